Source: an optimization exercise on an open RTL-to-GDS flow (aim: small area, a short achievable clock period and few clock cycles per item). Production flows keep margins and buffers that such runs may drop. RTL that was checked went through simulation tests only; none was proved equivalent to the original. Order is by start time. A run may have started before the one above it ended, and the first run may already hold edits. The series may have gaps, and a smaller design here may also do less where the tests do not look. The RTL of runs 1, 3 to 5, 10, 11 and 13 was laid out without a check of its function. Power and IR drop assume default switching activity.

===== design/flow/design.v =====
`timescale 1ns / 1ps
package kpa_pkg;
    localparam int NUM_CLUSTERS_DEF  = 6;
    localparam int NUM_CENTROID_REGS = 6;
    localparam int PIXEL_W     = 8;
    localparam int CENTROID_W  = 16;
    localparam int CLUSTER_W   = 3;
    localparam int SUM_W       = 28;
    localparam int COUNT_W     = 21;
    localparam int CFG_INDEX_W = 3;
    localparam logic [SUM_W-1:0]   SUM_MAX   = {SUM_W{1'b1}};
    localparam logic [COUNT_W-1:0] COUNT_MAX = {COUNT_W{1'b1}};
    localparam logic [CENTROID_W-1:0] CENTROID_FIXED = 16'hFF00;
    localparam int QUEUE_DEPTH = 4;
    localparam int QPTR_W      = $clog2(QUEUE_DEPTH);
    localparam logic KIND_LABEL   = 1'b0;
    localparam logic KIND_SUMMARY = 1'b1;
    typedef struct packed {
        logic [PIXEL_W-1:0]   pixel;
        logic [CLUSTER_W-1:0] cluster;
        logic                 first_pixel;
        logic                 last_pixel;
    } queue_item_t;
    typedef enum logic {
        BACK_LABEL,
        BACK_SUMMARY
    } back_state_t;
    function automatic logic [CENTROID_W-1:0] centroid_reset_value(input int k);
        case (k)
            0:       centroid_reset_value = 16'd0;
            1:       centroid_reset_value = 16'd16640;
            2:       centroid_reset_value = 16'd25600;
            3:       centroid_reset_value = 16'd32000;
            4:       centroid_reset_value = 16'd48640;
            default: centroid_reset_value = CENTROID_FIXED;
        endcase
    endfunction
endpackage
`timescale 1ns / 1ps
module kpa_classify
#(
    parameter int NUM_CLUSTERS = kpa_pkg::NUM_CLUSTERS_DEF
) (
    input  logic                                clk,
    input  logic                                rst_n,
    input  logic                                pixels_valid,
    output logic                                pixels_ready,
    input  logic [kpa_pkg::PIXEL_W-1:0]         pixels_pixel,
    input  logic                                pixels_first_pixel,
    input  logic                                pixels_last_pixel,
    input  logic                                cfg_write,
    input  logic [kpa_pkg::CFG_INDEX_W-1:0]     cfg_index,
    input  logic [kpa_pkg::CENTROID_W-1:0]      cfg_data,
    output logic                                push_valid,
    output kpa_pkg::queue_item_t                push_item,
    input  logic                                push_ready
);
    logic [kpa_pkg::CENTROID_W-1:0] centroid_reg [kpa_pkg::NUM_CENTROID_REGS];
    logic [kpa_pkg::CENTROID_W-1:0] centroid [NUM_CLUSTERS];
    logic [kpa_pkg::CENTROID_W-1:0] scaled;
    logic [kpa_pkg::CENTROID_W-1:0] dist_next [NUM_CLUSTERS];
    logic [kpa_pkg::CENTROID_W-1:0] dist_reg [NUM_CLUSTERS];
    logic [kpa_pkg::PIXEL_W-1:0]    pixel_reg;
    logic                  first_reg;
    logic                  last_reg;
    logic                  stage_valid_reg;
    logic [kpa_pkg::CENTROID_W-1:0] best_dist;
    logic [kpa_pkg::CLUSTER_W-1:0]  best_idx;
    logic                  stage_advance;
    always_ff @(posedge clk or negedge rst_n)
    begin
        if (!rst_n)
        begin
            for (int k = 0; k < kpa_pkg::NUM_CENTROID_REGS; k++)
            begin
                centroid_reg[k] <= kpa_pkg::centroid_reset_value(k);
            end
        end
        else
        begin
            for (int k = 0; k < kpa_pkg::NUM_CENTROID_REGS; k++)
            begin
                if (cfg_write && cfg_index == kpa_pkg::CFG_INDEX_W'(k) && k < NUM_CLUSTERS)
                begin
                    centroid_reg[k] <= cfg_data;
                end
            end
        end
    end
    always_comb
    begin
        for (int k = 0; k < NUM_CLUSTERS; k++)
        begin
            centroid[k] = (k < kpa_pkg::NUM_CENTROID_REGS) ? centroid_reg[k] : kpa_pkg::CENTROID_FIXED;
        end
    end
    always_comb
    begin
        scaled = {pixels_pixel, 8'h00};
        for (int k = 0; k < NUM_CLUSTERS; k++)
        begin
            dist_next[k] = (scaled >= centroid[k]) ? (scaled - centroid[k])
                                                   : (centroid[k] - scaled);
        end
    end
    assign stage_advance = !stage_valid_reg || push_ready;
    assign pixels_ready  = stage_advance;
    always_ff @(posedge clk or negedge rst_n)
    begin
        if (!rst_n)
        begin
            stage_valid_reg <= 1'b0;
        end
        else if (stage_advance)
        begin
            stage_valid_reg <= pixels_valid;
        end
    end
    always_ff @(posedge clk)
    begin
        if (stage_advance && pixels_valid)
        begin
            for (int k = 0; k < NUM_CLUSTERS; k++)
            begin
                dist_reg[k] <= dist_next[k];
            end
            pixel_reg <= pixels_pixel;
            first_reg <= pixels_first_pixel;
            last_reg  <= pixels_last_pixel;
        end
    end
    always_comb
    begin
        best_dist = dist_reg[0];
        best_idx  = '0;
        for (int k = 1; k < NUM_CLUSTERS; k++)
        begin
            if (dist_reg[k] < best_dist)
            begin
                best_dist = dist_reg[k];
                best_idx  = kpa_pkg::CLUSTER_W'(k);
            end
        end
    end
    assign push_valid             = stage_valid_reg;
    assign push_item.pixel        = pixel_reg;
    assign push_item.cluster      = best_idx;
    assign push_item.first_pixel  = first_reg;
    assign push_item.last_pixel   = last_reg;
endmodule
`timescale 1ns / 1ps
module kpa_fifo
(
    input  logic                 clk,
    input  logic                 rst_n,
    input  logic                 push_valid,
    input  kpa_pkg::queue_item_t push_item,
    output logic                 push_ready,
    output logic                 pop_valid,
    output kpa_pkg::queue_item_t pop_item,
    input  logic                 pop
);
    localparam int ITEM_W = kpa_pkg::PIXEL_W + kpa_pkg::CLUSTER_W + 2;
    logic [ITEM_W-1:0] mem [kpa_pkg::QUEUE_DEPTH];
    logic [kpa_pkg::QPTR_W-1:0] wr_ptr_reg;
    logic [kpa_pkg::QPTR_W-1:0] rd_ptr_reg;
    logic [kpa_pkg::QPTR_W:0]   count_reg;
    logic              do_push;
    logic              do_pop;
    assign push_ready = (count_reg != (kpa_pkg::QPTR_W+1)'(kpa_pkg::QUEUE_DEPTH));
    assign pop_valid  = (count_reg != '0);
    assign do_push    = push_valid && push_ready;
    assign do_pop     = pop && pop_valid;
    assign pop_item   = mem[rd_ptr_reg];
    always_ff @(posedge clk)
    begin
        if (do_push)
        begin
            mem[wr_ptr_reg] <= push_item;
        end
    end
    always_ff @(posedge clk or negedge rst_n)
    begin
        if (!rst_n)
        begin
            wr_ptr_reg <= '0;
            rd_ptr_reg <= '0;
            count_reg  <= '0;
        end
        else
        begin
            if (do_push)
            begin
                wr_ptr_reg <= wr_ptr_reg + 1'b1;
            end
            if (do_pop)
            begin
                rd_ptr_reg <= rd_ptr_reg + 1'b1;
            end
            if (do_push && !do_pop)
            begin
                count_reg <= count_reg + 1'b1;
            end
            else if (do_pop && !do_push)
            begin
                count_reg <= count_reg - 1'b1;
            end
        end
    end
endmodule
`timescale 1ns / 1ps
module kpa_accum
#(
    parameter int NUM_CLUSTERS = kpa_pkg::NUM_CLUSTERS_DEF
) (
    input  logic                 clk,
    input  logic                 rst_n,
    input  logic                 pop_valid,
    input  kpa_pkg::queue_item_t pop_item,
    output logic                 pop,
    output logic                 results_valid,
    input  logic                 results_ready,
    output logic                 results_item_kind,
    output logic [kpa_pkg::CLUSTER_W-1:0] results_cluster,
    output logic [kpa_pkg::SUM_W-1:0]     results_pixel_sum,
    output logic [kpa_pkg::COUNT_W-1:0]   results_pixel_count,
    output logic                 results_end_of_run
);
    localparam int IDX_W = $clog2(NUM_CLUSTERS);
    kpa_pkg::back_state_t          state_reg;
    kpa_pkg::back_state_t          state_next;
    logic [IDX_W-1:0]     idx_reg;
    logic [IDX_W-1:0]     idx_next;
    logic                 idx_last;
    logic [kpa_pkg::SUM_W-1:0]     sums_reg [NUM_CLUSTERS];
    logic [kpa_pkg::SUM_W-1:0]     sums_next [NUM_CLUSTERS];
    logic [kpa_pkg::COUNT_W-1:0]   counts_reg [NUM_CLUSTERS];
    logic [kpa_pkg::COUNT_W-1:0]   counts_next [NUM_CLUSTERS];
    logic [kpa_pkg::SUM_W-1:0]     sum_base;
    logic [kpa_pkg::COUNT_W-1:0]   count_base;
    logic [kpa_pkg::SUM_W:0]       sum_wide;
    logic                 res_valid_reg;
    logic                 res_valid_next;
    logic                 res_kind_reg;
    logic                 res_kind_next;
    logic [kpa_pkg::CLUSTER_W-1:0] res_cluster_reg;
    logic [kpa_pkg::CLUSTER_W-1:0] res_cluster_next;
    logic [kpa_pkg::SUM_W-1:0]     res_sum_reg;
    logic [kpa_pkg::SUM_W-1:0]     res_sum_next;
    logic [kpa_pkg::COUNT_W-1:0]   res_count_reg;
    logic [kpa_pkg::COUNT_W-1:0]   res_count_next;
    logic                 res_end_reg;
    logic                 res_end_next;
    logic                 out_free;
    assign out_free = !res_valid_reg || results_ready;
    assign idx_last = (idx_reg == IDX_W'(NUM_CLUSTERS - 1));
    always_comb
    begin
        state_next = state_reg;
        unique case (state_reg)
            kpa_pkg::BACK_LABEL:
            begin
                if (pop_valid && out_free && pop_item.last_pixel)
                begin
                    state_next = kpa_pkg::BACK_SUMMARY;
                end
            end
            kpa_pkg::BACK_SUMMARY:
            begin
                if (out_free && idx_last)
                begin
                    state_next = kpa_pkg::BACK_LABEL;
                end
            end
            default:
            begin
                state_next = kpa_pkg::BACK_LABEL;
            end
        endcase
    end
    always_comb
    begin
        pop              = 1'b0;
        idx_next         = idx_reg;
        res_valid_next   = res_valid_reg && !results_ready;
        res_kind_next    = res_kind_reg;
        res_cluster_next = res_cluster_reg;
        res_sum_next     = res_sum_reg;
        res_count_next   = res_count_reg;
        res_end_next     = res_end_reg;
        unique case (state_reg)
            kpa_pkg::BACK_LABEL:
            begin
                if (pop_valid && out_free)
                begin
                    pop              = 1'b1;
                    idx_next         = '0;
                    res_valid_next   = 1'b1;
                    res_kind_next    = kpa_pkg::KIND_LABEL;
                    res_cluster_next = pop_item.cluster;
                    res_sum_next     = '0;
                    res_count_next   = '0;
                    res_end_next     = !pop_item.last_pixel;
                end
            end
            kpa_pkg::BACK_SUMMARY:
            begin
                if (out_free)
                begin
                    idx_next         = idx_last ? '0 : idx_reg + 1'b1;
                    res_valid_next   = 1'b1;
                    res_kind_next    = kpa_pkg::KIND_SUMMARY;
                    res_cluster_next = kpa_pkg::CLUSTER_W'(idx_reg);
                    res_sum_next     = sums_reg[idx_reg];
                    res_count_next   = counts_reg[idx_reg];
                    res_end_next     = idx_last;
                end
            end
            default:
            begin
                pop = 1'b0;
            end
        endcase
    end
    always_comb
    begin
        sum_base   = '0;
        count_base = '0;
        sum_wide   = '0;
        for (int k = 0; k < NUM_CLUSTERS; k++)
        begin
            sums_next[k]   = sums_reg[k];
            counts_next[k] = counts_reg[k];
            if (pop)
            begin
                sum_base   = pop_item.first_pixel ? '0 : sums_reg[k];
                count_base = pop_item.first_pixel ? '0 : counts_reg[k];
                sums_next[k]   = sum_base;
                counts_next[k] = count_base;
                if (pop_item.cluster == kpa_pkg::CLUSTER_W'(k))
                begin
                    sum_wide = {1'b0, sum_base} + (kpa_pkg::SUM_W+1)'(pop_item.pixel);
                    sums_next[k] = sum_wide[kpa_pkg::SUM_W] ? kpa_pkg::SUM_MAX : sum_wide[kpa_pkg::SUM_W-1:0];
                    counts_next[k] = (count_base == kpa_pkg::COUNT_MAX) ? kpa_pkg::COUNT_MAX
                                                               : count_base + 1'b1;
                end
            end
        end
    end
    always_ff @(posedge clk or negedge rst_n)
    begin
        if (!rst_n)
        begin
            state_reg     <= kpa_pkg::BACK_LABEL;
            idx_reg       <= '0;
            res_valid_reg <= 1'b0;
            for (int k = 0; k < NUM_CLUSTERS; k++)
            begin
                sums_reg[k]   <= '0;
                counts_reg[k] <= '0;
            end
        end
        else
        begin
            state_reg     <= state_next;
            idx_reg       <= idx_next;
            res_valid_reg <= res_valid_next;
            for (int k = 0; k < NUM_CLUSTERS; k++)
            begin
                sums_reg[k]   <= sums_next[k];
                counts_reg[k] <= counts_next[k];
            end
        end
    end
    always_ff @(posedge clk)
    begin
        res_kind_reg    <= res_kind_next;
        res_cluster_reg <= res_cluster_next;
        res_sum_reg     <= res_sum_next;
        res_count_reg   <= res_count_next;
        res_end_reg     <= res_end_next;
    end
    assign results_valid       = res_valid_reg;
    assign results_item_kind   = res_kind_reg;
    assign results_cluster     = res_cluster_reg;
    assign results_pixel_sum   = res_sum_reg;
    assign results_pixel_count = res_count_reg;
    assign results_end_of_run  = res_end_reg;
endmodule
`timescale 1ns / 1ps
module kmeans_pixel_assign_accumulate
#(
    parameter int NUM_CLUSTERS = kpa_pkg::NUM_CLUSTERS_DEF
) (
    input  logic                            clk,
    input  logic                            rst_n,
    input  logic                            pixels_valid,
    output logic                            pixels_ready,
    input  logic [kpa_pkg::PIXEL_W-1:0]     pixels_pixel,
    input  logic                            pixels_first_pixel,
    input  logic                            pixels_last_pixel,
    output logic                            results_valid,
    input  logic                            results_ready,
    output logic                            results_item_kind,
    output logic [kpa_pkg::CLUSTER_W-1:0]   results_cluster,
    output logic [kpa_pkg::SUM_W-1:0]       results_pixel_sum,
    output logic [kpa_pkg::COUNT_W-1:0]     results_pixel_count,
    output logic                            results_end_of_run,
    input  logic                            cfg_write,
    input  logic [kpa_pkg::CFG_INDEX_W-1:0] cfg_index,
    input  logic [kpa_pkg::CENTROID_W-1:0]  cfg_data
);
    logic        push_valid;
    logic        push_ready;
    kpa_pkg::queue_item_t push_item;
    logic        pop_valid;
    logic        pop;
    kpa_pkg::queue_item_t pop_item;
    kpa_classify #(
        .NUM_CLUSTERS (NUM_CLUSTERS)
    ) u_classify (
        .clk        (clk),
        .rst_n      (rst_n),
        .pixels_valid       (pixels_valid),
        .pixels_ready       (pixels_ready),
        .pixels_pixel       (pixels_pixel),
        .pixels_first_pixel (pixels_first_pixel),
        .pixels_last_pixel  (pixels_last_pixel),
        .cfg_write  (cfg_write),
        .cfg_index  (cfg_index),
        .cfg_data   (cfg_data),
        .push_valid (push_valid),
        .push_item  (push_item),
        .push_ready (push_ready)
    );
    kpa_fifo u_fifo (
        .clk        (clk),
        .rst_n      (rst_n),
        .push_valid (push_valid),
        .push_item  (push_item),
        .push_ready (push_ready),
        .pop_valid  (pop_valid),
        .pop_item   (pop_item),
        .pop        (pop)
    );
    kpa_accum #(
        .NUM_CLUSTERS (NUM_CLUSTERS)
    ) u_accum (
        .clk       (clk),
        .rst_n     (rst_n),
        .pop_valid (pop_valid),
        .pop_item  (pop_item),
        .pop       (pop),
        .results_valid       (results_valid),
        .results_ready       (results_ready),
        .results_item_kind   (results_item_kind),
        .results_cluster     (results_cluster),
        .results_pixel_sum   (results_pixel_sum),
        .results_pixel_count (results_pixel_count),
        .results_end_of_run  (results_end_of_run)
    );
endmodule

===== design/flow/run.sh =====
#!/bin/bash
# synth_recipe.tcl (not shown) runs the flow's synth.tcl, then flattens the netlist and writes it again
# the make line also repeats each setting of config.mk as NAME=value (left out here)
make -C /OpenROAD-flow-scripts/flow DESIGN_CONFIG=/design/flow/config.mk WORK_HOME=/design/flow/orfs CLKGATE_MAP_FILE= SYNTH_SCRIPT=/design/flow/synth_recipe.tcl finish

===== design/flow/config.mk =====
export PLATFORM = sky130hd
export DESIGN_NAME = kmeans_pixel_assign_accumulate
export DESIGN_NICKNAME = kmeans_pixel_assign_accumulate
export VERILOG_FILES = /design/flow/design.v
export SDC_FILE = /design/flow/constraint.sdc
export NUM_CORES = 4
export LEC_CHECK = 0
export CAP_MARGIN = 20
export CORE_MARGIN = 2
export CORE_UTILIZATION = 40
export PLACE_DENSITY = 0.6
export SLEW_MARGIN = 20

===== design/flow/constraint.sdc =====
create_clock -name core_clock -period 11.0 [get_ports {clk}]
set_input_delay 2.2000 -clock core_clock [delete_from_list [all_inputs] [get_ports {clk}]]
set_output_delay 2.2000 -clock core_clock [all_outputs]
set_load 0.01 [all_outputs]

==> results of run 1 <==
[cells in the final DEF (no fill, tap or decap), types with 19 or more instances in the layout]
cell type        instances
nor4_1                  19
and3_1                  56
mux2_2                  75
a41oi_1                 30
a211oi_1                26
nor3_1                  73
clkdlybuf4s50_1         88
clkbuf_1                20
mux2i_1                 49
nand4_1                 40
nand3_1                120
xnor2_1                 66
buf_4                   83
o22a_1                  65
nor2_1                 339
clkbuf_16               77
o21ai_0                405
a21oi_1                491
nor2b_1                 78
a21o_1                  69
o22ai_1                 68
inv_1                  248
dfrtp_1                374
nand2_1                292
ha_1                   218
dfstp_2                 25
edfxtp_1               212
and2_1                  22
xor2_1                  51
a221oi_1                53
a31oi_1                 70
o21a_1                  38
[path summary, 6_finish.rpt]
| kind | startpoint | to | slack, ns | cells after the start |
|---|---|---|---|---|
| worst min register to register | u_accum.sums_reg[5][0]$_DFFE_PN0P_ | u_accum.sums_reg[5][0]$_DFFE_PN0P_ | 0.48 | 2 |
| worst max register to register | u_classify.dist_reg[1][13]$_DFFE_PP_ | u_fifo.mem[1][3]$_DFFE_PP_ | 0.43 | 47 |
| worst max-delay path | u_classify.dist_reg[1][13]$_DFFE_PP_ | u_fifo.mem[1][3]$_DFFE_PP_ | 0.43 | 47 |
| worst min-delay path | u_accum.sums_reg[5][0]$_DFFE_PN0P_ | u_accum.sums_reg[5][0]$_DFFE_PN0P_ | 0.48 | 2 |
| min in group asynchronous | rst_n | u_accum.sums_reg[3][26]$_DFFE_PN0P_ | 1.54 | 1 |
| max in group asynchronous | rst_n | u_accum.counts_reg[4][14]$_DFFE_PN0P_ | 7.26 | 3 |
[logic make-up (layout without fill, tap and decap cells)]
group / after synthesis / count (layout) / synth area share (%)
XOR/XNOR: 117 / 117 / 2.63
flip-flops: 615 / 615 / 42.4
multiplexers: 149 / 149 / 4.60
adder cells (fa/ha/maj): 237 / 237 / 7.86
AND/OR/NAND/NOR: 1146 / 1146 / 14.0
other: 0 / 1 / 0
AO/OA/AOI/OAI: 1505 / 1505 / 23.7
buffers and inverters: 487 / 570 / 4.82
[stage by stage]
stage               TNS [ns]  power (uW)
CTS                        0       14500
global placement       -1.68       11500
finish                     0       14700
detailed placement     -5.02       11600
floorplan                  0        9380
global route          -0.267       15800
[final cells by class]
| class | count | area (sq um) | area share, % |
|---|---|---|---|
| Clock inverter | 35 | 500 | 1.13 |
| Multi-Input combinational cell | 3154 | 20800 | 47.2 |
| Sequential cell | 615 | 16500 | 37.4 |
| Tap cell | 1276 | 1600 | 3.62 |
| Timing Repair Buffer | 182 | 1700 | 3.85 |
| Clock buffer | 103 | 2070 | 4.70 |
| Antenna cell | 1 | 2.50 | 0.00567 |
| Inverter | 250 | 943 | 2.14 |
[worst reg2reg max path: cells and delay by family (launching register included)]
kind / cells / cell delay, ns
simple gates: 10 / 1.95
buf+inv: 5 / 0.65
flops: 1 / 0.40
fa+ha+maj: 5 / 1.53
compound gates: 25 / 5.21
mux: 2 / 0.52
[power by group through the flow]
stage	registers, uW	clock network (uW)	logic, uW
6_report	4180	2630	7920
5_1_grt	4280	2770	8790
4_1_cts	4160	2680	7640
3_5_place_dp	4190	0	7420
3_3_place_gp	4180	0	7300
2_1_floorplan	3940	0	5430
[routing by layer]
metal | vias up | GRT usage, % | wire length, um
met2 | 1046 | 36.7 | 53100
met1 | 16000 | 31.6 | 51000
met4 | 0 | 6.09 | 2480
met5 | - | 0 | 0
li1 | 15700 | - | -
met3 | 170 | 2.95 | 6690
[repair_timing]
| action | CTS | global route |
|---|---|---|
| cloned | 1 | 1 |
| setup buffers | 4 | 11 |
| pin swaps | 1 | 7 |
| resized for setup | 15 | 30 |
| endpoints found under the setup margin | 12 | 12 |
==> metrics.yaml, run 1 <==
layout:
  largest_reg_flops: 168
  design_area_sq_um: 44100
  syn_to_final_growth_pct: 13.4
  fin_cells: 5616
  nFillCells: 9133
  final_nets: 4546
  drive_gt1_share_pct: 9.73
  fin_util_pct: 45.7
grt:
  grt_pass1_vias: 31000
  grt_start_max_net_pins: 160
  grt_use_total_pct: 22.5
  antenna_found_initial: 2
  globalRouteOverflowTotal: 0
  grt_pass1_wl_mm: 179
setup_path:
  worstSetupPathType: "reg -> reg"
  critPathBufInv: 5
  cp-end-kind: "flop"
  crit_family: "compound AO/OA/AOI/OAI gates"
  cp_slowest_cell: "a2111oi_0"
  slowest_delay_ns: 0.69
  arrival_ns: 10.95
  cpMostUsedCell: "a21o_1"
  cp-start-kind: "flop"
  path_max_fanout: 17
  required_ns: 11.38
flow_run:
  drv_cap: 0
yosys:
  synth_area_sq_um: 38900
  synthesis.nets: 4524
  synth_top_cell_area_share_pct: 24.3
  synth.avg_cell_area_sq_um: 9.14
  synth_edf_count: 212
  yosys.area.top_type: "dfrtp_1"
  ys_seq_elements: 615
  ys.warnings.count: 11
  synthTopCellsByCount: "509 x a21oi_1, 408 x o21ai_0, 378 x dfrtp_1"
  ys_seq_area_share_pct: 42.4
  async_flop_share_pct: 65.5
  synthCells: 4256
  ys.flop_type: "dfrtp_1"
  synth_area_leaders: "dfrtp_1 24%, edfxtp_1 16%, ha_1 7.1%, a21oi_1 6.6%, o21ai_0 5.3%"
  synth_most_common_cell: "a21oi_1"
  synth.distinct_cells: 90
timing:
  post-route-period-util_pct: 96.1
  maxSlewHeadroom_pct: 21.9
  hold_viol: 0
  period_needed_ns: 10.57
  setup_viol: 0
  setup_slack_ns: 0.430
  fmax_ghz: 0.0946
  tightest_slew_ns: 1.16
  maxSlewViolCount: 0
  whs_ns: 0.481
  skew_ns: 0.0282
clock_network:
  clock_path_buffers: 3
  cts_sinks: 615
  htreeDepth: 3
  cts_tree: "built"
  insertion_delay_ns: 0.64
  ctsHoldBuffers: 0
  path_clk_slew_ns: 0.06
  numCtsBuffers: 75
  clockRootBuffer: "clkbuf_16"
placed_design:
  gp_congestion: 0.881
  dp_hpwl_mm: 79.2
  io_buffers: 89
  dp.cells: 5460
  post-place-ws_ns: -0.477
  postPlaceCellArea_sq_um: 41100
power:
  switching_share_pct: 43.8
  intPower_uw: 8280
  p_sw_uw: 6450
  seqPwrFrac_pct: 28.4
  clock_power_share_pct: 17.9
  p_comb_share_pct: 53.8
  p_leak_uw: 0.0181
  powerDensity_nw_per_um2: 334
  peakVddDrop_v: 0.000238
drt:
  first_iter_violations: 2796
  via_count: 32900
  wl_per_cell_um: 20.2
  drtAntennaViolNets: 0
  viasPerCell: 5.86
  postRouteWirelength_mm: 113
  drc_errors: 0
  drt-pass1-iter-count: 6
die:
  dieArea_sq_um: 99700
  die_h_um: 316
  start_util_pct: 40.3
  num_rows: 114
  fp.dieW_um: 316
  fp.coreArea_sq_um: 96600
  io_pins: 90
run_status:
  status: "no timing/DRC/antenna violations"
worst_hold_path:
  hp-class: "reg -> reg"
==> run 2, diff against run 1 <==
==> design/flow/design.v (replaced) <==
`timescale 1ns / 1ps
package kpa_pkg;
    localparam int NUM_CLUSTERS_DEF  = 6;
    localparam int NUM_CENTROID_REGS = 6;
    localparam int PIXEL_W     = 8;
    localparam int CENTROID_W  = 16;
    localparam int CLUSTER_W   = 3;
    localparam int SUM_W       = 28;
    localparam int COUNT_W     = 21;
    localparam int CFG_INDEX_W = 3;
    localparam logic [SUM_W-1:0]   SUM_MAX   = {SUM_W{1'b1}};
    localparam logic [COUNT_W-1:0] COUNT_MAX = {COUNT_W{1'b1}};
    localparam int QUEUE_DEPTH = 3;
    localparam logic KIND_LABEL   = 1'b0;
    localparam logic KIND_SUMMARY = 1'b1;
    function automatic logic [CENTROID_W-1:0] centroid_reset_value(input int k);
        case (k)
            0:       centroid_reset_value = 16'd0;
            1:       centroid_reset_value = 16'd16640;
            2:       centroid_reset_value = 16'd25600;
            3:       centroid_reset_value = 16'd32000;
            4:       centroid_reset_value = 16'd48640;
            default: centroid_reset_value = 16'hFF00;
        endcase
    endfunction
endpackage
`timescale 1ns / 1ps
module kpa_classify
(
    input  logic [kpa_pkg::PIXEL_W-1:0]    pixel,
    input  logic [6*kpa_pkg::CENTROID_W-1:0] centroids,
    output logic [kpa_pkg::CLUSTER_W-1:0]  label
);
    logic [15:0] scaled;
    logic [15:0] dst [6];
    logic [15:0] c;
    always_comb
    begin
        scaled = {pixel, 8'h00};
        for (int k = 0; k < 6; k++)
        begin
            c = centroids[16*k +: 16];
            dst[k] = (scaled >= c) ? (scaled - c) : (c - scaled);
        end
    end
    logic        w01, w23, w45;
    logic [15:0] d01, d23, d45;
    logic [2:0]  i01, i23, i45;
    logic [15:0] d03;
    logic [2:0]  i03;
    always_comb
    begin
        w01 = dst[1] < dst[0];
        w23 = dst[3] < dst[2];
        w45 = dst[5] < dst[4];
        d01 = w01 ? dst[1] : dst[0];
        d23 = w23 ? dst[3] : dst[2];
        d45 = w45 ? dst[5] : dst[4];
        i01 = w01 ? 3'd1 : 3'd0;
        i23 = w23 ? 3'd3 : 3'd2;
        i45 = w45 ? 3'd5 : 3'd4;
        if (d23 < d01)
        begin
            d03 = d23;
            i03 = i23;
        end
        else
        begin
            d03 = d01;
            i03 = i01;
        end
        label = (d45 < d03) ? i45 : i03;
    end
endmodule
`timescale 1ns / 1ps
module kpa_fifo
#(
    parameter int DEPTH = kpa_pkg::QUEUE_DEPTH,
    parameter int W     = 13
) (
    input  logic         clk,
    input  logic         rst_n,
    input  logic         push,
    input  logic [W-1:0] push_item,
    input  logic         pop,
    output logic [W-1:0] head,
    output logic [$clog2(DEPTH+1)-1:0] count
);
    localparam int PW = (DEPTH > 1) ? $clog2(DEPTH) : 1;
    logic [W-1:0]  mem [DEPTH];
    logic [PW-1:0] wr_ptr_reg;
    logic [PW-1:0] rd_ptr_reg;
    logic [$clog2(DEPTH+1)-1:0] count_reg;
    assign head  = mem[rd_ptr_reg];
    assign count = count_reg;
    always_ff @(posedge clk)
    begin
        if (push)
        begin
            mem[wr_ptr_reg] <= push_item;
        end
    end
    always_ff @(posedge clk or negedge rst_n)
    begin
        if (!rst_n)
        begin
            wr_ptr_reg <= '0;
            rd_ptr_reg <= '0;
            count_reg  <= '0;
        end
        else
        begin
            if (push)
            begin
                wr_ptr_reg <= (wr_ptr_reg == PW'(DEPTH - 1)) ? '0 : wr_ptr_reg + 1'b1;
            end
            if (pop)
            begin
                rd_ptr_reg <= (rd_ptr_reg == PW'(DEPTH - 1)) ? '0 : rd_ptr_reg + 1'b1;
            end
            count_reg <= count_reg + (push ? 1'b1 : 1'b0) - (pop ? 1'b1 : 1'b0);
        end
    end
endmodule
`timescale 1ns / 1ps
module kpa_accum
(
    input  logic                          clk,
    input  logic                          rst_n,
    input  logic                          q_valid,
    input  logic [kpa_pkg::CLUSTER_W-1:0] q_cluster,
    input  logic [kpa_pkg::PIXEL_W-1:0]   q_pixel,
    input  logic                          q_first,
    input  logic                          q_last,
    output logic                          q_pop,
    output logic                          results_valid,
    input  logic                          results_ready,
    output logic                          results_item_kind,
    output logic [kpa_pkg::CLUSTER_W-1:0] results_cluster,
    output logic [kpa_pkg::SUM_W-1:0]     results_pixel_sum,
    output logic [kpa_pkg::COUNT_W-1:0]   results_pixel_count,
    output logic                          results_end_of_run
);
    localparam int SW = kpa_pkg::SUM_W;
    localparam int CW = kpa_pkg::COUNT_W;
    logic                          ov_reg;
    logic                          okind_reg;
    logic [kpa_pkg::CLUSTER_W-1:0] ocl_reg;
    logic                          oend_reg;
    logic [kpa_pkg::PIXEL_W-1:0]   opix_reg;
    logic                          ofirst_reg;
    logic                          acc_pend_reg;
    logic          out_free;
    logic          more_sum;
    logic          load_sum;
    logic          load_label;
    logic [SW-1:0] sums_reg   [6];
    logic [CW-1:0] counts_reg [6];
    logic [5:0]    zero_reg;
    logic [SW-1:0] sel_sum;
    logic [CW-1:0] sel_count;
    logic          sel_zero;
    logic [SW-1:0] base_sum;
    logic [CW-1:0] base_count;
    logic [SW:0]   sum_wide;
    logic [SW-1:0] new_sum;
    logic [CW-1:0] new_count;
    assign out_free   = !ov_reg || results_ready;
    assign more_sum   = ov_reg && (okind_reg ? (ocl_reg != 3'd5) : !oend_reg);
    assign load_sum   = out_free && more_sum;
    assign load_label = out_free && !more_sum && q_valid;
    assign q_pop      = load_label;
    always_ff @(posedge clk or negedge rst_n)
    begin
        if (!rst_n)
        begin
            ov_reg       <= 1'b0;
            acc_pend_reg <= 1'b0;
        end
        else
        begin
            if (out_free)
            begin
                ov_reg <= more_sum || q_valid;
            end
            acc_pend_reg <= load_label;
        end
    end
    always_ff @(posedge clk)
    begin
        if (load_sum)
        begin
            okind_reg <= kpa_pkg::KIND_SUMMARY;
            ocl_reg   <= okind_reg ? ocl_reg + 3'd1 : 3'd0;
            oend_reg  <= okind_reg && (ocl_reg == 3'd4);
        end
        else if (load_label)
        begin
            okind_reg  <= kpa_pkg::KIND_LABEL;
            ocl_reg    <= q_cluster;
            oend_reg   <= !q_last;
            opix_reg   <= q_pixel;
            ofirst_reg <= q_first;
        end
    end
    always_comb
    begin
        sel_sum   = sums_reg[0];
        sel_count = counts_reg[0];
        sel_zero  = zero_reg[0];
        for (int k = 1; k < 6; k++)
        begin
            if (ocl_reg == 3'(k))
            begin
                sel_sum   = sums_reg[k];
                sel_count = counts_reg[k];
                sel_zero  = zero_reg[k];
            end
        end
    end
    always_comb
    begin
        base_sum   = (sel_zero || ofirst_reg) ? '0 : sel_sum;
        base_count = (sel_zero || ofirst_reg) ? '0 : sel_count;
        sum_wide   = {1'b0, base_sum} + (SW+1)'(opix_reg);
        new_sum    = sum_wide[SW] ? kpa_pkg::SUM_MAX : sum_wide[SW-1:0];
        new_count  = (base_count == kpa_pkg::COUNT_MAX) ? kpa_pkg::COUNT_MAX : base_count + 1'b1;
    end
    always_ff @(posedge clk or negedge rst_n)
    begin
        if (!rst_n)
        begin
            zero_reg <= '1;
        end
        else if (acc_pend_reg)
        begin
            for (int k = 0; k < 6; k++)
            begin
                if (ocl_reg == 3'(k))
                begin
                    zero_reg[k] <= 1'b0;
                end
                else if (ofirst_reg)
                begin
                    zero_reg[k] <= 1'b1;
                end
            end
        end
    end
    always_ff @(posedge clk)
    begin
        if (acc_pend_reg)
        begin
            for (int k = 0; k < 6; k++)
            begin
                if (ocl_reg == 3'(k))
                begin
                    sums_reg[k]   <= new_sum;
                    counts_reg[k] <= new_count;
                end
            end
        end
    end
    assign results_valid       = ov_reg;
    assign results_item_kind   = okind_reg;
    assign results_cluster     = ocl_reg;
    assign results_end_of_run  = oend_reg;
    assign results_pixel_sum   = (okind_reg && !sel_zero) ? sel_sum : '0;
    assign results_pixel_count = (okind_reg && !sel_zero) ? sel_count : '0;
endmodule
`timescale 1ns / 1ps
module kmeans_pixel_assign_accumulate
#(
    parameter int NUM_CLUSTERS = kpa_pkg::NUM_CLUSTERS_DEF
) (
    input  logic                            clk,
    input  logic                            rst_n,
    input  logic                            pixels_valid,
    output logic                            pixels_ready,
    input  logic [kpa_pkg::PIXEL_W-1:0]     pixels_pixel,
    input  logic                            pixels_first_pixel,
    input  logic                            pixels_last_pixel,
    output logic                            results_valid,
    input  logic                            results_ready,
    output logic                            results_item_kind,
    output logic [kpa_pkg::CLUSTER_W-1:0]   results_cluster,
    output logic [kpa_pkg::SUM_W-1:0]       results_pixel_sum,
    output logic [kpa_pkg::COUNT_W-1:0]     results_pixel_count,
    output logic                            results_end_of_run,
    input  logic                            cfg_write,
    input  logic [kpa_pkg::CFG_INDEX_W-1:0] cfg_index,
    input  logic [kpa_pkg::CENTROID_W-1:0]  cfg_data
);
    localparam int D  = kpa_pkg::QUEUE_DEPTH;
    localparam int CN = $clog2(D + 1);
    logic                              cfg_we_reg;
    logic [kpa_pkg::CFG_INDEX_W-1:0]   cfg_idx_reg;
    logic [kpa_pkg::CENTROID_W-1:0]    cfg_dat_reg;
    logic [6*kpa_pkg::CENTROID_W-1:0]  centroid_reg;
    always_ff @(posedge clk or negedge rst_n)
    begin
        if (!rst_n)
        begin
            cfg_we_reg <= 1'b0;
        end
        else
        begin
            cfg_we_reg <= cfg_write && (cfg_index < 3'd6);
        end
    end
    always_ff @(posedge clk)
    begin
        cfg_idx_reg <= cfg_index;
        cfg_dat_reg <= cfg_data;
    end
    always_ff @(posedge clk or negedge rst_n)
    begin
        if (!rst_n)
        begin
            for (int k = 0; k < 6; k++)
            begin
                centroid_reg[16*k +: 16] <= kpa_pkg::centroid_reset_value(k);
            end
        end
        else
        begin
            for (int k = 0; k < 6; k++)
            begin
                if (cfg_we_reg && cfg_idx_reg == 3'(k))
                begin
                    centroid_reg[16*k +: 16] <= cfg_dat_reg;
                end
            end
        end
    end
    logic                        in_valid_reg;
    logic [kpa_pkg::PIXEL_W-1:0] in_pixel_reg;
    logic                        in_first_reg;
    logic                        in_last_reg;
    logic                        ready_reg;
    logic                        accept;
    assign pixels_ready = ready_reg;
    assign accept       = pixels_valid && ready_reg;
    always_ff @(posedge clk)
    begin
        in_pixel_reg <= pixels_pixel;
        in_first_reg <= pixels_first_pixel;
        in_last_reg  <= pixels_last_pixel;
    end
    logic [kpa_pkg::CLUSTER_W-1:0] label;
    kpa_classify u_classify (
        .pixel     (in_pixel_reg),
        .centroids (centroid_reg),
        .label     (label)
    );
    logic          q_pop;
    logic [12:0]   q_head;
    logic [CN-1:0] q_count;
    logic [CN-1:0] q_count_next;
    kpa_fifo #(.DEPTH(D), .W(13)) u_fifo (
        .clk       (clk),
        .rst_n     (rst_n),
        .push      (in_valid_reg),
        .push_item ({label, in_pixel_reg, in_first_reg, in_last_reg}),
        .pop       (q_pop),
        .head      (q_head),
        .count     (q_count)
    );
    assign q_count_next = q_count + (in_valid_reg ? 1'b1 : 1'b0) - (q_pop ? 1'b1 : 1'b0);
    always_ff @(posedge clk or negedge rst_n)
    begin
        if (!rst_n)
        begin
            in_valid_reg <= 1'b0;
            ready_reg    <= 1'b0;
        end
        else
        begin
            in_valid_reg <= accept;
            ready_reg    <= ({1'b0, q_count_next} + (accept ? 1'b1 : 1'b0)) < (CN+1)'(D);
        end
    end
    kpa_accum u_accum (
        .clk                 (clk),
        .rst_n               (rst_n),
        .q_valid             (q_count != '0),
        .q_cluster           (q_head[12:10]),
        .q_pixel             (q_head[9:2]),
        .q_first             (q_head[1]),
        .q_last              (q_head[0]),
        .q_pop               (q_pop),
        .results_valid       (results_valid),
        .results_ready       (results_ready),
        .results_item_kind   (results_item_kind),
        .results_cluster     (results_cluster),
        .results_pixel_sum   (results_pixel_sum),
        .results_pixel_count (results_pixel_count),
        .results_end_of_run  (results_end_of_run)
    );
endmodule
==> metrics.yaml, run 2 <==
grt:
  grt_pass1_vias: 20800
  grt_start_max_net_pins: 72
  globalRouteOverflowTotal: 0
  antenna_found_initial: 2
  grt_pass1_wl_mm: 123
  grt_use_total_pct: 22.6
yosys:
  synth_top_cell_area_share_pct: 37.5
  ys_seq_elements: 489
  synth.avg_cell_area_sq_um: 10.5
  synth_area_sq_um: 27700
  synthesis.nets: 2856
  async_flop_share_pct: 23.1
  ys.flop_type: "edfxtp_1"
  yosys.area.top_type: "edfxtp_1"
  synth_most_common_cell: "edfxtp_1"
  ys.warnings.count: 7
  synthTopCellsByCount: "346 x edfxtp_1, 264 x nor2_1, 252 x nand2_1"
  synth_area_leaders: "edfxtp_1 38%, ha_1 8.3%, dfrtp_1 7.4%, nor2_1 3.6%, a21oi_1 3.5%"
  synth.distinct_cells: 93
  synth_edf_count: 346
  synthCells: 2631
  ys_seq_area_share_pct: 50.0
drt:
  viasPerCell: 5.64
  postRouteWirelength_mm: 81.0
  drt-pass1-iter-count: 6
  first_iter_violations: 1561
  drc_errors: 0
  via_count: 20700
  wl_per_cell_um: 22.1
  drtAntennaViolNets: 0
die:
  dieArea_sq_um: 71400
  num_rows: 96
  fp.dieW_um: 267
  fp.coreArea_sq_um: 68600
  io_pins: 90
  start_util_pct: 40.4
  die_h_um: 267
power:
  switching_share_pct: 44.5
  powerDensity_nw_per_um2: 346
  p_leak_uw: 0.0122
  intPower_uw: 6040
  seqPwrFrac_pct: 26.1
  p_comb_share_pct: 57.1
  p_sw_uw: 4840
  finalPower_uw: 10900
  peakVddDrop_v: 0.000194
  clock_power_share_pct: 16.8
layout:
  final_cell_mix: "346 x edfxtp_1, 263 x nor2_1, 251 x nand2_1, 195 x a21oi_1, 182 x ha_1"
  final_common_cell: "edfxtp_1"
  largest_reg_flops: 168
  final_nets: 2920
  syn_to_final_growth_pct: 13.5
  drive_gt1_share_pct: 11.7
  antenna_cells: 0
  fin_util_pct: 45.8
placed_design:
  io_buffers: 89
  gp_congestion: 0.952
  dp_hpwl_mm: 55.2
  post-place-ws_ns: 0.988
setup_path:
  path_max_fanout: 14
  worstSetupPathType: "reg -> reg"
  cp-start-kind: "flop"
  cp_slowest_cell: "dfxtp_1"
  arrival_ns: 10.55
  slowest_delay_ns: 0.78
  required_ns: 11.33
  cp-end-kind: "flop"
timing:
  fmax_ghz: 0.0979
  setup_slack_ns: 0.784
  setup_viol: 0
  maxSlewViolCount: 0
  tightest_slew_ns: 0.967
  whs_ns: 0.447
  post-route-period-util_pct: 92.9
  skew_ns: 0.0320
  tns_ns: 0
  period_needed_ns: 10.22
  hold_viol: 0
  maxSlewHeadroom_pct: 35.2
  rsz0062_at_grt: "false"
worst_hold_path:
  hp-class: "reg -> reg"
clock_network:
  insertion_delay_ns: 0.64
  htreeDepth: 2
  ctsResizeCount: 0
  cts_tree: "built"
  clock_path_buffers: 3
  path_clk_slew_ns: 0.06
  clockRootBuffer: "clkbuf_16"
  post-cts-setup-buffers: 0
  cts_sinks: 489
  numCtsBuffers: 55
  ctsHoldBuffers: 0
run_status:
  status: "no timing/DRC/antenna violations"
flow_run:
  drv_cap: 0
run 2: cell types whose count changed after synthesis, sizes merged, moves of 44 or more:
cell / delta
edfxtp: +134
clkbuf: -130
nor2: -78
o21ai: -271
dfrtp: -296
inv: -112
a31oi: -51
nor3: -44
a221oi: -51
nand3: -88
o22a: -65
a21oi: -314
o22ai: -44
run 2: stage by stage:
stage,cells,cell area [sq um]
3_5_place_dp,3568,29600
3_3_place_gp,3568,29600
6_report,3672,31400
4_1_cts,3671,31400
2_1_floorplan,2631,27700
5_1_grt,3672,31400
run 2: layer usage:
metal | global-route usage, % | share of wire, % | vias to the layer above
li1 | - | - | 9730
met1 | 28.1 | 42 | 10100
met2 | 39.9 | 49 | 679
met3 | 2.75 | 5.4 | 163
met4 | 8.50 | 3.7 | 0
met5 | 0 | 0 | -
run 2: path summary, 6_finish.rpt:
check	startpoint	end	slack, ns	depth (start not counted)
worst min register to register	in_first_reg$_DFF_P_	u_fifo.mem[1][1]$_DFFE_PP_	0.45	0
worst max-delay path	in_pixel_reg[1]$_DFF_P_	u_fifo.mem[1][10]$_DFFE_PP_	0.78	34
worst max register to register	in_pixel_reg[1]$_DFF_P_	u_fifo.mem[1][10]$_DFFE_PP_	0.78	34
min in group asynchronous	rst_n	centroid_reg[64]$_DFFE_PN0P_	1.61	1
max in group asynchronous	rst_n	u_fifo.rd_ptr_reg[0]$_DFFE_PN0P_	7.99	2
worst min-delay path	in_first_reg$_DFF_P_	u_fifo.mem[1][1]$_DFFE_PP_	0.45	0
run 2: worst max-delay path: cells and delay by family (launching register included):
| family | cells | cell delay [ns] |
|---|---|---|
| AO/OA/AOI/OAI | 19 | 5.25 |
| XOR/XNOR | 1 | 0.31 |
| adder cells (fa/ha/maj) | 4 | 1.32 |
| buffers and inverters | 2 | 0.35 |
| flip-flops | 1 | 0.78 |
| multiplexers | 2 | 0.85 |
| AND/OR/NAND/NOR | 6 | 1.07 |
run 2: cell type report:
type | instances | area (sq um)
tap | 931 | 1160
multi-input combinational | 1881 | 12900
timing repair buffer | 131 | 1210
sequential | 489 | 13900
clock inverter | 37 | 358
inverter | 137 | 514
fill | 6325 | 37200
clock buffer | 66 | 1440
run 2: power groups by stage:
stage          registers [uW]  logic, uW  clock network (uW)
2_1_floorplan            2780       4350                   0
3_3_place_gp             2860       6040                   0
3_5_place_dp             2870       6160                   0
4_1_cts                  2840       6200                1870
5_1_grt                  2870       6900                1940
6_report                 2840       6220                1830
run 2: cells by family after synthesis:
family / synth area share (%)
compound gates: 15.6
xor+xnor: 3.67
fa+ha+maj: 8.93
buf+inv: 3.81
flops: 50.0
mux: 4.58
simple gates: 13.4
Testbench counts for the RTL of run 2, summed over its fixed seeds: cycles 31,896, pixels 30,720.
==> run 3, diff against run 2 <==
--- a/design/flow/design.v
+++ b/design/flow/design.v
@@ -28,47 +28,77 @@
 module kpa_classify
 (
-    input  logic [kpa_pkg::PIXEL_W-1:0]    pixel,
-    input  logic [6*kpa_pkg::CENTROID_W-1:0] centroids,
-    output logic [kpa_pkg::CLUSTER_W-1:0]  label
+    input  logic [kpa_pkg::PIXEL_W-1:0]   pixel,
+    input  logic [6*17-1:0]               centroids,
+    output logic [kpa_pkg::CLUSTER_W-1:0] label
 );
-    logic [15:0] scaled;
     logic [15:0] dst [6];
-    logic [15:0] c;
+    logic [5:0]  win;
+    function automatic logic less16(input logic [15:0] a, input logic [15:0] b);
+        logic [15:0] g;
+        logic [15:0] e;
+        logic [7:0]  g2, e2;
+        logic [3:0]  g4, e4;
+        logic [1:0]  g8, e8;
+        g = ~a & b;
+        e = ~(a ^ b);
+        for (int i = 0; i < 8; i++)
+        begin
+            g2[i] = g[2*i+1] | (e[2*i+1] & g[2*i]);
+            e2[i] = e[2*i+1] & e[2*i];
+        end
+        for (int i = 0; i < 4; i++)
+        begin
+            g4[i] = g2[2*i+1] | (e2[2*i+1] & g2[2*i]);
+            e4[i] = e2[2*i+1] & e2[2*i];
+        end
+        for (int i = 0; i < 2; i++)
+        begin
+            g8[i] = g4[2*i+1] | (e4[2*i+1] & g4[2*i]);
+            e8[i] = e4[2*i+1] & e4[2*i];
+        end
+        less16 = g8[1] | (e8[1] & g8[0]);
+    endfunction
     always_comb
     begin
-        scaled = {pixel, 8'h00};
         for (int k = 0; k < 6; k++)
         begin
-            c = centroids[16*k +: 16];
-            dst[k] = (scaled >= c) ? (scaled - c) : (c - scaled);
+            logic [8:0] u;
+            logic [7:0] lo;
+            logic       nz;
+            logic [9:0] a;
+            logic [7:0] b;
+            u  = centroids[17*k + 8 +: 9];
+            lo = centroids[17*k +: 8];
+            nz = (lo != 8'd0);
+            a  = {2'b00, pixel} - {1'b0, u};
+            b  = u[7:0] - pixel - {7'd0, nz};
+            dst[k] = a[9] ? {b, lo} : {a[7:0], 8'd0 - lo};
         end
     end
-    logic        w01, w23, w45;
-    logic [15:0] d01, d23, d45;
-    logic [2:0]  i01, i23, i45;
-    logic [15:0] d03;
-    logic [2:0]  i03;
     always_comb
     begin
-        w01 = dst[1] < dst[0];
-        w23 = dst[3] < dst[2];
-        w45 = dst[5] < dst[4];
-        d01 = w01 ? dst[1] : dst[0];
-        d23 = w23 ? dst[3] : dst[2];
-        d45 = w45 ? dst[5] : dst[4];
-        i01 = w01 ? 3'd1 : 3'd0;
-        i23 = w23 ? 3'd3 : 3'd2;
-        i45 = w45 ? 3'd5 : 3'd4;
-        if (d23 < d01)
+        for (int k = 0; k < 6; k++)
         begin
-            d03 = d23;
-            i03 = i23;
+            win[k] = 1'b1;
+            for (int j = 0; j < 6; j++)
+            begin
+                if (j < k && !less16(dst[k], dst[j]))
+                begin
+                    win[k] = 1'b0;
+                end
+                if (j > k && less16(dst[j], dst[k]))
+                begin
+                    win[k] = 1'b0;
+                end
+            end
         end
-        else
+        label = 3'd0;
+        for (int k = 5; k >= 1; k--)
         begin
-            d03 = d01;
-            i03 = i01;
+            if (win[k])
+            begin
+                label = 3'(k);
+            end
         end
-        label = (d45 < d03) ? i45 : i03;
     end
 endmodule
@@ -85,18 +115,39 @@
     input  logic         pop,
     output logic [W-1:0] head,
+    output logic [W-1:0] head_next,
     output logic [$clog2(DEPTH+1)-1:0] count
 );
-    localparam int PW = (DEPTH > 1) ? $clog2(DEPTH) : 1;
-    logic [W-1:0]  mem [DEPTH];
-    logic [PW-1:0] wr_ptr_reg;
-    logic [PW-1:0] rd_ptr_reg;
-    logic [$clog2(DEPTH+1)-1:0] count_reg;
-    assign head  = mem[rd_ptr_reg];
-    assign count = count_reg;
+    localparam int CW = $clog2(DEPTH + 1);
+    logic [W-1:0]  mem      [DEPTH];
+    logic [W-1:0]  mem_next [DEPTH];
+    logic [CW-1:0] count_reg;
+    logic [CW-1:0] wr_idx;
+    assign head      = mem[0];
+    assign head_next = mem_next[0];
+    assign count     = count_reg;
+    assign wr_idx    = count_reg - (pop ? 1'b1 : 1'b0);
+    always_comb
+    begin
+        for (int i = 0; i < DEPTH; i++)
+        begin
+            if (push && wr_idx == CW'(i))
+            begin
+                mem_next[i] = push_item;
+            end
+            else if (pop && i + 1 < DEPTH)
+            begin
+                mem_next[i] = mem[(i + 1 < DEPTH) ? i + 1 : i];
+            end
+            else
+            begin
+                mem_next[i] = mem[i];
+            end
+        end
+    end
     always_ff @(posedge clk)
     begin
-        if (push)
+        for (int i = 0; i < DEPTH; i++)
         begin
-            mem[wr_ptr_reg] <= push_item;
+            mem[i] <= mem_next[i];
         end
     end
@@ -105,18 +156,8 @@
         if (!rst_n)
         begin
-            wr_ptr_reg <= '0;
-            rd_ptr_reg <= '0;
-            count_reg  <= '0;
+            count_reg <= '0;
         end
         else
         begin
-            if (push)
-            begin
-                wr_ptr_reg <= (wr_ptr_reg == PW'(DEPTH - 1)) ? '0 : wr_ptr_reg + 1'b1;
-            end
-            if (pop)
-            begin
-                rd_ptr_reg <= (rd_ptr_reg == PW'(DEPTH - 1)) ? '0 : rd_ptr_reg + 1'b1;
-            end
             count_reg <= count_reg + (push ? 1'b1 : 1'b0) - (pop ? 1'b1 : 1'b0);
         end
@@ -133,4 +174,5 @@
     input  logic                          q_first,
     input  logic                          q_last,
+    input  logic [kpa_pkg::CLUSTER_W-1:0] q_cluster_next,
     output logic                          q_pop,
     output logic                          results_valid,
@@ -148,17 +190,19 @@
     logic [kpa_pkg::CLUSTER_W-1:0] ocl_reg;
     logic                          oend_reg;
-    logic [kpa_pkg::PIXEL_W-1:0]   opix_reg;
-    logic                          ofirst_reg;
-    logic                          acc_pend_reg;
+    logic [SW-1:0]                 osum_reg;
+    logic [CW-1:0]                 ocount_reg;
+    logic [kpa_pkg::CLUSTER_W-1:0] sel_reg;
     logic          out_free;
     logic          more_sum;
     logic          load_sum;
     logic          load_label;
+    logic [2:0]    sum_idx;
+    logic          more_sum_next;
     logic [SW-1:0] sums_reg   [6];
     logic [CW-1:0] counts_reg [6];
     logic [5:0]    zero_reg;
-    logic [SW-1:0] sel_sum;
-    logic [CW-1:0] sel_count;
-    logic          sel_zero;
+    logic [SW-1:0] rd_sum;
+    logic [CW-1:0] rd_count;
+    logic          rd_zero;
     logic [SW-1:0] base_sum;
     logic [CW-1:0] base_count;
@@ -168,13 +212,29 @@
     assign out_free   = !ov_reg || results_ready;
     assign more_sum   = ov_reg && (okind_reg ? (ocl_reg != 3'd5) : !oend_reg);
+    assign sum_idx    = okind_reg ? ocl_reg + 3'd1 : 3'd0;
     assign load_sum   = out_free && more_sum;
     assign load_label = out_free && !more_sum && q_valid;
     assign q_pop      = load_label;
+    always_comb
+    begin
+        if (load_sum)
+        begin
+            more_sum_next = (sum_idx != 3'd5);
+        end
+        else if (load_label)
+        begin
+            more_sum_next = q_last;
+        end
+        else
+        begin
+            more_sum_next = more_sum && ov_reg;
+        end
+    end
     always_ff @(posedge clk or negedge rst_n)
     begin
         if (!rst_n)
         begin
-            ov_reg       <= 1'b0;
-            acc_pend_reg <= 1'b0;
+            ov_reg  <= 1'b0;
+            sel_reg <= 3'd0;
         end
         else
@@ -184,5 +244,12 @@
                 ov_reg <= more_sum || q_valid;
             end
-            acc_pend_reg <= load_label;
+            if (more_sum_next)
+            begin
+                sel_reg <= load_sum ? sum_idx + 3'd1 : (load_label ? 3'd0 : sel_reg);
+            end
+            else
+            begin
+                sel_reg <= q_cluster_next;
+            end
         end
     end
@@ -192,28 +259,31 @@
         begin
             okind_reg <= kpa_pkg::KIND_SUMMARY;
-            ocl_reg   <= okind_reg ? ocl_reg + 3'd1 : 3'd0;
-            oend_reg  <= okind_reg && (ocl_reg == 3'd4);
+            ocl_reg   <= sum_idx;
+            oend_reg  <= (sum_idx == 3'd5);
         end
         else if (load_label)
         begin
-            okind_reg  <= kpa_pkg::KIND_LABEL;
-            ocl_reg    <= q_cluster;
-            oend_reg   <= !q_last;
-            opix_reg   <= q_pixel;
-            ofirst_reg <= q_first;
+            okind_reg <= kpa_pkg::KIND_LABEL;
+            ocl_reg   <= q_cluster;
+            oend_reg  <= !q_last;
+        end
+        if (load_sum || load_label)
+        begin
+            osum_reg   <= (more_sum && !rd_zero) ? rd_sum : '0;
+            ocount_reg <= (more_sum && !rd_zero) ? rd_count : '0;
         end
     end
     always_comb
     begin
-        sel_sum   = sums_reg[0];
-        sel_count = counts_reg[0];
-        sel_zero  = zero_reg[0];
+        rd_sum   = sums_reg[0];
+        rd_count = counts_reg[0];
+        rd_zero  = zero_reg[0];
         for (int k = 1; k < 6; k++)
         begin
-            if (ocl_reg == 3'(k))
+            if (sel_reg == 3'(k))
             begin
-                sel_sum   = sums_reg[k];
-                sel_count = counts_reg[k];
-                sel_zero  = zero_reg[k];
+                rd_sum   = sums_reg[k];
+                rd_count = counts_reg[k];
+                rd_zero  = zero_reg[k];
             end
         end
@@ -221,7 +291,7 @@
     always_comb
     begin
-        base_sum   = (sel_zero || ofirst_reg) ? '0 : sel_sum;
-        base_count = (sel_zero || ofirst_reg) ? '0 : sel_count;
-        sum_wide   = {1'b0, base_sum} + (SW+1)'(opix_reg);
+        base_sum   = (rd_zero || q_first) ? '0 : rd_sum;
+        base_count = (rd_zero || q_first) ? '0 : rd_count;
+        sum_wide   = {1'b0, base_sum} + (SW+1)'(q_pixel);
         new_sum    = sum_wide[SW] ? kpa_pkg::SUM_MAX : sum_wide[SW-1:0];
         new_count  = (base_count == kpa_pkg::COUNT_MAX) ? kpa_pkg::COUNT_MAX : base_count + 1'b1;
@@ -233,13 +303,13 @@
             zero_reg <= '1;
         end
-        else if (acc_pend_reg)
+        else if (load_label)
         begin
             for (int k = 0; k < 6; k++)
             begin
-                if (ocl_reg == 3'(k))
+                if (q_cluster == 3'(k))
                 begin
                     zero_reg[k] <= 1'b0;
                 end
-                else if (ofirst_reg)
+                else if (q_first)
                 begin
                     zero_reg[k] <= 1'b1;
@@ -250,13 +320,10 @@
     always_ff @(posedge clk)
     begin
-        if (acc_pend_reg)
+        for (int k = 0; k < 6; k++)
         begin
-            for (int k = 0; k < 6; k++)
+            if (load_label && q_cluster == 3'(k))
             begin
-                if (ocl_reg == 3'(k))
-                begin
-                    sums_reg[k]   <= new_sum;
-                    counts_reg[k] <= new_count;
-                end
+                sums_reg[k]   <= new_sum;
+                counts_reg[k] <= new_count;
             end
         end
@@ -266,6 +333,6 @@
     assign results_cluster     = ocl_reg;
     assign results_end_of_run  = oend_reg;
-    assign results_pixel_sum   = (okind_reg && !sel_zero) ? sel_sum : '0;
-    assign results_pixel_count = (okind_reg && !sel_zero) ? sel_count : '0;
+    assign results_pixel_sum   = osum_reg;
+    assign results_pixel_count = ocount_reg;
 endmodule
 `timescale 1ns / 1ps
@@ -297,5 +364,6 @@
     logic [kpa_pkg::CFG_INDEX_W-1:0]   cfg_idx_reg;
     logic [kpa_pkg::CENTROID_W-1:0]    cfg_dat_reg;
-    logic [6*kpa_pkg::CENTROID_W-1:0]  centroid_reg;
+    logic [6*17-1:0]                   centroid_reg;
+    logic [16:0]                       cfg_form;
     always_ff @(posedge clk or negedge rst_n)
     begin
@@ -314,4 +382,5 @@
         cfg_dat_reg <= cfg_data;
     end
+    assign cfg_form = {{1'b0, cfg_dat_reg[15:8]} + {8'd0, cfg_dat_reg[7:0] != 8'd0}, cfg_dat_reg[7:0]};
     always_ff @(posedge clk or negedge rst_n)
     begin
@@ -320,5 +389,5 @@
             for (int k = 0; k < 6; k++)
             begin
-                centroid_reg[16*k +: 16] <= kpa_pkg::centroid_reset_value(k);
+                centroid_reg[17*k +: 17] <= {1'b0, kpa_pkg::centroid_reset_value(k)};
             end
         end
@@ -329,5 +398,5 @@
                 if (cfg_we_reg && cfg_idx_reg == 3'(k))
                 begin
-                    centroid_reg[16*k +: 16] <= cfg_dat_reg;
+                    centroid_reg[17*k +: 17] <= cfg_form;
                 end
             end
@@ -356,4 +425,5 @@
     logic          q_pop;
     logic [12:0]   q_head;
+    logic [12:0]   q_head_next;
     logic [CN-1:0] q_count;
     logic [CN-1:0] q_count_next;
@@ -365,4 +435,5 @@
         .pop       (q_pop),
         .head      (q_head),
+        .head_next (q_head_next),
         .count     (q_count)
     );
@@ -389,4 +460,5 @@
         .q_first             (q_head[1]),
         .q_last              (q_head[0]),
+        .q_cluster_next      (q_head_next[12:10]),
         .q_pop               (q_pop),
         .results_valid       (results_valid),
--- a/design/flow/config.mk
+++ b/design/flow/config.mk
@@ -8,5 +8,6 @@
 export CAP_MARGIN = 20
 export CORE_MARGIN = 2
-export CORE_UTILIZATION = 40
-export PLACE_DENSITY = 0.6
+export CORE_UTILIZATION = 50
+export PLACE_DENSITY = 0.65
+export SETUP_SLACK_MARGIN = 5
 export SLEW_MARGIN = 20
==> metrics.yaml, run 3 <==
timing:
  maxSlewHeadroom_pct: 15.5
  whs_ns: 0.478
  tns_ns: 0
  post-route-period-util_pct: 53.3
  period_needed_ns: 5.86
  setup_viol: 0
  hold_viol: 0
  rsz0062_at_grt: "true"
  fmax_ghz: 0.171
  tightest_slew_ns: 1.24
  skew_ns: 0.0391
  maxSlewViolCount: 0
  setup_slack_ns: 5.14
clock_network:
  numCtsBuffers: 57
  cts_tree: "built"
  clock_path_buffers: 3
  clockRootBuffer: "clkbuf_16"
  cts_sinks: 533
  path_clk_slew_ns: 0.06
  htreeDepth: 2
  insertion_delay_ns: 0.65
setup_path:
  worstSetupPathType: "reg -> reg"
  required_ns: 11.38
  slowest_delay_ns: 0.51
  arrival_ns: 6.24
  cp-end-kind: "flop"
  cp_slowest_cell: "a2111oi_2"
  cp-start-kind: "flop"
  path_max_fanout: 9
  cp_cell_sequence: "inv_1, ha_1, nand2_1, or3_1, or3_4, fa_1, inv_1, ha_1, nand2_1, a21boi_0, o21a_1, or2_4, ha_1, a21oi_1, o21ai_0, a2111oi_2, a21oi_2, o32ai_1, a31oi_1, o22ai_1, nor4_2, a41o_1, mux2_2"
  cpMostUsedCell: "ha_1"
drt:
  drc_errors: 0
  viasPerCell: 5.96
  via_count: 24300
  first_iter_violations: 1745
  wl_per_cell_um: 22.0
  drtAntennaViolNets: 0
  drt-pass1-iter-count: 5
  postRouteWirelength_mm: 89.8
grt:
  grt_pass1_wl_mm: 137
  globalRouteOverflowTotal: 0
  grt_use_total_pct: 25.9
  grt_pass1_vias: 24400
  antenna_found_initial: 0
  grt_start_max_net_pins: 68
yosys:
  yosys.area.top_type: "edfxtp_1"
  synth_area_leaders: "edfxtp_1 35%, ha_1 12%, dfrtp_1 6.5%, a21oi_1 3.0%, mux2_2 3.0%"
  synthesis.nets: 3468
  ys.warnings.count: 9
  ys.flop_type: "edfxtp_1"
  synth.avg_cell_area_sq_um: 10.8
  synth_area_sq_um: 33300
  async_flop_share_pct: 22.0
  synthTopCellsByCount: "383 x edfxtp_1, 326 x ha_1, 248 x nor2_1"
  synth_most_common_cell: "edfxtp_1"
  synthCells: 3076
  synth.distinct_cells: 108
  synth_edf_count: 383
  ys_seq_elements: 533
  synth_top_cell_area_share_pct: 34.5
  ys_seq_area_share_pct: 45.4
die:
  num_rows: 94
  fp.dieW_um: 262
  start_util_pct: 50.6
  fp.coreArea_sq_um: 65900
  dieArea_sq_um: 68700
  die_h_um: 262
  io_pins: 90
layout:
  design_area_sq_um: 37200
  nFillCells: 5611
  drive_gt1_share_pct: 11.6
  antenna_cells: 0
  final_nets: 3559
  final_common_cell: "edfxtp_1"
  final_cell_mix: "383 x edfxtp_1, 326 x ha_1, 243 x nand2_1, 242 x nor2_1, 223 x inv_1"
  largest_reg_flops: 168
  syn_to_final_growth_pct: 11.6
placed_design:
  dp_hpwl_mm: 62.9
  postPlaceCellArea_sq_um: 35000
  post-place-ws_ns: 4.24
  io_buffers: 89
  gp_congestion: 0.968
run_status:
  status: "no timing/DRC/antenna violations"
power:
  peakVddDrop_v: 0.000173
  p_leak_uw: 0.0151
  powerDensity_nw_per_um2: 310
  finalPower_uw: 11500
flow_run:
  drv_cap: 0
worst_hold_path:
  hp-class: "reg -> reg"
==> run 3: cell types whose count changed in the layout (fill, tap and decap cells not counted), moves of 20 or more <==
cell	change
a211oi_1	-20
ha_1	+144
mux2i_1	+51
o21ai_0	+40
fa_1	+25
a311oi_1	-21
edfxtp_1	+37
nor2b_1	+44
inv_1	+87
nor2_1	-21
==> run 3: final timing paths <==
path / start / end / slack (ns) / cells past startpoint
worst min-delay path: centroid_reg[62]$_DFFE_PN1P_ / centroid_reg[62]$_DFFE_PN1P_ / 0.48 / 2
worst max register to register: centroid_reg[51]$_DFFE_PN0P_ / u_fifo.mem[1][11]$_DFFE_PP_ / 5.14 / 23
max in group asynchronous: rst_n / centroid_reg[51]$_DFFE_PN0P_ / 7.94 / 2
worst max-delay path: centroid_reg[51]$_DFFE_PN0P_ / u_fifo.mem[1][11]$_DFFE_PP_ / 5.14 / 23
min in group asynchronous: rst_n / centroid_reg[29]$_DFFE_PN0P_ / 1.62 / 1
worst min register to register: centroid_reg[62]$_DFFE_PN1P_ / centroid_reg[62]$_DFFE_PN1P_ / 0.48 / 2
==> run 3: report_power, final <==
part	internal [uW]	switching, uW
registers	2910	282
clock network	1020	818
logic	2530	3990
==> run 3: critical path: cells and delay by family (launching register included) <==
family / cells / cell delay (ns)
compound gates: 10 / 2.22
flops: 1 / 0.49
buf+inv: 2 / 0.17
fa+ha+maj: 4 / 1.17
simple gates: 6 / 1.30
mux: 1 / 0.27
==> run 3: final cells by class <==
class	instances	area [sq um]	area share, %
Multi-Input combinational cell	2216	17100	45.9
Sequential cell	533	15100	40.7
Clock buffer	71	1490	4.00
Timing Repair Buffer	130	1260	3.39
Tap cell	864	1080	2.91
Inverter	229	863	2.32
Clock inverter	33	298	0.801
==> run 3: routing by layer <==
metal / vias to the layer above / wire [um] / track usage [%] / part of all wire (%)
li1: 11400 / - / - / -
met1: 12000 / 37200 / 32.2 / 41
met2: 732 / 44200 / 45.5 / 49
met3: 203 / 4220 / 3.12 / 4.7
met4: 0 / 4120 / 11.0 / 4.6
met5: - / 0 / 0 / 0
==> run 3: kinds of logic after synthesis <==
kind of cell             synth area share [%]
multiplexers                             6.78
adder cells (fa/ha/maj)                  14.5
flip-flops                               45.4
buffers and inverters                    4.42
AO/OA/AOI/OAI                            13.3
XOR/XNOR                                 3.31
AND/OR/NAND/NOR                          12.3
==> run 3: repair_timing <==
item | in CTS | in global routing
pin swaps | 0 | 6
gates resized for setup | 20 | 47
setup endpoints to repair | 180 | 180
setup buffers | 3 | 7
hold buffers | 0 | 0
gates cloned | 1 | 1
==> run 3: through the flow <==
stage | instances | utilization (%)
after floorplan | 3076 | -
after global placement | 3960 | 53.1
after detailed placement | 3960 | 53.1
after CTS | 4068 | 56.1
after global routing | 4076 | 56.5
final | 4076 | 56.5
==> run 4, diff against run 3 <==
--- a/design/flow/design.v
+++ b/design/flow/design.v
@@ -28,50 +28,71 @@
 module kpa_classify
 (
+    input  logic                          clk,
+    input  logic                          rst_n,
+    input  logic                          cfg_we,
+    input  logic [2:0]                    cfg_idx,
+    input  logic [15:0]                   cfg_dat,
     input  logic [kpa_pkg::PIXEL_W-1:0]   pixel,
-    input  logic [6*17-1:0]               centroids,
     output logic [kpa_pkg::CLUSTER_W-1:0] label
 );
-    logic [15:0] dst [6];
-    logic [5:0]  win;
-    function automatic logic less16(input logic [15:0] a, input logic [15:0] b);
-        logic [15:0] g;
-        logic [15:0] e;
-        logic [7:0]  g2, e2;
-        logic [3:0]  g4, e4;
-        logic [1:0]  g8, e8;
-        g = ~a & b;
-        e = ~(a ^ b);
-        for (int i = 0; i < 8; i++)
-        begin
-            g2[i] = g[2*i+1] | (e[2*i+1] & g[2*i]);
-            e2[i] = e[2*i+1] & e[2*i];
-        end
-        for (int i = 0; i < 4; i++)
-        begin
-            g4[i] = g2[2*i+1] | (e2[2*i+1] & g2[2*i]);
-            e4[i] = e2[2*i+1] & e2[2*i];
+    logic [7:0] hi_reg [6];
+    logic [7:0] lo_reg [6];
+    logic [5:0] lt_reg [6];
+    logic [5:0] gt_reg [6];
+    logic [5:0] w_lt;    
+    logic [5:0] w_gt;    
+    always_comb
+    begin
+        for (int j = 0; j < 6; j++)
+        begin
+            w_lt[j] = cfg_dat < {hi_reg[j], lo_reg[j]};
+            w_gt[j] = !w_lt[j] && (cfg_dat != {hi_reg[j], lo_reg[j]});
+        end
+    end
+    always_ff @(posedge clk or negedge rst_n)
+    begin
+        if (!rst_n)
+        begin
+            for (int k = 0; k < 6; k++)
+            begin
+                hi_reg[k] <= kpa_pkg::centroid_reset_value(k) >> 8;
+                lo_reg[k] <= kpa_pkg::centroid_reset_value(k);
+                lt_reg[k] <= '1;
+                gt_reg[k] <= '0;
+            end
         end
-        for (int i = 0; i < 2; i++)
+        else if (cfg_we)
         begin
-            g8[i] = g4[2*i+1] | (e4[2*i+1] & g4[2*i]);
-            e8[i] = e4[2*i+1] & e4[2*i];
+            for (int k = 0; k < 6; k++)
+            begin
+                if (cfg_idx == 3'(k))
+                begin
+                    hi_reg[k] <= cfg_dat[15:8];
+                    lo_reg[k] <= cfg_dat[7:0];
+                end
+                for (int j = 0; j < k; j++)
+                begin
+                    if (cfg_idx == 3'(k))
+                    begin
+                        lt_reg[j][k] <= w_gt[j];
+                        gt_reg[j][k] <= w_lt[j];
+                    end
+                    else if (cfg_idx == 3'(j))
+                    begin
+                        lt_reg[j][k] <= w_lt[k];
+                        gt_reg[j][k] <= w_gt[k];
+                    end
+                end
+            end
         end
-        less16 = g8[1] | (e8[1] & g8[0]);
-    endfunction
+    end
+    logic [5:0] s;
+    logic [5:0] is_l;
+    logic [5:0] is_h;
     always_comb
     begin
         for (int k = 0; k < 6; k++)
         begin
-            logic [8:0] u;
-            logic [7:0] lo;
-            logic       nz;
-            logic [9:0] a;
-            logic [7:0] b;
-            u  = centroids[17*k + 8 +: 9];
-            lo = centroids[17*k +: 8];
-            nz = (lo != 8'd0);
-            a  = {2'b00, pixel} - {1'b0, u};
-            b  = u[7:0] - pixel - {7'd0, nz};
-            dst[k] = a[9] ? {b, lo} : {a[7:0], 8'd0 - lo};
+            s[k] = (pixel > hi_reg[k]) || (pixel == hi_reg[k] && lo_reg[k] == 8'd0);
         end
     end
@@ -80,24 +101,75 @@
         for (int k = 0; k < 6; k++)
         begin
-            win[k] = 1'b1;
+            is_l[k] = s[k];
+            is_h[k] = !s[k];
             for (int j = 0; j < 6; j++)
             begin
-                if (j < k && !less16(dst[k], dst[j]))
+                if (j < k)
                 begin
-                    win[k] = 1'b0;
+                    if (s[j] && !lt_reg[j][k])
+                    begin
+                        is_l[k] = 1'b0;
+                    end
+                    if (!s[j] && !gt_reg[j][k])
+                    begin
+                        is_h[k] = 1'b0;
+                    end
                 end
-                if (j > k && less16(dst[j], dst[k]))
+                else if (j > k)
                 begin
-                    win[k] = 1'b0;
+                    if (s[j] && lt_reg[k][j])
+                    begin
+                        is_l[k] = 1'b0;
+                    end
+                    if (!s[j] && gt_reg[k][j])
+                    begin
+                        is_h[k] = 1'b0;
+                    end
                 end
             end
         end
-        label = 3'd0;
-        for (int k = 5; k >= 1; k--)
+    end
+    logic [15:0] c_l;
+    logic [15:0] c_h;
+    logic [2:0]  i_l;
+    logic [2:0]  i_h;
+    logic [16:0] t;
+    logic        has_l;
+    logic        has_h;
+    always_comb
+    begin
+        c_l = '0;
+        c_h = '0;
+        i_l = '0;
+        i_h = '0;
+        for (int k = 0; k < 6; k++)
         begin
-            if (win[k])
-            begin
-                label = 3'(k);
-            end
+            c_l = c_l | ({16{is_l[k]}} & {hi_reg[k], lo_reg[k]});
+            c_h = c_h | ({16{is_h[k]}} & {hi_reg[k], lo_reg[k]});
+            i_l = i_l | ({3{is_l[k]}} & 3'(k));
+            i_h = i_h | ({3{is_h[k]}} & 3'(k));
+        end
+        t     = {1'b0, c_l} + {1'b0, c_h};
+        has_l = |s;
+        has_h = !(&s);
+        if (!has_l)
+        begin
+            label = i_h;
+        end
+        else if (!has_h)
+        begin
+            label = i_l;
+        end
+        else if (pixel < t[16:9] || (pixel == t[16:9] && t[8:0] != 9'd0))
+        begin
+            label = i_l;
+        end
+        else if (pixel > t[16:9])
+        begin
+            label = i_h;
+        end
+        else
+        begin
+            label = (i_l < i_h) ? i_l : i_h;
         end
     end
@@ -364,6 +436,4 @@
     logic [kpa_pkg::CFG_INDEX_W-1:0]   cfg_idx_reg;
     logic [kpa_pkg::CENTROID_W-1:0]    cfg_dat_reg;
-    logic [6*17-1:0]                   centroid_reg;
-    logic [16:0]                       cfg_form;
     always_ff @(posedge clk or negedge rst_n)
     begin
@@ -382,25 +452,4 @@
         cfg_dat_reg <= cfg_data;
     end
-    assign cfg_form = {{1'b0, cfg_dat_reg[15:8]} + {8'd0, cfg_dat_reg[7:0] != 8'd0}, cfg_dat_reg[7:0]};
-    always_ff @(posedge clk or negedge rst_n)
-    begin
-        if (!rst_n)
-        begin
-            for (int k = 0; k < 6; k++)
-            begin
-                centroid_reg[17*k +: 17] <= {1'b0, kpa_pkg::centroid_reset_value(k)};
-            end
-        end
-        else
-        begin
-            for (int k = 0; k < 6; k++)
-            begin
-                if (cfg_we_reg && cfg_idx_reg == 3'(k))
-                begin
-                    centroid_reg[17*k +: 17] <= cfg_form;
-                end
-            end
-        end
-    end
     logic                        in_valid_reg;
     logic [kpa_pkg::PIXEL_W-1:0] in_pixel_reg;
@@ -419,6 +468,10 @@
     logic [kpa_pkg::CLUSTER_W-1:0] label;
     kpa_classify u_classify (
+        .clk       (clk),
+        .rst_n     (rst_n),
+        .cfg_we    (cfg_we_reg),
+        .cfg_idx   (cfg_idx_reg),
+        .cfg_dat   (cfg_dat_reg),
         .pixel     (in_pixel_reg),
-        .centroids (centroid_reg),
         .label     (label)
     );
==> design/flow/flow/run.sh (new file) <==
#!/bin/bash
set -euo pipefail
bash standard.sh SETUP_SLACK_MARGIN=7.5 finish > orfs_make.log 2>&1
==> design/flow/standard.sh (new file) <==
#!/bin/bash
# synth_recipe.tcl (not shown) runs the flow's synth.tcl, then flattens the netlist and writes it again
# the make line also repeats each setting of config.mk as NAME=value (left out here)
make -C /OpenROAD-flow-scripts/flow DESIGN_CONFIG=/design/flow/config.mk WORK_HOME=/design/flow/orfs CLKGATE_MAP_FILE= SYNTH_SCRIPT=/design/flow/synth_recipe.tcl "${@:-finish}"
--- a/design/flow/config.mk
+++ b/design/flow/config.mk
@@ -10,4 +10,3 @@
 export CORE_UTILIZATION = 50
 export PLACE_DENSITY = 0.65
-export SETUP_SLACK_MARGIN = 5
 export SLEW_MARGIN = 20
removed: design/flow/run.sh
==> metrics.yaml, run 4 <==
worst_hold_path:
  hp-class: "reg -> reg"
timing:
  setup_viol: 0
  post-route-period-util_pct: 64.0
  maxSlewHeadroom_pct: 23.9
  rsz0062_at_grt: "true"
  period_needed_ns: 7.04
  skew_ns: 0.0185
  hold_viol: 0
  maxSlewViolCount: 0
  fmax_ghz: 0.142
  tightest_slew_ns: 1.13
  tns_ns: 0
power:
  peakVddDrop_v: 0.000243
  powerDensity_nw_per_um2: 292
  intPower_uw: 6300
  clock_power_share_pct: 18.3
  switching_share_pct: 40.6
  p_leak_uw: 0.0139
  seqPwrFrac_pct: 31.8
  p_comb_share_pct: 49.8
  p_sw_uw: 4300
die:
  die_h_um: 245
  fp.dieW_um: 245
  dieArea_sq_um: 59800
  fp.coreArea_sq_um: 57500
  num_rows: 88
  io_pins: 90
  start_util_pct: 50.3
setup_path:
  r2r_end: "u_fifo.mem[1][11]$_DFFE_PP_"
  arrival_ns: 7.42
  endpoint: "u_fifo.mem[1][11]$_DFFE_PP_"
  cp-start-kind: "flop"
  r2r_slack_ns: 3.96
  cp_slowest_cell: "dfstp_2"
  reg2reg_depth: 34
  worstSetupPathType: "reg -> reg"
  cpMostUsedCell: "a21o_1"
  crit_start: "u_classify.hi_reg[4][4]$_DFFE_PN1P_"
  reg2reg_from: "u_classify.hi_reg[4][4]$_DFFE_PN1P_"
  path_max_fanout: 18
  slowest_delay_ns: 0.57
  required_ns: 11.39
  cp-end-kind: "flop"
drt:
  postRouteWirelength_mm: 95.1
  viasPerCell: 6.20
  drt-pass1-iter-count: 6
  via_count: 22700
  first_iter_violations: 2215
  drtAntennaViolNets: 0
  wl_per_cell_um: 26.0
  drc_errors: 0
layout:
  drive_gt1_share_pct: 23.4
  final_nets: 3068
  antenna_cells: 0
  nFillCells: 4451
  fin_util_pct: 63.2
  largest_reg_flops: 168
  multi_input_area_sq_um: 14300
  final_cell_mix: "383 x edfxtp_1, 224 x nand2_1, 166 x nor2_1, 165 x ha_1, 158 x o21ai_0"
  seqCellArea_sq_um: 15800
  final_common_cell: "edfxtp_1"
  syn_to_final_growth_pct: 25.6
yosys:
  synthesis.nets: 2833
  synth_compound_area_share_pct: 16.1
  synth_most_common_cell: "edfxtp_1"
  synth_edf_count: 383
  synth_mux_area_share_pct: 3.74
  synth_area_leaders: "edfxtp_1 40%, dfrtp_1 8.2%, ha_1 8.1%, dfstp_2 4.2%, nand2_1 3.4%"
  synth_comb_area_leader: "compound AO/OA/AOI/OAI gates"
  ys.warnings.count: 12
  synth_top_cell_area_share_pct: 39.8
  yosys.area_share.simple_pct: 12.5
  async_flop_share_pct: 25.3
  synth.distinct_cells: 92
  synthCells: 2610
  synthAdderAreaFrac_pct: 8.23
  ys_seq_elements: 557
  ys_seq_area_share_pct: 54.5
  ys.flop_type: "edfxtp_1"
  synth-xor-area-share_pct: 1.45
  synth_area_sq_um: 28900
  synthTopCellsByCount: "383 x edfxtp_1, 259 x nand2_1, 191 x o21ai_0"
  synth.avg_cell_area_sq_um: 11.1
  yosys.area.top_type: "edfxtp_1"
run_status:
  status: "no timing/DRC/antenna violations"
clock_network:
  cts_sinks: 557
  numCtsBuffers: 60
  path_clk_slew_ns: 0.06
  clock_path_buffers: 3
  htreeDepth: 2
  insertion_delay_ns: 0.63
  clockRootBuffer: "clkbuf_16"
  cts_tree: "built"
  ctsHoldBuffers: 0
grt:
  grt_start_max_net_pins: 74
  globalRouteOverflowTotal: 0
  grt_use_total_pct: 31.5
  antenna_found_initial: 0
  grt_pass1_vias: 22900
  grt_pass1_wl_mm: 142
placed_design:
  gp_congestion: 0.952
  io_buffers: 89
  dp_hpwl_mm: 57.5
flow_run:
  drv_cap: 0
## run 4: cell types whose count changed in the layout (fill, tap and decap cells not counted), sizes merged, moves of 44 or more
cell | previous run | this run
clkdlybuf4s50 | 88 | 31
xnor2 | 73 | 29
nor2 | 249 | 181
mux2 | 89 | 29
ha | 326 | 187
a22oi | 8 | 130
a21oi | 201 | 145
buf | 41 | 206
inv | 232 | 122
## run 4: layout make-up
cell class / count / share of cell area (%)
clock buffers: 83 / 4.66
clock inverters: 26 / 0.523
inverters: 122 / 1.32
multi-input cells: 1816 / 39.3
flip-flops and latches: 557 / 43.4
well taps: 765 / 2.63
repair buffers: 288 / 8.21
## run 4: stage by stage
step / total power, uW / std cells / hold WS, ns / cell area (sq um) / setup slack, ns
after global placement: 7530 / 3385 / 0.438 / 31500 / 3.14
after CTS: 10300 / 3633 / 0.473 / 35700 / 4.11
after global routing: 11100 / 3657 / 0.492 / 36300 / 3.65
after detailed placement: 7630 / 3385 / 0.461 / 31500 / 2.96
after floorplan: 6320 / 2610 / 0.425 / 30100 / 4.42
final: 10600 / 3657 / 0.473 / 36300 / 3.96
## run 4: worst max-delay path: cells and delay by family (launching register included)
kind,cells,cell delay [ns]
xor+xnor,1,0.14
buf+inv,4,0.62
compound gates,14,2.58
flops,1,0.57
fa+ha+maj,4,1.19
simple gates,10,1.41
mux,1,0.27
## run 4: power groups by stage
stage	registers (uW)	clock network, uW	logic (uW)
2_1_floorplan	3330	0	2990
3_3_place_gp	3410	0	4120
3_5_place_dp	3420	0	4210
4_1_cts	3360	1970	4950
5_1_grt	3400	2060	5660
6_report	3380	1950	5280
## run 4: layer usage
| metal | vias to the layer above | routed length, um | share of wire, % | global-route usage, % |
|---|---|---|---|---|
| met4 | 0 | 5020 | 5.3 | 14.7 |
| li1 | 10200 | - | - | - |
| met1 | 11200 | 37600 | 40 | 38.9 |
| met3 | 273 | 5700 | 6.0 | 4.64 |
| met2 | 977 | 46800 | 49 | 54.4 |
| met5 | - | 0 | 0 | 0 |
## run 4: cells by family after synthesis
logic type                 after synthesis
muxes                                  102
and+or+nand+nor                        756
buffers and inverters                  242
DFF                                    557
AOI/OAI and AO/OA                      716
adders and majority gates              189
xor gates and xnor gates                48
## run 4: worst min path at each step
stage                                       start                    endpoint  slack (ns)  cells past startpoint
after floorplan           in_pixel_reg[0]$_DFF_P_  u_fifo.mem[2][2]$_DFFE_PP_        0.42                      0
after global placement    in_pixel_reg[0]$_DFF_P_  u_fifo.mem[2][2]$_DFFE_PP_        0.44                      0
after detailed placement  in_pixel_reg[0]$_DFF_P_  u_fifo.mem[2][2]$_DFFE_PP_        0.46                      0
after CTS                     in_last_reg$_DFF_P_  u_fifo.mem[2][0]$_DFFE_PP_        0.47                      0
after global routing          in_last_reg$_DFF_P_  u_fifo.mem[2][0]$_DFFE_PP_        0.49                      0
final                         in_last_reg$_DFF_P_  u_fifo.mem[2][0]$_DFFE_PP_        0.47                      0
## run 4: timing repair
action	CTS	global route
setup buffers	124	22
setup endpoints to repair	727	523
resized for setup	340	106
gates cloned	15	2
pin swaps	50	36
==> run 5, diff against run 4 <==
--- a/design/flow/design.v
+++ b/design/flow/design.v
@@ -11,5 +11,5 @@
     localparam logic [SUM_W-1:0]   SUM_MAX   = {SUM_W{1'b1}};
     localparam logic [COUNT_W-1:0] COUNT_MAX = {COUNT_W{1'b1}};
-    localparam int QUEUE_DEPTH = 3;
+    localparam int QUEUE_DEPTH = 4;
     localparam logic KIND_LABEL   = 1'b0;
     localparam logic KIND_SUMMARY = 1'b1;
@@ -33,6 +33,13 @@
     input  logic [2:0]                    cfg_idx,
     input  logic [15:0]                   cfg_dat,
-    input  logic [kpa_pkg::PIXEL_W-1:0]   pixel,
-    output logic [kpa_pkg::CLUSTER_W-1:0] label
+    input  logic                          in_valid,
+    input  logic [kpa_pkg::PIXEL_W-1:0]   in_pixel,
+    input  logic                          in_first,
+    input  logic                          in_last,
+    output logic                          out_valid,
+    output logic [kpa_pkg::CLUSTER_W-1:0] out_label,
+    output logic [kpa_pkg::PIXEL_W-1:0]   out_pixel,
+    output logic                          out_first,
+    output logic                          out_last
 );
     logic [7:0] hi_reg [6];
@@ -87,5 +94,5 @@
         end
     end
-    logic [5:0] s;
+    logic [5:0] s;       
     logic [5:0] is_l;
     logic [5:0] is_h;
@@ -94,5 +101,5 @@
         for (int k = 0; k < 6; k++)
         begin
-            s[k] = (pixel > hi_reg[k]) || (pixel == hi_reg[k] && lo_reg[k] == 8'd0);
+            s[k] = (in_pixel > hi_reg[k]) || (in_pixel == hi_reg[k] && lo_reg[k] == 8'd0);
         end
     end
@@ -134,7 +141,4 @@
     logic [2:0]  i_l;
     logic [2:0]  i_h;
-    logic [16:0] t;
-    logic        has_l;
-    logic        has_h;
     always_comb
     begin
@@ -150,28 +154,55 @@
             i_h = i_h | ({3{is_h[k]}} & 3'(k));
         end
-        t     = {1'b0, c_l} + {1'b0, c_h};
-        has_l = |s;
-        has_h = !(&s);
-        if (!has_l)
+    end
+    logic                        b_valid_reg;
+    logic [15:0]                 b_cl_reg;
+    logic [15:0]                 b_ch_reg;
+    logic [2:0]                  b_il_reg;
+    logic [2:0]                  b_ih_reg;
+    logic [kpa_pkg::PIXEL_W-1:0] b_pixel_reg;
+    logic                        b_first_reg;
+    logic                        b_last_reg;
+    always_ff @(posedge clk or negedge rst_n)
+    begin
+        if (!rst_n)
         begin
-            label = i_h;
+            b_valid_reg <= 1'b0;
         end
-        else if (!has_h)
+        else
         begin
-            label = i_l;
+            b_valid_reg <= in_valid;
         end
-        else if (pixel < t[16:9] || (pixel == t[16:9] && t[8:0] != 9'd0))
+    end
+    always_ff @(posedge clk)
+    begin
+        b_cl_reg    <= c_l;
+        b_ch_reg    <= c_h;
+        b_il_reg    <= (|s) ? i_l : i_h;
+        b_ih_reg    <= (&s) ? i_l : i_h;
+        b_pixel_reg <= in_pixel;
+        b_first_reg <= in_first;
+        b_last_reg  <= in_last;
+    end
+    logic [16:0] t;
+    always_comb
+    begin
+        t = {1'b0, b_cl_reg} + {1'b0, b_ch_reg};
+        if (b_pixel_reg < t[16:9] || (b_pixel_reg == t[16:9] && t[8:0] != 9'd0))
         begin
-            label = i_l;
+            out_label = b_il_reg;
         end
-        else if (pixel > t[16:9])
+        else if (b_pixel_reg > t[16:9])
         begin
-            label = i_h;
+            out_label = b_ih_reg;
         end
         else
         begin
-            label = (i_l < i_h) ? i_l : i_h;
+            out_label = (b_il_reg < b_ih_reg) ? b_il_reg : b_ih_reg;
         end
     end
+    assign out_valid = b_valid_reg;
+    assign out_pixel = b_pixel_reg;
+    assign out_first = b_first_reg;
+    assign out_last  = b_last_reg;
 endmodule
 `timescale 1ns / 1ps
@@ -187,31 +218,29 @@
     input  logic         pop,
     output logic [W-1:0] head,
-    output logic [W-1:0] head_next,
+    output logic [W-1:0] head_if_pop,
+    output logic [W-1:0] head_if_stay,
     output logic [$clog2(DEPTH+1)-1:0] count
 );
     localparam int CW = $clog2(DEPTH + 1);
     logic [W-1:0]  mem      [DEPTH];
-    logic [W-1:0]  mem_next [DEPTH];
+    logic [W-1:0]  mem_pop  [DEPTH];
+    logic [W-1:0]  mem_stay [DEPTH];
     logic [CW-1:0] count_reg;
-    logic [CW-1:0] wr_idx;
-    assign head      = mem[0];
-    assign head_next = mem_next[0];
-    assign count     = count_reg;
-    assign wr_idx    = count_reg - (pop ? 1'b1 : 1'b0);
+    assign head         = mem[0];
+    assign head_if_pop  = mem_pop[0];
+    assign head_if_stay = mem_stay[0];
+    assign count        = count_reg;
     always_comb
     begin
         for (int i = 0; i < DEPTH; i++)
         begin
-            if (push && wr_idx == CW'(i))
-            begin
-                mem_next[i] = push_item;
-            end
-            else if (pop && i + 1 < DEPTH)
+            mem_stay[i] = (push && count_reg == CW'(i)) ? push_item : mem[i];
+            if (push && count_reg == CW'(i + 1))
             begin
-                mem_next[i] = mem[(i + 1 < DEPTH) ? i + 1 : i];
+                mem_pop[i] = push_item;
             end
             else
             begin
-                mem_next[i] = mem[i];
+                mem_pop[i] = mem[(i + 1 < DEPTH) ? i + 1 : i];
             end
         end
@@ -221,5 +250,5 @@
         for (int i = 0; i < DEPTH; i++)
         begin
-            mem[i] <= mem_next[i];
+            mem[i] <= pop ? mem_pop[i] : mem_stay[i];
         end
     end
@@ -232,5 +261,6 @@
         else
         begin
-            count_reg <= count_reg + (push ? 1'b1 : 1'b0) - (pop ? 1'b1 : 1'b0);
+            count_reg <= pop ? count_reg + (push ? 1'b1 : 1'b0) - 1'b1
+                             : count_reg + (push ? 1'b1 : 1'b0);
         end
     end
@@ -246,5 +276,6 @@
     input  logic                          q_first,
     input  logic                          q_last,
-    input  logic [kpa_pkg::CLUSTER_W-1:0] q_cluster_next,
+    input  logic [kpa_pkg::CLUSTER_W-1:0] q_cluster_if_pop,
+    input  logic [kpa_pkg::CLUSTER_W-1:0] q_cluster_if_stay,
     output logic                          q_pop,
     output logic                          results_valid,
@@ -258,4 +289,5 @@
     localparam int SW = kpa_pkg::SUM_W;
     localparam int CW = kpa_pkg::COUNT_W;
+    localparam int HW = SW - 8;
     logic                          ov_reg;
     logic                          okind_reg;
@@ -264,5 +296,5 @@
     logic [SW-1:0]                 osum_reg;
     logic [CW-1:0]                 ocount_reg;
-    logic [kpa_pkg::CLUSTER_W-1:0] sel_reg;
+    logic [5:0]                    sel_reg;
     logic          out_free;
     logic          more_sum;
@@ -270,16 +302,29 @@
     logic          load_label;
     logic [2:0]    sum_idx;
-    logic          more_sum_next;
-    logic [SW-1:0] sums_reg   [6];
+    logic [7:0]    lo_reg    [6];
+    logic [HW-1:0] hi_reg    [6];
+    logic [5:0]    carry_reg;
+    logic [5:0]    sat_reg;
     logic [CW-1:0] counts_reg [6];
     logic [5:0]    zero_reg;
-    logic [SW-1:0] rd_sum;
+    logic [7:0]    rd_lo;
+    logic [HW-1:0] rd_hi;
+    logic          rd_carry;
+    logic          rd_sat;
     logic [CW-1:0] rd_count;
     logic          rd_zero;
-    logic [SW-1:0] base_sum;
+    logic          clear;
+    logic [7:0]    base_lo;
+    logic [HW-1:0] base_hi;
+    logic          base_carry;
+    logic          base_sat;
     logic [CW-1:0] base_count;
-    logic [SW:0]   sum_wide;
-    logic [SW-1:0] new_sum;
+    logic [8:0]    lo_wide;
+    logic [HW-1:0] new_hi;
+    logic          new_sat;
     logic [CW-1:0] new_count;
+    logic [HW-1:0] rd_hi_inc;
+    logic          rd_full;
+    logic [SW-1:0] rd_sum;
     assign out_free   = !ov_reg || results_ready;
     assign more_sum   = ov_reg && (okind_reg ? (ocl_reg != 3'd5) : !oend_reg);
@@ -288,18 +333,19 @@
     assign load_label = out_free && !more_sum && q_valid;
     assign q_pop      = load_label;
+    logic       more_if_free;
+    logic [2:0] sel_if_free;
+    logic [2:0] sel_if_stay;
     always_comb
     begin
-        if (load_sum)
+        more_if_free = more_sum ? (sum_idx != 3'd5) : (q_valid && q_last);
+        if (more_if_free)
         begin
-            more_sum_next = (sum_idx != 3'd5);
-        end
-        else if (load_label)
-        begin
-            more_sum_next = q_last;
+            sel_if_free = more_sum ? sum_idx + 3'd1 : 3'd0;
         end
         else
         begin
-            more_sum_next = more_sum && ov_reg;
+            sel_if_free = (!more_sum && q_valid) ? q_cluster_if_pop : q_cluster_if_stay;
         end
+        sel_if_stay = more_sum ? sum_idx : q_cluster_if_stay;
     end
     always_ff @(posedge clk or negedge rst_n)
@@ -308,5 +354,5 @@
         begin
             ov_reg  <= 1'b0;
-            sel_reg <= 3'd0;
+            sel_reg <= 6'd1;
         end
         else
@@ -316,14 +362,34 @@
                 ov_reg <= more_sum || q_valid;
             end
-            if (more_sum_next)
-            begin
-                sel_reg <= load_sum ? sum_idx + 3'd1 : (load_label ? 3'd0 : sel_reg);
-            end
-            else
+            for (int k = 0; k < 6; k++)
             begin
-                sel_reg <= q_cluster_next;
+                sel_reg[k] <= out_free ? (sel_if_free == 3'(k)) : (sel_if_stay == 3'(k));
             end
         end
     end
+    always_comb
+    begin
+        rd_lo    = '0;
+        rd_hi    = '0;
+        rd_carry = 1'b0;
+        rd_sat   = 1'b0;
+        rd_count = '0;
+        rd_zero  = 1'b0;
+        for (int k = 0; k < 6; k++)
+        begin
+            rd_lo    = rd_lo    | ({8{sel_reg[k]}} & lo_reg[k]);
+            rd_hi    = rd_hi    | ({HW{sel_reg[k]}} & hi_reg[k]);
+            rd_carry = rd_carry | (sel_reg[k] & carry_reg[k]);
+            rd_sat   = rd_sat   | (sel_reg[k] & sat_reg[k]);
+            rd_count = rd_count | ({CW{sel_reg[k]}} & counts_reg[k]);
+            rd_zero  = rd_zero  | (sel_reg[k] & zero_reg[k]);
+        end
+    end
+    always_comb
+    begin
+        rd_hi_inc = rd_hi + HW'(rd_carry);
+        rd_full   = rd_sat || (rd_carry && rd_hi == {HW{1'b1}});
+        rd_sum    = rd_full ? kpa_pkg::SUM_MAX : {rd_hi_inc, rd_lo};
+    end
     always_ff @(posedge clk)
     begin
@@ -348,23 +414,13 @@
     always_comb
     begin
-        rd_sum   = sums_reg[0];
-        rd_count = counts_reg[0];
-        rd_zero  = zero_reg[0];
-        for (int k = 1; k < 6; k++)
-        begin
-            if (sel_reg == 3'(k))
-            begin
-                rd_sum   = sums_reg[k];
-                rd_count = counts_reg[k];
-                rd_zero  = zero_reg[k];
-            end
-        end
-    end
-    always_comb
-    begin
-        base_sum   = (rd_zero || q_first) ? '0 : rd_sum;
-        base_count = (rd_zero || q_first) ? '0 : rd_count;
-        sum_wide   = {1'b0, base_sum} + (SW+1)'(q_pixel);
-        new_sum    = sum_wide[SW] ? kpa_pkg::SUM_MAX : sum_wide[SW-1:0];
+        clear      = rd_zero || q_first;
+        base_lo    = clear ? '0 : rd_lo;
+        base_hi    = clear ? '0 : rd_hi;
+        base_carry = !clear && rd_carry;
+        base_sat   = !clear && rd_sat;
+        base_count = clear ? '0 : rd_count;
+        lo_wide    = {1'b0, base_lo} + {1'b0, q_pixel};
+        new_hi     = base_hi + HW'(base_carry);
+        new_sat    = base_sat || (base_carry && base_hi == {HW{1'b1}});
         new_count  = (base_count == kpa_pkg::COUNT_MAX) ? kpa_pkg::COUNT_MAX : base_count + 1'b1;
     end
@@ -379,5 +435,5 @@
             for (int k = 0; k < 6; k++)
             begin
-                if (q_cluster == 3'(k))
+                if (sel_reg[k])
                 begin
                     zero_reg[k] <= 1'b0;
@@ -394,7 +450,10 @@
         for (int k = 0; k < 6; k++)
         begin
-            if (load_label && q_cluster == 3'(k))
+            if (load_label && sel_reg[k])
             begin
-                sums_reg[k]   <= new_sum;
+                lo_reg[k]     <= lo_wide[7:0];
+                hi_reg[k]     <= new_hi;
+                carry_reg[k]  <= lo_wide[8];
+                sat_reg[k]    <= new_sat;
                 counts_reg[k] <= new_count;
             end
@@ -466,5 +525,9 @@
         in_last_reg  <= pixels_last_pixel;
     end
-    logic [kpa_pkg::CLUSTER_W-1:0] label;
+    logic                          c_valid;
+    logic [kpa_pkg::CLUSTER_W-1:0] c_label;
+    logic [kpa_pkg::PIXEL_W-1:0]   c_pixel;
+    logic                          c_first;
+    logic                          c_last;
     kpa_classify u_classify (
         .clk       (clk),
@@ -473,23 +536,32 @@
         .cfg_idx   (cfg_idx_reg),
         .cfg_dat   (cfg_dat_reg),
-        .pixel     (in_pixel_reg),
-        .label     (label)
+        .in_valid  (in_valid_reg),
+        .in_pixel  (in_pixel_reg),
+        .in_first  (in_first_reg),
+        .in_last   (in_last_reg),
+        .out_valid (c_valid),
+        .out_label (c_label),
+        .out_pixel (c_pixel),
+        .out_first (c_first),
+        .out_last  (c_last)
     );
     logic          q_pop;
     logic [12:0]   q_head;
-    logic [12:0]   q_head_next;
+    logic [12:0]   q_head_if_pop;
+    logic [12:0]   q_head_if_stay;
     logic [CN-1:0] q_count;
-    logic [CN-1:0] q_count_next;
+    logic [CN:0]   held;
     kpa_fifo #(.DEPTH(D), .W(13)) u_fifo (
         .clk       (clk),
         .rst_n     (rst_n),
-        .push      (in_valid_reg),
-        .push_item ({label, in_pixel_reg, in_first_reg, in_last_reg}),
+        .push      (c_valid),
+        .push_item ({c_label, c_pixel, c_first, c_last}),
         .pop       (q_pop),
         .head      (q_head),
-        .head_next (q_head_next),
+        .head_if_pop  (q_head_if_pop),
+        .head_if_stay (q_head_if_stay),
         .count     (q_count)
     );
-    assign q_count_next = q_count + (in_valid_reg ? 1'b1 : 1'b0) - (q_pop ? 1'b1 : 1'b0);
+    assign held = {1'b0, q_count} + (c_valid ? 1'b1 : 1'b0) + (in_valid_reg ? 1'b1 : 1'b0);
     always_ff @(posedge clk or negedge rst_n)
     begin
@@ -502,5 +574,12 @@
         begin
             in_valid_reg <= accept;
-            ready_reg    <= ({1'b0, q_count_next} + (accept ? 1'b1 : 1'b0)) < (CN+1)'(D);
+            if (q_pop)
+            begin
+                ready_reg <= accept ? (held < (CN+1)'(D)) : (held <= (CN+1)'(D));
+            end
+            else
+            begin
+                ready_reg <= accept ? (held < (CN+1)'(D - 1)) : (held < (CN+1)'(D));
+            end
         end
     end
@@ -513,5 +592,6 @@
         .q_first             (q_head[1]),
         .q_last              (q_head[0]),
-        .q_cluster_next      (q_head_next[12:10]),
+        .q_cluster_if_pop    (q_head_if_pop[12:10]),
+        .q_cluster_if_stay   (q_head_if_stay[12:10]),
         .q_pop               (q_pop),
         .results_valid       (results_valid),
==> design/flow/run.sh (new file) <==
#!/bin/bash
# synth_recipe.tcl (not shown) runs the flow's synth.tcl, then flattens the netlist and writes it again
# the make line also repeats each setting of config.mk as NAME=value (left out here)
make -C /OpenROAD-flow-scripts/flow DESIGN_CONFIG=/design/flow/config.mk WORK_HOME=/design/flow/orfs CLKGATE_MAP_FILE= SYNTH_SCRIPT=/design/flow/synth_recipe.tcl finish
--- a/design/flow/config.mk
+++ b/design/flow/config.mk
@@ -10,3 +10,4 @@
 export CORE_UTILIZATION = 50
 export PLACE_DENSITY = 0.65
+export SETUP_SLACK_MARGIN = 5
 export SLEW_MARGIN = 20
removed: design/flow/flow/run.sh
removed: design/flow/standard.sh
==> metrics.yaml, run 5 <==
run_status:
  status: "no timing/DRC/antenna violations"
yosys:
  async_flop_share_pct: 23.0
  ys_seq_elements: 635
  ys.warnings.count: 14
  synth_area_leaders: "edfxtp_1 38%, dfrtp_1 8.1%, ha_1 7.9%, dfxtp_1 7.0%, a22oi_1 6.0%"
  synth.avg_cell_area_sq_um: 11.3
  yosys.area.top_type: "edfxtp_1"
  synthCells: 2691
  synthTopCellsByCount: "382 x edfxtp_1, 266 x nand2_1, 244 x a22oi_1"
  synth_most_common_cell: "edfxtp_1"
  ys_seq_area_share_pct: 56.9
  ys.flop_type: "edfxtp_1"
  synth_edf_count: 382
  synth_top_cell_area_share_pct: 37.7
  synth_area_sq_um: 30400
  synth.distinct_cells: 89
  synthesis.nets: 2920
layout:
  final_common_cell: "edfxtp_1"
  multi_input_area_sq_um: 12200
  final_cell_mix: "382 x edfxtp_1, 266 x nand2_1, 244 x a22oi_1, 192 x ha_1, 171 x nor2_1"
  seqCellArea_sq_um: 17300
  design_area_sq_um: 34700
  antenna_cells: 0
  largest_reg_flops: 126
  fin_cells: 3622
  nFillCells: 4944
  final_nets: 3011
  syn_to_final_growth_pct: 13.9
  drive_gt1_share_pct: 9.37
clock_network:
  clockRootBuffer: "clkbuf_16"
  path_clk_slew_ns: 0.06
  clock_path_buffers: 3
  cts_tree: "built"
  insertion_delay_ns: 0.61
  ctsHoldBuffers: 0
  cts_sinks: 635
  htreeDepth: 3
  numCtsBuffers: 70
worst_hold_path:
  hp-class: "reg -> reg"
timing:
  fmax_ghz: 0.176
  setup_viol: 0
  maxSlewHeadroom_pct: 28.0
  post-route-period-util_pct: 51.7
  maxSlewViolCount: 0
  tns_ns: 0
  hold_viol: 0
  whs_ns: 0.329
  period_needed_ns: 5.69
  skew_ns: 0.0199
  rsz0062_at_grt: "false"
  tightest_slew_ns: 1.08
setup_path:
  required_ns: 11.49
  cp-end-kind: "flop"
  arrival_ns: 6.18
  worstSetupPathType: "reg -> reg"
  cp-start-kind: "flop"
  path_max_fanout: 4
placed_design:
  io_buffers: 89
  postPlaceCellArea_sq_um: 32200
  gp_congestion: 0.933
  dp_hpwl_mm: 54.9
  dp.cells: 3485
power:
  powerDensity_nw_per_um2: 269
  peakVddDrop_v: 0.000132
  p_leak_uw: 0.0133
drt:
  viasPerCell: 6.08
  first_iter_violations: 1722
  wl_per_cell_um: 22.5
  drtAntennaViolNets: 0
  via_count: 22000
  drt-pass1-iter-count: 9
  postRouteWirelength_mm: 81.4
  drc_errors: 0
flow_run:
  drv_cap: 0
grt:
  antenna_found_initial: 1
  grt_pass1_wl_mm: 127
  globalRouteOverflowTotal: 0
  grt_use_total_pct: 25.9
  grt_start_max_net_pins: 90
  grt_pass1_vias: 22300
die:
  fp.dieW_um: 251
  io_pins: 90
  die_h_um: 251
  start_util_pct: 50.5
  num_rows: 90
  fp.coreArea_sq_um: 60200
  dieArea_sq_um: 62900
run 5: cell count changes in the layout (fill, tap and decap cells not counted), moves of 22 or more:
cell and delta:
nand3_1 +48, nand2_8 -26, nand2_1 +42, ha_1 +27, buf_6 -22, a22oi_1 +119
inv_1 +33, buf_4 -93, dfxtp_1 +84, clkdlybuf4s15_1 -35, clkdlybuf4s50_1 +57, a21oi_1 -28
ha_4 -22, mux2i_1 -63
run 5: cells by family after synthesis:
family | Yosys count | share of synthesized area, %
flops | 635 | 56.9
buf+inv | 255 | 3.44
compound gates | 775 | 17.5
fa+ha+maj | 195 | 8.09
simple gates | 759 | 11.9
xor+xnor | 61 | 1.75
mux | 11 | 0.382
run 5: final cells by class:
| class | count | area share (%) |
|---|---|---|
| flip-flops and latches | 635 | 50.0 |
| multi-input cells | 1801 | 35.3 |
| clock buffers | 98 | 5.71 |
| repair buffers | 133 | 3.53 |
| well taps | 782 | 2.82 |
| inverters | 141 | 1.53 |
| clock inverters | 32 | 1.17 |
run 5: path summary, 6_finish.rpt:
path,startpoint,to,slack (ns),cells past startpoint
max,u_classify.b_ch_reg[0]$_DFF_P_,u_accum.sel_reg[2]$_DFF_PN0_,5.31,24
min,in_first_reg$_DFF_P_,u_classify.b_first_reg$_DFF_P_,0.33,0
max reg2reg,u_classify.b_ch_reg[0]$_DFF_P_,u_accum.sel_reg[2]$_DFF_PN0_,5.31,24
min reg2reg,in_first_reg$_DFF_P_,u_classify.b_first_reg$_DFF_P_,0.33,0
max in group asynchronous,rst_n,u_classify.hi_reg[3][1]$_DFFE_PN0P_,7.91,2
min in group asynchronous,rst_n,cfg_we_reg$_DFF_PN0_,1.70,1
run 5: stage by stage:
step	utilization, %	total power (uW)	worst slack (ns)
after CTS	57.4	9320	5.09
final	57.5	9340	5.31
after detailed placement	53.4	6880	4.85
after global routing	57.5	9860	4.94
after floorplan	-	5730	5.63
after global placement	53.3	6770	5.03
run 5: repair_timing:
item,4_1_cts,5_1_grt
pin swaps,1,6
gates resized for setup,5,7
endpoints found under the setup margin,5,6
setup buffers,1,6
gates cloned,0,0
endpoints found under the hold margin,0,0
run 5: layer usage:
metal / vias up / GRT usage, % / part of all wire (%)
li1: 10300 / - / -
met1: 10800 / 33.2 / 42
met2: 768 / 45.0 / 49
met3: 163 / 3.67 / 5.5
met4: 2 / 9.31 / 3.4
met5: - / 0 / 0.020
run 5: power by group:
part	switching, uW	leakage (uW)	internal, uW	total, uW
clock network	976	0.00115	1440	2410
registers	382	0.00620	3330	3710
logic	2030	0.00598	1190	3220
run 5: critical path, cell delays in order (launching register included):
cell and delay (ns):
dfxtp_1 0.30, ha_1 0.23, fa_2 0.44, a211oi_4 0.27
o21ai_1 0.13, and3_1 0.22, o21a_1 0.19, o21a_1 0.19
o21a_1 0.18, o21a_1 0.18, o21ai_1 0.16, nand2b_1 0.10
xnor2_1 0.13, ha_1 0.30, nand4_1 0.13, a31o_1 0.24
a311oi_2 0.28, nand4_1 0.14, buf_4 0.18, nor3_4 0.23
mux2i_4 0.32, o21ai_1 0.12, o311ai_2 0.39, a32oi_2 0.19
a2111oi_2 0.35
==> run 6, diff against run 5 <==
==> design/flow/design.v (replaced) <==
`timescale 1ns / 1ps
package kpa_pkg;
    localparam int NUM_CLUSTERS_DEF  = 6;
    localparam int NUM_CENTROID_REGS = 6;
    localparam int PIXEL_W     = 8;
    localparam int CENTROID_W  = 16;
    localparam int CLUSTER_W   = 3;
    localparam int SUM_W       = 28;
    localparam int COUNT_W     = 21;
    localparam int CFG_INDEX_W = 3;
    localparam logic [SUM_W-1:0]   SUM_MAX   = {SUM_W{1'b1}};
    localparam logic [COUNT_W-1:0] COUNT_MAX = {COUNT_W{1'b1}};
    localparam int QUEUE_DEPTH = 3;
    localparam logic KIND_LABEL   = 1'b0;
    localparam logic KIND_SUMMARY = 1'b1;
    function automatic logic [CENTROID_W-1:0] centroid_reset_value(input int k);
        case (k)
            0:       centroid_reset_value = 16'd0;
            1:       centroid_reset_value = 16'd16640;
            2:       centroid_reset_value = 16'd25600;
            3:       centroid_reset_value = 16'd32000;
            4:       centroid_reset_value = 16'd48640;
            default: centroid_reset_value = 16'hFF00;
        endcase
    endfunction
endpackage
`timescale 1ns / 1ps
module kpa_classify
(
    input  logic [kpa_pkg::PIXEL_W-1:0]   pixel,
    input  logic [6*17-1:0]               centroids,
    output logic [kpa_pkg::CLUSTER_W-1:0] label
);
    logic [15:0] dst [6];
    logic [5:0]  win;
    always_comb
    begin
        for (int k = 0; k < 6; k++)
        begin
            logic [8:0] u;
            logic [7:0] lo;
            logic       nz;
            logic [9:0] a;
            logic [7:0] b;
            u  = centroids[17*k + 8 +: 9];
            lo = centroids[17*k +: 8];
            nz = (lo != 8'd0);
            a  = {2'b00, pixel} - {1'b0, u};
            b  = u[7:0] - pixel - {7'd0, nz};
            dst[k] = a[9] ? {b, lo} : {a[7:0], 8'd0 - lo};
        end
    end
    always_comb
    begin
        for (int k = 0; k < 6; k++)
        begin
            win[k] = 1'b1;
            for (int j = 0; j < 6; j++)
            begin
                if (j < k && !(dst[k] < dst[j]))
                begin
                    win[k] = 1'b0;
                end
                if (j > k && (dst[j] < dst[k]))
                begin
                    win[k] = 1'b0;
                end
            end
        end
        label = 3'd0;
        for (int k = 5; k >= 1; k--)
        begin
            if (win[k])
            begin
                label = 3'(k);
            end
        end
    end
endmodule
`timescale 1ns / 1ps
module kpa_fifo
#(
    parameter int DEPTH = kpa_pkg::QUEUE_DEPTH,
    parameter int W     = 13
) (
    input  logic         clk,
    input  logic         rst_n,
    input  logic         push,
    input  logic [W-1:0] push_item,
    input  logic         pop,
    output logic [W-1:0] head,
    output logic [$clog2(DEPTH+1)-1:0] count
);
    localparam int PW = (DEPTH > 1) ? $clog2(DEPTH) : 1;
    logic [W-1:0]  mem [DEPTH];
    logic [PW-1:0] wr_ptr_reg;
    logic [PW-1:0] rd_ptr_reg;
    logic [$clog2(DEPTH+1)-1:0] count_reg;
    assign head  = mem[rd_ptr_reg];
    assign count = count_reg;
    always_ff @(posedge clk)
    begin
        if (push)
        begin
            mem[wr_ptr_reg] <= push_item;
        end
    end
    always_ff @(posedge clk or negedge rst_n)
    begin
        if (!rst_n)
        begin
            wr_ptr_reg <= '0;
            rd_ptr_reg <= '0;
            count_reg  <= '0;
        end
        else
        begin
            if (push)
            begin
                wr_ptr_reg <= (wr_ptr_reg == PW'(DEPTH - 1)) ? '0 : wr_ptr_reg + 1'b1;
            end
            if (pop)
            begin
                rd_ptr_reg <= (rd_ptr_reg == PW'(DEPTH - 1)) ? '0 : rd_ptr_reg + 1'b1;
            end
            count_reg <= count_reg + (push ? 1'b1 : 1'b0) - (pop ? 1'b1 : 1'b0);
        end
    end
endmodule
`timescale 1ns / 1ps
module kpa_accum
(
    input  logic                          clk,
    input  logic                          rst_n,
    input  logic                          q_valid,
    input  logic [kpa_pkg::CLUSTER_W-1:0] q_cluster,
    input  logic [kpa_pkg::PIXEL_W-1:0]   q_pixel,
    input  logic                          q_first,
    input  logic                          q_last,
    output logic                          q_pop,
    output logic                          results_valid,
    input  logic                          results_ready,
    output logic                          results_item_kind,
    output logic [kpa_pkg::CLUSTER_W-1:0] results_cluster,
    output logic [kpa_pkg::SUM_W-1:0]     results_pixel_sum,
    output logic [kpa_pkg::COUNT_W-1:0]   results_pixel_count,
    output logic                          results_end_of_run
);
    localparam int SW = kpa_pkg::SUM_W;
    localparam int CW = kpa_pkg::COUNT_W;
    logic                          ov_reg;
    logic                          okind_reg;
    logic [kpa_pkg::CLUSTER_W-1:0] ocl_reg;
    logic                          oend_reg;
    logic [kpa_pkg::PIXEL_W-1:0]   opix_reg;
    logic                          ofirst_reg;
    logic                          acc_pend_reg;
    logic          out_free;
    logic          more_sum;
    logic          load_sum;
    logic          load_label;
    logic [SW-1:0] sums_reg   [6];
    logic [CW-1:0] counts_reg [6];
    logic [5:0]    zero_reg;
    logic [SW-1:0] sel_sum;
    logic [CW-1:0] sel_count;
    logic          sel_zero;
    logic [SW-1:0] base_sum;
    logic [CW-1:0] base_count;
    logic [SW:0]   sum_wide;
    logic [SW-1:0] new_sum;
    logic [CW-1:0] new_count;
    assign out_free   = !ov_reg || results_ready;
    assign more_sum   = ov_reg && (okind_reg ? (ocl_reg != 3'd5) : !oend_reg);
    assign load_sum   = out_free && more_sum;
    assign load_label = out_free && !more_sum && q_valid;
    assign q_pop      = load_label;
    always_ff @(posedge clk or negedge rst_n)
    begin
        if (!rst_n)
        begin
            ov_reg       <= 1'b0;
            acc_pend_reg <= 1'b0;
        end
        else
        begin
            if (out_free)
            begin
                ov_reg <= more_sum || q_valid;
            end
            acc_pend_reg <= load_label;
        end
    end
    always_ff @(posedge clk)
    begin
        if (load_sum)
        begin
            okind_reg <= kpa_pkg::KIND_SUMMARY;
            ocl_reg   <= okind_reg ? ocl_reg + 3'd1 : 3'd0;
            oend_reg  <= okind_reg && (ocl_reg == 3'd4);
        end
        else if (load_label)
        begin
            okind_reg  <= kpa_pkg::KIND_LABEL;
            ocl_reg    <= q_cluster;
            oend_reg   <= !q_last;
            opix_reg   <= q_pixel;
            ofirst_reg <= q_first;
        end
    end
    always_comb
    begin
        sel_sum   = sums_reg[0];
        sel_count = counts_reg[0];
        sel_zero  = zero_reg[0];
        for (int k = 1; k < 6; k++)
        begin
            if (ocl_reg == 3'(k))
            begin
                sel_sum   = sums_reg[k];
                sel_count = counts_reg[k];
                sel_zero  = zero_reg[k];
            end
        end
    end
    always_comb
    begin
        base_sum   = (sel_zero || ofirst_reg) ? '0 : sel_sum;
        base_count = (sel_zero || ofirst_reg) ? '0 : sel_count;
        sum_wide   = {1'b0, base_sum} + (SW+1)'(opix_reg);
        new_sum    = sum_wide[SW] ? kpa_pkg::SUM_MAX : sum_wide[SW-1:0];
        new_count  = (base_count == kpa_pkg::COUNT_MAX) ? kpa_pkg::COUNT_MAX : base_count + 1'b1;
    end
    always_ff @(posedge clk or negedge rst_n)
    begin
        if (!rst_n)
        begin
            zero_reg <= '1;
        end
        else if (acc_pend_reg)
        begin
            for (int k = 0; k < 6; k++)
            begin
                if (ocl_reg == 3'(k))
                begin
                    zero_reg[k] <= 1'b0;
                end
                else if (ofirst_reg)
                begin
                    zero_reg[k] <= 1'b1;
                end
            end
        end
    end
    always_ff @(posedge clk)
    begin
        if (acc_pend_reg)
        begin
            for (int k = 0; k < 6; k++)
            begin
                if (ocl_reg == 3'(k))
                begin
                    sums_reg[k]   <= new_sum;
                    counts_reg[k] <= new_count;
                end
            end
        end
    end
    assign results_valid       = ov_reg;
    assign results_item_kind   = okind_reg;
    assign results_cluster     = ocl_reg;
    assign results_end_of_run  = oend_reg;
    assign results_pixel_sum   = (okind_reg && !sel_zero) ? sel_sum : '0;
    assign results_pixel_count = (okind_reg && !sel_zero) ? sel_count : '0;
endmodule
`timescale 1ns / 1ps
module kmeans_pixel_assign_accumulate
#(
    parameter int NUM_CLUSTERS = kpa_pkg::NUM_CLUSTERS_DEF
) (
    input  logic                            clk,
    input  logic                            rst_n,
    input  logic                            pixels_valid,
    output logic                            pixels_ready,
    input  logic [kpa_pkg::PIXEL_W-1:0]     pixels_pixel,
    input  logic                            pixels_first_pixel,
    input  logic                            pixels_last_pixel,
    output logic                            results_valid,
    input  logic                            results_ready,
    output logic                            results_item_kind,
    output logic [kpa_pkg::CLUSTER_W-1:0]   results_cluster,
    output logic [kpa_pkg::SUM_W-1:0]       results_pixel_sum,
    output logic [kpa_pkg::COUNT_W-1:0]     results_pixel_count,
    output logic                            results_end_of_run,
    input  logic                            cfg_write,
    input  logic [kpa_pkg::CFG_INDEX_W-1:0] cfg_index,
    input  logic [kpa_pkg::CENTROID_W-1:0]  cfg_data
);
    localparam int D  = kpa_pkg::QUEUE_DEPTH;
    localparam int CN = $clog2(D + 1);
    logic                              cfg_we_reg;
    logic [kpa_pkg::CFG_INDEX_W-1:0]   cfg_idx_reg;
    logic [kpa_pkg::CENTROID_W-1:0]    cfg_dat_reg;
    logic [6*17-1:0]                   centroid_reg;
    logic [16:0]                       cfg_form;
    always_ff @(posedge clk or negedge rst_n)
    begin
        if (!rst_n)
        begin
            cfg_we_reg <= 1'b0;
        end
        else
        begin
            cfg_we_reg <= cfg_write && (cfg_index < 3'd6);
        end
    end
    always_ff @(posedge clk)
    begin
        cfg_idx_reg <= cfg_index;
        cfg_dat_reg <= cfg_data;
    end
    assign cfg_form = {{1'b0, cfg_dat_reg[15:8]} + {8'd0, cfg_dat_reg[7:0] != 8'd0}, cfg_dat_reg[7:0]};
    always_ff @(posedge clk or negedge rst_n)
    begin
        if (!rst_n)
        begin
            for (int k = 0; k < 6; k++)
            begin
                centroid_reg[17*k +: 17] <= {1'b0, kpa_pkg::centroid_reset_value(k)};
            end
        end
        else
        begin
            for (int k = 0; k < 6; k++)
            begin
                if (cfg_we_reg && cfg_idx_reg == 3'(k))
                begin
                    centroid_reg[17*k +: 17] <= cfg_form;
                end
            end
        end
    end
    logic                        in_valid_reg;
    logic [kpa_pkg::PIXEL_W-1:0] in_pixel_reg;
    logic                        in_first_reg;
    logic                        in_last_reg;
    logic                        ready_reg;
    logic                        accept;
    assign pixels_ready = ready_reg;
    assign accept       = pixels_valid && ready_reg;
    always_ff @(posedge clk)
    begin
        in_pixel_reg <= pixels_pixel;
        in_first_reg <= pixels_first_pixel;
        in_last_reg  <= pixels_last_pixel;
    end
    logic [kpa_pkg::CLUSTER_W-1:0] label;
    kpa_classify u_classify (
        .pixel     (in_pixel_reg),
        .centroids (centroid_reg),
        .label     (label)
    );
    logic          q_pop;
    logic [12:0]   q_head;
    logic [CN-1:0] q_count;
    logic [CN-1:0] q_count_next;
    kpa_fifo #(.DEPTH(D), .W(13)) u_fifo (
        .clk       (clk),
        .rst_n     (rst_n),
        .push      (in_valid_reg),
        .push_item ({label, in_pixel_reg, in_first_reg, in_last_reg}),
        .pop       (q_pop),
        .head      (q_head),
        .count     (q_count)
    );
    assign q_count_next = q_count + (in_valid_reg ? 1'b1 : 1'b0) - (q_pop ? 1'b1 : 1'b0);
    always_ff @(posedge clk or negedge rst_n)
    begin
        if (!rst_n)
        begin
            in_valid_reg <= 1'b0;
            ready_reg    <= 1'b0;
        end
        else
        begin
            in_valid_reg <= accept;
            ready_reg    <= ({1'b0, q_count_next} + (accept ? 1'b1 : 1'b0)) < (CN+1)'(D);
        end
    end
    kpa_accum u_accum (
        .clk                 (clk),
        .rst_n               (rst_n),
        .q_valid             (q_count != '0),
        .q_cluster           (q_head[12:10]),
        .q_pixel             (q_head[9:2]),
        .q_first             (q_head[1]),
        .q_last              (q_head[0]),
        .q_pop               (q_pop),
        .results_valid       (results_valid),
        .results_ready       (results_ready),
        .results_item_kind   (results_item_kind),
        .results_cluster     (results_cluster),
        .results_pixel_sum   (results_pixel_sum),
        .results_pixel_count (results_pixel_count),
        .results_end_of_run  (results_end_of_run)
    );
endmodule
==> metrics.yaml, run 6 <==
yosys:
  synth_edf_count: 346
  ys_seq_elements: 495
  ys.warnings.count: 7
  synthCells: 2944
  async_flop_share_pct: 24.0
  synth_area_leaders: "edfxtp_1 33%, ha_1 13%, dfrtp_1 7.1%, a21oi_1 2.9%, nor2_1 2.8%"
  synth_top_cell_area_share_pct: 33.5
  synthesis.nets: 3333
  synth_area_sq_um: 31000
  synth.avg_cell_area_sq_um: 10.5
  ys.flop_type: "edfxtp_1"
  yosys.area.top_type: "edfxtp_1"
  synthTopCellsByCount: "346 x edfxtp_1, 323 x ha_1, 229 x nor2_1"
  synth.distinct_cells: 95
  synth_most_common_cell: "edfxtp_1"
  ys_seq_area_share_pct: 45.1
setup_path:
  cp-start-kind: "flop"
  required_ns: 8.80
  cp_slowest_cell: "clkdlybuf4s50_1"
  endpoint: "results_pixel_sum[7]"
  slowest_delay_ns: 0.58
  reg2reg_from: "in_pixel_reg[0]$_DFF_P_"
  r2r_end: "u_fifo.mem[0][11]$_DFFE_PP_"
  path_max_fanout: 28
  crit_start: "u_accum.ocl_reg[1]$_DFFE_PP_"
  r2r_slack_ns: 5.22
  worstSetupPathType: "reg -> out"
  reg2reg_depth: 19
  cp_cell_sequence: "inv_1, ha_4, buf_12, inv_6, a211oi_2, o311ai_4, a221o_4, nor2_1, clkdlybuf4s50_1"
  arrival_ns: 3.70
  cp-end-kind: "output pin"
timing:
  tightest_slew_ns: 1.08
  post-route-period-util_pct: 53.6
  maxSlewViolCount: 0
  fmax_ghz: 0.170
  maxSlewHeadroom_pct: 28.2
  period_needed_ns: 5.90
  setup_viol: 0
  rsz0062_at_grt: "false"
  tns_ns: 0
  skew_ns: 0.0560
  setup_slack_ns: 5.10
  hold_viol: 0
die:
  start_util_pct: 50.5
  fp.dieW_um: 253
  io_pins: 90
  fp.coreArea_sq_um: 61500
  die_h_um: 253
  num_rows: 91
  dieArea_sq_um: 64100
drt:
  drc_errors: 0
  wl_per_cell_um: 22.5
  via_count: 23400
  drtAntennaViolNets: 0
  postRouteWirelength_mm: 87.4
  first_iter_violations: 1762
  drt-pass1-iter-count: 5
  viasPerCell: 6.02
power:
  peakVddDrop_v: 0.000190
  seqPwrFrac_pct: 24.4
  switching_share_pct: 44.4
  intPower_uw: 6450
  p_comb_share_pct: 58.9
  powerDensity_nw_per_um2: 327
  clock_power_share_pct: 16.7
  p_leak_uw: 0.0145
  p_sw_uw: 5150
clock_network:
  cts_tree: "built"
  insertion_delay_ns: 0.64
  cts_sinks: 495
  ctsHoldBuffers: 0
  path_clk_slew_ns: 0.06
  numCtsBuffers: 53
  htreeDepth: 2
  clock_path_buffers: 3
  clockRootBuffer: "clkbuf_16"
layout:
  antenna_cells: 0
  drive_gt1_share_pct: 12.1
  largest_reg_flops: 168
  design_area_sq_um: 35500
  final_nets: 3438
  final_cell_mix: "346 x edfxtp_1, 320 x ha_1, 227 x nor2_1, 225 x nand2_1, 222 x inv_1"
  fin_util_pct: 57.8
  syn_to_final_growth_pct: 14.4
  final_common_cell: "edfxtp_1"
placed_design:
  gp_congestion: 0.919
  post-place-ws_ns: 3.67
  dp_hpwl_mm: 59.7
  io_buffers: 89
  postPlaceCellArea_sq_um: 32800
run_status:
  status: "no timing/DRC/antenna violations"
grt:
  grt_pass1_wl_mm: 133
  antenna_found_initial: 0
  grt_start_max_net_pins: 68
  globalRouteOverflowTotal: 0
  grt_pass1_vias: 23800
  grt_use_total_pct: 27.0
flow_run:
  drv_cap: 0
worst_hold_path:
  hp-class: "reg -> reg"
run 6: what timing repair did:
| action | 4_1_cts | 5_1_grt |
|---|---|---|
| setup endpoints to repair | 346 | 226 |
| gates cloned | 3 | 2 |
| resized for setup | 63 | 61 |
| pin swaps | 2 | 3 |
| setup buffers | 7 | 14 |
run 6: critical path: cells and delay by family, from the launching register on:
kind | cells | cell delay (ns)
flops | 1 | 0.43
fa+ha+maj | 1 | 0.23
compound gates | 3 | 1.07
simple gates | 1 | 0.20
buf+inv | 4 | 1.08
run 6: how the worst min path moves through the flow:
stage,slack [ns],start,cells past startpoint,end
4_1_cts,0.46,in_first_reg$_DFF_P_,0,u_fifo.mem[1][1]$_DFFE_PP_
6_report,0.45,in_last_reg$_DFF_P_,0,u_fifo.mem[2][0]$_DFFE_PP_
3_3_place_gp,0.44,in_last_reg$_DFF_P_,0,u_fifo.mem[2][0]$_DFFE_PP_
2_1_floorplan,0.42,in_last_reg$_DFF_P_,0,u_fifo.mem[0][0]$_DFFE_PP_
5_1_grt,0.46,in_first_reg$_DFF_P_,0,u_fifo.mem[1][1]$_DFFE_PP_
3_5_place_dp,0.44,in_first_reg$_DFF_P_,0,u_fifo.mem[1][1]$_DFFE_PP_
run 6: metal layers:
| layer | part of all wire [%] | GRT usage [%] |
|---|---|---|
| met1 | 42 | 33.9 |
| met2 | 49 | 46.8 |
| met3 | 5.8 | 3.41 |
| met4 | 4.1 | 11.6 |
| met5 | 0 | 0 |
run 6: power groups by stage:
stage,Clock (uW),Sequential (uW),Combinational [uW]
after floorplan,0,2780,4410
after global placement,0,2860,6130
after detailed placement,0,2870,6350
after CTS,1970,2830,6590
after global routing,2040,2870,7510
final,1940,2840,6830
run 6: kinds of logic after synthesis:
| logic type | after synthesis | synth area share, % |
|---|---|---|
| compound gates | 728 | 15.2 |
| xor+xnor | 147 | 4.15 |
| fa+ha+maj | 376 | 15.8 |
| buf+inv | 335 | 4.36 |
| flops | 495 | 45.1 |
| mux | 102 | 3.52 |
| simple gates | 761 | 11.8 |
run 6: area by class of cell:
| cell class | count | area [sq um] |
|---|---|---|
| fill | 5114 | 26000 |
| multi-input combinational | 2117 | 16200 |
| sequential | 495 | 14000 |
| timing repair buffer | 154 | 1540 |
| clock buffer | 69 | 1480 |
| tap | 790 | 988 |
| inverter | 228 | 868 |
| clock inverter | 29 | 452 |
run 6: per-stage QoR:
step,hold WS (ns),power (uW),std cells
after floorplan,0.421,7190,2944
final,0.455,11600,3882
after global placement,0.442,8980,3758
after detailed placement,0.440,9230,3758
after global routing,0.463,12400,3882
after CTS,0.460,11400,3866
Testbench counts for the RTL of run 6, summed over its fixed seeds: cycles 31,896, pixels 30,720.
==> run 7, diff against run 6 <==
==> design/flow/design.v (replaced) <==
`timescale 1ns / 1ps
package kpa_pkg;
    localparam int NUM_CLUSTERS_DEF  = 6;
    localparam int NUM_CENTROID_REGS = 6;
    localparam int PIXEL_W     = 8;
    localparam int CENTROID_W  = 16;
    localparam int CLUSTER_W   = 3;
    localparam int SUM_W       = 28;
    localparam int COUNT_W     = 21;
    localparam int CFG_INDEX_W = 3;
    localparam logic [SUM_W-1:0]   SUM_MAX   = {SUM_W{1'b1}};
    localparam logic [COUNT_W-1:0] COUNT_MAX = {COUNT_W{1'b1}};
    localparam int QUEUE_DEPTH = 4;
    localparam logic KIND_LABEL   = 1'b0;
    localparam logic KIND_SUMMARY = 1'b1;
    function automatic logic [CENTROID_W-1:0] centroid_reset_value(input int k);
        case (k)
            0:       centroid_reset_value = 16'd0;
            1:       centroid_reset_value = 16'd16640;
            2:       centroid_reset_value = 16'd25600;
            3:       centroid_reset_value = 16'd32000;
            4:       centroid_reset_value = 16'd48640;
            default: centroid_reset_value = 16'hFF00;
        endcase
    endfunction
endpackage
`timescale 1ns / 1ps
module kpa_classify
(
    input  logic                          clk,
    input  logic                          rst_n,
    input  logic                          cfg_we,
    input  logic [2:0]                    cfg_idx,
    input  logic [15:0]                   cfg_dat,
    input  logic                          in_valid,
    input  logic [kpa_pkg::PIXEL_W-1:0]   in_pixel,
    input  logic                          in_first,
    input  logic                          in_last,
    output logic                          out_valid,
    output logic [kpa_pkg::CLUSTER_W-1:0] out_label,
    output logic [5:0]                    out_label_oh,
    output logic [kpa_pkg::PIXEL_W-1:0]   out_pixel,
    output logic                          out_first,
    output logic                          out_last
);
    logic [7:0] hi_reg [6];
    logic [7:0] lo_reg [6];
    logic [5:0] lt_reg [6];
    logic [5:0] gt_reg [6];
    logic [5:0] w_lt;    
    logic [5:0] w_gt;    
    always_comb
    begin
        for (int j = 0; j < 6; j++)
        begin
            w_lt[j] = cfg_dat < {hi_reg[j], lo_reg[j]};
            w_gt[j] = !w_lt[j] && (cfg_dat != {hi_reg[j], lo_reg[j]});
        end
    end
    always_ff @(posedge clk or negedge rst_n)
    begin
        if (!rst_n)
        begin
            for (int k = 0; k < 6; k++)
            begin
                hi_reg[k] <= kpa_pkg::centroid_reset_value(k) >> 8;
                lo_reg[k] <= kpa_pkg::centroid_reset_value(k);
                lt_reg[k] <= '1;
                gt_reg[k] <= '0;
            end
        end
        else if (cfg_we)
        begin
            for (int k = 0; k < 6; k++)
            begin
                if (cfg_idx == 3'(k))
                begin
                    hi_reg[k] <= cfg_dat[15:8];
                    lo_reg[k] <= cfg_dat[7:0];
                end
                for (int j = 0; j < k; j++)
                begin
                    if (cfg_idx == 3'(k))
                    begin
                        lt_reg[j][k] <= w_gt[j];
                        gt_reg[j][k] <= w_lt[j];
                    end
                    else if (cfg_idx == 3'(j))
                    begin
                        lt_reg[j][k] <= w_lt[k];
                        gt_reg[j][k] <= w_gt[k];
                    end
                end
            end
        end
    end
    logic [5:0] s;       
    logic [5:0] is_l;
    logic [5:0] is_h;
    always_comb
    begin
        for (int k = 0; k < 6; k++)
        begin
            s[k] = (in_pixel > hi_reg[k]) || (in_pixel == hi_reg[k] && lo_reg[k] == 8'd0);
        end
    end
    always_comb
    begin
        for (int k = 0; k < 6; k++)
        begin
            is_l[k] = s[k];
            is_h[k] = !s[k];
            for (int j = 0; j < 6; j++)
            begin
                if (j < k)
                begin
                    if (s[j] && !lt_reg[j][k])
                    begin
                        is_l[k] = 1'b0;
                    end
                    if (!s[j] && !gt_reg[j][k])
                    begin
                        is_h[k] = 1'b0;
                    end
                end
                else if (j > k)
                begin
                    if (s[j] && lt_reg[k][j])
                    begin
                        is_l[k] = 1'b0;
                    end
                    if (!s[j] && gt_reg[k][j])
                    begin
                        is_h[k] = 1'b0;
                    end
                end
            end
        end
    end
    logic [15:0] c_l;
    logic [15:0] c_h;
    logic [2:0]  i_l;
    logic [2:0]  i_h;
    always_comb
    begin
        c_l = '0;
        c_h = '0;
        i_l = '0;
        i_h = '0;
        for (int k = 0; k < 6; k++)
        begin
            c_l = c_l | ({16{is_l[k]}} & {hi_reg[k], lo_reg[k]});
            c_h = c_h | ({16{is_h[k]}} & {hi_reg[k], lo_reg[k]});
            i_l = i_l | ({3{is_l[k]}} & 3'(k));
            i_h = i_h | ({3{is_h[k]}} & 3'(k));
        end
    end
    logic                        b_valid_reg;
    logic [15:0]                 b_cl_reg;
    logic [15:0]                 b_ch_reg;
    logic [2:0]                  b_il_reg;
    logic [2:0]                  b_ih_reg;
    logic [5:0]                  b_ohl_reg;
    logic [5:0]                  b_ohh_reg;
    logic                        b_lfirst_reg;
    logic [kpa_pkg::PIXEL_W-1:0] b_pixel_reg;
    logic                        b_first_reg;
    logic                        b_last_reg;
    logic [2:0] a_il;
    logic [2:0] a_ih;
    always_comb
    begin
        a_il = (|s) ? i_l : i_h;
        a_ih = (&s) ? i_l : i_h;
    end
    always_ff @(posedge clk or negedge rst_n)
    begin
        if (!rst_n)
        begin
            b_valid_reg <= 1'b0;
        end
        else
        begin
            b_valid_reg <= in_valid;
        end
    end
    always_ff @(posedge clk)
    begin
        b_cl_reg     <= c_l;
        b_ch_reg     <= c_h;
        b_il_reg     <= a_il;
        b_ih_reg     <= a_ih;
        b_ohl_reg    <= (|s) ? is_l : is_h;
        b_ohh_reg    <= (&s) ? is_l : is_h;
        b_lfirst_reg <= (a_il < a_ih);
        b_pixel_reg  <= in_pixel;
        b_first_reg  <= in_first;
        b_last_reg   <= in_last;
    end
    logic [17:0] op_a;
    logic [17:0] op_b;
    logic [17:0] op_n;
    logic [17:0] cs_s;
    logic [17:0] cs_c;
    logic [16:0] gen;
    logic [16:0] prop;
    logic        grp_g;
    logic        grp_p;
    logic        neg_dm1;    
    logic        neg_d;      
    logic        take_l;
    function automatic logic [1:0] group17(input logic [16:0] g, input logic [16:0] p);
        logic [16:0] g1, p1;
        logic [8:0]  g2, p2;
        logic [4:0]  g3, p3;
        logic [2:0]  g4, p4;
        logic [1:0]  g5, p5;
        for (int i = 0; i < 8; i++)
        begin
            g2[i] = g[2*i+1] | (p[2*i+1] & g[2*i]);
            p2[i] = p[2*i+1] & p[2*i];
        end
        g2[8] = g[16];
        p2[8] = p[16];
        for (int i = 0; i < 4; i++)
        begin
            g3[i] = g2[2*i+1] | (p2[2*i+1] & g2[2*i]);
            p3[i] = p2[2*i+1] & p2[2*i];
        end
        g3[4] = g2[8];
        p3[4] = p2[8];
        for (int i = 0; i < 2; i++)
        begin
            g4[i] = g3[2*i+1] | (p3[2*i+1] & g3[2*i]);
            p4[i] = p3[2*i+1] & p3[2*i];
        end
        g4[2] = g3[4];
        p4[2] = p3[4];
        g5[0] = g4[1] | (p4[1] & g4[0]);
        p5[0] = p4[1] & p4[0];
        g5[1] = g4[2];
        p5[1] = p4[2];
        group17 = {g5[1] | (p5[1] & g5[0]), p5[1] & p5[0]};
    endfunction
    always_comb
    begin
        op_a = {2'b00, b_cl_reg};
        op_b = {2'b00, b_ch_reg};
        op_n = ~{1'b0, b_pixel_reg, 9'd0};
        cs_s = op_a ^ op_b ^ op_n;
        cs_c = ((op_a & op_b) | (op_a & op_n) | (op_b & op_n)) << 1;
        gen  = cs_s[16:0] & cs_c[16:0];
        prop = cs_s[16:0] ^ cs_c[16:0];
        {grp_g, grp_p} = group17(gen, prop);
        neg_dm1 = cs_s[17] ^ cs_c[17] ^ grp_g;
        neg_d   = cs_s[17] ^ cs_c[17] ^ (grp_g | grp_p);
        take_l  = !neg_dm1 || (!neg_d && b_lfirst_reg);
        out_label    = take_l ? b_il_reg : b_ih_reg;
        out_label_oh = take_l ? b_ohl_reg : b_ohh_reg;
    end
    assign out_valid = b_valid_reg;
    assign out_pixel = b_pixel_reg;
    assign out_first = b_first_reg;
    assign out_last  = b_last_reg;
endmodule
`timescale 1ns / 1ps
module kpa_fifo
#(
    parameter int DEPTH = kpa_pkg::QUEUE_DEPTH,
    parameter int W     = 13
) (
    input  logic         clk,
    input  logic         rst_n,
    input  logic         push,
    input  logic [W-1:0] push_item,
    input  logic         pop,
    output logic [W-1:0] head,
    output logic [W-1:0] second,
    output logic [$clog2(DEPTH+1)-1:0] count
);
    localparam int CW = $clog2(DEPTH + 1);
    logic [W-1:0]  mem      [DEPTH];
    logic [W-1:0]  mem_pop  [DEPTH];
    logic [W-1:0]  mem_stay [DEPTH];
    logic [CW-1:0] count_reg;
    assign head         = mem[0];
    assign second       = mem[1];
    assign count        = count_reg;
    always_comb
    begin
        for (int i = 0; i < DEPTH; i++)
        begin
            mem_stay[i] = (push && count_reg == CW'(i)) ? push_item : mem[i];
            if (push && count_reg == CW'(i + 1))
            begin
                mem_pop[i] = push_item;
            end
            else
            begin
                mem_pop[i] = mem[(i + 1 < DEPTH) ? i + 1 : i];
            end
        end
    end
    always_ff @(posedge clk)
    begin
        for (int i = 0; i < DEPTH; i++)
        begin
            mem[i] <= pop ? mem_pop[i] : mem_stay[i];
        end
    end
    always_ff @(posedge clk or negedge rst_n)
    begin
        if (!rst_n)
        begin
            count_reg <= '0;
        end
        else
        begin
            count_reg <= pop ? count_reg + (push ? 1'b1 : 1'b0) - 1'b1
                             : count_reg + (push ? 1'b1 : 1'b0);
        end
    end
endmodule
`timescale 1ns / 1ps
module kpa_accum
(
    input  logic                          clk,
    input  logic                          rst_n,
    input  logic                          q_valid,
    input  logic [kpa_pkg::CLUSTER_W-1:0] q_cluster,
    input  logic [kpa_pkg::PIXEL_W-1:0]   q_pixel,
    input  logic                          q_first,
    input  logic                          q_last,
    input  logic [5:0]                    q_oh_if_pop,
    input  logic [5:0]                    q_oh_if_stay,
    output logic                          q_pop,
    output logic                          results_valid,
    input  logic                          results_ready,
    output logic                          results_item_kind,
    output logic [kpa_pkg::CLUSTER_W-1:0] results_cluster,
    output logic [kpa_pkg::SUM_W-1:0]     results_pixel_sum,
    output logic [kpa_pkg::COUNT_W-1:0]   results_pixel_count,
    output logic                          results_end_of_run
);
    localparam int SW = kpa_pkg::SUM_W;
    localparam int CW = kpa_pkg::COUNT_W;
    localparam int HW = SW - 8;
    logic                          ov_reg;
    logic                          okind_reg;
    logic [kpa_pkg::CLUSTER_W-1:0] ocl_reg;
    logic                          oend_reg;
    logic [SW-1:0]                 osum_reg;
    logic [CW-1:0]                 ocount_reg;
    logic [5:0]                    sel_reg;
    logic [5:0]                    selc_reg;
    logic          out_free;
    logic          more_sum;
    logic          load_sum;
    logic          load_label;
    logic [2:0]    sum_idx;
    logic [7:0]    lo_reg    [6];
    logic [HW-1:0] hi_reg    [6];
    logic [5:0]    carry_reg;
    logic [5:0]    sat_reg;
    logic [CW-1:0] counts_reg [6];
    logic [5:0]    zero_reg;
    logic [7:0]    rd_lo;
    logic [HW-1:0] rd_hi;
    logic          rd_carry;
    logic          rd_sat;
    logic [CW-1:0] rd_count;
    logic          rd_zero;
    logic          clear;
    logic [7:0]    base_lo;
    logic [HW-1:0] base_hi;
    logic          base_carry;
    logic          base_sat;
    logic [CW-1:0] base_count;
    logic [8:0]    lo_wide;
    logic [HW-1:0] new_hi;
    logic          new_sat;
    logic [CW-1:0] new_count;
    logic [HW-1:0] rd_hi_inc;
    logic          rd_full;
    logic [SW-1:0] rd_sum;
    assign out_free   = !ov_reg || results_ready;
    assign more_sum   = ov_reg && (okind_reg ? (ocl_reg != 3'd5) : !oend_reg);
    assign sum_idx    = okind_reg ? ocl_reg + 3'd1 : 3'd0;
    assign load_sum   = out_free && more_sum;
    assign load_label = out_free && !more_sum && q_valid;
    assign q_pop      = load_label;
    logic       more_if_free;
    logic [2:0] idx_if_free;
    logic [5:0] sel_if_free;
    logic [5:0] sel_if_stay;
    logic [5:0] sel_next;
    always_comb
    begin
        more_if_free = more_sum ? (sum_idx != 3'd5) : (q_valid && q_last);
        idx_if_free  = more_sum ? sum_idx + 3'd1 : 3'd0;
        for (int k = 0; k < 6; k++)
        begin
            if (more_if_free)
            begin
                sel_if_free[k] = (idx_if_free == 3'(k));
            end
            else
            begin
                sel_if_free[k] = (!more_sum && q_valid) ? q_oh_if_pop[k] : q_oh_if_stay[k];
            end
            sel_if_stay[k] = more_sum ? (sum_idx == 3'(k)) : q_oh_if_stay[k];
        end
        sel_next = out_free ? sel_if_free : sel_if_stay;
    end
    always_ff @(posedge clk or negedge rst_n)
    begin
        if (!rst_n)
        begin
            ov_reg  <= 1'b0;
            sel_reg  <= 6'd1;
            selc_reg <= 6'd1;
        end
        else
        begin
            if (out_free)
            begin
                ov_reg <= more_sum || q_valid;
            end
            sel_reg  <= sel_next;
            selc_reg <= sel_next;
        end
    end
    always_comb
    begin
        rd_lo    = '0;
        rd_hi    = '0;
        rd_carry = 1'b0;
        rd_sat   = 1'b0;
        rd_count = '0;
        rd_zero  = 1'b0;
        for (int k = 0; k < 6; k++)
        begin
            rd_lo    = rd_lo    | ({8{sel_reg[k]}} & lo_reg[k]);
            rd_hi    = rd_hi    | ({HW{sel_reg[k]}} & hi_reg[k]);
            rd_carry = rd_carry | (sel_reg[k] & carry_reg[k]);
            rd_sat   = rd_sat   | (sel_reg[k] & sat_reg[k]);
            rd_count = rd_count | ({CW{selc_reg[k]}} & counts_reg[k]);
            rd_zero  = rd_zero  | (selc_reg[k] & zero_reg[k]);
        end
    end
    always_comb
    begin
        rd_hi_inc = rd_hi + HW'(rd_carry);
        rd_full   = rd_sat || (rd_carry && rd_hi == {HW{1'b1}});
        rd_sum    = rd_full ? kpa_pkg::SUM_MAX : {rd_hi_inc, rd_lo};
    end
    always_ff @(posedge clk)
    begin
        if (load_sum)
        begin
            okind_reg <= kpa_pkg::KIND_SUMMARY;
            ocl_reg   <= sum_idx;
            oend_reg  <= (sum_idx == 3'd5);
        end
        else if (load_label)
        begin
            okind_reg <= kpa_pkg::KIND_LABEL;
            ocl_reg   <= q_cluster;
            oend_reg  <= !q_last;
        end
        if (load_sum || load_label)
        begin
            osum_reg   <= (more_sum && !rd_zero) ? rd_sum : '0;
            ocount_reg <= (more_sum && !rd_zero) ? rd_count : '0;
        end
    end
    always_comb
    begin
        clear      = rd_zero || q_first;
        base_lo    = clear ? '0 : rd_lo;
        base_hi    = clear ? '0 : rd_hi;
        base_carry = !clear && rd_carry;
        base_sat   = !clear && rd_sat;
        base_count = clear ? '0 : rd_count;
        lo_wide    = {1'b0, base_lo} + {1'b0, q_pixel};
        new_hi     = base_hi + HW'(base_carry);
        new_sat    = base_sat || (base_carry && base_hi == {HW{1'b1}});
        new_count  = (base_count + 1'b1) | {CW{&base_count}};
    end
    always_ff @(posedge clk or negedge rst_n)
    begin
        if (!rst_n)
        begin
            zero_reg <= '1;
        end
        else if (load_label)
        begin
            for (int k = 0; k < 6; k++)
            begin
                if (selc_reg[k])
                begin
                    zero_reg[k] <= 1'b0;
                end
                else if (q_first)
                begin
                    zero_reg[k] <= 1'b1;
                end
            end
        end
    end
    always_ff @(posedge clk)
    begin
        for (int k = 0; k < 6; k++)
        begin
            if (load_label && sel_reg[k])
            begin
                lo_reg[k]     <= lo_wide[7:0];
                hi_reg[k]     <= new_hi;
                carry_reg[k]  <= lo_wide[8];
                sat_reg[k]    <= new_sat;
            end
            if (load_label && selc_reg[k])
            begin
                counts_reg[k] <= new_count;
            end
        end
    end
    assign results_valid       = ov_reg;
    assign results_item_kind   = okind_reg;
    assign results_cluster     = ocl_reg;
    assign results_end_of_run  = oend_reg;
    assign results_pixel_sum   = osum_reg;
    assign results_pixel_count = ocount_reg;
endmodule
`timescale 1ns / 1ps
module kmeans_pixel_assign_accumulate
#(
    parameter int NUM_CLUSTERS = kpa_pkg::NUM_CLUSTERS_DEF
) (
    input  logic                            clk,
    input  logic                            rst_n,
    input  logic                            pixels_valid,
    output logic                            pixels_ready,
    input  logic [kpa_pkg::PIXEL_W-1:0]     pixels_pixel,
    input  logic                            pixels_first_pixel,
    input  logic                            pixels_last_pixel,
    output logic                            results_valid,
    input  logic                            results_ready,
    output logic                            results_item_kind,
    output logic [kpa_pkg::CLUSTER_W-1:0]   results_cluster,
    output logic [kpa_pkg::SUM_W-1:0]       results_pixel_sum,
    output logic [kpa_pkg::COUNT_W-1:0]     results_pixel_count,
    output logic                            results_end_of_run,
    input  logic                            cfg_write,
    input  logic [kpa_pkg::CFG_INDEX_W-1:0] cfg_index,
    input  logic [kpa_pkg::CENTROID_W-1:0]  cfg_data
);
    localparam int D  = kpa_pkg::QUEUE_DEPTH;
    localparam int CN = $clog2(D + 1);
    logic                              cfg_we_reg;
    logic [kpa_pkg::CFG_INDEX_W-1:0]   cfg_idx_reg;
    logic [kpa_pkg::CENTROID_W-1:0]    cfg_dat_reg;
    always_ff @(posedge clk or negedge rst_n)
    begin
        if (!rst_n)
        begin
            cfg_we_reg <= 1'b0;
        end
        else
        begin
            cfg_we_reg <= cfg_write && (cfg_index < 3'd6);
        end
    end
    always_ff @(posedge clk)
    begin
        cfg_idx_reg <= cfg_index;
        cfg_dat_reg <= cfg_data;
    end
    logic                        in_valid_reg;
    logic [kpa_pkg::PIXEL_W-1:0] in_pixel_reg;
    logic                        in_first_reg;
    logic                        in_last_reg;
    logic                        ready_reg;
    logic                        accept;
    assign pixels_ready = ready_reg;
    assign accept       = pixels_valid && ready_reg;
    always_ff @(posedge clk)
    begin
        in_pixel_reg <= pixels_pixel;
        in_first_reg <= pixels_first_pixel;
        in_last_reg  <= pixels_last_pixel;
    end
    logic                          c_valid;
    logic [kpa_pkg::CLUSTER_W-1:0] c_label;
    logic [5:0]                    c_label_oh;
    logic [kpa_pkg::PIXEL_W-1:0]   c_pixel;
    logic                          c_first;
    logic                          c_last;
    kpa_classify u_classify (
        .clk       (clk),
        .rst_n     (rst_n),
        .cfg_we    (cfg_we_reg),
        .cfg_idx   (cfg_idx_reg),
        .cfg_dat   (cfg_dat_reg),
        .in_valid  (in_valid_reg),
        .in_pixel  (in_pixel_reg),
        .in_first  (in_first_reg),
        .in_last   (in_last_reg),
        .out_valid (c_valid),
        .out_label (c_label),
        .out_label_oh (c_label_oh),
        .out_pixel (c_pixel),
        .out_first (c_first),
        .out_last  (c_last)
    );
    logic          q_pop;
    logic [12:0]   q_head;
    logic [12:0]   q_second;
    logic [2:0]    q_mem1_cluster;
    assign q_mem1_cluster = q_second[12:10];
    logic [CN-1:0] q_count;
    logic [CN:0]   held;
    logic [5:0]    q_oh_if_pop;
    logic [5:0]    q_oh_if_stay;
    kpa_fifo #(.DEPTH(D), .W(13)) u_fifo (
        .clk       (clk),
        .rst_n     (rst_n),
        .push      (c_valid),
        .push_item ({c_label, c_pixel, c_first, c_last}),
        .pop       (q_pop),
        .head      (q_head),
        .second    (q_second),
        .count     (q_count)
    );
    always_comb
    begin
        for (int k = 0; k < 6; k++)
        begin
            q_oh_if_pop[k]  = (q_count >= CN'(2)) ? (q_mem1_cluster == 3'(k)) : c_label_oh[k];
            q_oh_if_stay[k] = (q_count != '0) ? (q_head[12:10] == 3'(k)) : c_label_oh[k];
        end
    end
    assign held = {1'b0, q_count} + (c_valid ? 1'b1 : 1'b0) + (in_valid_reg ? 1'b1 : 1'b0);
    always_ff @(posedge clk or negedge rst_n)
    begin
        if (!rst_n)
        begin
            in_valid_reg <= 1'b0;
            ready_reg    <= 1'b0;
        end
        else
        begin
            in_valid_reg <= accept;
            if (q_pop)
            begin
                ready_reg <= accept ? (held < (CN+1)'(D)) : (held <= (CN+1)'(D));
            end
            else
            begin
                ready_reg <= accept ? (held < (CN+1)'(D - 1)) : (held < (CN+1)'(D));
            end
        end
    end
    kpa_accum u_accum (
        .clk                 (clk),
        .rst_n               (rst_n),
        .q_valid             (q_count != '0),
        .q_cluster           (q_head[12:10]),
        .q_pixel             (q_head[9:2]),
        .q_first             (q_head[1]),
        .q_last              (q_head[0]),
        .q_oh_if_pop         (q_oh_if_pop),
        .q_oh_if_stay        (q_oh_if_stay),
        .q_pop               (q_pop),
        .results_valid       (results_valid),
        .results_ready       (results_ready),
        .results_item_kind   (results_item_kind),
        .results_cluster     (results_cluster),
        .results_pixel_sum   (results_pixel_sum),
        .results_pixel_count (results_pixel_count),
        .results_end_of_run  (results_end_of_run)
    );
endmodule
==> metrics.yaml, run 7 <==
timing:
  fmax_ghz: 0.217
  skew_ns: 0.0169
  period_needed_ns: 4.62
  rsz0062_at_grt: "false"
  setup_viol: 0
  maxSlewHeadroom_pct: 23.3
  tightest_slew_ns: 1.14
  setup_slack_ns: 6.38
  tns_ns: 0
  post-route-period-util_pct: 42.0
  maxSlewViolCount: 0
  hold_viol: 0
setup_path:
  cp-start-kind: "flop"
  cp_slowest_cell: "or2_1"
  r2r_end: "u_accum.counts_reg[0][14]$_DFFE_PP_"
  critPathBufInv: 2
  cpMostUsedCell: "buf_4"
  cp_cell_sequence: "buf_4, a22oi_1, nand4b_1, buf_4, nor2_1, ha_1, and3_1, nand2_1, nor4_4, nand3_1, or2_1, o21ai_0"
  reg2reg_depth: 12
  arrival_ns: 4.85
  slowest_delay_ns: 0.66
  crit_start: "u_accum.selc_reg[0]$_DFF_PN1_"
  required_ns: 11.23
  path_max_fanout: 53
  cp-end-kind: "flop"
  endpoint: "u_accum.counts_reg[0][14]$_DFFE_PP_"
  reg2reg_from: "u_accum.selc_reg[0]$_DFF_PN1_"
  worstSetupPathType: "reg -> reg"
  worstSetupPathDepth: 12
  r2r_slack_ns: 6.38
  crit_family: "simple AND/OR/NAND/NOR gates"
clock_network:
  numCtsBuffers: 71
  cts_tree: "built"
  clockRootBuffer: "clkbuf_16"
  htreeDepth: 3
  post-cts-setup-buffers: 0
  ctsHoldBuffers: 0
  ctsResizeCount: 0
  insertion_delay_ns: 0.62
  clock_path_buffers: 3
  cts_sinks: 648
  path_clk_slew_ns: 0.06
die:
  fp.coreArea_sq_um: 61700
  io_pins: 90
  dieArea_sq_um: 64300
  start_util_pct: 50.5
  die_h_um: 254
  num_rows: 91
  fp.dieW_um: 254
layout:
  final_common_cell: "edfxtp_1"
  final_nets: 3022
  antenna_cells: 0
  fin_util_pct: 56.9
  final_cell_mix: "385 x edfxtp_1, 262 x nand2_1, 195 x ha_1, 184 x inv_1, 161 x o21ai_0"
  syn_to_final_growth_pct: 12.7
  largest_reg_flops: 126
  drive_gt1_share_pct: 10.1
  nFillCells: 5248
drt:
  viasPerCell: 6.13
  drt-pass1-iter-count: 9
  postRouteWirelength_mm: 83.5
  via_count: 22500
  drc_errors: 0
  first_iter_violations: 2268
  drtAntennaViolNets: 0
  wl_per_cell_um: 22.7
yosys:
  ys_seq_elements: 648
  synth_top_cell_area_share_pct: 37.1
  ys.warnings.count: 14
  async_flop_share_pct: 22.5
  synth_area_leaders: "edfxtp_1 37%, dfrtp_1 7.9%, ha_1 7.8%, dfxtp_1 7.5%, dfstp_2 4.0%"
  ys_seq_area_share_pct: 56.5
  synthesis.nets: 2949
  synth_most_common_cell: "edfxtp_1"
  synthCells: 2711
  synth.distinct_cells: 87
  synth_area_sq_um: 31200
  synth.avg_cell_area_sq_um: 11.5
  ys.flop_type: "edfxtp_1"
  synthTopCellsByCount: "385 x edfxtp_1, 263 x nand2_1, 195 x ha_1"
  yosys.area.top_type: "edfxtp_1"
  synth_edf_count: 385
grt:
  grt_use_total_pct: 26.0
  grt_start_max_net_pins: 97
  globalRouteOverflowTotal: 0
  antenna_found_initial: 0
  grt_pass1_wl_mm: 129
  grt_pass1_vias: 22300
worst_hold_path:
  worstHoldStart: "in_last_reg$_DFF_P_"
  hp-class: "reg -> reg"
placed_design:
  post-place-ws_ns: 6.11
  dp_hpwl_mm: 55.1
  io_buffers: 89
  gp_congestion: 0.912
power:
  finalPower_uw: 9790
  peakVddDrop_v: 0.000163
  p_leak_uw: 0.0137
  powerDensity_nw_per_um2: 279
flow_run:
  drv_cap: 0
run_status:
  status: "no timing/DRC/antenna violations"
-- run 7: changes by cell type after synthesis, sizes merged, moves of 36 or more --
cell and change:
a21oi -74, a222oi +67, a22oi +115, dfxtp +87, edfxtp +39, ha -128, inv -44, mux2i -36
nand3 +45, nor2 -87, xnor2 -55
-- run 7: worst reg2reg max path: cells and delay by family (launching register included) --
kind	cells	cell delay, ns
adder cells (fa/ha/maj)	1	0.25
flip-flops	1	0.51
AND/OR/NAND/NOR	7	1.62
buffers and inverters	2	1.13
AO/OA/AOI/OAI	2	0.73
-- run 7: worst min-delay path by stage --
stage / end / cells after the start
floorplan: u_classify.b_first_reg$_DFF_P_ / 0
global placement: u_classify.b_last_reg$_DFF_P_ / 0
detailed placement: u_classify.b_last_reg$_DFF_P_ / 0
CTS: u_classify.b_first_reg$_DFF_P_ / 0
global route: u_classify.b_last_reg$_DFF_P_ / 0
finish: u_classify.b_last_reg$_DFF_P_ / 0
-- run 7: cells by family after synthesis --
group	count (synthesis)	synth area share, %
flops	648	56.5
mux	50	1.76
xor+xnor	59	1.66
buf+inv	309	4.17
fa+ha+maj	204	8.41
compound gates	724	16.2
simple gates	717	11.3
-- run 7: where the power goes --
group	internal [uW]	leakage, uW	switching [uW]
registers	3480	0.00629	420
clock network	1360	0.00112	983
logic	1310	0.00633	2230
total	6150	0.0137	3630
-- run 7: routing by layer --
layer	track usage [%]	wire length [um]
met2	44.6	41000
met4	10.3	2990
met5	0	0
met1	33.2	33700
met3	3.74	5830
-- run 7: per-stage QoR --
stage	instance area, sq um	std cells	hold WS, ns
floorplan	31200	2711	0.310
finish	35100	3679	0.326
global route	35100	3679	0.343
global placement	32800	3548	0.314
detailed placement	32800	3548	0.321
CTS	35100	3679	0.329
-- run 7: final cells by class --
type | count | area, sq um | share of cell area (%)
repair buffers | 125 | 1160 | 3.31
multi-input cells | 1754 | 12300 | 35.0
clock inverters | 36 | 342 | 0.972
inverters | 184 | 691 | 1.97
well taps | 837 | 1050 | 2.98
clock buffers | 95 | 1960 | 5.57
flip-flops and latches | 648 | 17600 | 50.2
Testbench counts for the RTL of run 7, summed over its fixed seeds: cycles 31,904, pixels 30,720.
==> run 8, diff against run 7 <==
==> design/flow/flow/run.sh (new file) <==
#!/bin/bash
set -euo pipefail
bash standard.sh SETUP_SLACK_MARGIN=7 finish > orfs_make.log 2>&1
==> design/flow/standard.sh (new file) <==
#!/bin/bash
# synth_recipe.tcl (not shown) runs the flow's synth.tcl, then flattens the netlist and writes it again
# the make line also repeats each setting of config.mk as NAME=value (left out here)
make -C /OpenROAD-flow-scripts/flow DESIGN_CONFIG=/design/flow/config.mk WORK_HOME=/design/flow/orfs CLKGATE_MAP_FILE= SYNTH_SCRIPT=/design/flow/synth_recipe.tcl "${@:-finish}"
--- a/design/flow/config.mk
+++ b/design/flow/config.mk
@@ -10,4 +10,3 @@
 export CORE_UTILIZATION = 50
 export PLACE_DENSITY = 0.65
-export SETUP_SLACK_MARGIN = 5
 export SLEW_MARGIN = 20
removed: design/flow/run.sh
==> metrics.yaml, run 8 <==
run_status:
  status: "no timing/DRC/antenna violations"
power:
  p_leak_uw: 0.0139
  seqPwrFrac_pct: 39.0
  clock_power_share_pct: 24.2
  powerDensity_nw_per_um2: 279
  peakVddDrop_v: 0.000130
  finalPower_uw: 9920
  p_comb_share_pct: 36.8
  p_sw_uw: 3660
  switching_share_pct: 36.9
  intPower_uw: 6260
placed_design:
  io_buffers: 89
  gp_congestion: 0.926
  dp_hpwl_mm: 55.1
  dp.cells: 3547
timing:
  fmax_ghz: 0.257
  tns_ns: 0
  tightest_slew_ns: 1.07
  rsz0062_at_grt: "false"
  maxSlewViolCount: 0
  period_needed_ns: 3.89
  maxSlewHeadroom_pct: 28.2
  setup_viol: 0
  skew_ns: 0.0214
  post-route-period-util_pct: 35.4
  whs_ns: 0.350
  hold_viol: 0
clock_network:
  cts_tree: "built"
  clockRootBuffer: "clkbuf_16"
  clock_path_buffers: 3
  cts_sinks: 648
  insertion_delay_ns: 0.62
  ctsHoldBuffers: 0
  path_clk_slew_ns: 0.06
  numCtsBuffers: 72
  htreeDepth: 3
flow_run:
  drv_cap: 0
drt:
  wl_per_cell_um: 22.9
  drtAntennaViolNets: 0
  first_iter_violations: 2185
  drt-pass1-iter-count: 7
  drc_errors: 0
  viasPerCell: 6.10
  postRouteWirelength_mm: 84.6
  via_count: 22500
setup_path:
  crit_start: "u_accum.okind_reg$_SDFFE_PP1P_"
  crit_family: "buffers and inverters"
  reg2reg_from: "u_classify.hi_reg[4][2]$_DFFE_PN1P_"
  arrival_ns: 1.69
  critPathBufInv: 1
  path_max_fanout: 9
  slowest_delay_ns: 0.60
  cp-end-kind: "output pin"
  cp-start-kind: "flop"
  r2r_slack_ns: 7.15
  cp_cell_sequence: "clkdlybuf4s50_1"
  worstSetupPathType: "reg -> out"
  cp_slowest_cell: "clkdlybuf4s50_1"
  required_ns: 8.80
yosys:
  yosys.area.top_type: "edfxtp_1"
  ys.warnings.count: 14
  synth_area_leaders: "edfxtp_1 37%, dfrtp_1 7.9%, ha_1 7.8%, dfxtp_1 7.5%, dfstp_2 4.0%"
  synth_area_sq_um: 31200
  synthTopCellsByCount: "385 x edfxtp_1, 263 x nand2_1, 195 x ha_1"
  synthCells: 2711
  synth_most_common_cell: "edfxtp_1"
  ys.flop_type: "edfxtp_1"
  async_flop_share_pct: 22.5
  ys_seq_elements: 648
  ys_seq_area_share_pct: 56.5
  synthesis.nets: 2949
  synth_edf_count: 385
  synth.avg_cell_area_sq_um: 11.5
  synth.distinct_cells: 87
  synth_top_cell_area_share_pct: 37.1
grt:
  grt_pass1_wl_mm: 130
  use_met3_pct: 4.18
  globalRouteOverflowTotal: 0
  grt_start_max_net_pins: 61
  grt_pass1_vias: 22600
  grt.busiest_layer: "met2"
  antenna_found_initial: 0
  use_met2_pct: 45.1
  grtUsageMet1_pct: 33.6
  grt_use_total_pct: 26.4
die:
  dieArea_sq_um: 64300
  die_h_um: 254
  fp.coreArea_sq_um: 61700
  io_pins: 90
  fp.dieW_um: 254
  start_util_pct: 50.5
  num_rows: 91
worst_hold_path:
  worstHoldStart: "in_first_reg$_DFF_P_"
  hp-class: "reg -> reg"
layout:
  fin_cells: 3696
  final_common_cell: "edfxtp_1"
  final_nets: 3041
  antenna_cells: 0
  drive_gt1_share_pct: 11.8
  largest_reg_flops: 126
  fin_util_pct: 57.7
  final_cell_mix: "385 x edfxtp_1, 261 x nand2_1, 193 x ha_1, 183 x inv_1, 155 x o21ai_0"
  syn_to_final_growth_pct: 14.2
run 8: cell counts after synthesis:
Identical to the previous run, type by type.
run 8: per-layer routing:
layer / wire [um] / up-vias
met5: 0 / -
met4: 3270 / 0
met3: 5410 / 176
met2: 41400 / 902
met1: 34500 / 11100
li1: - / 10400
run 8: kinds of logic (layout without fill, tap and decap cells):
family	Yosys count	after routing	synth area share (%)
AO/OA/AOI/OAI	724	724	16.2
XOR/XNOR	59	59	1.66
adder cells (fa/ha/maj)	204	204	8.41
buffers and inverters	309	457	4.17
flip-flops	648	648	56.5
multiplexers	50	50	1.76
AND/OR/NAND/NOR	717	717	11.3
run 8: stage by stage:
| step | area [sq um] | worst slack, ns |
|---|---|---|
| 3_5_place_dp | 32800 | 5.97 |
| 4_1_cts | 35300 | 7.00 |
| 5_1_grt | 35600 | 7.03 |
| 2_1_floorplan | 31200 | 7.06 |
| 6_report | 35600 | 7.11 |
| 3_3_place_gp | 32800 | 6.07 |
run 8: layout make-up:
| type | instances | area [sq um] |
|---|---|---|
| Inverter | 184 | 694 |
| Sequential cell | 648 | 17600 |
| Multi-Input combinational cell | 1754 | 12500 |
| Clock buffer | 98 | 2050 |
| Tap cell | 837 | 1050 |
| Timing Repair Buffer | 143 | 1350 |
| Fill cell | 5135 | 26100 |
| Clock inverter | 32 | 325 |
run 8: repair_timing:
action	CTS	global route
resized for setup	21	32
gates cloned	0	0
endpoints found under the hold margin	0	0
setup buffers	6	12
endpoints found under the setup margin	264	545
pin swaps	4	5
run 8: worst paths after layout:
path	end	cells past startpoint
worst max-delay path	results_item_kind	1
worst min-delay path	u_classify.b_first_reg$_DFF_P_	0
worst max register to register	u_classify.b_lfirst_reg$_DFF_P_	13
worst min register to register	u_classify.b_first_reg$_DFF_P_	0
max in group asynchronous	u_classify.hi_reg[0][1]$_DFFE_PN0P_	2
min in group asynchronous	cfg_we_reg$_DFF_PN0_	1
run 8: power groups by stage:
| stage | combinational (uW) | clock [uW] | sequential, uW |
|---|---|---|---|
| 2_1_floorplan | 2410 | 0 | 3780 |
| 3_3_place_gp | 3410 | 0 | 3890 |
| 3_5_place_dp | 3530 | 0 | 3910 |
| 4_1_cts | 3570 | 2440 | 3870 |
| 5_1_grt | 4030 | 2540 | 3930 |
| 6_report | 3650 | 2400 | 3870 |
==> run 9, diff against run 8 <==
==> design/flow/flow/run.sh (replaced) <==
#!/bin/bash
set -euo pipefail
bash standard.sh SETUP_SLACK_MARGIN=7.6 finish > orfs_make.log 2>&1
--- a/design/flow/config.mk
+++ b/design/flow/config.mk
@@ -8,5 +8,5 @@
 export CAP_MARGIN = 20
 export CORE_MARGIN = 2
-export CORE_UTILIZATION = 50
-export PLACE_DENSITY = 0.65
+export CORE_UTILIZATION = 60
+export PLACE_DENSITY = 0.72
 export SLEW_MARGIN = 20
==> metrics.yaml, run 9 <==
run_status:
  status: "no timing/DRC/antenna violations"
drt:
  first_iter_violations: 3362
  drtAntennaViolNets: 0
  wl_met2_mm: 42.9
  wl_per_cell_um: 25.0
  viasPerCell: 6.58
  wl_met1_mm: 34.1
  top_layer_used: "met4"
  drc_errors: 0
  drt-pass1-iter-count: 9
  wl_met3_mm: 8.36
  postRouteWirelength_mm: 90.9
  via_count: 23900
power:
  p_leak_uw: 0.0145
  switching_share_pct: 38.2
  seqPwrFrac_pct: 37.5
  peakVddDrop_v: 0.000149
  intPower_uw: 6390
  powerDensity_nw_per_um2: 282
  clock_power_share_pct: 21.8
  p_sw_uw: 3950
  p_comb_share_pct: 40.7
yosys:
  ys.warnings.count: 14
  synth.avg_cell_area_sq_um: 11.5
  synth.distinct_cells: 87
  synthTopCellsByCount: "385 x edfxtp_1, 263 x nand2_1, 195 x ha_1"
  ys_seq_elements: 648
  synth_most_common_cell: "edfxtp_1"
  ys.flop_type: "edfxtp_1"
  synth_area_leaders: "edfxtp_1 37%, dfrtp_1 7.9%, ha_1 7.8%, dfxtp_1 7.5%, dfstp_2 4.0%"
  synthesis.nets: 2949
  async_flop_share_pct: 22.5
  yosys.area.top_type: "edfxtp_1"
  ys_seq_area_share_pct: 56.5
  synth_area_sq_um: 31200
  synthCells: 2711
  synth_top_cell_area_share_pct: 37.1
  synth_edf_count: 385
timing:
  rsz0062_at_grt: "true"
  skew_ns: 0.0290
  setup_viol: 0
  post-route-period-util_pct: 31.8
  period_needed_ns: 3.49
  hold_viol: 0
  fmax_ghz: 0.286
  tns_ns: 0
  maxSlewViolCount: 0
  maxSlewHeadroom_pct: 23.9
  tightest_slew_ns: 1.14
setup_path:
  arrival_ns: 3.81
  cp-end-kind: "flop"
  worstSetupPathType: "reg -> reg"
  required_ns: 11.32
  path_max_fanout: 8
  cp-start-kind: "flop"
flow_run:
  drv_cap: 0
clock_network:
  htreeDepth: 3
  clock_path_buffers: 3
  path_clk_slew_ns: 0.06
  cts_tree: "built"
  insertion_delay_ns: 0.62
  clockRootBuffer: "clkbuf_16"
  numCtsBuffers: 68
  cts_sinks: 648
grt:
  antenna_found_initial: 0
  grt_start_max_net_pins: 90
  grt_use_total_pct: 32.0
  grt_pass1_wl_mm: 132
  globalRouteOverflowTotal: 0
  grt_pass1_vias: 23100
die:
  start_util_pct: 60.8
  dieArea_sq_um: 53800
  die_h_um: 232
  num_rows: 83
  fp.dieW_um: 232
  fp.coreArea_sq_um: 51300
  io_pins: 90
layout:
  final_cell_mix: "385 x edfxtp_1, 256 x nand2_1, 186 x ha_1, 173 x inv_1, 143 x a22oi_1"
  drive_gt1_share_pct: 19.5
  final_common_cell: "edfxtp_1"
  syn_to_final_growth_pct: 17.5
  final_nets: 3135
  largest_reg_flops: 126
  antenna_cells: 0
  fin_util_pct: 71.4
placed_design:
  dp_hpwl_mm: 53.4
  io_buffers: 89
  gp_congestion: 0.962
worst_hold_path:
  hp-class: "reg -> reg"
## run 9: cell types whose count changed in the layout (fill, tap and decap cells not counted), sizes merged, moves of 2 or more
cell | before | now
buf | 55 | 185
and3 | 37 | 43
clkbuf | 98 | 104
bufinv | 4 | 2
inv | 187 | 185
clkdlybuf4s50 | 88 | 31
or2 | 12 | 14
## run 9: worst max-delay path: stages (launching register included)
cell and delay, ns:
dfrtp_4 0.52, buf_16 0.15, a22oi_2 0.19, nand4b_1 0.30
buf_6 0.24, clkbuf_16 0.16, nor2b_1 0.19, nand3_1 0.22
nor3_4 0.48, nand2_1 0.18, mux2i_1 0.55
## run 9: worst paths after layout
kind                                          startpoint                             endpoint  slack (ns)  cells after the start
max                        u_accum.selc_reg[5]$_DFF_PN0_      u_accum.hi_reg[2][13]$_DFFE_PP_        7.51                     10
min in group asynchronous                          rst_n  u_classify.gt_reg[0][1]$_DFFE_PN0P_        1.66                      1
min                                 in_first_reg$_DFF_P_       u_classify.b_first_reg$_DFF_P_        0.33                      0
min reg2reg                         in_first_reg$_DFF_P_       u_classify.b_first_reg$_DFF_P_        0.33                      0
max in group asynchronous                          rst_n  u_classify.hi_reg[2][7]$_DFFE_PN0P_        7.94                      2
max reg2reg                u_accum.selc_reg[5]$_DFF_PN0_      u_accum.hi_reg[2][13]$_DFFE_PP_        7.51                     10
## run 9: cells by family (layout without fill, tap and decap cells)
| group | count (synthesis) | after routing | share of synthesized area (%) |
|---|---|---|---|
| AO/OA/AOI/OAI | 724 | 725 | 16.2 |
| XOR/XNOR | 59 | 59 | 1.66 |
| adder cells (fa/ha/maj) | 204 | 204 | 8.41 |
| buffers and inverters | 309 | 537 | 4.17 |
| flip-flops | 648 | 648 | 56.5 |
| multiplexers | 50 | 50 | 1.76 |
| AND/OR/NAND/NOR | 717 | 728 | 11.3 |
## run 9: layout make-up
cell class	count	area [sq um]
clock buffer	94	1940
timing repair buffer	229	2060
inverter	184	703
tap	680	851
clock inverter	30	228
fill	3526	14700
multi-input combinational	1766	13200
sequential	648	17700
## run 9: repair_timing
item                                    in CTS  in global routing
setup buffers                               60                 47
endpoints found under the setup margin     809                215
pin swaps                                   29                 37
hold buffers                                 0                  0
gates resized for setup                    367                 99
cloned                                      14                 10
## run 9: routing by layer
layer	GRT usage (%)	vias to the layer above
li1	-	10600
met1	41.7	11600
met2	52.6	1382
met3	4.92	302
met4	15.8	0
met5	0	-
## run 9: metrics by stage
step	instances	power (uW)	area [sq um]	worst slack [ns]	hold slack, ns
5_1_grt	3631	10800	36600	7.33	0.341
3_3_place_gp	3376	7220	32600	6.02	0.314
3_5_place_dp	3376	7370	32600	5.92	0.319
2_1_floorplan	2711	6210	31300	7.30	0.310
4_1_cts	3574	9890	35700	7.59	0.332
6_report	3631	10300	36600	7.51	0.329
## run 9: power by group through the flow
stage	Clock [uW]	Sequential, uW	Combinational [uW]
floorplan	0	3780	2430
global placement	0	3900	3320
detailed placement	0	3930	3450
CTS	2270	3840	3780
global route	2360	3910	4530
finish	2250	3870	4210
==> run 10, diff against run 9 <==
--- a/design/flow/design.v
+++ b/design/flow/design.v
@@ -159,6 +159,4 @@
     logic [15:0]                 b_cl_reg;
     logic [15:0]                 b_ch_reg;
-    logic [2:0]                  b_il_reg;
-    logic [2:0]                  b_ih_reg;
     logic [5:0]                  b_ohl_reg;
     logic [5:0]                  b_ohh_reg;
@@ -189,6 +187,4 @@
         b_cl_reg     <= c_l;
         b_ch_reg     <= c_h;
-        b_il_reg     <= a_il;
-        b_ih_reg     <= a_ih;
         b_ohl_reg    <= (|s) ? is_l : is_h;
         b_ohh_reg    <= (&s) ? is_l : is_h;
@@ -256,6 +252,8 @@
         neg_d   = cs_s[17] ^ cs_c[17] ^ (grp_g | grp_p);
         take_l  = !neg_dm1 || (!neg_d && b_lfirst_reg);
-        out_label    = take_l ? b_il_reg : b_ih_reg;
         out_label_oh = take_l ? b_ohl_reg : b_ohh_reg;
+        out_label    = {out_label_oh[4] | out_label_oh[5],
+                        out_label_oh[2] | out_label_oh[3],
+                        out_label_oh[1] | out_label_oh[3] | out_label_oh[5]};
     end
     assign out_valid = b_valid_reg;
==> design/flow/flow/run.sh (replaced) <==
#!/bin/bash
set -euo pipefail
bash standard.sh SETUP_SLACK_MARGIN=7.9 "BUFFER_PORTS_ARGS=-buffer_cell sky130_fd_sc_hd__buf_2" finish > orfs_make.log 2>&1
==> metrics.yaml, run 10 <==
die:
  io_pins: 90
  fp.coreArea_sq_um: 51500
  die_h_um: 233
  start_util_pct: 60.9
  fp.dieW_um: 233
  dieArea_sq_um: 54100
  num_rows: 83
yosys:
  synth.distinct_cells: 89
  synth_area_leaders: "edfxtp_1 37%, dfrtp_1 7.9%, ha_1 7.8%, dfxtp_1 7.1%, a22oi_1 6.0%"
  synth.avg_cell_area_sq_um: 11.5
  async_flop_share_pct: 22.7
  ys_seq_area_share_pct: 55.8
  synthTopCellsByCount: "385 x edfxtp_1, 250 x a22oi_1, 220 x nand2_1"
  synthCells: 2740
  synth_edf_count: 385
  synth_area_sq_um: 31400
  ys.flop_type: "edfxtp_1"
  ys_seq_elements: 642
  synth_top_cell_area_share_pct: 36.8
  yosys.area.top_type: "edfxtp_1"
  ys.warnings.count: 14
  synth_most_common_cell: "edfxtp_1"
  synthesis.nets: 2978
clock_network:
  cts_tree: "built"
  htreeDepth: 3
  insertion_delay_ns: 0.63
  cts_sinks: 642
  clock_path_buffers: 3
  path_clk_slew_ns: 0.06
  clockRootBuffer: "clkbuf_16"
  numCtsBuffers: 70
timing:
  post-route-period-util_pct: 33.0
  hold_viol: 0
  maxSlewHeadroom_pct: 44.1
  setup_viol: 0
  tightest_slew_ns: 0.836
  skew_ns: 0.0287
  whs_ns: 0.324
  tns_ns: 0
  period_needed_ns: 3.63
  rsz0062_at_grt: "true"
  fmax_ghz: 0.275
  maxSlewViolCount: 0
layout:
  syn_to_final_growth_pct: 24.0
  largest_reg_flops: 126
  fin_cells: 3754
  final_cell_mix: "385 x edfxtp_1, 239 x a22oi_1, 211 x nand2_1, 170 x inv_1, 167 x ha_1"
  final_common_cell: "edfxtp_1"
  drive_gt1_share_pct: 26.7
  final_nets: 3257
flow_run:
  drv_cap: 0
power:
  p_comb_share_pct: 44.2
  clock_power_share_pct: 22.0
  p_leak_uw: 0.0153
  switching_share_pct: 38.7
  peakVddDrop_v: 0.000158
  powerDensity_nw_per_um2: 288
  seqPwrFrac_pct: 33.8
  p_sw_uw: 4340
  intPower_uw: 6870
  finalPower_uw: 11200
setup_path:
  cp-start-kind: "flop"
  path_max_fanout: 9
  required_ns: 11.52
  arrival_ns: 4.16
  cp-end-kind: "flop"
  worstSetupPathType: "reg -> reg"
run_status:
  status: "no timing/DRC/antenna violations"
grt:
  grt_pass1_vias: 24400
  globalRouteOverflowTotal: 0
  antenna_found_initial: 1
  grt_use_total_pct: 37.4
  grt_pass1_wl_mm: 150
  grt_start_max_net_pins: 77
drt:
  via_count: 25500
  first_iter_violations: 3556
  viasPerCell: 6.80
  drc_errors: 0
  wl_per_cell_um: 28.4
  drt-pass1-iter-count: 8
  drtAntennaViolNets: 0
  postRouteWirelength_mm: 107
placed_design:
  io_buffers: 89
  gp_congestion: 0.982
  dp_hpwl_mm: 59.3
  dp.cells: 3417
worst_hold_path:
  hp-class: "reg -> reg"
## run 10: power by group through the flow
| stage | combinational, uW | sequential, uW | clock (uW) |
|---|---|---|---|
| 2_1_floorplan | 2480 | 3680 | 0 |
| 3_3_place_gp | 3430 | 3770 | 0 |
| 3_5_place_dp | 3540 | 3790 | 0 |
| 4_1_cts | 4340 | 3760 | 2460 |
| 5_1_grt | 5240 | 3830 | 2570 |
| 6_report | 4960 | 3800 | 2470 |
## run 10: cells by family (layout without fill, tap and decap cells)
family | count (synthesis) | count (layout) | synth area share [%]
buffers and inverters | 319 | 641 | 4.19
flip-flops | 642 | 642 | 55.8
AO/OA/AOI/OAI | 741 | 741 | 16.2
other | 0 | 1 | 0
XOR/XNOR | 54 | 54 | 1.51
AND/OR/NAND/NOR | 710 | 721 | 11.6
multiplexers | 70 | 70 | 2.46
adder cells (fa/ha/maj) | 204 | 204 | 8.35
## run 10: per-stage QoR
stage / util, % / setup WS, ns / cell area, sq um
floorplan: - / 7.32 / 31800
global placement: 63.4 / 6.34 / 32700
detailed placement: 63.4 / 6.20 / 32700
CTS: 72.7 / 7.39 / 37400
global route: 75.5 / 7.25 / 38900
finish: 75.5 / 7.37 / 38900
## run 10: cell type report
class	instances	area [sq um]
Sequential cell	642	17500
Multi-Input combinational cell	1790	14400
Fill cell	3310	12600
Timing Repair Buffer	322	2990
Clock buffer	95	1940
Tap cell	680	851
Inverter	193	727
Clock inverter	31	432
Antenna cell	1	2.50
## run 10: critical path: stages (launching register included)
cell and delay (ns):
dfstp_2 0.56, inv_2 0.07, ha_4 0.26, nand4_1 0.17
a211o_1 0.32, o211ai_1 0.24, buf_6 0.22, buf_4 0.13
nor4b_4 0.04, buf_12 0.14, buf_6 0.16, nor3_4 0.22
a21oi_2 0.05, ha_2 0.20, or4b_4 0.51, o32ai_2 0.24
## run 10: repair_timing
item	in CTS	in global routing
endpoints found under the setup margin	861	400
hold endpoints to repair	0	0
gates resized for setup	237	165
pin swaps	61	87
cloned	25	5
hold buffers	0	0
setup buffers	111	69
## run 10: path summary, 6_finish.rpt
kind / slack (ns) / from / to / depth (start not counted)
worst min register to register: 0.32 / in_first_reg$_DFF_P_ / u_classify.b_first_reg$_DFF_P_ / 0
min in group asynchronous: 1.61 / rst_n / u_fifo.count_reg[1]$_DFF_PN0_ / 1
max in group asynchronous: 8.12 / rst_n / u_classify.hi_reg[0][6]$_DFFE_PN0P_ / 2
worst max-delay path: 7.37 / u_classify.hi_reg[5][1]$_DFFE_PN1P_ / u_classify.b_lfirst_reg$_DFF_P_ / 15
worst max register to register: 7.37 / u_classify.hi_reg[5][1]$_DFFE_PN1P_ / u_classify.b_lfirst_reg$_DFF_P_ / 15
worst min-delay path: 0.32 / in_first_reg$_DFF_P_ / u_classify.b_first_reg$_DFF_P_ / 0
## run 10: metal layers
metal / vias up / track usage [%] / part of all wire [%]
met4: 0 / 21.3 / 7.5
met1: 12400 / 46.8 / 36
met2: 1778 / 61.3 / 47
met5: - / 0 / 0
met3: 456 / 6.91 / 9.8
li1: 10900 / - / -
==> run 11, diff against run 10 <==
==> design/flow/flow/run.sh (replaced) <==
#!/bin/bash
set -euo pipefail
bash standard.sh SETUP_SLACK_MARGIN=7.7 "BUFFER_PORTS_ARGS=-buffer_cell sky130_fd_sc_hd__buf_2" finish > orfs_make.log 2>&1
--- a/design/flow/config.mk
+++ b/design/flow/config.mk
@@ -9,4 +9,6 @@
 export CORE_MARGIN = 2
 export CORE_UTILIZATION = 60
+export CTS_BUF_LIST = sky130_fd_sc_hd__clkbuf_8
+export CTS_CLUSTER_SIZE = 20
 export PLACE_DENSITY = 0.72
 export SLEW_MARGIN = 20
==> metrics.yaml, run 11 <==
setup_path:
  cp_slowest_cell: "dfstp_2"
  required_ns: 11.61
  slowest_delay_ns: 0.57
  worstSetupPathType: "reg -> reg"
  path_max_fanout: 14
  arrival_ns: 4.61
  cp-end-kind: "flop"
  crit_family: "compound AO/OA/AOI/OAI gates"
  cp-start-kind: "flop"
  cp_cell_sequence: "inv_1, ha_1, a21oi_1, o211ai_1, o211ai_1, buf_4, o22ai_1, a2111oi_4, buf_6, nor3_1, a21o_1, ha_1, or4b_4, o32ai_2"
  critPathBufInv: 3
power:
  powerDensity_nw_per_um2: 273
  p_leak_uw: 0.0143
  peakVddDrop_v: 0.000170
grt:
  antenna_found_initial: 2
  grt_pass1_vias: 24100
  grt_use_total_pct: 35.3
  globalRouteOverflowTotal: 0
  grt_start_max_net_pins: 59
  grt_pass1_wl_mm: 143
timing:
  post-route-period-util_pct: 36.4
  tightest_slew_ns: 0.935
  maxSlewViolCount: 0
  setup_viol: 0
  period_needed_ns: 4.00
  rsz0062_at_grt: "true"
  maxSlewHeadroom_pct: 37.1
  skew_ns: 0.0320
  hold_viol: 0
  setup_slack_ns: 7.00
  fmax_ghz: 0.250
  tns_ns: 0
yosys:
  synth.distinct_cells: 89
  ys_seq_elements: 642
  synthTopCellsByCount: "385 x edfxtp_1, 250 x a22oi_1, 220 x nand2_1"
  ys.flop_type: "edfxtp_1"
  synth.avg_cell_area_sq_um: 11.5
  synthCells: 2740
  synth_top_cell_area_share_pct: 36.8
  synthesis.nets: 2978
  synth_area_sq_um: 31400
  synth_edf_count: 385
  synth_area_leaders: "edfxtp_1 37%, dfrtp_1 7.9%, ha_1 7.8%, dfxtp_1 7.1%, a22oi_1 6.0%"
  yosys.area.top_type: "edfxtp_1"
  synth_most_common_cell: "edfxtp_1"
  ys_seq_area_share_pct: 55.8
  async_flop_share_pct: 22.7
  ys.warnings.count: 14
clock_network:
  insertion_delay_ns: 0.71
  numCtsBuffers: 100
  clockRootBuffer: "clkbuf_8"
  path_clk_slew_ns: 0.07
  htreeDepth: 3
  cts_tree: "built"
  clock_path_buffers: 3
  cts_sinks: 642
  ctsHoldBuffers: 0
die:
  fp.coreArea_sq_um: 51500
  start_util_pct: 60.9
  die_h_um: 233
  io_pins: 90
  fp.dieW_um: 233
  num_rows: 83
  dieArea_sq_um: 54100
layout:
  final_cell_mix: "385 x edfxtp_1, 236 x a22oi_1, 226 x inv_1, 217 x nand2_1, 187 x ha_1"
  largest_reg_flops: 126
  drive_gt1_share_pct: 20.0
  syn_to_final_growth_pct: 15.3
  final_nets: 3167
  final_common_cell: "edfxtp_1"
drt:
  drt-pass1-iter-count: 6
  drc_errors: 0
  drtAntennaViolNets: 0
  postRouteWirelength_mm: 96.3
  via_count: 24300
  wl_per_cell_um: 26.1
  first_iter_violations: 2684
  viasPerCell: 6.58
placed_design:
  dp_hpwl_mm: 60.1
  post-place-ws_ns: 6.14
  gp_congestion: 0.989
  io_buffers: 89
flow_run:
  drv_cap: 0
run_status:
  status: "no timing/DRC/antenna violations"
worst_hold_path:
  hp-class: "reg -> reg"
run 11: cell counts after synthesis:
Identical to the previous run, type by type.
run 11: area by class of cell:
class                           instances  area [sq um]
Antenna cell                            1          2.50
Clock buffer                          109          1500
Clock inverter                         74           448
Fill cell                            3696         15300
Inverter                              193           728
Multi-Input combinational cell       1786         13400
Sequential cell                       642         17500
Tap cell                              680           851
Timing Repair Buffer                  206          1730
run 11: power by group:
part | internal (uW) | switching [uW] | total (uW) | leakage [uW]
logic | 1550 | 2570 | 4120 | 0.00695
registers | 3390 | 387 | 3780 | 0.00625
clock network | 1030 | 950 | 1980 | 0.00114
run 11: kinds of logic after synthesis:
kind of cell	synth area share, %
compound gates	16.2
xor+xnor	1.51
fa+ha+maj	8.35
buf+inv	4.19
flops	55.8
mux	2.46
simple gates	11.6
run 11: metal layers:
| layer | vias to the layer above | track usage [%] | share of wire, % |
|---|---|---|---|
| met3 | 363 | 6.02 | 8.4 |
| met1 | 11800 | 43.8 | 37 |
| met4 | 2 | 21.2 | 6.3 |
| met2 | 1410 | 58.0 | 48 |
| met5 | - | 0 | 0.011 |
| li1 | 10700 | - | - |
run 11: final timing paths:
| path | depth (start not counted) | from | slack (ns) | endpoint |
|---|---|---|---|---|
| setup / recovery | 14 | u_classify.hi_reg[5][3]$_DFFE_PN1P_ | 7.00 | u_classify.b_lfirst_reg$_DFF_P_ |
| setup reg to reg | 14 | u_classify.hi_reg[5][3]$_DFFE_PN1P_ | 7.00 | u_classify.b_lfirst_reg$_DFF_P_ |
| hold / removal | 0 | in_last_reg$_DFF_P_ | 0.33 | u_classify.b_last_reg$_DFF_P_ |
| hold reg to reg | 0 | in_last_reg$_DFF_P_ | 0.33 | u_classify.b_last_reg$_DFF_P_ |
| max in group asynchronous | 3 | rst_n | 8.06 | u_accum.selc_reg[1]$_DFF_PN0_ |
| min in group asynchronous | 1 | rst_n | 1.39 | u_classify.lo_reg[4][1]$_DFFE_PN0P_ |
run 11: repair_timing:
| item | CTS | global route |
|---|---|---|
| resized for setup | 131 | 68 |
| cloned | 10 | 5 |
| endpoints found under the setup margin | 774 | 325 |
| pin swaps | 27 | 29 |
| setup buffers | 53 | 21 |
run 11: through the flow:
step                std cells  power, uW  utilization (%)  hold WS [ns]  instance area, sq um
floorplan                2740       6120                -         0.310                 31700
finish                   3691       9880             70.2         0.327                 36200
CTS                      3664       9580             69.1         0.331                 35600
detailed placement       3418       7300             63.3         0.315                 32600
global placement         3418       7160             63.3         0.313                 32600
global route             3691      10300             70.2         0.332                 36200
==> run 12, diff against run 11 <==
--- a/design/flow/design.v
+++ b/design/flow/design.v
@@ -159,4 +159,6 @@
     logic [15:0]                 b_cl_reg;
     logic [15:0]                 b_ch_reg;
+    logic [2:0]                  b_il_reg;
+    logic [2:0]                  b_ih_reg;
     logic [5:0]                  b_ohl_reg;
     logic [5:0]                  b_ohh_reg;
@@ -187,4 +189,6 @@
         b_cl_reg     <= c_l;
         b_ch_reg     <= c_h;
+        b_il_reg     <= a_il;
+        b_ih_reg     <= a_ih;
         b_ohl_reg    <= (|s) ? is_l : is_h;
         b_ohh_reg    <= (&s) ? is_l : is_h;
@@ -252,8 +256,6 @@
         neg_d   = cs_s[17] ^ cs_c[17] ^ (grp_g | grp_p);
         take_l  = !neg_dm1 || (!neg_d && b_lfirst_reg);
+        out_label    = take_l ? b_il_reg : b_ih_reg;
         out_label_oh = take_l ? b_ohl_reg : b_ohh_reg;
-        out_label    = {out_label_oh[4] | out_label_oh[5],
-                        out_label_oh[2] | out_label_oh[3],
-                        out_label_oh[1] | out_label_oh[3] | out_label_oh[5]};
     end
     assign out_valid = b_valid_reg;
==> design/flow/flow/run.sh (replaced) <==
#!/bin/bash
set -euo pipefail
bash standard.sh SETUP_SLACK_MARGIN=7.6 "BUFFER_PORTS_ARGS=-buffer_cell sky130_fd_sc_hd__buf_2" finish > orfs_make.log 2>&1
--- a/design/flow/config.mk
+++ b/design/flow/config.mk
@@ -9,6 +9,4 @@
 export CORE_MARGIN = 2
 export CORE_UTILIZATION = 60
-export CTS_BUF_LIST = sky130_fd_sc_hd__clkbuf_8
-export CTS_CLUSTER_SIZE = 20
 export PLACE_DENSITY = 0.72
 export SLEW_MARGIN = 20
==> metrics.yaml, run 12 <==
run_status:
  status: "no timing/DRC/antenna violations"
die:
  io_pins: 90
  start_util_pct: 60.8
  num_rows: 83
  fp.dieW_um: 232
  dieArea_sq_um: 53800
  fp.coreArea_sq_um: 51300
  die_h_um: 232
timing:
  rsz0062_at_grt: "true"
  post-route-period-util_pct: 30.9
  maxSlewViolCount: 0
  whs_ns: 0.327
  fmax_ghz: 0.294
  tightest_slew_ns: 1.21
  maxSlewHeadroom_pct: 19.1
  tns_ns: 0
  period_needed_ns: 3.40
  skew_ns: 0.0211
  setup_slack_ns: 7.60
  setup_viol: 0
  hold_viol: 0
yosys:
  ys.warnings.count: 14
  synth_top_cell_area_share_pct: 37.1
  synth.avg_cell_area_sq_um: 11.5
  ys.flop_type: "edfxtp_1"
  synth_most_common_cell: "edfxtp_1"
  synthCells: 2711
  synth_area_sq_um: 31200
  yosys.area.top_type: "edfxtp_1"
  synthesis.nets: 2949
  synth_area_leaders: "edfxtp_1 37%, dfrtp_1 7.9%, ha_1 7.8%, dfxtp_1 7.5%, dfstp_2 4.0%"
  synth_edf_count: 385
  ys_seq_elements: 648
  ys_seq_area_share_pct: 56.5
  synth.distinct_cells: 87
  synthTopCellsByCount: "385 x edfxtp_1, 263 x nand2_1, 195 x ha_1"
  async_flop_share_pct: 22.5
layout:
  nFillCells: 3649
  fin_cells: 3576
  multi_input_area_sq_um: 13000
  antenna_cells: 0
  drive_gt1_share_pct: 18.4
  largest_reg_flops: 126
  final_nets: 3083
  final_cell_mix: "385 x edfxtp_1, 256 x nand2_1, 188 x ha_1, 180 x inv_1"
  final_common_cell: "edfxtp_1"
  syn_to_final_growth_pct: 14.9
  seqCellArea_sq_um: 17700
  design_area_sq_um: 35800
clock_network:
  cts_tree: "built"
  htreeDepth: 3
  numCtsBuffers: 66
  clock_path_buffers: 3
  cts_sinks: 648
  clockRootBuffer: "clkbuf_16"
  path_clk_slew_ns: 0.06
  insertion_delay_ns: 0.62
power:
  peakVddDrop_v: 0.000160
  clock_power_share_pct: 22.3
  intPower_uw: 6280
  p_comb_share_pct: 39.2
  powerDensity_nw_per_um2: 283
  switching_share_pct: 38.0
  seqPwrFrac_pct: 38.4
  p_leak_uw: 0.0142
  p_sw_uw: 3840
grt:
  grt_pass1_vias: 23000
  grt_start_max_net_pins: 104
  grt_pass1_wl_mm: 132
  antenna_found_initial: 0
  use_met2_pct: 53.8
  grt_use_total_pct: 31.9
  globalRouteOverflowTotal: 0
  use_met3_pct: 4.41
  grtUsageMet1_pct: 40.7
  grt.busiest_layer: "met2"
placed_design:
  postPlaceCellArea_sq_um: 32200
  dp.cells: 3379
  io_buffers: 89
  gp_congestion: 0.924
  post-place-ws_ns: 6.27
  dp_hpwl_mm: 54.0
worst_hold_path:
  worstHoldStart: "in_last_reg$_DFF_P_"
  holdPathStages: 0
  min_to: "u_classify.b_last_reg$_DFF_P_"
  hp-class: "reg -> reg"
setup_path:
  cp_slowest_cell: "dfstp_2"
  path_max_fanout: 3
  cpMostUsedCell: "a21o_1"
  reg2reg_depth: 15
  cp-start-kind: "flop"
  worstSetupPathType: "reg -> reg"
  required_ns: 11.53
  r2r_slack_ns: 7.60
  slowest_delay_ns: 0.55
  reg2reg_from: "u_classify.hi_reg[2][2]$_DFFE_PN1P_"
  cp-end-kind: "flop"
  critPathBufInv: 4
  arrival_ns: 3.93
  r2r_end: "u_classify.b_lfirst_reg$_DFF_P_"
  cp_cell_sequence: "inv_1, ha_4, a21o_1, a221o_1, o211ai_1, buf_4, buf_4, o221ai_4, a2111oi_4, buf_6, nor3_2, a21o_1, ha_4, a21o_1, a31oi_1"
  crit_family: "compound AO/OA/AOI/OAI gates"
drt:
  drc_errors: 0
  viasPerCell: 6.52
  first_iter_violations: 2949
  wl_per_cell_um: 24.4
  via_count: 23300
  drt-pass1-iter-count: 9
  drtAntennaViolNets: 0
  postRouteWirelength_mm: 87.3
flow_run:
  drv_cap: 0
## run 12: worst register-to-register path: stages, from the launching register on
cell and delay [ns]:
dfstp_2 0.55, inv_1 0.09, ha_4 0.23, a21o_1 0.17, a221o_1 0.38, o211ai_1 0.18, buf_4 0.17, buf_4 0.13
o221ai_4 0.12, a2111oi_4 0.38, buf_6 0.17, nor3_2 0.05, a21o_1 0.19, ha_4 0.22, a21o_1 0.17, a31oi_1 0.13
## run 12: layout make-up
cell class	count	share of cell area (%)
multi-input cells	1763	36.4
inverters	184	1.93
flip-flops and latches	648	49.3
repair buffers	182	4.00
well taps	680	2.38
clock buffers	89	4.98
clock inverters	30	1.06
## run 12: what timing repair did
item | 4_1_cts | 5_1_grt
pin swaps | 16 | 36
gates cloned | 3 | 11
gates resized for setup | 121 | 79
hold buffers | 0 | 0
setup endpoints to repair | 749 | 636
setup buffers | 39 | 24
## run 12: logic make-up after synthesis
logic type	Yosys count	synth area share (%)
xor gates and xnor gates	59	1.66
AOI/OAI and AO/OA	724	16.2
and+or+nand+nor	717	11.3
buffers and inverters	309	4.17
muxes	50	1.76
DFF	648	56.5
adders and majority gates	204	8.41
## run 12: metrics by stage
step	util (%)	power, uW
6_report	69.8	10100
5_1_grt	69.8	10600
4_1_cts	68.4	9850
3_5_place_dp	62.7	7280
3_3_place_gp	62.7	7140
2_1_floorplan	-	6210
## run 12: worst max-delay path by stage
stage | slack (ns) | end | start | cells past startpoint
2_1_floorplan | 7.30 | u_accum.ocl_reg[0]$_DFFE_PP_ | results_ready | 3
3_3_place_gp | 6.34 | u_fifo.mem[3][10]$_DFFE_PP_ | results_ready | 6
3_5_place_dp | 6.27 | u_fifo.mem[3][10]$_DFFE_PP_ | results_ready | 6
4_1_cts | 7.60 | results_valid | u_accum.ov_reg$_DFFE_PN0N_ | 1
5_1_grt | 7.44 | u_classify.b_lfirst_reg$_DFF_P_ | u_classify.hi_reg[2][2]$_DFFE_PN1P_ | 15
6_report | 7.60 | u_classify.b_lfirst_reg$_DFF_P_ | u_classify.hi_reg[2][2]$_DFFE_PN1P_ | 15
## run 12: power by group through the flow
stage          sequential (uW)  combinational [uW]  clock, uW
3_5_place_dp              3910                3370          0
6_report                  3890                3970       2260
3_3_place_gp              3890                3250          0
4_1_cts                   3860                3700       2280
2_1_floorplan             3780                2430          0
5_1_grt                   3930                4330       2380
## run 12: per-layer routing
| layer | vias to the layer above | wire length (um) |
|---|---|---|
| li1 | 10500 | - |
| met1 | 11500 | 34000 |
| met2 | 1173 | 42300 |
| met3 | 234 | 6720 |
| met4 | 0 | 4260 |
| met5 | - | 0 |
Testbench counts for the RTL of run 12, summed over its fixed seeds: cycles 31,904, pixels 30,720.
==> run 13, diff against run 12 <==
--- a/design/flow/design.v
+++ b/design/flow/design.v
@@ -159,6 +159,4 @@
     logic [15:0]                 b_cl_reg;
     logic [15:0]                 b_ch_reg;
-    logic [2:0]                  b_il_reg;
-    logic [2:0]                  b_ih_reg;
     logic [5:0]                  b_ohl_reg;
     logic [5:0]                  b_ohh_reg;
@@ -189,6 +187,4 @@
         b_cl_reg     <= c_l;
         b_ch_reg     <= c_h;
-        b_il_reg     <= a_il;
-        b_ih_reg     <= a_ih;
         b_ohl_reg    <= (|s) ? is_l : is_h;
         b_ohh_reg    <= (&s) ? is_l : is_h;
@@ -256,6 +252,8 @@
         neg_d   = cs_s[17] ^ cs_c[17] ^ (grp_g | grp_p);
         take_l  = !neg_dm1 || (!neg_d && b_lfirst_reg);
-        out_label    = take_l ? b_il_reg : b_ih_reg;
         out_label_oh = take_l ? b_ohl_reg : b_ohh_reg;
+        out_label    = {out_label_oh[4] | out_label_oh[5],
+                        out_label_oh[2] | out_label_oh[3],
+                        out_label_oh[1] | out_label_oh[3] | out_label_oh[5]};
     end
     assign out_valid = b_valid_reg;
==> metrics.yaml, run 13 <==
timing:
  fmax_ghz: 0.270
  maxSlewViolCount: 0
  skew_ns: 0.0239
  period_needed_ns: 3.70
  tns_ns: 0
  post-route-period-util_pct: 33.7
  tightest_slew_ns: 1.03
  maxSlewHeadroom_pct: 31.0
  rsz0062_at_grt: "true"
  hold_viol: 0
  setup_viol: 0
yosys:
  ys_seq_area_share_pct: 55.8
  synth.distinct_cells: 89
  synthesis.nets: 2978
  ys_seq_elements: 642
  synthCells: 2740
  ys.warnings.count: 14
  synth.avg_cell_area_sq_um: 11.5
  yosys.area.top_type: "edfxtp_1"
  async_flop_share_pct: 22.7
  synth_most_common_cell: "edfxtp_1"
  synth_top_cell_area_share_pct: 36.8
  synth_edf_count: 385
  ys.flop_type: "edfxtp_1"
  synth_area_sq_um: 31400
  synthTopCellsByCount: "385 x edfxtp_1, 250 x a22oi_1, 220 x nand2_1"
  synth_area_leaders: "edfxtp_1 37%, dfrtp_1 7.9%, ha_1 7.8%, dfxtp_1 7.1%, a22oi_1 6.0%"
drt:
  viasPerCell: 6.58
  drc_errors: 0
  drt-pass1-iter-count: 7
  wl_per_cell_um: 26.0
  postRouteWirelength_mm: 94.7
  via_count: 23900
  drtAntennaViolNets: 0
  first_iter_violations: 2850
clock_network:
  insertion_delay_ns: 0.61
  numCtsBuffers: 69
  path_clk_slew_ns: 0.06
  ctsHoldBuffers: 0
  htreeDepth: 3
  cts_sinks: 642
  clock_path_buffers: 3
  clockRootBuffer: "clkbuf_16"
  cts_tree: "built"
die:
  fp.coreArea_sq_um: 51500
  num_rows: 83
  die_h_um: 233
  start_util_pct: 60.9
  io_pins: 90
  fp.dieW_um: 233
  dieArea_sq_um: 54100
setup_path:
  reg2reg_from: "u_classify.lo_reg[0][3]$_DFFE_PN0P_"
  required_ns: 11.51
  arrival_ns: 4.21
  worstSetupPathType: "reg -> reg"
  path_max_fanout: 10
  cp-end-kind: "flop"
  cp-start-kind: "flop"
  crit_start: "u_classify.lo_reg[0][3]$_DFFE_PN0P_"
grt:
  grt_use_total_pct: 34.6
  grt_start_max_net_pins: 81
  antenna_found_initial: 1
  grt_pass1_wl_mm: 140
  globalRouteOverflowTotal: 0
  grt_pass1_vias: 23400
power:
  seqPwrFrac_pct: 37.4
  powerDensity_nw_per_um2: 276
  p_sw_uw: 3880
  peakVddDrop_v: 0.000167
  clock_power_share_pct: 22.7
  p_leak_uw: 0.0143
  finalPower_uw: 10100
  p_comb_share_pct: 39.8
  intPower_uw: 6220
  switching_share_pct: 38.4
layout:
  antenna_cells: 0
  final_nets: 3142
  nFillCells: 3662
  design_area_sq_um: 36600
  final_cell_mix: "385 x edfxtp_1, 248 x a22oi_1, 216 x nand2_1, 180 x inv_1, 178 x ha_1"
  seqCellArea_sq_um: 17500
  multi_input_area_sq_um: 13500
  largest_reg_flops: 126
  syn_to_final_growth_pct: 16.6
  drive_gt1_share_pct: 20.6
  final_common_cell: "edfxtp_1"
placed_design:
  gp_congestion: 0.959
  dp_hpwl_mm: 58.0
  postPlaceCellArea_sq_um: 32500
  io_buffers: 89
worst_hold_path:
  worstHoldStart: "in_first_reg$_DFF_P_"
  hp-class: "reg -> reg"
flow_run:
  drv_cap: 0
run_status:
  status: "no timing/DRC/antenna violations"
## run 13: cell count changes after synthesis, sizes merged, moves of 15 or more
cell,delta
a22oi,+104
a222oi,-65
nand2,-43
nand3,+41
mux2,+17
nor2,-17
a21oi,-16
nand4,+16
a21o,-15
## run 13: final timing paths
kind | endpoint | slack, ns | depth (start not counted)
setup / recovery | u_classify.b_lfirst_reg$_DFF_P_ | 7.30 | 12
hold / removal | u_classify.b_first_reg$_DFF_P_ | 0.34 | 0
setup reg to reg | u_classify.b_lfirst_reg$_DFF_P_ | 7.30 | 12
hold reg to reg | u_classify.b_first_reg$_DFF_P_ | 0.34 | 0
max in group asynchronous | u_accum.selc_reg[1]$_DFF_PN0_ | 8.09 | 2
min in group asynchronous | u_classify.lo_reg[1][1]$_DFFE_PN0P_ | 1.66 | 1
## run 13: stage by stage
stage / setup slack (ns) / hold WS, ns / utilization, % / std cells
after floorplan: 7.32 / 0.310 / - / 2740
after global placement: 6.35 / 0.317 / 63.1 / 3417
after detailed placement: 6.25 / 0.317 / 63.1 / 3417
after CTS: 7.31 / 0.342 / 69.6 / 3606
after global routing: 7.19 / 0.355 / 71.0 / 3638
final: 7.30 / 0.344 / 71.0 / 3638
## run 13: power groups by stage
stage	Sequential [uW]	Combinational (uW)	Clock, uW
finish	3780	4020	2290
global route	3820	4350	2400
CTS	3760	3740	2300
detailed placement	3800	3440	0
global placement	3780	3340	0
floorplan	3680	2400	0
## run 13: metal layers
metal  global-route usage (%)  vias to the layer above  routed length, um
li1                         -                    10700                  -
met1                     43.3                    11600              35400
met2                     58.4                     1311              46400
met3                     4.82                      331               7480
met4                     18.7                        0               5460
met5                        0                        -                  0
## run 13: final cells by class
type / count / area share, %
Sequential cell: 642 / 47.9
Tap cell: 680 / 2.33
Multi-Input combinational cell: 1786 / 36.9
Inverter: 193 / 1.99
Clock inverter: 27 / 0.561
Clock buffer: 98 / 5.57
Timing Repair Buffer: 212 / 4.70
## run 13: logic make-up after synthesis
group / share of synthesized area (%)
AOI/OAI and AO/OA: 16.2
xor gates and xnor gates: 1.51
adders and majority gates: 8.35
buffers and inverters: 4.19
DFF: 55.8
muxes: 2.46
and+or+nand+nor: 11.6
## run 13: critical path, cell delays in order, from the launching register on
cell and delay, ns:
dfrtp_1 0.44, nor4_1 0.55, a211o_1 0.27, buf_4 0.14, o211ai_4 0.12, a222oi_1 0.46
and4_4 0.31, buf_12 0.15, nor2_1 0.07, a21o_1 0.19, ha_2 0.17, or4b_4 0.47
o32ai_2 0.27
## run 13: repair_timing
action                                  4_1_cts  5_1_grt
endpoints found under the hold margin         0        0
gates resized for setup                     131       91
endpoints found under the setup margin      676      241
gates cloned                                 11        4
setup buffers                                53       28
pin swaps                                    33       38
==> run 14, diff against run 13 <==
--- a/design/flow/design.v
+++ b/design/flow/design.v
@@ -159,4 +159,6 @@
     logic [15:0]                 b_cl_reg;
     logic [15:0]                 b_ch_reg;
+    logic [2:0]                  b_il_reg;
+    logic [2:0]                  b_ih_reg;
     logic [5:0]                  b_ohl_reg;
     logic [5:0]                  b_ohh_reg;
@@ -187,4 +189,6 @@
         b_cl_reg     <= c_l;
         b_ch_reg     <= c_h;
+        b_il_reg     <= a_il;
+        b_ih_reg     <= a_ih;
         b_ohl_reg    <= (|s) ? is_l : is_h;
         b_ohh_reg    <= (&s) ? is_l : is_h;
@@ -252,8 +256,6 @@
         neg_d   = cs_s[17] ^ cs_c[17] ^ (grp_g | grp_p);
         take_l  = !neg_dm1 || (!neg_d && b_lfirst_reg);
+        out_label    = take_l ? b_il_reg : b_ih_reg;
         out_label_oh = take_l ? b_ohl_reg : b_ohh_reg;
-        out_label    = {out_label_oh[4] | out_label_oh[5],
-                        out_label_oh[2] | out_label_oh[3],
-                        out_label_oh[1] | out_label_oh[3] | out_label_oh[5]};
     end
     assign out_valid = b_valid_reg;
==> design/flow/flow/run.sh (replaced) <==
#!/bin/bash
set -euo pipefail
bash standard.sh SETUP_SLACK_MARGIN=7.4 "BUFFER_PORTS_ARGS=-buffer_cell sky130_fd_sc_hd__buf_2" finish > orfs_make.log 2>&1
--- a/design/flow/config.mk
+++ b/design/flow/config.mk
@@ -8,5 +8,5 @@
 export CAP_MARGIN = 20
 export CORE_MARGIN = 2
-export CORE_UTILIZATION = 60
-export PLACE_DENSITY = 0.72
+export CORE_UTILIZATION = 65
+export PLACE_DENSITY = 0.75
 export SLEW_MARGIN = 20
==> metrics.yaml, run 14 <==
placed_design:
  gp_congestion: 0.982
  dp_hpwl_mm: 53.6
  io_buffers: 89
layout:
  antenna_cells: 0
  drive_gt1_share_pct: 15.5
  largest_reg_flops: 126
  fin_util_pct: 73.3
  final_cell_mix: "385 x edfxtp_1, 260 x nand2_1, 191 x ha_1, 182 x inv_1, 147 x o21ai_0"
  syn_to_final_growth_pct: 11.9
  final_common_cell: "edfxtp_1"
  final_nets: 3040
grt:
  grt_use_total_pct: 32.8
  grt_pass1_vias: 22800
  antenna_found_initial: 0
  grt_start_max_net_pins: 80
  globalRouteOverflowTotal: 0
  grt_pass1_wl_mm: 126
clock_network:
  clock_path_buffers: 3
  htreeDepth: 3
  cts_tree: "built"
  insertion_delay_ns: 0.61
  path_clk_slew_ns: 0.05
  numCtsBuffers: 67
  clockRootBuffer: "clkbuf_16"
  cts_sinks: 648
  ctsHoldBuffers: 0
timing:
  setup_viol: 0
  post-route-period-util_pct: 32.4
  tns_ns: 0
  hold_viol: 0
  tightest_slew_ns: 1.12
  rsz0062_at_grt: "true"
  fmax_ghz: 0.281
  period_needed_ns: 3.56
  maxSlewHeadroom_pct: 25.1
  maxSlewViolCount: 0
  skew_ns: 0.0194
setup_path:
  cp-end-kind: "flop"
  worstSetupPathType: "in -> reg"
  arrival_ns: 3.77
  path_max_fanout: 52
  cp-start-kind: "input port"
  required_ns: 11.21
  reg2reg_depth: 13
yosys:
  synth.avg_cell_area_sq_um: 11.5
  ys.warnings.count: 14
  synth_top_cell_area_share_pct: 37.1
  synth.distinct_cells: 87
  synth_most_common_cell: "edfxtp_1"
  synthCells: 2711
  synth_edf_count: 385
  synthTopCellsByCount: "385 x edfxtp_1, 263 x nand2_1, 195 x ha_1"
  ys_seq_elements: 648
  ys.flop_type: "edfxtp_1"
  synth_area_leaders: "edfxtp_1 37%, dfrtp_1 7.9%, ha_1 7.8%, dfxtp_1 7.5%, dfstp_2 4.0%"
  synthesis.nets: 2949
  synth_area_sq_um: 31200
  async_flop_share_pct: 22.5
  yosys.area.top_type: "edfxtp_1"
  ys_seq_area_share_pct: 56.5
drt:
  wl_per_cell_um: 23.7
  drc_errors: 0
  postRouteWirelength_mm: 82.3
  first_iter_violations: 2866
  drtAntennaViolNets: 0
  via_count: 23000
  viasPerCell: 6.63
  drt-pass1-iter-count: 10
flow_run:
  drv_cap: 0
power:
  switching_share_pct: 37.7
  peakVddDrop_v: 0.000157
  finalPower_uw: 9740
  clock_power_share_pct: 22.4
  p_sw_uw: 3670
  powerDensity_nw_per_um2: 279
  p_leak_uw: 0.0139
  p_comb_share_pct: 37.8
  intPower_uw: 6070
  seqPwrFrac_pct: 39.8
die:
  fp.coreArea_sq_um: 47500
  dieArea_sq_um: 49700
  die_h_um: 223
  start_util_pct: 65.6
  fp.dieW_um: 223
  io_pins: 90
  num_rows: 80
worst_hold_path:
  holdPathStages: 0
  hp-class: "reg -> reg"
run_status:
  status: "no timing/DRC/antenna violations"
[run 14: cell types whose count changed in the layout (fill, tap and decap cells not counted), moves of 20 or more]
cell      delta
nand3_1     -39
nand2_1     +44
buf_4       -52
nor2_1      +20
a22oi_1    -103
a222oi_1    +65
a21oi_1     +21
[run 14: logic make-up (layout without fill, tap and decap cells)]
family | count (synthesis) | after routing | share of synthesized area, %
AO/OA/AOI/OAI | 724 | 724 | 16.2
AND/OR/NAND/NOR | 717 | 717 | 11.3
flip-flops | 648 | 648 | 56.5
buffers and inverters | 309 | 454 | 4.17
adder cells (fa/ha/maj) | 204 | 204 | 8.41
XOR/XNOR | 59 | 59 | 1.66
multiplexers | 50 | 50 | 1.76
[run 14: final cells by class]
type                       count  area [sq um]
sequential                   648         17600
multi-input combinational   1754         12700
fill                        3216         12700
clock buffer                  97          1910
timing repair buffer         147           970
tap                          615           769
inverter                     184           691
clock inverter                26           213
[run 14: final timing paths]
kind                                                           from                             endpoint  slack (ns)
worst max register to register  u_classify.hi_reg[1][0]$_DFFE_PN1P_      u_classify.b_lfirst_reg$_DFF_P_        7.45
worst min register to register                  in_last_reg$_DFF_P_        u_classify.b_last_reg$_DFF_P_        0.33
max in group asynchronous                                     rst_n  u_classify.lo_reg[4][4]$_DFFE_PN0P_        8.12
worst max-delay path                                  results_ready       u_accum.hi_reg[3][3]$_DFFE_PP_        7.44
worst min-delay path                            in_last_reg$_DFF_P_        u_classify.b_last_reg$_DFF_P_        0.33
min in group asynchronous                                     rst_n        u_accum.selc_reg[4]$_DFF_PN0_        1.64
[run 14: power groups by stage]
stage	combinational (uW)	clock [uW]	sequential [uW]
finish	3680	2190	3880
global route	4010	2290	3920
CTS	3530	2210	3860
detailed placement	3410	0	3900
global placement	3280	0	3870
floorplan	2420	0	3780
[run 14: worst max-delay path, stage by stage]
cell	delay [ns]
buf_2	0.11
nand2b_1	0.50
and3_4	0.91
[run 14: metal layers]
layer	part of all wire, %	track usage [%]	vias up
met2	50	56.3	1100
li1	-	-	10400
met4	5.0	17.1	0
met5	0	0	-
met3	7.1	5.31	253
met1	38	40.3	11300
[run 14: what timing repair did]
action,CTS,global route
cloned,1,0
setup buffers,16,11
pin swaps,13,9
setup endpoints to repair,315,275
resized for setup,54,56
[run 14: through the flow]
| step | instances | worst slack, ns | cell area, sq um | hold WS (ns) |
|---|---|---|---|---|
| CTS | 3460 | 7.40 | 34500 | 0.333 |
| floorplan | 2711 | 7.30 | 31200 | 0.310 |
| detailed placement | 3320 | 6.39 | 32100 | 0.314 |
| global placement | 3320 | 6.46 | 32100 | 0.319 |
| finish | 3471 | 7.44 | 34900 | 0.334 |
| global route | 3471 | 7.32 | 34900 | 0.335 |
Testbench counts for the RTL of run 14, summed over its fixed seeds: cycles 31,904, pixels 30,720.
==> run 15, diff against run 14 <==
==> design/flow/flow/run.sh (replaced) <==
#!/bin/bash
set -euo pipefail
bash standard.sh SETUP_SLACK_MARGIN=7.7 "BUFFER_PORTS_ARGS=-buffer_cell sky130_fd_sc_hd__buf_2" finish > orfs_make.log 2>&1
--- a/design/flow/config.mk
+++ b/design/flow/config.mk
@@ -8,5 +8,5 @@
 export CAP_MARGIN = 20
 export CORE_MARGIN = 2
-export CORE_UTILIZATION = 65
-export PLACE_DENSITY = 0.75
+export CORE_UTILIZATION = 60
+export PLACE_DENSITY = 0.72
 export SLEW_MARGIN = 20
==> metrics.yaml, run 15 <==
setup_path:
  required_ns: 11.53
  worstSetupPathType: "reg -> reg"
  cp_cell_sequence: "nor4_1, a211o_1, o211ai_1, buf_4, a222oi_1, o2111a_2, a21o_1, or2_4, ha_4, a21o_1, a31oi_1"
  critPathBufInv: 1
  reg2reg_depth: 11
  worstSetupPathDepth: 11
  path_max_fanout: 5
  crit_family: "compound AO/OA/AOI/OAI gates"
  slowest_delay_ns: 0.68
  cp_slowest_cell: "nor4_1"
  cp-end-kind: "flop"
  cpMostUsedCell: "a21o_1"
  cp-start-kind: "flop"
  arrival_ns: 3.98
power:
  peakVddDrop_v: 0.000189
  p_leak_uw: 0.0146
  powerDensity_nw_per_um2: 285
drt:
  drt-pass1-iter-count: 8
  drc_errors: 0
  viasPerCell: 6.51
  drtAntennaViolNets: 0
  first_iter_violations: 3109
  via_count: 23700
  wl_per_cell_um: 24.7
  postRouteWirelength_mm: 89.9
yosys:
  async_flop_share_pct: 22.5
  synthAdderAreaFrac_pct: 8.41
  synth.distinct_cells: 87
  yosys.area.top_type: "edfxtp_1"
  synth_comb_area_leader: "compound AO/OA/AOI/OAI gates"
  ys.flop_type: "edfxtp_1"
  synth_most_common_cell: "edfxtp_1"
  synthesis.nets: 2949
  ys_seq_area_share_pct: 56.5
  synth_top_cell_area_share_pct: 37.1
  synth_mux_area_share_pct: 1.76
  synthCells: 2711
  synth-xor-area-share_pct: 1.66
  synth.avg_cell_area_sq_um: 11.5
  ys.warnings.count: 14
  synthTopCellsByCount: "385 x edfxtp_1, 263 x nand2_1, 195 x ha_1"
  synth_edf_count: 385
  synth_compound_area_share_pct: 16.2
  yosys.area_share.simple_pct: 11.3
  synth_area_sq_um: 31200
  ys_seq_elements: 648
  synth_area_leaders: "edfxtp_1 37%, dfrtp_1 7.9%, ha_1 7.8%, dfxtp_1 7.5%, dfstp_2 4.0%"
run_status:
  status: "no timing/DRC/antenna violations"
die:
  start_util_pct: 60.8
  io_pins: 90
  die_h_um: 232
  dieArea_sq_um: 53800
  fp.dieW_um: 232
  num_rows: 83
  fp.coreArea_sq_um: 51300
timing:
  skew_ns: 0.0218
  setup_viol: 0
  post-route-period-util_pct: 31.4
  tns_ns: 0
  tightest_slew_ns: 1.09
  maxSlewHeadroom_pct: 27.5
  period_needed_ns: 3.45
  maxSlewViolCount: 0
  rsz0062_at_grt: "true"
  setup_slack_ns: 7.55
  fmax_ghz: 0.290
  hold_viol: 0
grt:
  grt_start_max_net_pins: 79
  antenna_found_initial: 0
  globalRouteOverflowTotal: 0
  grt_pass1_vias: 23100
  grt_pass1_wl_mm: 133
  grt_use_total_pct: 32.5
flow_run:
  drv_cap: 0
worst_hold_path:
  hp-class: "reg -> reg"
  holdPathStages: 0
clock_network:
  ctsHoldBuffers: 0
  htreeDepth: 3
  numCtsBuffers: 68
  path_clk_slew_ns: 0.06
  insertion_delay_ns: 0.63
  clockRootBuffer: "clkbuf_16"
  cts_sinks: 648
  clock_path_buffers: 3
  cts_tree: "built"
placed_design:
  dp_hpwl_mm: 54.4
  postPlaceCellArea_sq_um: 32200
  io_buffers: 89
  dp.cells: 3383
  gp_congestion: 0.981
  post-place-ws_ns: 6.58
layout:
  antenna_cells: 0
  fin_util_pct: 71.7
  largest_reg_flops: 126
  final_cell_mix: "385 x edfxtp_1, 254 x nand2_1, 179 x ha_1, 171 x inv_1, 144 x a22oi_1"
  design_area_sq_um: 36800
  drive_gt1_share_pct: 21.5
  final_nets: 3141
  fin_cells: 3637
  syn_to_final_growth_pct: 17.9
  final_common_cell: "edfxtp_1"
## run 15: cell counts after synthesis
Identical to the previous run, type by type.
## run 15: kinds of logic (layout without fill, tap and decap cells)
| group | count (synthesis) | count (layout) |
|---|---|---|
| xor gates and xnor gates | 59 | 59 |
| buffers and inverters | 309 | 544 |
| and+or+nand+nor | 717 | 726 |
| adders and majority gates | 204 | 204 |
| AOI/OAI and AO/OA | 724 | 726 |
| DFF | 648 | 648 |
| muxes | 50 | 50 |
## run 15: through the flow
stage               total power [uW]  hold WS [ns]
floorplan                       6240         0.310
global placement                7180         0.310
detailed placement              7310         0.315
CTS                            10000         0.328
global route                   11000         0.332
finish                         10500         0.325
## run 15: layout make-up
type	instances	area, sq um
clock buffer	93	1880
clock inverter	31	364
fill	3541	14500
inverter	184	698
multi-input combinational	1765	13300
sequential	648	17700
tap	680	851
timing repair buffer	236	1990
## run 15: report_power, final
part / internal (uW) / switching [uW] / leakage, uW
clock: 1370 / 957 / 0.00110
combinational: 1670 / 2590 / 0.00722
sequential: 3480 / 399 / 0.00629
## run 15: final timing paths
| path | startpoint | to | slack, ns |
|---|---|---|---|
| setup / recovery | u_classify.lo_reg[2][0]$_DFFE_PN0P_ | u_classify.b_lfirst_reg$_DFF_P_ | 7.55 |
| hold / removal | in_last_reg$_DFF_P_ | u_classify.b_last_reg$_DFF_P_ | 0.33 |
| setup reg to reg | u_classify.lo_reg[2][0]$_DFFE_PN0P_ | u_classify.b_lfirst_reg$_DFF_P_ | 7.55 |
| hold reg to reg | in_last_reg$_DFF_P_ | u_classify.b_last_reg$_DFF_P_ | 0.33 |
| max in group asynchronous | rst_n | u_classify.gt_reg[0][5]$_DFFE_PN0P_ | 8.14 |
| min in group asynchronous | rst_n | u_classify.gt_reg[0][1]$_DFFE_PN0P_ | 1.63 |
## run 15: layer usage
| layer | vias to the layer above | GRT usage (%) | wire, um |
|---|---|---|---|
| met5 | - | 0 | 0 |
| met1 | 11500 | 41.8 | 34400 |
| met2 | 1271 | 54.1 | 43200 |
| met3 | 289 | 5.53 | 7630 |
| li1 | 10600 | - | - |
| met4 | 0 | 14.7 | 4740 |
## run 15: what timing repair did
item | in CTS | in global routing
cloned | 11 | 10
pin swaps | 34 | 68
endpoints found under the setup margin | 756 | 434
setup buffers | 54 | 55
gates resized for setup | 152 | 111
==> run 16, diff against run 15 <==
==> design/flow/flow/run.sh (replaced) <==
#!/bin/bash
set -euo pipefail
bash standard.sh SETUP_SLACK_MARGIN=7.6 "BUFFER_PORTS_ARGS=-buffer_cell sky130_fd_sc_hd__buf_2" finish > orfs_make.log 2>&1
--- a/design/flow/config.mk
+++ b/design/flow/config.mk
@@ -8,5 +8,5 @@
 export CAP_MARGIN = 20
 export CORE_MARGIN = 2
-export CORE_UTILIZATION = 60
-export PLACE_DENSITY = 0.72
+export CORE_UTILIZATION = 65
+export PLACE_DENSITY = 0.75
 export SLEW_MARGIN = 20
==> metrics.yaml, run 16 <==
run_status:
  status: "no timing/DRC/antenna violations"
power:
  finalPower_uw: 9890
  intPower_uw: 6140
  p_comb_share_pct: 39.3
  switching_share_pct: 37.9
  p_sw_uw: 3750
  peakVddDrop_v: 0.000191
  p_leak_uw: 0.0141
  seqPwrFrac_pct: 39.1
  clock_power_share_pct: 21.6
  powerDensity_nw_per_um2: 280
grt:
  globalRouteOverflowTotal: 0
  grt_use_total_pct: 33.6
  grt_pass1_vias: 23000
  grt_start_max_net_pins: 81
  grt_pass1_wl_mm: 129
  antenna_found_initial: 0
layout:
  final_nets: 3074
  largest_reg_flops: 126
  final_cell_mix: "385 x edfxtp_1, 257 x nand2_1, 189 x ha_1, 177 x inv_1, 145 x o21ai_0"
  syn_to_final_growth_pct: 13.5
  final_common_cell: "edfxtp_1"
  seqCellArea_sq_um: 17600
  multi_input_area_sq_um: 12900
  drive_gt1_share_pct: 17.7
  nFillCells: 3099
drt:
  viasPerCell: 6.67
  first_iter_violations: 2774
  wl_met2_mm: 40.7
  via_count: 23300
  drtAntennaViolNets: 0
  wl_met3_mm: 6.46
  drc_errors: 0
  wl_per_cell_um: 24.3
  drt-pass1-iter-count: 10
  top_layer_used: "met4"
  postRouteWirelength_mm: 85.0
  wl_met1_mm: 32.9
die:
  num_rows: 80
  io_pins: 90
  dieArea_sq_um: 49700
  start_util_pct: 65.6
  fp.dieW_um: 223
  fp.coreArea_sq_um: 47500
  die_h_um: 223
clock_network:
  path_clk_slew_ns: 0.06
  htreeDepth: 3
  clock_path_buffers: 3
  cts_tree: "built"
  numCtsBuffers: 66
  insertion_delay_ns: 0.62
  clockRootBuffer: "clkbuf_16"
  cts_sinks: 648
timing:
  maxSlewViolCount: 0
  fmax_ghz: 0.287
  maxSlewHeadroom_pct: 24.2
  post-route-period-util_pct: 31.7
  rsz0062_at_grt: "true"
  tightest_slew_ns: 1.13
  tns_ns: 0
  period_needed_ns: 3.49
  setup_viol: 0
  skew_ns: 0.0300
  hold_viol: 0
yosys:
  ys.flop_type: "edfxtp_1"
  ys.warnings.count: 14
  synth_area_sq_um: 31200
  synth_top_cell_area_share_pct: 37.1
  ys_seq_area_share_pct: 56.5
  synth.avg_cell_area_sq_um: 11.5
  async_flop_share_pct: 22.5
  synthTopCellsByCount: "385 x edfxtp_1, 263 x nand2_1, 195 x ha_1"
  synthesis.nets: 2949
  synth.distinct_cells: 87
  ys_seq_elements: 648
  yosys.area.top_type: "edfxtp_1"
  synth_most_common_cell: "edfxtp_1"
  synthCells: 2711
  synth_area_leaders: "edfxtp_1 37%, dfrtp_1 7.9%, ha_1 7.8%, dfxtp_1 7.5%, dfstp_2 4.0%"
  synth_edf_count: 385
setup_path:
  required_ns: 11.52
  arrival_ns: 4.01
  worstSetupPathType: "reg -> reg"
  path_max_fanout: 4
  cp-start-kind: "flop"
  cp-end-kind: "flop"
  r2r_slack_ns: 7.51
placed_design:
  gp_congestion: 0.953
  io_buffers: 89
  dp_hpwl_mm: 53.4
flow_run:
  drv_cap: 0
worst_hold_path:
  hp-class: "reg -> reg"
==> run 16: cell count changes in the layout (fill, tap and decap cells not counted), moves of 6 or more <==
cell       delta
dfxtp_1       +6
and3_4        -6
buf_6        -13
bufinv_16     -7
buf_4        -33
ha_4          -8
inv_1         +6
clkbuf_16     -6
ha_1         +10
==> run 16: layout make-up <==
cell class              count  area share, %
clock buffers             100           5.43
clock inverters            17          0.368
multi-input cells        1760           36.5
diodes                      1        0.00708
repair buffers            176           3.68
inverters                 184           1.96
well taps                 615           2.18
flip-flops and latches    648           49.9
==> run 16: routing by layer <==
| layer | global-route usage, % | up-vias |
|---|---|---|
| li1 | - | 10500 |
| met1 | 42.5 | 11400 |
| met2 | 55.8 | 1174 |
| met3 | 4.97 | 261 |
| met4 | 18.8 | 0 |
| met5 | 0 | - |
==> run 16: timing repair <==
action | CTS | global route
gates resized for setup | 82 | 86
pin swaps | 15 | 24
endpoints found under the setup margin | 696 | 599
gates cloned | 3 | 7
endpoints found under the hold margin | 0 | 0
setup buffers | 36 | 20
hold buffers | 0 | 0
==> run 16: final timing paths <==
path                                                        to  cells past startpoint                                 from
max in group asynchronous  u_classify.gt_reg[1][2]$_DFFE_PN0P_                      2                                rst_n
min in group asynchronous  u_classify.hi_reg[0][0]$_DFFE_PN0P_                      1                                rst_n
hold reg to reg                 u_classify.b_first_reg$_DFF_P_                      0                 in_first_reg$_DFF_P_
setup reg to reg               u_classify.b_lfirst_reg$_DFF_P_                     15  u_classify.hi_reg[2][5]$_DFFE_PN1P_
setup / recovery               u_classify.b_lfirst_reg$_DFF_P_                     15  u_classify.hi_reg[2][5]$_DFFE_PN1P_
hold / removal                  u_classify.b_first_reg$_DFF_P_                      0                 in_first_reg$_DFF_P_
==> run 16: kinds of logic after synthesis <==
kind of cell               share of synthesized area (%)
DFF                                                 56.5
buffers and inverters                               4.17
xor gates and xnor gates                            1.66
and+or+nand+nor                                     11.3
muxes                                               1.76
AOI/OAI and AO/OA                                   16.2
adders and majority gates                           8.41
==> run 16: critical path, stage by stage, from the launching register on <==
cell and delay, ns:
dfstp_2 0.55, inv_1 0.09, ha_1 0.31, a211oi_1 0.32, o21ai_1 0.18, o211ai_1 0.21
buf_4 0.17, buf_4 0.12, buf_4 0.13, o22ai_4 0.07, nor4b_4 0.42, nor3_2 0.11
a21o_1 0.20, ha_4 0.22, a21o_1 0.17, a31oi_1 0.13
==> run 16: stage by stage <==
stage	hold slack [ns]	instance area [sq um]	setup slack, ns	utilization (%)	std cells
final	0.348	35400	7.51	74.4	3501
after global routing	0.355	35400	7.36	74.4	3500
after CTS	0.348	34800	7.49	73.2	3473
after detailed placement	0.317	32100	6.55	67.5	3317
after global placement	0.317	32100	6.65	67.5	3317
after floorplan	0.310	31300	7.30	-	2711
==> run 16: power by group through the flow <==
| stage | logic, uW | clock network [uW] | registers [uW] |
|---|---|---|---|
| global placement | 3300 | 0 | 3870 |
| CTS | 3640 | 2160 | 3850 |
| finish | 3880 | 2140 | 3870 |
| global route | 4220 | 2250 | 3920 |
| detailed placement | 3400 | 0 | 3880 |
| floorplan | 2430 | 0 | 3780 |
==> run 17, diff against run 16 <==
--- a/design/flow/config.mk
+++ b/design/flow/config.mk
@@ -8,5 +8,5 @@
 export CAP_MARGIN = 20
 export CORE_MARGIN = 2
-export CORE_UTILIZATION = 65
-export PLACE_DENSITY = 0.75
+export CORE_UTILIZATION = 55
+export PLACE_DENSITY = 0.7
 export SLEW_MARGIN = 20
==> metrics.yaml, run 17 <==
run_status:
  status: "no timing/DRC/antenna violations"
timing:
  skew_ns: 0.0213
  maxSlewViolCount: 0
  setup_viol: 0
  tns_ns: 0
  post-route-period-util_pct: 31.4
  rsz0062_at_grt: "true"
  maxSlewHeadroom_pct: 16.5
  tightest_slew_ns: 1.24
  period_needed_ns: 3.45
  fmax_ghz: 0.290
  hold_viol: 0
setup_path:
  cp_slowest_cell: "dfstp_2"
  worstSetupPathType: "reg -> reg"
  required_ns: 11.53
  crit_family: "compound AO/OA/AOI/OAI gates"
  path_max_fanout: 5
  cp-end-kind: "flop"
  cp-start-kind: "flop"
  arrival_ns: 3.98
  cpMostUsedCell: "a21o_1"
  cp_cell_sequence: "inv_1, ha_1, a211o_1, a21oi_4, o211a_4, or2_4, o22ai_2, nor4b_4, buf_4, nor3_4, a21o_1, ha_4, a21o_1, a31oi_1"
  critPathBufInv: 2
  slowest_delay_ns: 0.55
grt:
  globalRouteOverflowTotal: 0
  antenna_found_initial: 0
  grt_use_total_pct: 28.8
  grt_start_max_net_pins: 101
  grt_pass1_vias: 22900
  grt_pass1_wl_mm: 132
drt:
  via_count: 23300
  first_iter_violations: 2752
  postRouteWirelength_mm: 87.2
  wl_per_cell_um: 23.7
  drc_errors: 0
  drt-pass1-iter-count: 9
  viasPerCell: 6.35
  drtAntennaViolNets: 0
clock_network:
  ctsHoldBuffers: 0
  numCtsBuffers: 70
  cts_sinks: 648
  clockRootBuffer: "clkbuf_16"
  clock_path_buffers: 3
  htreeDepth: 3
  cts_tree: "built"
  insertion_delay_ns: 0.62
  path_clk_slew_ns: 0.06
layout:
  antenna_cells: 0
  largest_reg_flops: 126
  syn_to_final_growth_pct: 16.6
  final_common_cell: "edfxtp_1"
  drive_gt1_share_pct: 19.7
  fin_cells: 3675
  final_nets: 3100
  final_cell_mix: "385 x edfxtp_1, 253 x nand2_1, 186 x ha_1, 176 x inv_1, 144 x o21ai_0"
placed_design:
  io_buffers: 89
  dp_hpwl_mm: 53.6
  gp_congestion: 0.948
  dp.cells: 3454
yosys:
  synth_area_sq_um: 31200
  synth.distinct_cells: 87
  synthesis.nets: 2949
  ys_seq_area_share_pct: 56.5
  synthTopCellsByCount: "385 x edfxtp_1, 263 x nand2_1, 195 x ha_1"
  synth_edf_count: 385
  ys_seq_elements: 648
  synth.avg_cell_area_sq_um: 11.5
  yosys.area.top_type: "edfxtp_1"
  ys.flop_type: "edfxtp_1"
  synth_top_cell_area_share_pct: 37.1
  synth_most_common_cell: "edfxtp_1"
  ys.warnings.count: 14
  synthCells: 2711
  async_flop_share_pct: 22.5
  synth_area_leaders: "edfxtp_1 37%, dfrtp_1 7.9%, ha_1 7.8%, dfxtp_1 7.5%, dfstp_2 4.0%"
power:
  switching_share_pct: 37.6
  p_leak_uw: 0.0144
  p_sw_uw: 3890
  powerDensity_nw_per_um2: 284
  seqPwrFrac_pct: 37.7
  p_comb_share_pct: 39.4
  peakVddDrop_v: 0.000176
  clock_power_share_pct: 23.0
  intPower_uw: 6440
die:
  start_util_pct: 55.5
  io_pins: 90
  dieArea_sq_um: 58600
  num_rows: 87
  fp.coreArea_sq_um: 56200
  fp.dieW_um: 242
  die_h_um: 242
worst_hold_path:
  hp-class: "reg -> reg"
flow_run:
  drv_cap: 0
[run 17: per-stage QoR]
step                      instance area [sq um]  utilization, %  total power, uW  setup WS, ns  hold WS [ns]
after floorplan                           31300               -             6210          7.30         0.310
after global placement                    32200            57.4             7170          6.34         0.310
after detailed placement                  32200            57.4             7300          6.19         0.318
after CTS                                 35500            63.2             9990          7.53         0.331
after global routing                      36300            64.7            10900          7.48         0.353
final                                     36300            64.7            10300          7.55         0.330
[run 17: kinds of logic after synthesis]
family / share of synthesized area [%]
AOI/OAI and AO/OA: 16.2
and+or+nand+nor: 11.3
DFF: 56.5
buffers and inverters: 4.17
adders and majority gates: 8.41
xor gates and xnor gates: 1.66
muxes: 1.76
[run 17: area by class of cell]
cell class,instances,area [sq um]
clock buffers,104,2040
clock inverters,25,285
fillers,4205,19800
inverters,184,696
multi-input cells,1761,13200
flip-flops and latches,648,17700
well taps,756,946
repair buffers,197,1540
[run 17: final timing paths]
| kind | depth (start not counted) | start | to | slack (ns) |
|---|---|---|---|---|
| max | 14 | u_classify.hi_reg[3][5]$_DFFE_PN1P_ | u_classify.b_lfirst_reg$_DFF_P_ | 7.55 |
| min in group asynchronous | 1 | rst_n | u_classify.gt_reg[0][1]$_DFFE_PN0P_ | 1.67 |
| max reg2reg | 14 | u_classify.hi_reg[3][5]$_DFFE_PN1P_ | u_classify.b_lfirst_reg$_DFF_P_ | 7.55 |
| max in group asynchronous | 2 | rst_n | u_classify.hi_reg[1][4]$_DFFE_PN0P_ | 7.98 |
| min reg2reg | 0 | in_last_reg$_DFF_P_ | u_classify.b_last_reg$_DFF_P_ | 0.33 |
| min | 0 | in_last_reg$_DFF_P_ | u_classify.b_last_reg$_DFF_P_ | 0.33 |
[run 17: power by group through the flow]
stage	clock (uW)	combinational, uW	sequential (uW)
5_1_grt	2490	4440	3940
6_report	2370	4070	3890
4_1_cts	2390	3710	3880
3_3_place_gp	0	3260	3910
2_1_floorplan	0	2430	3780
3_5_place_dp	0	3370	3930
[run 17: worst register-to-register path: stages, from the launching register on]
cell and delay, ns:
dfstp_2 0.55, inv_1 0.08, ha_1 0.30, a211o_1 0.30, a21oi_4 0.20, o211a_4 0.27, or2_4 0.18, o22ai_2 0.10
nor4b_4 0.41, buf_4 0.19, nor3_4 0.04, a21o_1 0.20, ha_4 0.25, a21o_1 0.14, a31oi_1 0.15
[run 17: layer usage]
layer	vias up	wire length (um)	GRT usage (%)
met1	11400	34700	37.7
met5	-	0	0
li1	10500	-	-
met3	217	6890	4.29
met2	1180	41600	48.2
met4	0	3950	11.9
[run 17: timing repair]
action,in CTS,in global routing
setup buffers,47,32
resized for setup,117,107
setup endpoints to repair,734,598
pin swaps,24,44
gates cloned,5,8

re-timing with driven ports:
No port has a modelled driver above. Below, the same layouts with a new extraction and two added sets of constraints. Step 1 (the two cells are an assumption about what drives the block):
set clk [get_ports {clk}]
set_driving_cell -lib_cell sky130_fd_sc_hd__clkbuf_16 $clk
set_driving_cell -lib_cell sky130_fd_sc_hd__buf_2 [delete_from_list [all_inputs] $clk]
Step 2 moves the port delays by t, midway between the first and last clock arrival at a register: inputs arrive t later, outputs are due t later. That takes back most of the time a late clock gives input paths. Slacks: ideal / step 1 / step 2; pairs: ideal / step 1.
run | t, ns | setup WS [ns] | worst hold slack (ns) | slew at the worst register clock pin (ns) | cell pins on the clock port's net
run 1 | 0.704 | 0.430 / 0.430 / 0.430 | 0.481 / 0.481 / 0.481 | 0.07 / 0.07 | 1
run 2 | 0.681 | 0.784 / 0.784 / 0.784 | 0.447 / 0.447 / 0.447 | 0.07 / 0.07 | 1
run 3 | 0.690 | 5.139 / 5.139 / 4.698 | 0.478 / 0.478 / 0.478 | 0.07 / 0.07 | 1
run 4 | 0.683 | 3.964 / 3.964 / 3.964 | 0.473 / 0.473 / 0.473 | 0.07 / 0.07 | 1
run 5 | 0.665 | 5.311 / 5.311 / 5.311 | 0.329 / 0.329 / 0.329 | 0.07 / 0.07 | 1
run 6 | 0.672 | 5.101 / 5.043 / 5.224 | 0.455 / 0.455 / 0.455 | 0.07 / 0.07 | 1
run 7 | 0.667 | 6.382 / 6.382 / 6.077 | 0.326 / 0.326 / 0.326 | 0.06 / 0.06 | 1
run 8 | 0.667 | 7.111 / 7.050 / 6.544 | 0.350 / 0.350 / 0.350 | 0.06 / 0.06 | 1
run 9 | 0.660 | 7.507 / 7.507 / 7.053 | 0.329 / 0.329 / 0.329 | 0.07 / 0.07 | 1
run 10 | 0.681 | 7.367 / 7.367 / 7.298 | 0.324 / 0.324 / 0.324 | 0.07 / 0.07 | 1
run 11 | 0.758 | 7.000 / 7.000 / 7.000 | 0.327 / 0.327 / 0.327 | 0.07 / 0.07 | 1
run 12 | 0.665 | 7.597 / 7.565 / 7.083 | 0.327 / 0.327 / 0.327 | 0.07 / 0.07 | 1
run 13 | 0.665 | 7.297 / 7.297 / 7.127 | 0.344 / 0.344 / 0.344 | 0.07 / 0.07 | 1
run 14 | 0.653 | 7.438 / 7.453 / 6.817 | 0.334 / 0.334 / 0.334 | 0.06 / 0.06 | 1
run 15 | 0.677 | 7.546 / 7.542 / 7.147 | 0.325 / 0.325 / 0.325 | 0.06 / 0.06 | 1
run 16 | 0.663 | 7.513 / 7.468 / 7.014 | 0.348 / 0.348 / 0.348 | 0.06 / 0.06 | 1
run 17 | 0.674 | 7.546 / 7.546 / 7.003 | 0.330 / 0.330 / 0.330 | 0.06 / 0.06 | 1
After both steps setup and hold are still met in every run listed. For run 14, which loses most, drivers alone change the setup slack by +0.015 ns; drivers and shift together by -0.621 ns.
